What follows belongs to an exercise in optimizing a design on an open flow for small area, a short achievable clock period and few clock cycles; a production flow would make more cautious choices. Where RTL was checked, it was by simulation tests only, not by an equivalence proof against the original. Runs are listed by start time; runs that overlapped did not see each other's results, and the first one shown may already differ from the original design. Some runs may be left out. An edit can pass the tests and still lose a function that they never use. Function not checked in runs 1, 5, 6, 14, 18 and 19: the RTL went through the layout flow alone.

[flow/constraint.sdc]
create_clock -name core_clock -period 10.0 [get_ports {i_clk}]
set_input_delay 2.0000 -clock core_clock [delete_from_list [all_inputs] [get_ports {i_clk}]]
set_output_delay 2.0000 -clock core_clock [all_outputs]
set_load 0.01 [all_outputs]
[flow/standard.sh]
#!/bin/bash
# synth_recipe.tcl (not shown) runs the flow's synth.tcl, then flattens the netlist and writes it again
# the make line also repeats each setting of config.mk as NAME=value (left out here)
make -C /OpenROAD-flow-scripts/flow DESIGN_CONFIG=/design/flow/config.mk WORK_HOME=/design/flow/orfs CLKGATE_MAP_FILE= SYNTH_SCRIPT=/design/flow/synth_recipe.tcl "${@:-finish}"
[flow/config.mk]
export PLATFORM = sky130hd
export DESIGN_NAME = sw_align_top
export DESIGN_NICKNAME = sw_align_top
export VERILOG_FILES = /design/flow/design.v
export SDC_FILE = /design/flow/constraint.sdc
export NUM_CORES = 4
export LEC_CHECK = 0
export CAP_MARGIN = 20
export CORE_MARGIN = 2
export CORE_UTILIZATION = 40
export SLEW_MARGIN = 20
[flow/design.v]
`default_nettype none
package sw_pkg;
    typedef logic signed [14-1:0] score_t;
    typedef logic [2-1:0] base_t;
    typedef logic [16*2-1:0] query_t;
    typedef logic [10-1:0] pos_t;
    typedef logic [5-1:0] col_t;
    typedef logic [7-1:0] hval_t;
    typedef logic [16*7-1:0] hvec_t;
endpackage
`default_nettype wire
`default_nettype none
module symbol_intake (
    input  wire                i_clk,
    input  wire                i_rst,
    input  wire                i_start,
    input  wire                i_done,
    input  wire                i_sym_req,
    input  wire sw_pkg::base_t i_sym,
    input  wire                i_sym_last,
    output logic               o_sym_ack,
    output logic               o_busy,
    output logic               o_start_q,
    output logic               o_step,
    output sw_pkg::base_t      o_step_base,
    output logic               o_last_step
);
    logic run;       
    logic start_ok;
    logic accept;
    assign start_ok = i_start && !o_busy;
    assign accept   = run && i_sym_req && !o_sym_ack;
    always_ff @(posedge i_clk or posedge i_rst) begin
        if (i_rst) begin
            o_busy      <= 1'b0;
            run         <= 1'b0;
            o_sym_ack   <= 1'b0;
            o_start_q   <= 1'b0;
            o_step      <= 1'b0;
            o_last_step <= 1'b0;
        end else begin
            o_start_q   <= start_ok;
            o_step      <= accept;
            o_last_step <= accept && i_sym_last;
            if (start_ok) begin
                o_busy <= 1'b1;
            end else if (i_done) begin
                o_busy <= 1'b0;
            end
            if (start_ok) begin
                run <= 1'b1;
            end else if (accept && i_sym_last) begin
                run <= 1'b0;
            end
            o_sym_ack <= accept || (o_sym_ack && i_sym_req);
        end
    end
    always_ff @(posedge i_clk) begin
        o_step_base <= i_sym;
    end
endmodule
`default_nettype wire
`default_nettype none
module pe_cell #(
    parameter int C  = 1,
    parameter int HB = 2,    
    parameter int DB = 1,    
    parameter int FB = 0,    
    parameter int FW = 1     
) (
    input  wire sw_pkg::base_t   i_a,
    input  wire sw_pkg::base_t   i_b,
    input  wire [DB-1:0]         i_h_diag,
    input  wire [HB-1:0]         i_h_top,
    input  wire [FW-1:0] i_f_top,
    output logic [HB-1:0]        o_h,
    output logic [FW-1:0] o_f
);
    localparam int W = HB + 1;
    logic [W-1:0] diag;
    logic [W-1:0] h_diag;
    logic [W-1:0] f_ext;
    logic [W-1:0] f_open;
    logic [W-1:0] top;
    logic [W-1:0] f_new;
    always_comb begin
        diag = W'(i_h_diag);
        top  = W'(i_h_top);
        if (i_a == i_b) begin
            h_diag = diag + W'(2);
        end else if (diag > W'(-(-3))) begin
            h_diag = diag - W'(-(-3));
        end else begin
            h_diag = '0;
        end
        f_ext  = '0;
        f_open = '0;
        f_new  = '0;
        if (FB > 0) begin
            f_ext  = (W'(i_f_top) > W'(-(-1))) ? W'(i_f_top) - W'(-(-1)) : '0;
            f_open = (top > W'(-(-12))) ? top - W'(-(-12)) : '0;
            f_new  = (f_ext > f_open) ? f_ext : f_open;
        end
        o_f = f_new[FW-1:0];
        o_h = (f_new > h_diag) ? f_new[HB-1:0] : h_diag[HB-1:0];
    end
endmodule
`default_nettype wire
`default_nettype none
module pe_array (
    input  wire                 i_clk,
    input  wire                 i_rst,
    input  wire                 i_start,
    input  wire                 i_query_load,
    input  wire sw_pkg::query_t i_query,
    input  wire                 i_step,
    input  wire sw_pkg::base_t  i_step_base,
    input  wire                 i_last_step,
    output sw_pkg::hvec_t       o_h_scores,
    output logic                o_valid,
    output logic                o_last
);
    localparam int N = 16;
    localparam int W = 7;
    sw_pkg::query_t query_q;
    sw_pkg::hval_t  h  [N+1];    
    logic [5:0]     z  [N+1];    
    logic [5:0]     pm [N+1];    
    logic           v1;
    logic           l1;
    assign h[0] = '0;
    assign z[0] = '0;
    logic [5:0] m78, m89, m910, m1011, m1112, m1213, m1314, m1415, m9to12;
    function automatic logic [5:0] max6(input logic [5:0] a, input logic [5:0] b);
        max6 = (a > b) ? a : b;
    endfunction
    assign m78    = max6(z[7],  z[8]);
    assign m89    = max6(z[8],  z[9]);
    assign m910   = max6(z[9],  z[10]);
    assign m1011  = max6(z[10], z[11]);
    assign m1112  = max6(z[11], z[12]);
    assign m1213  = max6(z[12], z[13]);
    assign m1314  = max6(z[13], z[14]);
    assign m1415  = max6(z[14], z[15]);
    assign m9to12 = max6(m910, m1112);
    assign pm[8]  = z[7];
    assign pm[9]  = m78;
    assign pm[10] = m89;
    assign pm[11] = max6(m89, z[10]);
    assign pm[12] = max6(m89, m1011);
    assign pm[13] = m9to12;
    assign pm[14] = max6(m9to12, z[13]);
    assign pm[15] = max6(m9to12, m1314);
    assign pm[16] = max6(max6(m1011, m1213), m1415);
    genvar gc;
    generate
        for (gc = 1; gc <= N; gc++) begin : g_col
            localparam int HB = $clog2(2 * gc + 1);
            localparam int DB = (gc == 1) ? 1 : $clog2(2 * gc - 1);
            localparam int FB = (2 * gc - 12 <= 0) ? 0 : $clog2(2 * gc - 11);
            localparam int FW = (FB > 0) ? FB : 1;
            logic [HB-1:0] hq;
            logic [HB-1:0] h1;
            logic [HB-1:0] h2;
            logic [FW-1:0] f1;
            logic [FW-1:0] fq;
            pe_cell #(.C(gc), .HB(HB), .DB(DB), .FB(FB), .FW(FW)) u_cell (
                .i_a      (query_q[(gc-1)*2 +: 2]),
                .i_b      (i_step_base),
                .i_h_diag (h[gc-1][DB-1:0]),
                .i_h_top  (hq),
                .i_f_top  (fq),
                .o_h      (h1),
                .o_f      (f1)
            );
            assign h[gc] = W'(hq);
            assign z[gc] = 6'(hq) + 6'(gc);
            if (gc >= 8) begin : g_gap
                logic signed [7:0] e;
                assign e  = $signed({2'b0, pm[gc]}) - 8'sd11 - 8'(gc);
                assign h2 = (e > $signed(8'(hq))) ? e[HB-1:0] : hq;
            end else begin : g_nogap
                assign h2 = hq;
            end
            if (gc == 1) begin : g_h1
                logic hb;
                always_ff @(posedge i_clk) begin
                    if (i_start) hb <= 1'b0;
                    else if (i_step) hb <= h1[1];
                end
                assign hq = {hb, 1'b0};
            end else begin : g_h
                always_ff @(posedge i_clk) begin
                    if (i_start) hq <= '0;
                    else if (i_step) hq <= h1;
                    else hq <= h2;
                end
            end
            if (FB == 0) begin : g_nof
                assign fq = '0;
            end else begin : g_f
                always_ff @(posedge i_clk) begin
                    if (i_start) fq <= '0;
                    else if (i_step) fq <= f1;
                end
            end
            assign o_h_scores[(gc-1)*W +: W] = h[gc];
        end
    endgenerate
    always_ff @(posedge i_clk) begin
        if (i_query_load) query_q <= i_query;
    end
    always_ff @(posedge i_clk or posedge i_rst) begin
        if (i_rst) begin
            v1      <= 1'b0;
            l1      <= 1'b0;
            o_valid <= 1'b0;
            o_last  <= 1'b0;
        end else begin
            v1      <= i_step;
            l1      <= i_last_step;
            o_valid <= v1;
            o_last  <= l1;
        end
    end
endmodule
`default_nettype wire
`default_nettype none
module wavefront_max (
    input  wire                     i_clk,
    input  wire                     i_rst,
    input  wire sw_pkg::hvec_t      i_h_scores,
    input  wire                     i_valid,
    input  wire                     i_last,
    output sw_pkg::hval_t           o_row_max,
    output logic [5-2:0]    o_row_idx,     
    output logic                    o_valid,
    output logic                    o_last
);
    localparam int N     = 16;
    localparam int NODES = 2 * N - 1;
    localparam int W     = 7;
    sw_pkg::hval_t            node_val [NODES];
    logic [5-2:0]     node_idx [NODES];
    always_comb begin
        for (int k = 0; k < N; k++) begin
            node_val[N-1+k] = i_h_scores[k*W +: W];
            node_idx[N-1+k] = (5-1)'(k);
        end
        for (int k = N - 2; k >= 0; k--) begin
            if (node_val[2*k+2] >= node_val[2*k+1]) begin
                node_val[k] = node_val[2*k+2];
                node_idx[k] = node_idx[2*k+2];
            end else begin
                node_val[k] = node_val[2*k+1];
                node_idx[k] = node_idx[2*k+1];
            end
        end
    end
    always_ff @(posedge i_clk or posedge i_rst) begin
        if (i_rst) begin
            o_valid <= 1'b0;
            o_last  <= 1'b0;
        end else begin
            o_valid <= i_valid;
            o_last  <= i_last;
        end
    end
    always_ff @(posedge i_clk) begin
        if (i_valid) begin
            o_row_max <= node_val[0];
            o_row_idx <= node_idx[0];
        end
    end
endmodule
`default_nettype wire
`default_nettype none
module score_max_tracker (
    input  wire                  i_clk,
    input  wire                  i_rst,
    input  wire                  i_start,
    input  wire sw_pkg::hval_t   i_row_max,
    input  wire [5-2:0]  i_row_idx,     
    input  wire                  i_valid,
    input  wire                  i_last,
    output sw_pkg::score_t       o_max_score,
    output sw_pkg::pos_t         o_max_row,
    output sw_pkg::col_t         o_max_col,
    output logic                 o_done,
    output logic                 o_done_d
);
    sw_pkg::hval_t          best;
    logic [5-2:0]   delta;
    sw_pkg::pos_t           row;
    logic                   win;
    assign win = (i_row_max > best) || ((i_row_max == best) && (i_row_idx >= delta));
    assign o_max_score = sw_pkg::score_t'(best);
    assign o_done_d    = i_valid && i_last;
    always_ff @(posedge i_clk or posedge i_rst) begin
        if (i_rst) begin
            o_done <= 1'b0;
        end else begin
            o_done <= o_done_d;
        end
    end
    always_ff @(posedge i_clk) begin
        if (i_start) begin
            best  <= '0;
            delta <= '0;
            row   <= sw_pkg::pos_t'(1);
        end else if (i_valid) begin
            row <= row + 1'b1;
            if (win) begin
                best      <= i_row_max;
                delta     <= i_row_idx;
                o_max_row <= row;
                o_max_col <= sw_pkg::col_t'(i_row_idx) + 1'b1;
            end else if (delta != '0) begin
                delta <= delta - 1'b1;
            end
        end
    end
endmodule
`default_nettype wire
`default_nettype none
module sw_align_top (
    input  wire                 i_clk,
    input  wire                 i_rst,
    input  wire                 i_start,
    input  wire sw_pkg::query_t i_query,
    input  wire                 i_sym_req,
    input  wire sw_pkg::base_t  i_sym,
    input  wire                 i_sym_last,
    output logic                o_sym_ack,
    output logic                o_busy,
    output logic                o_done,
    output sw_pkg::score_t      o_max_score,
    output sw_pkg::pos_t        o_max_row,
    output sw_pkg::col_t        o_max_col
);
    logic               start_q;
    logic               done_d;
    logic               step;
    sw_pkg::base_t      step_base;
    logic               last_step;
    sw_pkg::hvec_t      h_scores;
    logic               h_valid;
    logic               h_last;
    sw_pkg::hval_t      row_max;
    logic [5-2:0] row_idx;
    logic               row_valid;
    logic               row_last;
    symbol_intake u_intake (
        .i_clk        (i_clk),
        .i_rst        (i_rst),
        .i_start      (i_start),
        .i_done       (done_d),
        .i_sym_req    (i_sym_req),
        .i_sym        (i_sym),
        .i_sym_last   (i_sym_last),
        .o_sym_ack    (o_sym_ack),
        .o_busy       (o_busy),
        .o_start_q    (start_q),
        .o_step       (step),
        .o_step_base  (step_base),
        .o_last_step  (last_step)
    );
    pe_array u_array (
        .i_clk        (i_clk),
        .i_rst        (i_rst),
        .i_start      (start_q),
        .i_query_load (!o_busy),
        .i_query      (i_query),
        .i_step       (step),
        .i_step_base  (step_base),
        .i_last_step  (last_step),
        .o_h_scores   (h_scores),
        .o_valid      (h_valid),
        .o_last       (h_last)
    );
    wavefront_max u_wave_max (
        .i_clk        (i_clk),
        .i_rst        (i_rst),
        .i_h_scores   (h_scores),
        .i_valid      (h_valid),
        .i_last       (h_last),
        .o_row_max    (row_max),
        .o_row_idx    (row_idx),
        .o_valid      (row_valid),
        .o_last       (row_last)
    );
    score_max_tracker u_tracker (
        .i_clk        (i_clk),
        .i_rst        (i_rst),
        .i_start      (start_q),
        .i_row_max    (row_max),
        .i_row_idx    (row_idx),
        .i_valid      (row_valid),
        .i_last       (row_last),
        .o_max_score  (o_max_score),
        .o_max_row    (o_max_row),
        .o_max_col    (o_max_col),
        .o_done       (o_done),
        .o_done_d     (done_d)
    );
endmodule
`default_nettype wire
[flow/flow/run.sh]
#!/bin/bash
# Standard ORFS layout, except that synthesis leaves adders to ABC instead of
# extracting them into half/full adder cells (ADDER_MAP_FILE empty), which lets
# ABC optimise the small constant adders and comparators of this design.
set -euo pipefail
cd "$(dirname "$0")/.."
bash standard.sh ADDER_MAP_FILE= finish > make_finish.log 2>&1
==> results of run 1 <==
-- final timing paths --
| kind | from | to | cells past startpoint |
|---|---|---|---|
| worst max-delay path | u_array.g_col[10].hq[3] | u_array.g_col[12].hq[1] | 20 |
| worst min-delay path | u_array.v1 | u_array.o_valid | 0 |
| worst max register to register | u_array.g_col[10].hq[3] | u_array.g_col[12].hq[1] | 20 |
| worst min register to register | u_array.v1 | u_array.o_valid | 0 |
| max in group asynchronous | i_rst | u_intake.o_step | 2 |
| min in group asynchronous | i_rst | u_intake.o_busy | 2 |
-- per-stage QoR --
step | hold slack [ns] | cells | utilization
floorplan | 0.331 | 2825 | -
global placement | 0.336 | 3384 | 0.424
detailed placement | 0.340 | 3384 | 0.424
CTS | 0.357 | 3416 | 0.436
global route | 0.359 | 3416 | 0.436
finish | 0.355 | 3416 | 0.436
-- sequential cells by signal, summed over array words and instances, names as in the netlist, 2 cells and up --
name,count
u_tracker.o_max_row,10
u_wave_max.o_row_max,6
u_tracker.delta,4
u_array.g_col.hq,67
u_intake.o_step_base,2
u_array.g_col.fq,39
u_array.query_q,32
u_tracker.row,10
u_tracker.best,6
u_tracker.o_max_col,5
u_wave_max.o_row_idx,4
-- area by class of cell --
class / count / area, sq um / share of cell area
tap: 664 / 831 / 0.0388
timing repair buffer: 99 / 898 / 0.0420
multi-input combinational: 2326 / 14100 / 0.660
clock inverter: 10 / 78.8 / 0.00368
inverter: 96 / 360 / 0.0168
clock buffer: 22 / 487 / 0.0227
sequential: 199 / 4630 / 0.216
-- cell families after synthesis --
group / count (synthesis)
and+or+nand+nor: 1042
AOI/OAI and AO/OA: 995
buffers and inverters: 300
DFF: 199
muxes: 130
xor gates and xnor gates: 105
adders and majority gates: 46
other: 1
-- synthesized netlist by cell type (all sizes together), types with 10 or more instances --
master	n	share of area
xnor2	68	0.030
clkbuf	157	0.030
and2	36	0.011
dfxtp	129	0.13
a22o	10	0.0044
nor2	353	0.067
o21ai	239	0.061
a21boi	10	0.0038
nor4	19	0.0060
a211oi	74	0.029
a221oi	16	0.0074
nand4	12	0.0038
nand2b	47	0.015
a211o	11	0.0048
nand3	59	0.015
dfrtp	13	0.016
o311ai	11	0.0048
a21o	20	0.0075
or2	25	0.0080
a22oi	21	0.0082
buf	47	0.013
a31oi	48	0.015
nor3	98	0.025
or3	23	0.0072
inv	86	0.016
nor2b	31	0.0097
mux2	19	0.011
clkinv	10	0.0019
nand2	289	0.055
and3	17	0.0053
o221ai	21	0.0092
edfxtp	57	0.086
a311oi	20	0.0091
o22ai	43	0.014
mux2i	111	0.056
o21a	20	0.0075
maj3	46	0.023
a21oi	263	0.067
o31ai	30	0.012
o211ai	35	0.014
xor2	36	0.016
-- layer usage --
metal | up-vias | share of wire | GRT usage
met3 | 99 | 0.060 | 0.0355
met5 | - | 0 | 0
li1 | 10200 | - | -
met4 | 0 | 0.024 | 0.0875
met1 | 9986 | 0.46 | 0.339
met2 | 735 | 0.46 | 0.397
==> impl_results.md, run 1 <==
* Maximum buffer depth of the clock tree at 2
* Die footprint at 51600 sq um
* Result of the run: timing/DRC/antenna clean
* Overall fraction of global-route tracks in use at 0.248
* Worst-case headroom to the max-slew limit at 0.306
* Number of standard-cell rows in the floorplan at 81
* H-tree depth reported by CTS at 4
* Area fraction in and, or, nand and nor cells after synthesis at 0.240
* Number of global-route vias before repair at 18900
* RSZ-0062 raised after global routing: no
* Detailed-route via count at 21000
* Post-synthesis cell count at 2818
* Max incr delay on CP at 0.75 ns
* Count of hold-fix buffers inserted at cts at 0
* Average wire per standard cell at 18.9 um
* Core Box Area at 49100 sq um
* Synth async-reset ratio at 0.0653
* Post-detailed-route count of antenna-violating nets at 0
* Hold violation count in the final report at 0
* CTS tree: done
* Worst path setup slack after routing at 3.26 ns
* Total placed instance area at 20800 sq um
* Final #Nets at 2778
* HPWL after detailed placement at 46200 um
* Type of element capturing the critical path: register
* Clock tree skew after final layout at 0.0196 ns
* Wire length of the first global-routing pass at 103000 um
* Clk pin slew, worst setup/hold paths at 0.09 ns
* Critical path fanouts, max at 19
* Top_reg_cell synth: dfxtp_1
* Internal reg-to-reg setup slack at 3.26 ns
* Max-capacitance violation count at 0
* Fraction of the mapped netlist area in adder cells at 0.0232
* Count of unresolved DRC violations after routing at 0
* Cells along the critical path: buf_4 -> a21oi_2 -> xnor2_1 -> o22ai_1 -> a211o_1 -> o21ai_2 -> maj3_2 -> mux2i_1 -> nand3_1 -> o2111a_1 -> o31ai_1 -> maj3_1 -> maj3_1 -> mux2i_1 -> o221ai_1 -> a31oi_1 -> maj3_1 -> a21oi_2 -> mux2i_1 -> nor2_1
* Pin slew with the least headroom to its limit at 1.04 ns
* Initial detailed-routing violation count at 1918
* Yosys warnings at 28
* Total routed wirelength at 64600 um
* Family with the most delay on the worst path: compound AO/OA/AOI/OAI gates
* Max frequency at 148 MHz
* Area growth from synthesis to final layout at 7.49%
* Slowest-stage cell, CP: mux2i_1
* Clock latency on the worst-skew pair at 0.50 ns
* Post-synthesis cell type count at 111
* Hold WC Path Type: reg -> reg
* CTS Buf Count at 17
* Die height at 227 um
* Die Span X at 227 um
* Proportion of synthesized area in mux cells at 0.0674
* Clock period minus worst slack at 6.74 ns
* Antenna violations before repair at 0
* Avg Synthesized Cell Area at 7.06 sq um
* Most common cell after layout, fill and taps aside: nor2_1
* Count of state elements after synthesis at 199
* Category of the critical setup timing path: reg -> reg
* Fillers at 5051
* Number of pins with negative max-slew slack in the final report at 0
* Cell at the root of the clock tree: clkbuf_16
* Main combinational cell family by area after synthesis: compound AO/OA/AOI/OAI gates
* Critical path data required time at 10.36 ns
* Final number of setup-violating endpoints at 0
* Post-cts repair resize count at 0
* Fraction of the mapped netlist area in compound gates at 0.329
* Final period utilization at 0.674
* XOR/XNOR Fraction of Synth Area at 0.0469
* Pin count of the biggest net entering global routing at 79
* Total of buffers placed on input and output ports at 62
* Effective utilization at floorplan at 0.406
* Setup TNS at 0 ns
* Ant diodes at 0
* Post-placement setup slack at 3.33 ns
* Via density per instance at 6.16
* First-pass DRT Iterations at 8
* Number of flops mapped to enable cells by yosys at 57
* Global route overflow at 0
* Top library cells by usage in the layout, fill and taps aside: 351 x nor2_1, 288 x nand2_1, 259 x a21oi_1
* Buf+Inv Stages, Crit Path at 1
* CP Launch Type: register
* CTS Sinks at 199
* Post-Layout Inst Area at 21400 sq um
* Proportion of layout cells with a drive suffix above 1 at 0.0570
* Number of buffers inserted to repair setup after CTS at 0
* Number of I/O pins at 71
* Fraction of the yosys area taken by sequential cells at 0.232
* Total standard cell area after synthesis at 19900 sq um
* Routability-driven placement congestion ratio at 0.984
* Arrival time at the worst endpoint at 7.10 ns
Power of run 1 is not shown: default switching activity piles up to over one toggle a cycle in this logic, so the estimate is an artifact.
==> inputs of run 2 (changes only) <==
--- a/flow/design.v
+++ b/flow/design.v
@@ -176,9 +176,11 @@
             assign h[gc] = W'(hq);
             assign z[gc] = 6'(hq) + 6'(gc);
             if (gc >= 8) begin : g_gap
-                logic signed [7:0] e;
-                assign e  = $signed({2'b0, pm[gc]}) - 8'sd11 - 8'(gc);
-                assign h2 = (e > $signed(8'(hq))) ? e[HB-1:0] : hq;
+                logic [6:0] e;
+                logic [6:0] thr;
+                assign e   = 7'(pm[gc]) - 7'(11 + gc);
+                assign thr = 7'(hq) + 7'(11 + gc);
+                assign h2  = (7'(pm[gc]) > thr) ? e[HB-1:0] : hq;
             end else begin : g_nogap
                 assign h2 = hq;
             end
@@ -230,9 +232,10 @@
     input  wire                     i_clk,
     input  wire                     i_rst,
     input  wire sw_pkg::hvec_t      i_h_scores,
+    input  wire sw_pkg::hval_t      i_best,
     input  wire                     i_valid,
     input  wire                     i_last,
-    output sw_pkg::hval_t           o_row_max,
+    output logic [1:0]              o_row_key,
     output logic [5-2:0]    o_row_idx,     
     output logic                    o_valid,
     output logic                    o_last
@@ -240,19 +243,23 @@
     localparam int N     = 16;
     localparam int NODES = 2 * N - 1;
     localparam int W     = 7;
-    sw_pkg::hval_t            node_val [NODES];
+    logic [1:0]               node_key [NODES];
     logic [5-2:0]     node_idx [NODES];
     always_comb begin
         for (int k = 0; k < N; k++) begin
-            node_val[N-1+k] = i_h_scores[k*W +: W];
+            sw_pkg::hval_t hk;
+            logic [1:0]    dk;
+            hk = i_h_scores[k*W +: W];
+            dk = hk[1:0] - i_best[1:0];
+            node_key[N-1+k] = (hk >= i_best) ? dk + 2'd1 : 2'd0;
             node_idx[N-1+k] = (5-1)'(k);
         end
         for (int k = N - 2; k >= 0; k--) begin
-            if (node_val[2*k+2] >= node_val[2*k+1]) begin
-                node_val[k] = node_val[2*k+2];
+            if (node_key[2*k+2] >= node_key[2*k+1]) begin
+                node_key[k] = node_key[2*k+2];
                 node_idx[k] = node_idx[2*k+2];
             end else begin
-                node_val[k] = node_val[2*k+1];
+                node_key[k] = node_key[2*k+1];
                 node_idx[k] = node_idx[2*k+1];
             end
         end
@@ -268,7 +275,7 @@
     end
     always_ff @(posedge i_clk) begin
         if (i_valid) begin
-            o_row_max <= node_val[0];
+            o_row_key <= node_key[0];
             o_row_idx <= node_idx[0];
         end
     end
@@ -279,22 +286,22 @@
     input  wire                  i_clk,
     input  wire                  i_rst,
     input  wire                  i_start,
-    input  wire sw_pkg::hval_t   i_row_max,
+    input  wire [1:0]            i_row_key,
     input  wire [5-2:0]  i_row_idx,     
     input  wire                  i_valid,
     input  wire                  i_last,
+    output sw_pkg::hval_t        o_best,
     output sw_pkg::score_t       o_max_score,
     output sw_pkg::pos_t         o_max_row,
     output sw_pkg::col_t         o_max_col,
     output logic                 o_done,
     output logic                 o_done_d
 );
-    sw_pkg::hval_t          best;
     logic [5-2:0]   delta;
     sw_pkg::pos_t           row;
     logic                   win;
-    assign win = (i_row_max > best) || ((i_row_max == best) && (i_row_idx >= delta));
-    assign o_max_score = sw_pkg::score_t'(best);
+    assign win = i_row_key[1] || (i_row_key[0] && (i_row_idx >= delta));
+    assign o_max_score = sw_pkg::score_t'(o_best);
     assign o_done_d    = i_valid && i_last;
     always_ff @(posedge i_clk or posedge i_rst) begin
         if (i_rst) begin
@@ -305,13 +312,13 @@
     end
     always_ff @(posedge i_clk) begin
         if (i_start) begin
-            best  <= '0;
-            delta <= '0;
-            row   <= sw_pkg::pos_t'(1);
+            o_best <= '0;
+            delta  <= '0;
+            row    <= sw_pkg::pos_t'(1);
         end else if (i_valid) begin
             row <= row + 1'b1;
             if (win) begin
-                best      <= i_row_max;
+                o_best    <= o_best + sw_pkg::hval_t'(i_row_key) - 1'b1;
                 delta     <= i_row_idx;
                 o_max_row <= row;
                 o_max_col <= sw_pkg::col_t'(i_row_idx) + 1'b1;
@@ -346,7 +353,8 @@
     sw_pkg::hvec_t      h_scores;
     logic               h_valid;
     logic               h_last;
-    sw_pkg::hval_t      row_max;
+    sw_pkg::hval_t      best;
+    logic [1:0]         row_key;
     logic [5-2:0] row_idx;
     logic               row_valid;
     logic               row_last;
@@ -382,9 +390,10 @@
         .i_clk        (i_clk),
         .i_rst        (i_rst),
         .i_h_scores   (h_scores),
+        .i_best       (best),
         .i_valid      (h_valid),
         .i_last       (h_last),
-        .o_row_max    (row_max),
+        .o_row_key    (row_key),
         .o_row_idx    (row_idx),
         .o_valid      (row_valid),
         .o_last       (row_last)
@@ -393,10 +402,11 @@
         .i_clk        (i_clk),
         .i_rst        (i_rst),
         .i_start      (start_q),
-        .i_row_max    (row_max),
+        .i_row_key    (row_key),
         .i_row_idx    (row_idx),
         .i_valid      (row_valid),
         .i_last       (row_last),
+        .o_best       (best),
         .o_max_score  (o_max_score),
         .o_max_row    (o_max_row),
         .o_max_col    (o_max_col),
--- a/flow/config.mk
+++ b/flow/config.mk
@@ -5,6 +5,7 @@
 export SDC_FILE = /design/flow/constraint.sdc
 export NUM_CORES = 4
 export LEC_CHECK = 0
+export ABC_AREA = 1
 export CAP_MARGIN = 20
 export CORE_MARGIN = 2
 export CORE_UTILIZATION = 40
==> run 2 against run 1 <==
  * Still clean
  * Synthesized cell count up 14%
  * First-iteration DRC count down 14%
  * Core utilization up 0.43 points
  * Fmax up 35%
  * Wire length down 8.5%
==> impl_results.md, run 2 <==
* Wire length of the first global-routing pass at 96700 um (was 103000 um)
* Worst-case headroom to the max-slew limit at 0.350 (was 0.306)
* Post-detailed-route count of antenna-violating nets at 0 (unchanged)
* Initial detailed-routing violation count at 1646 (was 1918)
* HPWL after detailed placement at 45300 um (was 46200 um)
* Final Instance Count excl. Fillers at 3848 (was 3416)
* Detailed-route via count at 20800 (was 21000)
* Final #Nets at 3267 (was 2778)
* Die Span X at 220 um (was 227 um)
* RSZ-0062 raised after global routing: no (unchanged)
* Post-cts repair resize count at 0 (unchanged)
* Average wire per standard cell at 15.4 um (was 18.9 um)
* Top library cells by usage in the layout, fill and taps aside: 857 x nand2_1, 433 x inv_1, 430 x nor2_1 (was 351 x nor2_1, 288 x nand2_1, 259 x a21oi_1)
* Post-synthesis cell type count at 64 (was 111)
* Top cell types by occurrence after synthesis: 857 x nand2_1, 434 x inv_1, 430 x nor2_1 (was 352 x nor2_1, 288 x nand2_1, 259 x a21oi_1)
* CP Launch Type: register (unchanged)
* Clk pin slew, worst setup/hold paths at 0.09 ns (about the same)
* Yosys warnings at 28 (unchanged)
* Top register by number of flip-flops: u_array.g_col.hq (unchanged)
* Total placed instance area at 19700 sq um (was 20800 sq um)
* Count of unresolved DRC violations after routing at 0 (unchanged)
* Final number of setup-violating endpoints at 0 (unchanged)
* Number of I/O pins at 71 (unchanged)
* Cell at the root of the clock tree: clkbuf_16 (unchanged)
* Overall fraction of global-route tracks in use at 0.249 (was 0.248)
* Core Box Area at 46300 sq um (was 49100 sq um)
* Synth async-reset ratio at 0.0663 (was 0.0653)
* Reg-to-reg critical path endpoint: u_array.g_col[16].hq[4] (was u_array.g_col[12].hq[1])
* Pin slew with the least headroom to its limit at 0.973 ns (was 1.04 ns)
* Largest register FFs at 67 (unchanged)
* Total standard cell area after synthesis at 18600 sq um (was 19900 sq um)
* Number of global-route vias before repair at 19100 (was 18900)
* Via density per instance at 5.41 (was 6.16)
* Top_reg_cell synth: dfxtp_1 (unchanged)
* Die height at 220 um (was 227 um)
* Registers with the most flip-flops: u_array.g_col.hq (67), u_array.g_col.fq (39), u_array.query_q (32) (unchanged)
* Max incr delay on CP at 0.70 ns (was 0.75 ns)
* Category of the critical setup timing path: reg -> reg (unchanged)
* Clock tree skew after final layout at 0.0155 ns (was 0.0196 ns)
* Startpoint of the worst setup timing path: u_array.g_col[14].hq[1] (was u_array.g_col[10].hq[3])
* Max-capacitance violation count at 0 (unchanged)
* Number of buffers inserted to repair setup after CTS at 0 (unchanged)
* Fraction of synthesized cell area taken by the top area cell type at 0.173 (was 0.130)
* Total of buffers placed on input and output ports at 63 (was 62)
* Synth area leaders: nand2_1 17%, dfxtp_1 14%, inv_1 8.7%, nor2_1 8.7%, edfxtp_1 8.5% (was dfxtp_1 13%, edfxtp_1 8.6%, nor2_1 6.6%, a21oi_1 6.5%, o21ai_0 5.6%)
* Critical path data required time at 10.42 ns (was 10.36 ns)
* Post-placement setup slack at 5.04 ns (was 3.33 ns)
* Result of the run: timing/DRC/antenna clean (unchanged)
* Die footprint at 48300 sq um (was 51600 sq um)
* H-tree depth reported by CTS at 4 (unchanged)
* Setup TNS at 0 ns (unchanged)
* Number of standard-cell rows in the floorplan at 79 (was 81)
* Number of placed instances, taps included at 3816 (was 3384)
* Pin count of the biggest net entering global routing at 63 (was 79)
* Global route overflow at 0 (unchanged)
* Arrival time at the worst endpoint at 5.40 ns (was 7.10 ns)
* Fraction of the yosys area taken by sequential cells at 0.243 (was 0.232)
* Final period utilization at 0.498 (was 0.674)
* Cell taking the most area after synthesis: nand2_1 (was dfxtp_1)
* Post-Layout Inst Area at 20400 sq um (was 21400 sq um)
* Total routed wirelength at 59100 um (was 64600 um)
* CTS tree: done (unchanged)
* Termination of the worst setup path: u_array.g_col[16].hq[4] (was u_array.g_col[12].hq[1])
* Hold violation count in the final report at 0 (unchanged)
* Post-synthesis cell count at 3226 (was 2818)
* Count of hold-fix buffers inserted at cts at 0 (unchanged)
* Slowest-stage cell, CP: dfxtp_1 (was mux2i_1)
* Antenna violations before repair at 0 (unchanged)
* Clock period minus worst slack at 4.98 ns (was 6.74 ns)
* Hold WC Path Type: reg -> reg (unchanged)
* Effective utilization at floorplan at 0.403 (was 0.406)
* Max frequency at 201 MHz (was 148 MHz)
* Worst path setup slack after routing at 5.02 ns (was 3.26 ns)
* Top-count cell post-synth: nand2_1 (was nor2_1)
* Number of pins with negative max-slew slack in the final report at 0 (unchanged)
* Internal reg-to-reg setup slack at 5.02 ns (was 3.26 ns)
* Critical path fanouts, max at 12 (was 19)
* CTS Buf Count at 17 (unchanged)
* First-pass DRT Iterations at 6 (was 8)
* CTS Sinks at 196 (was 199)
* Most common cell after layout, fill and taps aside: nand2_1 (was nor2_1)
* Maximum buffer depth of the clock tree at 2 (unchanged)
* Area growth from synthesis to final layout at 9.38% (was 7.49%)
* Routability-driven placement congestion ratio at 0.959 (was 0.984)
* Clock latency on the worst-skew pair at 0.52 ns (was 0.50 ns)
* Count of state elements after synthesis at 196 (was 199)
* Avg Synthesized Cell Area at 5.77 sq um (was 7.06 sq um)
* Worst R2R Start: u_array.g_col[14].hq[1] (was u_array.g_col[10].hq[3])
* Number of flops mapped to enable cells by yosys at 53 (was 57)
* Ant diodes at 0 (unchanged)
* Worst R2R Path Depth at 27 (was 20)
* Proportion of layout cells with a drive suffix above 1 at 0.0562 (was 0.0570)
* Most frequent CP cell: nand2_1
* Type of element capturing the critical path: register (unchanged)
-- run 2: how the worst min path moves through the flow --
stage / start / to / slack (ns) / cells past startpoint
after floorplan: u_intake.o_last_step / u_array.l1 / 0.33 / 0
after global placement: u_array.l1 / u_array.o_last / 0.33 / 0
after global routing: u_array.l1 / u_array.o_last / 0.37 / 0
final: u_array.v1 / u_array.o_valid / 0.36 / 0
after detailed placement: u_array.l1 / u_array.o_last / 0.34 / 0
after CTS: u_array.l1 / u_array.o_last / 0.36 / 0
-- run 2: final cells by class --
class,count,area (sq um)
timing repair buffer,76,736
fill,4977,25900
inverter,466,1750
clock inverter,15,240
tap,607,759
sequential,196,4520
multi-input combinational,2471,11900
clock buffer,17,425
-- run 2: per-layer routing --
layer | part of all wire | track usage | up-vias
met2 | 0.46 | 0.417 | 632
li1 | - | - | 10600
met3 | 0.064 | 0.0367 | 90
met5 | 0 | 0 | -
met4 | 0.026 | 0.0855 | 0
met1 | 0.45 | 0.327 | 9507
-- run 2: cell families after synthesis --
family	share of synthesized area
AO/OA/AOI/OAI	0.232
other	0.000201
flip-flops	0.243
multiplexers	0.00107
buffers and inverters	0.118
XOR/XNOR	0.0324
AND/OR/NAND/NOR	0.374
-- run 2: critical path: cells and delay by family, from the launching register on --
kind | cells | cell delay (ns)
compound gates | 6 | 1.52
flops | 1 | 0.70
buf+inv | 3 | 0.74
simple gates | 18 | 1.94
-- run 2: stage by stage --
step                      hold slack, ns   util
after detailed placement           0.336  0.426
after floorplan                    0.331      -
after CTS                          0.357  0.440
final                              0.356  0.440
after global routing               0.366  0.440
after global placement             0.332  0.426
Testbench counts for the RTL of run 2, summed over its fixed seeds: cycles 102,964.
Power of run 2 is left out for the same reason.
==> inputs of run 3 (changes only) <==
--- a/flow/flow/run.sh
+++ b/flow/flow/run.sh
@@ -4,4 +4,4 @@
 # ABC optimise the small constant adders and comparators of this design.
 set -euo pipefail
 cd "$(dirname "$0")/.."
-bash standard.sh ADDER_MAP_FILE= finish > make_finish.log 2>&1
+bash standard.sh ADDER_MAP_FILE= SETUP_SLACK_MARGIN=6.5 finish > make_finish.log 2>&1
==> run 3 against run 2 <==
  * Final cell count grew 4.3%
  * First-iteration DRC count grew 0.43%
  * Synthesized cell count is the same
  * Final area grew 16%
  * Highest routed layer unchanged
  * Die area is the same
  * Register-to-register slack gained 0.78 ns
  * Fmax grew 18%
  * Wire length grew 10%
  * Still clean on timing, DRC and antenna
  * Critical endpoint is now u_array.g_col[16].hq[0]
  * Clock skew grew 0.00066 ns
  * Core utilization grew 7.2 points
  * Flip-flop and latch count is the same
  * Global-route usage grew 1.5 points
==> impl_results.md, run 3 <==
* Top_reg_cell synth: dfxtp_1 (unchanged)
* Wire length of the first global-routing pass at 102000 um (was 96700 um)
* Post-synthesis cell type count at 64 (unchanged)
* Internal reg-to-reg setup slack at 5.80 ns (was 5.02 ns)
* Post-synthesis cell count at 3226 (unchanged)
* Total of buffers placed on input and output ports at 63 (unchanged)
* Yosys warnings at 28 (unchanged)
* Total standard cell area after synthesis at 18600 sq um (unchanged)
* CTS Buf Count at 17 (unchanged)
* RSZ-0062 raised after global routing: yes (was no)
* Pin slew with the least headroom to its limit at 0.872 ns (was 0.973 ns)
* Max incr delay on CP at 0.33 ns (was 0.70 ns)
* Main combinational cell family by area after synthesis: simple AND/OR/NAND/NOR gates (unchanged)
* CTS Sinks at 196 (unchanged)
* Clock latency on the worst-skew pair at 0.52 ns (about the same)
* Post-layout utilization of the core at 0.512 (was 0.440)
* Fraction of the mapped netlist area in adder cells at 0 (unchanged)
* Detailed-route via count at 22000 (was 20800)
* Avg Synthesized Cell Area at 5.77 sq um (unchanged)
* Worst R2R Path Depth at 40 (was 27)
* Clock tree skew after final layout at 0.0161 ns (was 0.0155 ns)
* Slowest-stage cell, CP: dfxtp_2 (was dfxtp_1)
* Count of hold-fix buffers inserted at cts at 0 (unchanged)
* Worst-case headroom to the max-slew limit at 0.419 (was 0.350)
* Average wire per standard cell at 16.2 um (was 15.4 um)
* Final #Nets at 3434 (was 3267)
* Global route overflow at 0 (unchanged)
* Total routed wirelength at 65100 um (was 59100 um)
* Cell at the root of the clock tree: clkbuf_16 (unchanged)
* Category of the critical setup timing path: reg -> reg (unchanged)
* Final period utilization at 0.420 (was 0.498)
* Most common cell after layout, fill and taps aside: nand2_1 (unchanged)
* Critical path fanouts, max at 7 (was 12)
* Hold WC Path Type: reg -> reg (unchanged)
* Core Box Area at 46300 sq um (unchanged)
* Overall fraction of global-route tracks in use at 0.265 (was 0.249)
* Worst R2R Start: u_array.g_col[11].hq[0] (was u_array.g_col[14].hq[1])
* Hold-critical path endpoint: u_wave_max.o_last (was u_array.o_valid)
* Proportion of synthesized area in mux cells at 0.00107 (unchanged)
* Synth area leaders: nand2_1 17%, dfxtp_1 14%, inv_1 8.7%, nor2_1 8.7%, edfxtp_1 8.5% (unchanged)
* Worst min-delay path startpoint: u_array.o_last (was u_array.v1)
* Synth async-reset ratio at 0.0663 (unchanged)
* Proportion of layout cells with a drive suffix above 1 at 0.200 (was 0.0562)
* Pin count of the biggest net entering global routing at 77 (was 63)
* Number of standard-cell rows in the floorplan at 79 (unchanged)
* Hold violation count in the final report at 0 (unchanged)
* Number of global-route vias before repair at 20200 (was 19100)
* Number of I/O pins at 71 (unchanged)
* CP Launch Type: register (unchanged)
* Area growth from synthesis to final layout at 27.2% (was 9.38%)
* Result of the run: timing/DRC/antenna clean (unchanged)
* Initial detailed-routing violation count at 1653 (was 1646)
* Most frequent CP cell: nand2_4 (was nand2_1)
* Type of element capturing the critical path: register (unchanged)
* Top register by number of flip-flops: u_array.g_col.hq (unchanged)
* CTS tree: done (unchanged)
* H-tree depth reported by CTS at 4 (unchanged)
* Ant diodes at 0 (unchanged)
* Fraction of synthesized cell area taken by the top area cell type at 0.173 (unchanged)
* Max frequency at 238 MHz (was 201 MHz)
* Area fraction in and, or, nand and nor cells after synthesis at 0.374 (unchanged)
* Registers with the most flip-flops: u_array.g_col.hq (67), u_array.g_col.fq (39), u_array.query_q (32) (unchanged)
* XOR/XNOR Fraction of Synth Area at 0.0324 (unchanged)
* Count of unresolved DRC violations after routing at 0 (unchanged)
* Routability-driven placement congestion ratio at 0.938 (was 0.959)
* Setup TNS at 0 ns (unchanged)
* Post-detailed-route count of antenna-violating nets at 0 (unchanged)
* HPWL after detailed placement at 45500 um (was 45300 um)
* Clock period minus worst slack at 4.20 ns (was 4.98 ns)
* Top-count cell post-synth: nand2_1 (unchanged)
* Die footprint at 48300 sq um (unchanged)
* Die height at 220 um (unchanged)
* Critical path data required time at 10.45 ns (was 10.42 ns)
* Fraction of the yosys area taken by sequential cells at 0.243 (unchanged)
* Number of flops mapped to enable cells by yosys at 53 (unchanged)
* Count of state elements after synthesis at 196 (unchanged)
* Clk pin slew, worst setup/hold paths at 0.09 ns (about the same)
* Hold Path Cell Cnt at 0 (unchanged)
* Fraction of the mapped netlist area in compound gates at 0.232 (unchanged)
* First-pass DRT Iterations at 7 (was 6)
* Antenna violations before repair at 0 (unchanged)
* Top cell types by occurrence after synthesis: 857 x nand2_1, 434 x inv_1, 430 x nor2_1 (unchanged)
* Effective utilization at floorplan at 0.403 (unchanged)
* Arrival time at the worst endpoint at 4.65 ns (was 5.40 ns)
* Cell taking the most area after synthesis: nand2_1 (unchanged)
* Reg-to-reg critical path endpoint: u_array.g_col[16].hq[0] (was u_array.g_col[16].hq[4])
* Die Span X at 220 um (unchanged)
* Top library cells by usage in the layout, fill and taps aside: 749 x nand2_1, 405 x nor2_1, 403 x inv_1 (was 857 x nand2_1, 433 x inv_1, 430 x nor2_1)
* Number of pins with negative max-slew slack in the final report at 0 (unchanged)
* Largest register FFs at 67 (unchanged)
* Maximum buffer depth of the clock tree at 2 (unchanged)
* Max-capacitance violation count at 0 (unchanged)
* Final number of setup-violating endpoints at 0 (unchanged)
* Via density per instance at 5.48 (was 5.41)
-- run 3: layout make-up --
| cell class | count | area [sq um] |
|---|---|---|
| sequential | 196 | 4650 |
| clock buffer | 17 | 425 |
| inverter | 466 | 1860 |
| multi-input combinational | 2478 | 13700 |
| clock inverter | 15 | 234 |
| timing repair inverter | 1 | 5.00 |
| fill | 4668 | 22600 |
| timing repair buffer | 235 | 2040 |
| tap | 607 | 759 |
-- run 3: worst max-delay path, delay by kind of cell, from the launching register on --
family / cells / cell delay (ns)
buf+inv: 5 / 0.51
simple gates: 35 / 3.29
flops: 1 / 0.33
-- run 3: stage by stage --
stage / area [sq um] / setup WS, ns / instances / hold slack, ns
final: 23700 / 5.80 / 4015 / 0.361
after global routing: 23700 / 5.58 / 4015 / 0.369
after CTS: 22300 / 6.06 / 3944 / 0.364
after detailed placement: 19800 / 4.96 / 3815 / 0.343
after global placement: 19800 / 5.06 / 3815 / 0.332
after floorplan: 18700 / 6.50 / 3232 / 0.331
-- run 3: cell families (layout without fill, tap and decap cells) --
group | after synthesis | in the layout
buf+inv | 565 | 734
xor+xnor | 69 | 69
mux | 2 | 2
simple gates | 1644 | 1650
compound gates | 749 | 750
other cells | 1 | 7
flops | 196 | 196
-- run 3: worst max path at each step --
| stage | endpoint | from | cells past startpoint |
|---|---|---|---|
| final | u_array.g_col[16].hq[0] | u_array.g_col[11].hq[0] | 40 |
| after global routing | u_array.g_col[16].hq[3] | u_array.g_col[11].hq[0] | 41 |
| after CTS | u_array.g_col[16].hq[4] | u_array.g_col[11].hq[0] | 36 |
| after detailed placement | u_array.g_col[16].hq[4] | u_array.g_col[14].hq[1] | 27 |
| after global placement | u_array.g_col[16].hq[4] | u_array.g_col[14].hq[1] | 27 |
| after floorplan | u_array.g_col[16].hq[3] | u_array.g_col[10].hq[2] | 40 |
-- run 3: metal layers --
metal / vias up / GRT usage / share of wire
li1: 11000 / - / -
met3: 144 / 0.0367 / 0.063
met5: - / 0 / 0
met4: 0 / 0.103 / 0.032
met2: 743 / 0.441 / 0.47
met1: 10200 / 0.345 / 0.43
-- run 3: repair_timing --
action,in CTS,in global routing
gates resized for setup,343,231
pin swaps,79,132
gates cloned,8,1
endpoints found under the setup margin,48,48
setup buffers,89,70
Power of run 3 is left out for the same reason.
==> inputs of run 4 (changes only) <==
--- a/flow/flow/run.sh
+++ b/flow/flow/run.sh
@@ -4,4 +4,4 @@
 # ABC optimise the small constant adders and comparators of this design.
 set -euo pipefail
 cd "$(dirname "$0")/.."
-bash standard.sh ADDER_MAP_FILE= SETUP_SLACK_MARGIN=6.5 finish > make_finish.log 2>&1
+bash standard.sh ADDER_MAP_FILE= finish > make_finish.log 2>&1
--- a/flow/config.mk
+++ b/flow/config.mk
@@ -9,4 +9,5 @@
 export CAP_MARGIN = 20
 export CORE_MARGIN = 2
 export CORE_UTILIZATION = 40
+export SETUP_SLACK_MARGIN = 5
 export SLEW_MARGIN = 20
==> run 4 against run 3 <==
  * Final cell count fell by 4.2%
  * Critical path depth is 5 lower
  * Synthesized area stayed put
  * Global-route usage fell by 1.5 points
  * Flip-flop and latch count unchanged
  * Register-to-register slack lost 0.34 ns
  * First-iteration DRC count increased by 0.18%
  * Hold slack lost 0.0047 ns
  * Wire length fell by 9.0%
==> impl_results.md, run 4 <==
* Pin count of the biggest net entering global routing at 63 (was 77)
* Top-count cell post-synth: nand2_1 (unchanged)
* Cell taking the most area after synthesis: nand2_1 (unchanged)
* Clock tree skew after final layout at 0.0151 ns (was 0.0161 ns)
* Post-layout utilization of the core at 0.441 (was 0.512)
* Maximum buffer depth of the clock tree at 2 (unchanged)
* Max incr delay on CP at 0.57 ns (was 0.33 ns)
* Fraction of synthesized cell area taken by the top area cell type at 0.173 (unchanged)
* Post-synthesis cell type count at 64 (unchanged)
* Result of the run: timing/DRC/antenna clean (unchanged)
* H-tree depth reported by CTS at 4 (unchanged)
* Effective utilization at floorplan at 0.403 (unchanged)
* Critical path fanouts, max at 14 (was 7)
* Number of pins with negative max-slew slack in the final report at 0 (unchanged)
* Wire length of the first global-routing pass at 96700 um (was 102000 um)
* Antenna violations before repair at 0 (unchanged)
* Hold violation count in the final report at 0 (unchanged)
* Count of unresolved DRC violations after routing at 0 (unchanged)
* CTS Sinks at 196 (unchanged)
* Arrival time at the worst endpoint at 4.96 ns (was 4.65 ns)
* Most frequent CP cell: nand2_1 (was nand2_4)
* Die height at 220 um (unchanged)
* Registers with the most flip-flops: u_array.g_col.hq (67), u_array.g_col.fq (39), u_array.query_q (32) (unchanged)
* Largest register FFs at 67 (unchanged)
* Ant diodes at 0 (unchanged)
* Synth area leaders: nand2_1 17%, dfxtp_1 14%, inv_1 8.7%, nor2_1 8.7%, edfxtp_1 8.5% (unchanged)
* Worst-case headroom to the max-slew limit at 0.368 (was 0.419)
* Type of element capturing the critical path: register (unchanged)
* CTS tree: done (unchanged)
* Top register by number of flip-flops: u_array.g_col.hq (unchanged)
* Critical path data required time at 10.42 ns (was 10.45 ns)
* HPWL after detailed placement at 45300 um (was 45500 um)
* Count of state elements after synthesis at 196 (unchanged)
* Number of I/O pins at 71 (unchanged)
* Yosys warnings at 28 (unchanged)
* Number of buffers inserted to repair setup after CTS at 0 (was 89)
* Final Instance Count excl. Fillers at 3848 (was 4015)
* Via density per instance at 5.39 (was 5.48)
* Total standard cell area after synthesis at 18600 sq um (unchanged)
* Clock period minus worst slack at 4.55 ns (was 4.20 ns)
* Total routed wirelength at 59200 um (was 65100 um)
* Die footprint at 48300 sq um (unchanged)
* Max-capacitance violation count at 0 (unchanged)
* Number of global-route vias before repair at 19100 (was 20200)
* Core Box Area at 46300 sq um (unchanged)
* Fraction of the yosys area taken by sequential cells at 0.243 (unchanged)
* Detailed-route via count at 20800 (was 22000)
* Final number of setup-violating endpoints at 0 (unchanged)
* Clk pin slew, worst setup/hold paths at 0.09 ns (about the same)
* Top cell types by occurrence after synthesis: 857 x nand2_1, 434 x inv_1, 430 x nor2_1 (unchanged)
* Number of flops mapped to enable cells by yosys at 53 (unchanged)
* Initial detailed-routing violation count at 1656 (was 1653)
* Overall fraction of global-route tracks in use at 0.249 (was 0.265)
* Top library cells by usage in the layout, fill and taps aside: 857 x nand2_1, 433 x inv_1, 429 x nor2_1 (was 749 x nand2_1, 405 x nor2_1, 403 x inv_1)
* First-pass DRT Iterations at 6 (was 7)
* Total of buffers placed on input and output ports at 63 (unchanged)
* Top_reg_cell synth: dfxtp_1 (unchanged)
* Hold WC Path Type: reg -> reg (unchanged)
* Fillers at 4973 (was 4668)
* Avg Synthesized Cell Area at 5.77 sq um (unchanged)
* Cell at the root of the clock tree: clkbuf_16 (unchanged)
* Die Span X at 220 um (unchanged)
* Routability-driven placement congestion ratio at 0.959 (was 0.938)
* Final #Nets at 3267 (was 3434)
* Most common cell after layout, fill and taps aside: nand2_1 (unchanged)
* Setup TNS at 0 ns (unchanged)
* Clock latency on the worst-skew pair at 0.51 ns (was 0.52 ns)
* Count of hold-fix buffers inserted at cts at 0 (unchanged)
* Post-detailed-route count of antenna-violating nets at 0 (unchanged)
* Max frequency at 220 MHz (was 238 MHz)
* Slowest-stage cell, CP: dfxtp_2 (unchanged)
* Global route overflow at 0 (unchanged)
* Post-synthesis cell count at 3226 (unchanged)
* Final period utilization at 0.455 (was 0.420)
* Pin slew with the least headroom to its limit at 0.945 ns (was 0.872 ns)
* Number of placed instances, taps included at 3816 (was 3815)
* Number of standard-cell rows in the floorplan at 79 (unchanged)
* RSZ-0062 raised after global routing: no (was yes)
* Proportion of layout cells with a drive suffix above 1 at 0.0611 (was 0.200)
* Average wire per standard cell at 15.4 um (was 16.2 um)
* CTS Buf Count at 17 (unchanged)
* Synth async-reset ratio at 0.0663 (unchanged)
* Area growth from synthesis to final layout at 9.59% (was 27.2%)
* Category of the critical setup timing path: reg -> reg (unchanged)
* CP Launch Type: register (unchanged)
[run 4: cell counts after synthesis]
Identical to the previous run, type by type.
[run 4: repair_timing]
item	CTS	global route
setup endpoints to repair	0	27
endpoints found under the hold margin	0	0
gates resized for setup	0	19
[run 4: final timing paths]
check	from	to	slack, ns	cells past startpoint
min in group asynchronous	i_rst	u_intake.o_sym_ack	1.84	2
min reg2reg	u_intake.o_last_step	u_array.l1	0.36	0
max in group asynchronous	i_rst	u_intake.o_step	7.81	2
max	u_array.g_col[10].hq[1]	u_array.g_col[16].hq[4]	5.45	35
max reg2reg	u_array.g_col[10].hq[1]	u_array.g_col[16].hq[4]	5.45	35
min	u_intake.o_last_step	u_array.l1	0.36	0
[run 4: metrics by stage]
| step | area (sq um) | hold WS, ns | worst slack, ns |
|---|---|---|---|
| 2_1_floorplan | 18700 | 0.331 | 6.48 |
| 3_3_place_gp | 19700 | 0.332 | 5.04 |
| 3_5_place_dp | 19700 | 0.336 | 5.04 |
| 4_1_cts | 20400 | 0.357 | 5.02 |
| 5_1_grt | 20400 | 0.366 | 5.01 |
| 6_report | 20400 | 0.356 | 5.45 |
[run 4: worst max-delay path, delay by kind of cell (launching register included)]
kind / cells / cell delay [ns]
simple gates: 32 / 3.41
flops: 1 / 0.57
buf+inv: 3 / 0.48
[run 4: area by class of cell]
class                           instances  area [sq um]  area share
Multi-Input combinational cell       2471         12000       0.586
Sequential cell                       196          4540       0.222
Inverter                              466          1760      0.0860
Tap cell                              607           759      0.0372
Timing Repair Buffer                   76           736      0.0360
Clock buffer                           17           425      0.0208
Clock inverter                         15           240      0.0118
[run 4: metal layers]
metal  track usage  vias to the layer above  part of all wire
met3        0.0367                       87             0.061
li1              -                    10600                 -
met4        0.0855                        0             0.025
met2         0.417                      617              0.46
met1         0.327                     9475              0.45
met5             0                        -                 0
[run 4: cells by family after synthesis]
kind of cell | share of synthesized area
compound gates | 0.232
xor+xnor | 0.0324
buf+inv | 0.118
flops | 0.243
mux | 0.00107
other cells | 0.000201
simple gates | 0.374
Power of run 4 is left out for the same reason.
==> inputs of run 5 (changes only) <==
--- a/flow/design.v
+++ b/flow/design.v
@@ -20,6 +20,7 @@
     input  wire                i_sym_last,
     output logic               o_sym_ack,
     output logic               o_busy,
+    output logic               o_busy_i,    
     output logic               o_start_q,
     output logic               o_step,
     output sw_pkg::base_t      o_step_base,
@@ -28,11 +29,12 @@
     logic run;       
     logic start_ok;
     logic accept;
-    assign start_ok = i_start && !o_busy;
+    assign start_ok = i_start && !o_busy_i;
     assign accept   = run && i_sym_req && !o_sym_ack;
     always_ff @(posedge i_clk or posedge i_rst) begin
         if (i_rst) begin
             o_busy      <= 1'b0;
+            o_busy_i    <= 1'b0;
             run         <= 1'b0;
             o_sym_ack   <= 1'b0;
             o_start_q   <= 1'b0;
@@ -43,9 +45,11 @@
             o_step      <= accept;
             o_last_step <= accept && i_sym_last;
             if (start_ok) begin
-                o_busy <= 1'b1;
+                o_busy   <= 1'b1;
+                o_busy_i <= 1'b1;
             end else if (i_done) begin
-                o_busy <= 1'b0;
+                o_busy   <= 1'b0;
+                o_busy_i <= 1'b0;
             end
             if (start_ok) begin
                 run <= 1'b1;
@@ -299,9 +303,10 @@
 );
     logic [5-2:0]   delta;
     sw_pkg::pos_t           row;
+    sw_pkg::hval_t          score_q;     
     logic                   win;
     assign win = i_row_key[1] || (i_row_key[0] && (i_row_idx >= delta));
-    assign o_max_score = sw_pkg::score_t'(o_best);
+    assign o_max_score = sw_pkg::score_t'(score_q);
     assign o_done_d    = i_valid && i_last;
     always_ff @(posedge i_clk or posedge i_rst) begin
         if (i_rst) begin
@@ -312,13 +317,15 @@
     end
     always_ff @(posedge i_clk) begin
         if (i_start) begin
-            o_best <= '0;
+            o_best  <= '0;
+            score_q <= '0;
             delta  <= '0;
             row    <= sw_pkg::pos_t'(1);
         end else if (i_valid) begin
             row <= row + 1'b1;
             if (win) begin
                 o_best    <= o_best + sw_pkg::hval_t'(i_row_key) - 1'b1;
+                score_q   <= o_best + sw_pkg::hval_t'(i_row_key) - 1'b1;
                 delta     <= i_row_idx;
                 o_max_row <= row;
                 o_max_col <= sw_pkg::col_t'(i_row_idx) + 1'b1;
@@ -346,6 +353,7 @@
     output sw_pkg::col_t        o_max_col
 );
     logic               start_q;
+    logic               busy_i;
     logic               done_d;
     logic               step;
     sw_pkg::base_t      step_base;
@@ -368,6 +376,7 @@
         .i_sym_last   (i_sym_last),
         .o_sym_ack    (o_sym_ack),
         .o_busy       (o_busy),
+        .o_busy_i     (busy_i),
         .o_start_q    (start_q),
         .o_step       (step),
         .o_step_base  (step_base),
@@ -377,7 +386,7 @@
         .i_clk        (i_clk),
         .i_rst        (i_rst),
         .i_start      (start_q),
-        .i_query_load (!o_busy),
+        .i_query_load (!busy_i),
         .i_query      (i_query),
         .i_step       (step),
         .i_step_base  (step_base),
==> flow/flow/run.sh (replaced) <==
#!/bin/bash
# Standard ORFS layout with three changes, none of which touches the design or
# its constraints:
#  - synthesis leaves adders to ABC instead of extracting them into half/full
#    adder cells (ADDER_MAP_FILE empty), so ABC can optimise the small
#    constant adders and comparators of this design;
#  - the port buffers are buf_2 cells instead of the delay buffer that
#    buffer_ports picks by default;
#  - timing repair aims at the margin given below.
set -euo pipefail
cd "$(dirname "$0")/.."
bash standard.sh ADDER_MAP_FILE= "BUFFER_PORTS_ARGS=-buffer_cell sky130_fd_sc_hd__buf_2" \
    SETUP_SLACK_MARGIN=5 finish > make_finish.log 2>&1
--- a/flow/config.mk
+++ b/flow/config.mk
@@ -9,5 +9,4 @@
 export CAP_MARGIN = 20
 export CORE_MARGIN = 2
 export CORE_UTILIZATION = 40
-export SETUP_SLACK_MARGIN = 5
 export SLEW_MARGIN = 20
==> run 5 against run 4 <==
  * Still clean
  * Via count is 1.1% higher
  * Register-to-register slack hardly changed
  * Worst setup slack better by 0.0096 ns
  * Non-clock buffer count grew 5
  * Final cell count is 0.73% higher
  * First-iteration DRC count decreased by 4.7%
  * Flip-flop and latch count unchanged
  * Synthesized area rose by 1.1%
  * Synthesized cell count up 0.74%
  * Critical path depth fell by 2
  * Critical endpoint is now u_array.g_col[14].hq[1]
==> impl_results.md, run 5 <==
* Clock latency on the worst-skew pair at 0.51 ns (about the same)
* Synth area leaders: nand2_1 17%, dfxtp_1 14%, inv_1 9.1%, edfxtp_1 8.4%, nor2_1 8.4% (was nand2_1 17%, dfxtp_1 14%, inv_1 8.7%, nor2_1 8.7%, edfxtp_1 8.5%)
* Result of the run: timing/DRC/antenna clean (unchanged)
* Global route overflow at 0 (unchanged)
* Overall fraction of global-route tracks in use at 0.248 (was 0.249)
* Number of standard-cell rows in the floorplan at 79 (unchanged)
* Number of buffers inserted to repair setup after CTS at 0 (unchanged)
* Die Span X at 221 um (was 220 um)
* CTS Sinks at 196 (unchanged)
* RSZ-0062 raised after global routing: no (unchanged)
* Multi-input gate area at 12000 sq um (about the same)
* Via density per instance at 5.42 (was 5.39)
* Critical path fanouts, max at 10 (was 14)
* Fillers at 5006 (was 4973)
* Type of element capturing the critical path: register (unchanged)
* Fraction of the yosys area taken by sequential cells at 0.240 (was 0.243)
* Proportion of layout cells with a drive suffix above 1 at 0.0869 (was 0.0611)
* Clock period minus worst slack at 4.54 ns (was 4.55 ns)
* Hold WC Path Type: reg -> reg (unchanged)
* Final Instance Count excl. Fillers at 3876 (was 3848)
* Effective utilization at floorplan at 0.405 (was 0.403)
* Final period utilization at 0.454 (was 0.455)
* Pin count of the biggest net entering global routing at 68 (was 63)
* Count of state elements after synthesis at 196 (unchanged)
* Synth async-reset ratio at 0.0663 (unchanged)
* Slowest-stage cell, CP: dfxtp_1 (was dfxtp_2)
* Cell taking the most area after synthesis: nand2_1 (unchanged)
* Max-capacitance violation count at 0 (unchanged)
* Number of placed instances, taps included at 3844 (was 3816)
* Cell at the root of the clock tree: clkbuf_16 (unchanged)
* Arrival time at the worst endpoint at 4.93 ns (was 4.96 ns)
* Post-layout utilization of the core at 0.435 (was 0.441)
* Top register by number of flip-flops: u_array.g_col.hq (unchanged)
* Setup TNS at 0 ns (unchanged)
* CTS tree: done (unchanged)
* Post-cts repair resize count at 0 (unchanged)
* Detailed-route via count at 21000 (was 20800)
* Routability-driven placement congestion ratio at 0.934 (was 0.959)
* Registers with the most flip-flops: u_array.g_col.hq (67), u_array.g_col.fq (39), u_array.query_q (32) (unchanged)
* Core Box Area at 46600 sq um (was 46300 sq um)
* Critical path data required time at 10.40 ns (was 10.42 ns)
* Buf+Inv Stages, Crit Path at 3 (unchanged)
* Clock tree skew after final layout at 0.0306 ns (was 0.0151 ns)
* Most common cell after layout, fill and taps aside: nand2_1 (unchanged)
* Number of global-route vias before repair at 19100 (about the same)
* Count of unresolved DRC violations after routing at 0 (unchanged)
* Die height at 221 um (was 220 um)
* Max incr delay on CP at 0.55 ns (was 0.57 ns)
* Top_reg_cell synth: dfxtp_1 (unchanged)
* Category of the critical setup timing path: reg -> reg (unchanged)
* Maximum buffer depth of the clock tree at 2 (unchanged)
* Number of pins with negative max-slew slack in the final report at 0 (unchanged)
* Top library cells by usage in the layout, fill and taps aside: 852 x nand2_1, 457 x inv_1, 423 x nor2_1 (was 857 x nand2_1, 433 x inv_1, 429 x nor2_1)
* Post-synthesis cell type count at 62 (was 64)
* HPWL after detailed placement at 46600 um (was 45300 um)
* Initial detailed-routing violation count at 1578 (was 1656)
* Die footprint at 48800 sq um (was 48300 sq um)
* Final number of setup-violating endpoints at 0 (unchanged)
* Antenna violations before repair at 1 (was 0)
* Most frequent CP cell: nand2_1 (unchanged)
* Total standard cell area after synthesis at 18800 sq um (was 18600 sq um)
* Family with the most delay on the worst path: simple AND/OR/NAND/NOR gates (unchanged)
* Total routed wirelength at 61800 um (was 59200 um)
* Fraction of synthesized cell area taken by the top area cell type at 0.170 (was 0.173)
* H-tree depth reported by CTS at 4 (unchanged)
* First-pass DRT Iterations at 6 (unchanged)
* Yosys warnings at 28 (unchanged)
* CTS Buf Count at 17 (unchanged)
* Avg Synthesized Cell Area at 5.80 sq um (was 5.77 sq um)
* Average wire per standard cell at 15.9 um (was 15.4 um)
* Clk pin slew, worst setup/hold paths at 0.09 ns (about the same)
* Top cell types by occurrence after synthesis: 853 x nand2_1, 459 x inv_1, 423 x nor2_1 (was 857 x nand2_1, 434 x inv_1, 430 x nor2_1)
* Top-count cell post-synth: nand2_1 (unchanged)
* Ant diodes at 0 (unchanged)
* Largest register FFs at 67 (unchanged)
* Number of I/O pins at 71 (unchanged)
* Count of hold-fix buffers inserted at cts at 0 (unchanged)
* Number of flops mapped to enable cells by yosys at 53 (unchanged)
* Flip-flop and latch area at 4540 sq um (unchanged)
* Pin slew with the least headroom to its limit at 0.926 ns (was 0.945 ns)
* Worst-case headroom to the max-slew limit at 0.376 (was 0.368)
* Wire length of the first global-routing pass at 98600 um (was 96700 um)
* Area growth from synthesis to final layout at 7.56% (was 9.59%)
* Total of buffers placed on input and output ports at 63 (unchanged)
* Final #Nets at 3295 (was 3267)
* Hold violation count in the final report at 0 (unchanged)
* CP Launch Type: register (unchanged)
* Max frequency at 220 MHz (about the same)
* Post-synthesis cell count at 3250 (was 3226)
* Post-detailed-route count of antenna-violating nets at 0 (unchanged)
## run 5: cell types whose count changed after synthesis, moves of 5 or more
cell      before  now
o211ai_1      46   56
nand4_1       18   11
xor2_1        25   19
a31oi_1       28   35
o22ai_1       35   44
inv_1        434  459
a21oi_1      201  193
nor3_1        25   34
nor2_1       430  423
o21ai_0      300  282
a22oi_1       16   11
## run 5: area by class of cell
cell class / count / share of cell area
Timing Repair Buffer: 81 / 0.0222
Sequential cell: 196 / 0.224
Clock inverter: 14 / 0.00945
Tap cell: 607 / 0.0375
Multi-Input combinational cell: 2466 / 0.594
Inverter: 494 / 0.0916
Clock buffer: 18 / 0.0217
## run 5: per-stage QoR
| stage | instance area (sq um) | hold WS, ns | setup WS (ns) |
|---|---|---|---|
| 6_report | 20300 | 0.353 | 5.46 |
| 5_1_grt | 20300 | 0.361 | 5.01 |
| 4_1_cts | 20200 | 0.355 | 5.19 |
| 3_5_place_dp | 19600 | 0.335 | 5.22 |
| 3_3_place_gp | 19600 | 0.333 | 5.23 |
| 2_1_floorplan | 18900 | 0.331 | 6.47 |
## run 5: worst register-to-register path, delay by kind of cell (launching register included)
family                 cells  cell delay, ns
AO/OA/AOI/OAI              2            0.34
AND/OR/NAND/NOR           28            3.18
buffers and inverters      3            0.38
flip-flops                 1            0.55
## run 5: logic make-up after synthesis
logic type | count (synthesis) | share of synthesized area
compound gates | 743 | 0.230
xor+xnor | 60 | 0.0279
buf+inv | 594 | 0.123
flops | 196 | 0.240
mux | 1 | 0.000531
other cells | 1 | 0.000199
simple gates | 1655 | 0.378
## run 5: final timing paths
| path | cells after the start | startpoint | end | slack [ns] |
|---|---|---|---|---|
| worst min register to register | 0 | u_array.o_last | u_wave_max.o_last | 0.35 |
| max in group asynchronous | 2 | i_rst | u_intake.o_step | 8.12 |
| worst max-delay path | 33 | u_array.g_col[9].hq[2] | u_array.g_col[14].hq[1] | 5.46 |
| worst max register to register | 33 | u_array.g_col[9].hq[2] | u_array.g_col[14].hq[1] | 5.46 |
| worst min-delay path | 0 | u_array.o_last | u_wave_max.o_last | 0.35 |
| min in group asynchronous | 2 | i_rst | u_intake.o_busy | 1.51 |
## run 5: per-layer routing
layer | GRT usage | vias to the layer above | share of wire
li1 | - | 10600 | -
met4 | 0.0927 | 2 | 0.029
met3 | 0.0347 | 117 | 0.048
met2 | 0.419 | 570 | 0.46
met1 | 0.320 | 9654 | 0.46
met5 | 0 | - | 0.00016
Power of run 5 is left out for the same reason.
==> inputs of run 6 (changes only) <==
--- a/flow/design.v
+++ b/flow/design.v
@@ -134,28 +134,34 @@
     logic           l1;
     assign h[0] = '0;
     assign z[0] = '0;
-    logic [5:0] m78, m89, m910, m1011, m1112, m1213, m1314, m1415, m9to12;
-    function automatic logic [5:0] max6(input logic [5:0] a, input logic [5:0] b);
-        max6 = (a > b) ? a : b;
-    endfunction
-    assign m78    = max6(z[7],  z[8]);
-    assign m89    = max6(z[8],  z[9]);
-    assign m910   = max6(z[9],  z[10]);
-    assign m1011  = max6(z[10], z[11]);
-    assign m1112  = max6(z[11], z[12]);
-    assign m1213  = max6(z[12], z[13]);
-    assign m1314  = max6(z[13], z[14]);
-    assign m1415  = max6(z[14], z[15]);
-    assign m9to12 = max6(m910, m1112);
-    assign pm[8]  = z[7];
-    assign pm[9]  = m78;
-    assign pm[10] = m89;
-    assign pm[11] = max6(m89, z[10]);
-    assign pm[12] = max6(m89, m1011);
-    assign pm[13] = m9to12;
-    assign pm[14] = max6(m9to12, z[13]);
-    assign pm[15] = max6(m9to12, m1314);
-    assign pm[16] = max6(max6(m1011, m1213), m1415);
+    localparam int KL = 7;
+    localparam int KH = 15;
+    logic gt [KL:KH][KL:KH];     
+    always_comb begin
+        for (int a = KL; a <= KH; a++) begin
+            for (int b = KL; b <= KH; b++) begin
+                gt[a][b] = (z[a] > z[b]);
+            end
+        end
+    end
+    always_comb begin
+        for (int c = 0; c <= N; c++) pm[c] = '0;
+        for (int c = 8; c <= N; c++) begin
+            for (int k = KL; k <= KH; k++) begin
+                if (k >= (14 + c) / 3 && k < c) begin
+                    logic win;
+                    win = 1'b1;
+                    for (int j = KL; j <= KH; j++) begin
+                        if (j >= (14 + c) / 3 && j < c) begin
+                            if (j < k) win = win & !gt[j][k];
+                            if (j > k) win = win & gt[k][j];
+                        end
+                    end
+                    pm[c] = pm[c] | (win ? z[k] : 6'd0);
+                end
+            end
+        end
+    end
     genvar gc;
     generate
         for (gc = 1; gc <= N; gc++) begin : g_col
==> run 6 against run 5 <==
  * Register-to-register slack got worse by 0.10 ns
  * Non-clock buffer count rose by 1
  * Global-route usage rose by 2.4 points
  * Via count rose by 14%
  * Critical path depth fell by 7
  * Wire length rose by 18%
  * Worst setup slack got worse by 0.10 ns
  * Final cell count rose by 15%
  * Core utilization fell by 0.47 points
  * First-iteration DRC count rose by 38%
  * Synthesized cell count rose by 17%
  * Flip-flop and latch count did not move
==> impl_results.md, run 6 <==
* Max-capacitance violation count at 0 (unchanged)
* Maximum buffer depth of the clock tree at 2 (unchanged)
* Met1 global-route usage at 0.368 (was 0.320)
* First-pass DRT Iterations at 6 (unchanged)
* Average wire per standard cell at 16.3 um (was 15.9 um)
* Detailed-route via count at 23900 (was 21000)
* Max frequency at 216 MHz (was 220 MHz)
* Worst path setup slack after routing at 5.36 ns (was 5.46 ns)
* Post-synthesis cell type count at 59 (was 62)
* Ant diodes at 0 (unchanged)
* Count of state elements after synthesis at 196 (unchanged)
* CTS tree: done (unchanged)
* CP Launch Type: register (unchanged)
* Registers with the most flip-flops: u_array.g_col.hq (67), u_array.g_col.fq (39), u_array.query_q (32) (unchanged)
* Post-detailed-route count of antenna-violating nets at 0 (unchanged)
* Hold WC Path Type: reg -> reg (unchanged)
* Synth area leaders: nand2_1 21%, dfxtp_1 12%, nor2_1 9.7%, inv_1 8.3%, nand3_1 7.7% (was nand2_1 17%, dfxtp_1 14%, inv_1 9.1%, edfxtp_1 8.4%, nor2_1 8.4%)
* Largest register FFs at 67 (unchanged)
* Type of element capturing the critical path: register (unchanged)
* Top register by number of flip-flops: u_array.g_col.hq (unchanged)
* Post-synthesis cell count at 3797 (was 3250)
* RSZ-0062 raised after global routing: no (unchanged)
* Post-layout utilization of the core at 0.431 (was 0.435)
* Die Span X at 232 um (was 221 um)
* Fraction of synthesized cell area taken by the top area cell type at 0.215 (was 0.170)
* Total routed wirelength at 72800 um (was 61800 um)
* CTS Sinks at 196 (unchanged)
* Cell taking the most area after synthesis: nand2_1 (unchanged)
* HPWL after detailed placement at 53300 um (was 46600 um)
* Top_reg_cell synth: dfxtp_1 (unchanged)
* Post-cts repair resize count at 0 (unchanged)
* Number of buffers inserted to repair setup after CTS at 0 (unchanged)
* Proportion of layout cells with a drive suffix above 1 at 0.0716 (was 0.0869)
* Initial detailed-routing violation count at 2172 (was 1578)
* Routability-driven placement congestion ratio at 1.03 (was 0.934)
* GR Layer Usage met2 at 0.428 (was 0.419)
* Via density per instance at 5.35 (was 5.42)
* Category of the critical setup timing path: reg -> reg (unchanged)
* Total standard cell area after synthesis at 20800 sq um (was 18800 sq um)
* Synth async-reset ratio at 0.0663 (unchanged)
* Pin count of the biggest net entering global routing at 84 (was 68)
* Top library cells by usage in the layout, fill and taps aside: 1193 x nand2_1, 537 x nor2_1, 456 x inv_1 (was 852 x nand2_1, 457 x inv_1, 423 x nor2_1)
* Avg Synthesized Cell Area at 5.49 sq um (was 5.80 sq um)
* Wire length of the first global-routing pass at 115000 um (was 98600 um)
* Pin slew with the least headroom to its limit at 1.04 ns (was 0.926 ns)
* Fraction of the yosys area taken by sequential cells at 0.217 (was 0.240)
* Count of unresolved DRC violations after routing at 0 (unchanged)
* Number of standard-cell rows in the floorplan at 83 (was 79)
* Cell at the root of the clock tree: clkbuf_16 (unchanged)
* Clock tree skew after final layout at 0.0261 ns (was 0.0306 ns)
* Most common cell after layout, fill and taps aside: nand2_1 (unchanged)
* Top cell types by occurrence after synthesis: 1193 x nand2_1, 537 x nor2_1, 458 x inv_1 (was 853 x nand2_1, 459 x inv_1, 423 x nor2_1)
* Critical path data required time at 10.45 ns (was 10.40 ns)
* Arrival time at the worst endpoint at 5.09 ns (was 4.93 ns)
* Clk pin slew, worst setup/hold paths at 0.08 ns (was 0.09 ns)
* Global route overflow at 0 (unchanged)
* CTS Buf Count at 17 (unchanged)
* Setup TNS at 0 ns (unchanged)
* Final period utilization at 0.464 (was 0.454)
* Worst-case headroom to the max-slew limit at 0.308 (was 0.376)
* Die height at 232 um (was 221 um)
* Final #Nets at 3809 (was 3295)
* Result of the run: timing/DRC/antenna clean (unchanged)
* Die footprint at 53900 sq um (was 48800 sq um)
* Core Box Area at 51400 sq um (was 46600 sq um)
* Number of flops mapped to enable cells by yosys at 53 (unchanged)
* Most congested layer reported by global routing: met2 (unchanged)
* Overall fraction of global-route tracks in use at 0.272 (was 0.248)
* Total of buffers placed on input and output ports at 63 (unchanged)
* Area growth from synthesis to final layout at 6.23% (was 7.56%)
* Top-count cell post-synth: nand2_1 (unchanged)
* Global routing met3 resource utilization at 0.0497 (was 0.0347)
* Antenna violations before repair at 0 (was 1)
* Post-placement setup slack at 5.60 ns (was 5.22 ns)
* Clock latency on the worst-skew pair at 0.53 ns (was 0.51 ns)
* Number of pins with negative max-slew slack in the final report at 0 (unchanged)
* Number of I/O pins at 71 (unchanged)
* Yosys warnings at 30 (was 28)
* Critical path fanouts, max at 19 (was 10)
* H-tree depth reported by CTS at 4 (unchanged)
* Hold violation count in the final report at 0 (unchanged)
* Final number of setup-violating endpoints at 0 (unchanged)
* Count of hold-fix buffers inserted at cts at 0 (unchanged)
* Number of global-route vias before repair at 21600 (was 19100)
* Clock period minus worst slack at 4.64 ns (was 4.54 ns)
* Effective utilization at floorplan at 0.405 (about the same)
[run 6: cell types whose count changed after synthesis, moves of 16 or more]
cell / delta
a31oi_1: -16
buf_2: +22
nand2_1: +340
nor2_1: +114
nand2_4: -16
a21oi_1: -19
nand3_1: +119
nand4_1: +35
[run 6: through the flow]
step                      hold slack [ns]  cells  instance area (sq um)
after floorplan                     0.331   3803                  20900
after global placement              0.332   4431                  21500
after detailed placement            0.336   4431                  21500
after CTS                           0.356   4463                  22100
after global routing                0.362   4463                  22100
final                               0.352   4463                  22100
[run 6: area by class of cell]
type / instances / area, sq um
clock inverter: 15 / 220
clock buffer: 17 / 425
sequential: 196 / 4520
fill: 5791 / 29300
inverter: 497 / 1870
tap: 680 / 851
timing repair buffer: 82 / 458
multi-input combinational: 2976 / 13800
[run 6: metal layers]
metal,up-vias,part of all wire
li1,12200,-
met1,10700,0.45
met2,906,0.43
met3,146,0.087
met4,0,0.034
met5,-,0
[run 6: worst paths after layout]
check	startpoint	depth (start not counted)	to	slack, ns
max reg2reg	u_array.g_col[12].hq[2]	26	u_array.g_col[14].hq[2]	5.36
min	u_intake.o_last_step	0	u_array.l1	0.35
min in group asynchronous	i_rst	2	u_wave_max.o_valid	1.50
max in group asynchronous	i_rst	2	u_intake.o_step	8.14
max	u_array.g_col[12].hq[2]	26	u_array.g_col[14].hq[2]	5.36
min reg2reg	u_intake.o_last_step	0	u_array.l1	0.35
[run 6: kinds of logic (layout without fill, tap and decap cells)]
kind of cell | Yosys count | after routing | synth area share
AO/OA/AOI/OAI | 634 | 634 | 0.171
XOR/XNOR | 60 | 60 | 0.0252
adder cells (fa/ha/maj) | 3 | 3 | 0.00144
flip-flops | 196 | 196 | 0.217
buffers and inverters | 631 | 611 | 0.123
other | 1 | 7 | 0.000180
AND/OR/NAND/NOR | 2272 | 2272 | 0.462
[run 6: worst max-delay path: stages (launching register included)]
cell     delay [ns]
dfxtp_1        0.88
inv_1          0.56
nand2_1        0.21
nand2_2        0.13
nand2_2        0.16
inv_2          0.14
nand2_1        0.09
nand2_1        0.06
nand2_1        0.07
nand2_1        0.06
nor2_2         0.22
nand2_1        0.10
nor2_2         0.36
nand2_1        0.23
inv_2          0.15
nand2_1        0.06
nand3_1        0.12
nor2_1         0.09
nand2_1        0.09
nand2_1        0.07
nor2_2         0.11
nand4_1        0.12
nand2_2        0.13
nand2_2        0.10
nand2_1        0.11
nand2_1        0.05
nor2_1         0.11
Power of run 6 is left out for the same reason.
==> inputs of run 7 (changes only) <==
--- a/flow/design.v
+++ b/flow/design.v
@@ -128,8 +128,8 @@
     localparam int W = 7;
     sw_pkg::query_t query_q;
     sw_pkg::hval_t  h  [N+1];    
-    logic [5:0]     z  [N+1];    
-    logic [5:0]     pm [N+1];    
+    logic [4:0]     z  [N+1];    
+    logic [4:0]     pm [N+1];    
     logic           v1;
     logic           l1;
     assign h[0] = '0;
@@ -157,7 +157,7 @@
                             if (j > k) win = win & gt[k][j];
                         end
                     end
-                    pm[c] = pm[c] | (win ? z[k] : 6'd0);
+                    pm[c] = pm[c] | (win ? z[k] : 5'd0);
                 end
             end
         end
@@ -184,12 +184,12 @@
                 .o_f      (f1)
             );
             assign h[gc] = W'(hq);
-            assign z[gc] = 6'(hq) + 6'(gc);
+            assign z[gc] = (7'(hq) + 7'(gc) >= 7'd20) ? 5'(7'(hq) + 7'(gc) - 7'd19) : 5'd0;
             if (gc >= 8) begin : g_gap
                 logic [6:0] e;
                 logic [6:0] thr;
-                assign e   = 7'(pm[gc]) - 7'(11 + gc);
-                assign thr = 7'(hq) + 7'(11 + gc);
+                assign e   = 7'(pm[gc]) + 7'd8 - 7'(gc);
+                assign thr = 7'(hq) + 7'(gc - 8);
                 assign h2  = (7'(pm[gc]) > thr) ? e[HB-1:0] : hq;
             end else begin : g_nogap
                 assign h2 = hq;
--- a/flow/flow/run.sh
+++ b/flow/flow/run.sh
@@ -10,4 +10,4 @@
 set -euo pipefail
 cd "$(dirname "$0")/.."
 bash standard.sh ADDER_MAP_FILE= "BUFFER_PORTS_ARGS=-buffer_cell sky130_fd_sc_hd__buf_2" \
-    SETUP_SLACK_MARGIN=5 finish > make_finish.log 2>&1
+    SETUP_SLACK_MARGIN=7.0 finish > make_finish.log 2>&1
==> run 7 against run 6 <==
  * Still clean on timing, DRC and antenna
  * Wire length down 1.5%
  * Critical path depth down 1
  * Final cell count down 1.7%
  * Critical endpoint is now u_array.g_col[13].hq[2]
  * Largest cell class unchanged
==> impl_results.md, run 7 <==
* Post-detailed-route count of antenna-violating nets at 0 (unchanged)
* Fraction of the mapped netlist area in compound gates at 0.199 (was 0.171)
* Area fraction in and, or, nand and nor cells after synthesis at 0.413 (was 0.462)
* Hold Path Cell Cnt at 0 (unchanged)
* Hold violation count in the final report at 0 (unchanged)
* Ant diodes at 0 (unchanged)
* Average wire per standard cell at 16.3 um (about the same)
* Synth area leaders: nand2_1 19%, dfxtp_1 13%, inv_1 9.0%, nor2_1 8.8%, edfxtp_1 8.1% (was nand2_1 21%, dfxtp_1 12%, nor2_1 9.7%, inv_1 8.3%, nand3_1 7.7%)
* Fraction of the mapped netlist area in adder cells at 0 (was 0.00144)
* First-pass DRT Iterations at 8 (was 6)
* Global route overflow at 0 (unchanged)
* Result of the run: timing/DRC/antenna clean (unchanged)
* Hold WC Path Type: reg -> reg (unchanged)
* Cell taking the most area after synthesis: nand2_1 (unchanged)
* Fraction of the yosys area taken by sequential cells at 0.230 (was 0.217)
* Largest register FFs at 67 (unchanged)
* Setup TNS at 0 ns (unchanged)
* Number of standard-cell rows in the floorplan at 81 (was 83)
* XOR/XNOR Fraction of Synth Area at 0.0276 (was 0.0252)
* Worst R2R Path Depth at 25 (was 26)
* Core Box Area at 48700 sq um (was 51400 sq um)
* Count of state elements after synthesis at 196 (unchanged)
* Final #Nets at 3749 (was 3809)
* Maximum buffer depth of the clock tree at 2 (unchanged)
* CTS Buf Count at 17 (unchanged)
* Multi-input gate area at 14000 sq um (was 13800 sq um)
* Area growth from synthesis to final layout at 25.0% (was 6.23%)
* CP Launch Type: register (unchanged)
* Top-count cell post-synth: nand2_1 (unchanged)
* Flip-flop and latch area at 4690 sq um (was 4520 sq um)
* Final number of setup-violating endpoints at 0 (unchanged)
* Worst-case headroom to the max-slew limit at 0.347 (was 0.308)
* Top_reg_cell synth: dfxtp_1 (unchanged)
* Worst R2R Start: u_array.g_col[10].hq[1] (was u_array.g_col[12].hq[2])
* Type of element capturing the critical path: register (unchanged)
* Proportion of layout cells with a drive suffix above 1 at 0.216 (was 0.0716)
* Number of flops mapped to enable cells by yosys at 53 (unchanged)
* Pin slew with the least headroom to its limit at 0.980 ns (was 1.04 ns)
* Proportion of synthesized area in mux cells at 0 (unchanged)
* Total standard cell area after synthesis at 19700 sq um (was 20800 sq um)
* Worst min-delay path startpoint: u_array.v1 (was u_intake.o_last_step)
* HPWL after detailed placement at 49000 um (was 53300 um)
* Arrival time at the worst endpoint at 3.68 ns (was 5.09 ns)
* H-tree depth reported by CTS at 4 (unchanged)
* Number of I/O pins at 71 (unchanged)
* Top library cells by usage in the layout, fill and taps aside: 926 x nand2_1, 441 x inv_1, 422 x nor2_1 (was 1193 x nand2_1, 537 x nor2_1, 456 x inv_1)
* Routability-driven placement congestion ratio at 1.03 (unchanged)
* Critical path data required time at 10.42 ns (was 10.45 ns)
* Category of the critical setup timing path: reg -> reg (unchanged)
* Total routed wirelength at 71700 um (was 72800 um)
* Fraction of synthesized cell area taken by the top area cell type at 0.194 (was 0.215)
* Die height at 226 um (was 232 um)
* Via density per instance at 5.41 (was 5.35)
* Max incr delay on CP at 0.45 ns (was 0.88 ns)
* Registers with the most flip-flops: u_array.g_col.hq (67), u_array.g_col.fq (39), u_array.query_q (32) (unchanged)
* Hold-critical path endpoint: u_array.o_valid (was u_array.l1)
* Final period utilization at 0.326 (was 0.464)
* Effective utilization at floorplan at 0.404 (was 0.405)
* Reg-to-reg critical path endpoint: u_array.g_col[13].hq[2] (was u_array.g_col[14].hq[2])
* Total of buffers placed on input and output ports at 63 (unchanged)
* Max frequency at 307 MHz (was 216 MHz)
* Detailed-route via count at 23700 (was 23900)
* Number of global-route vias before repair at 20900 (was 21600)
* Cell at the root of the clock tree: clkbuf_16 (unchanged)
* Die Span X at 226 um (was 232 um)
* Number of pins with negative max-slew slack in the final report at 0 (unchanged)
* Clock latency on the worst-skew pair at 0.50 ns (was 0.53 ns)
* Post-synthesis cell count at 3496 (was 3797)
* Top register by number of flip-flops: u_array.g_col.hq (unchanged)
* Clk pin slew, worst setup/hold paths at 0.09 ns (was 0.08 ns)
* Die footprint at 51000 sq um (was 53900 sq um)
* Avg Synthesized Cell Area at 5.63 sq um (was 5.49 sq um)
* Initial detailed-routing violation count at 2489 (was 2172)
* Top cell types by occurrence after synthesis: 1015 x nand2_1, 470 x inv_1, 463 x nor2_1 (was 1193 x nand2_1, 537 x nor2_1, 458 x inv_1)
* Main combinational cell family by area after synthesis: simple AND/OR/NAND/NOR gates (unchanged)
* Slowest-stage cell, CP: dfxtp_4 (was dfxtp_1)
* Yosys warnings at 30 (unchanged)
* Pin count of the biggest net entering global routing at 86 (was 84)
* Wire length of the first global-routing pass at 109000 um (was 115000 um)
* Internal reg-to-reg setup slack at 6.74 ns (was 5.36 ns)
* Count of unresolved DRC violations after routing at 0 (unchanged)
* Clock period minus worst slack at 3.26 ns (was 4.64 ns)
* Overall fraction of global-route tracks in use at 0.271 (was 0.272)
* Critical path fanouts, max at 8 (was 19)
* Antenna violations before repair at 0 (unchanged)
* CTS Sinks at 196 (unchanged)
* RSZ-0062 raised after global routing: yes (was no)
* Max-capacitance violation count at 0 (unchanged)
* Most common cell after layout, fill and taps aside: nand2_1 (unchanged)
* Clock tree skew after final layout at 0.0159 ns (was 0.0261 ns)
* Synth async-reset ratio at 0.0663 (unchanged)
* Fillers at 5027 (was 5791)
* CTS tree: done (unchanged)
* Post-synthesis cell type count at 64 (was 59)
[run 7: cell types whose count changed in the layout (fill, tap and decap cells not counted), sizes merged, moves of 16 or more]
cell,change
clkinvlp,+16
nand2,-182
buf,+213
o22ai,+22
nand3,-91
a21oi,+19
nor2,-77
[run 7: worst max-delay path, delay by kind of cell, from the launching register on]
| family | cells | cell delay, ns |
|---|---|---|
| buf+inv | 6 | 0.73 |
| compound gates | 4 | 0.52 |
| flops | 1 | 0.45 |
| simple gates | 15 | 1.47 |
[run 7: cell type report]
| class | instances | share of cell area |
|---|---|---|
| Clock buffer | 18 | 0.0174 |
| Timing Repair Buffer | 295 | 0.0948 |
| Inverter | 532 | 0.0877 |
| Sequential cell | 196 | 0.191 |
| Timing Repair inverter | 1 | 0.000305 |
| Multi-Input combinational cell | 2667 | 0.568 |
| Clock inverter | 14 | 0.00692 |
| Tap cell | 664 | 0.0338 |
[run 7: routing by layer]
layer,share of wire,global-route usage,wire (um)
met5,0,0,0
met4,0.049,0.117,3510
met3,0.092,0.0556,6610
met2,0.43,0.421,31200
met1,0.42,0.362,30400
[run 7: cells by family (layout without fill, tap and decap cells)]
logic type / count (synthesis) / in the layout
and+or+nand+nor: 1903 / 1907
other: 1 / 7
AOI/OAI and AO/OA: 691 / 691
DFF: 196 / 196
xor gates and xnor gates: 62 / 62
buffers and inverters: 643 / 860
[run 7: timing repair]
action | in CTS | in global routing
pin swaps | 84 | 85
hold buffers | 0 | 0
hold endpoints to repair | 0 | 0
gates resized for setup | 329 | 239
setup endpoints to repair | 76 | 74
setup buffers | 164 | 54
gates cloned | 5 | 0
[run 7: per-stage QoR]
step                setup WS [ns]  hold WS (ns)  instance area, sq um   util  std cells
floorplan                    7.26         0.331                 19700      -       3502
global placement             6.04         0.332                 20400  0.418       4132
detailed placement           6.05         0.336                 20400  0.419       4132
CTS                          6.88         0.354                 23400  0.480       4333
global route                 6.55         0.367                 24600  0.505       4387
finish                       6.74         0.350                 24600  0.505       4387
[run 7: worst max-delay path by stage]
| stage | from | to | slack, ns | depth (start not counted) |
|---|---|---|---|---|
| floorplan | u_tracker.score_q[3] | u_wave_max.o_row_idx[1] | 7.26 | 13 |
| global placement | u_array.g_col[9].hq[1] | u_array.g_col[15].hq[4] | 6.04 | 22 |
| detailed placement | u_tracker.score_q[2] | u_wave_max.o_row_idx[1] | 6.05 | 13 |
| CTS | u_tracker.score_q[1] | o_max_score[1] | 6.88 | 2 |
| global route | u_array.g_col[10].hq[1] | u_array.g_col[13].hq[2] | 6.55 | 27 |
| finish | u_array.g_col[10].hq[1] | u_array.g_col[13].hq[2] | 6.74 | 25 |
Testbench counts for the RTL of run 7, summed over its fixed seeds: cycles 102,964.
Power of run 7 is left out for the same reason.
==> inputs of run 8 (changes only) <==
==> flow/flow/run.sh (replaced) <==
#!/bin/bash
# Standard ORFS layout with these changes, none of which touches the design or
# its constraints:
#  - synthesis leaves adders to ABC instead of extracting them into half/full
#    adder cells (ADDER_MAP_FILE empty), so ABC can optimise the small
#    constant adders and comparators of this design;
#  - ABC maps for area only (a copy of ORFS's scripts folder whose
#    abc_area.script is "strash; dch; map -a; topo"), leaving sizing and
#    buffering to OpenROAD's timing repair;
#  - the port buffers are buf_2 cells instead of the delay buffer that
#    buffer_ports picks by default;
#  - timing repair aims at the margin given below.
# make's output goes to make_finish.log; each ORFS step logs to orfs/logs/.
set -euo pipefail
cd "$(dirname "$0")/.."
rm -rf scripts_abc
cp -r "$FLOW_HOME/scripts" scripts_abc
printf 'strash\ndch\nmap -a\ntopo\n' > scripts_abc/abc_area.script
bash standard.sh ADDER_MAP_FILE= "SCRIPTS_DIR=$PWD/scripts_abc" \
    "BUFFER_PORTS_ARGS=-buffer_cell sky130_fd_sc_hd__buf_2" \
    SETUP_SLACK_MARGIN=6.5 finish > make_finish.log 2>&1
==> run 8 against run 7 <==
  * Register-to-register slack worse by 1.0 ns
  * Critical endpoint is now u_array.g_col[12].hq[3]
  * Still clean on timing, DRC and antenna
  * Synthesized area shrank 14%
  * First-iteration DRC count fell by 18%
  * Highest routed layer unchanged
==> impl_results.md, run 8 <==
* First-pass DRT Iterations at 8 (unchanged)
* Detailed-route via count at 21500 (was 23700)
* Core Box Area at 41900 sq um (was 48700 sq um)
* Registers with the most flip-flops: u_array.g_col.hq (67), u_array.g_col.fq (39), u_array.query_q (32) (unchanged)
* Worst-case headroom to the max-slew limit at 0.273 (was 0.347)
* Initial detailed-routing violation count at 2041 (was 2489)
* Setup TNS at 0 ns (unchanged)
* Final period utilization at 0.429 (was 0.326)
* Die Span X at 210 um (was 226 um)
* Yosys warnings at 30 (unchanged)
* Top library cells by usage in the layout, fill and taps aside: 536 x nor2_1, 339 x nand2_1, 326 x clkinv_1 (was 926 x nand2_1, 441 x inv_1, 422 x nor2_1)
* Wire length of the first global-routing pass at 104000 um (was 109000 um)
* Cell taking the most area after synthesis: dfxtp_1 (was nand2_1)
* Pin count of the biggest net entering global routing at 64 (was 86)
* Critical path data required time at 10.43 ns (was 10.42 ns)
* Pin slew with the least headroom to its limit at 1.08 ns (was 0.980 ns)
* Proportion of layout cells with a drive suffix above 1 at 0.262 (was 0.216)
* RSZ-0062 raised after global routing: yes (unchanged)
* Die footprint at 44000 sq um (was 51000 sq um)
* Total standard cell area after synthesis at 16900 sq um (was 19700 sq um)
* Count of state elements after synthesis at 196 (unchanged)
* Number of global-route vias before repair at 19500 (was 20900)
* Result of the run: timing/DRC/antenna clean (unchanged)
* Global route overflow at 0 (unchanged)
* Hold violation count in the final report at 0 (unchanged)
* Post-synthesis cell count at 2820 (was 3496)
* Fraction of the yosys area taken by sequential cells at 0.267 (was 0.230)
* Maximum buffer depth of the clock tree at 2 (unchanged)
* Cell at the root of the clock tree: clkbuf_16 (unchanged)
* Synth area leaders: dfxtp_1 15%, nor2_1 15%, clkinv_1 9.9%, edfxtp_1 9.4%, o21ai_0 9.1% (was nand2_1 19%, dfxtp_1 13%, inv_1 9.0%, nor2_1 8.8%, edfxtp_1 8.1%)
* Via density per instance at 5.85 (was 5.41)
* Total routed wirelength at 67400 um (was 71700 um)
* Effective utilization at floorplan at 0.405 (was 0.404)
* Final #Nets at 3163 (was 3749)
* Top register by number of flip-flops: u_array.g_col.hq (unchanged)
* Routability-driven placement congestion ratio at 1.06 (was 1.03)
* Die height at 210 um (was 226 um)
* Max-capacitance violation count at 0 (unchanged)
* Fillers at 4074 (was 5027)
* Clock tree skew after final layout at 0.0137 ns (was 0.0159 ns)
* Largest register FFs at 67 (unchanged)
* Count of unresolved DRC violations after routing at 0 (unchanged)
* Number of I/O pins at 71 (unchanged)
* Worst min-delay path startpoint: u_intake.o_last_step (was u_array.v1)
* Avg Synthesized Cell Area at 6.00 sq um (was 5.63 sq um)
* Number of standard-cell rows in the floorplan at 75 (was 81)
* Top-count cell post-synth: nor2_1 (was nand2_1)
* Fraction of synthesized cell area taken by the top area cell type at 0.154 (was 0.194)
* Startpoint of the worst setup timing path: u_array.g_col[9].hq[1] (was u_array.g_col[10].hq[1])
* Category of the critical setup timing path: reg -> reg (unchanged)
* Clk pin slew, worst setup/hold paths at 0.08 ns (was 0.09 ns)
* Post-synthesis cell type count at 54 (was 64)
* CTS tree: done (unchanged)
* Top cell types by occurrence after synthesis: 664 x nor2_1, 448 x clkinv_1, 368 x nand2_1 (was 1015 x nand2_1, 470 x inv_1, 463 x nor2_1)
* Post-detailed-route count of antenna-violating nets at 0 (unchanged)
* Number of flops mapped to enable cells by yosys at 53 (unchanged)
* HPWL after detailed placement at 45500 um (was 49000 um)
* Ant diodes at 0 (unchanged)
* Count of hold-fix buffers inserted at cts at 0 (unchanged)
* Worst R2R Start: u_array.g_col[9].hq[1] (was u_array.g_col[10].hq[1])
* Most common cell after layout, fill and taps aside: nor2_1 (was nand2_1)
* Clock latency on the worst-skew pair at 0.51 ns (was 0.50 ns)
* Max frequency at 233 MHz (was 307 MHz)
* Total of buffers placed on input and output ports at 63 (unchanged)
* Number of pins with negative max-slew slack in the final report at 0 (unchanged)
* Type of element capturing the critical path: register (unchanged)
* Max incr delay on CP at 0.40 ns (was 0.45 ns)
* Antenna violations before repair at 0 (unchanged)
* Clock period minus worst slack at 4.29 ns (was 3.26 ns)
* Most frequent CP cell: nor2_4
* Hold WC Path Type: reg -> reg (unchanged)
* Average wire per standard cell at 18.3 um (was 16.3 um)
* CP Launch Type: register (unchanged)
* H-tree depth reported by CTS at 4 (unchanged)
* Slowest-stage cell, CP: dfxtp_4 (unchanged)
* Critical path fanouts, max at 8 (unchanged)
* Area growth from synthesis to final layout at 35.0% (was 25.0%)
* Synth async-reset ratio at 0.0663 (unchanged)
* Overall fraction of global-route tracks in use at 0.296 (was 0.271)
* CTS Buf Count at 17 (unchanged)
* Final number of setup-violating endpoints at 0 (unchanged)
* Top_reg_cell synth: dfxtp_1 (unchanged)
* CTS Sinks at 196 (unchanged)
* Arrival time at the worst endpoint at 4.71 ns (was 3.68 ns)
-- run 8: cell count changes in the layout (fill, tap and decap cells not counted), sizes merged, moves of 53 or more --
cell    previous run  this run
clkinv            14       412
inv              516        47
a21oi            198       264
nand2           1059       368
nor2             492       664
nand3            243        51
o22ai             53       106
-- run 8: metal layers --
| metal | global-route usage | wire, um |
|---|---|---|
| met3 | 0.0461 | 5560 |
| met1 | 0.387 | 28400 |
| met4 | 0.145 | 3230 |
| met5 | 0 | 0 |
| met2 | 0.477 | 30200 |
-- run 8: path summary, 6_finish.rpt --
kind / end / slack [ns] / cells past startpoint
worst max register to register: u_array.g_col[12].hq[3] / 5.71 / 30
worst min register to register: u_array.l1 / 0.35 / 0
worst min-delay path: u_array.l1 / 0.35 / 0
min in group asynchronous: u_array.o_valid / 1.43 / 2
max in group asynchronous: u_intake.o_step / 8.29 / 2
worst max-delay path: u_array.g_col[12].hq[3] / 5.71 / 30
-- run 8: per-stage QoR --
stage,setup WS (ns),instances,utilization,cell area (sq um),hold WS (ns)
after floorplan,6.00,2826,-,17500,0.331
after global placement,4.84,3439,0.444,18600,0.331
after detailed placement,4.84,3440,0.444,18600,0.337
after CTS,5.91,3601,0.510,21400,0.357
after global routing,5.45,3676,0.546,22900,0.364
final,5.71,3676,0.546,22900,0.354
-- run 8: logic make-up (layout without fill, tap and decap cells) --
logic type	Yosys count	in the layout	share of synthesized area
AO/OA/AOI/OAI	922	923	0.324
buffers and inverters	455	765	0.102
adder cells (fa/ha/maj)	3	3	0.00177
flip-flops	196	196	0.267
AND/OR/NAND/NOR	1199	1199	0.282
XOR/XNOR	42	42	0.0217
other	1	7	0.000221
multiplexers	2	2	0.00118
-- run 8: repair_timing --
item                                    in CTS  in global routing
resized for setup                          324                255
pin swaps                                   90                 96
endpoints found under the setup margin      51                 49
cloned                                       1                  2
setup buffers                              128                 73
-- run 8: final cells by class --
class / count / area, sq um / share of cell area
Inverter: 448 / 2050 / 0.0897
Tap cell: 539 / 674 / 0.0295
Clock inverter: 15 / 221 / 0.00969
Timing Repair inverter: 1 / 5.00 / 0.000219
Clock buffer: 17 / 425 / 0.0186
Timing Repair Buffer: 284 / 2160 / 0.0947
Multi-Input combinational cell: 2176 / 12700 / 0.555
Sequential cell: 196 / 4630 / 0.203
-- run 8: worst max-delay path: cells and delay by family (launching register included) --
family	cells	cell delay [ns]
AO/OA/AOI/OAI	7	0.78
buffers and inverters	9	1.02
flip-flops	1	0.40
AND/OR/NAND/NOR	14	1.98
Power of run 8 is left out for the same reason.
==> inputs of run 9 (changes only) <==
==> flow/flow/run.sh (replaced) <==
#!/bin/bash
# Standard ORFS layout with these changes, none of which touches the design or
# its constraints:
#  - synthesis leaves adders to ABC instead of extracting them into half/full
#    adder cells (ADDER_MAP_FILE empty), so ABC can optimise the small
#    constant adders and comparators of this design;
#  - ABC restructures and maps for area only (a copy of ORFS's scripts
#    folder whose abc_area.script runs &deepsyn for 60 s, then
#    "dch; map -a; topo"), leaving sizing and buffering to OpenROAD's
#    timing repair;
#  - the port buffers are buf_2 cells instead of the delay buffer that
#    buffer_ports picks by default;
#  - timing repair aims at the margin given below.
# make's output goes to make_finish.log; each ORFS step logs to orfs/logs/.
set -euo pipefail
cd "$(dirname "$0")/.."
rm -rf scripts_abc
cp -r "$FLOW_HOME/scripts" scripts_abc
printf 'strash\n&get -n\n&deepsyn -T 60\n&put\ndch\nmap -a\ntopo\n' > scripts_abc/abc_area.script
bash standard.sh ADDER_MAP_FILE= "SCRIPTS_DIR=$PWD/scripts_abc" \
    "BUFFER_PORTS_ARGS=-buffer_cell sky130_fd_sc_hd__buf_2" \
    SETUP_SLACK_MARGIN=6.5 finish > make_finish.log 2>&1
==> run 9 against run 8 <==
  * Still clean
  * Register-to-register slack gained 0.34 ns
  * Synthesized area down 14%
  * Final cell count down 19%
  * First-iteration DRC count down 16%
  * Wire length shrank 18%
  * Non-clock buffer count shrank 78
  * Core utilization down 2.7 points
  * Worst setup slack improved by 0.34 ns
  * Hold slack worse by 0.0066 ns
  * Critical path type unchanged
  * Critical endpoint is now u_array.g_col[15].hq[3]
  * Largest cell class unchanged
==> impl_results.md, run 9 <==
* Top_reg_cell synth: dfxtp_1 (unchanged)
* GR Layer Usage met2 at 0.462 (was 0.477)
* Synth area leaders: dfxtp_1 18%, nor2_1 11%, edfxtp_1 11%, clkinv_1 10%, o21ai_0 9.5% (was dfxtp_1 15%, nor2_1 15%, clkinv_1 9.9%, edfxtp_1 9.4%, o21ai_0 9.1%)
* Most congested layer reported by global routing: met2 (unchanged)
* Number of I/O pins at 71 (unchanged)
* Total standard cell area after synthesis at 14600 sq um (was 16900 sq um)
* Number of standard-cell rows in the floorplan at 69 (was 75)
* CP Launch Type: register (unchanged)
* Detailed-route via count at 17500 (was 21500)
* Family with the most delay on the worst path: compound AO/OA/AOI/OAI gates (was simple AND/OR/NAND/NOR gates)
* Type of element capturing the critical path: register (unchanged)
* Wire length of the first global-routing pass at 86100 um (was 104000 um)
* Final period utilization at 0.395 (was 0.429)
* Clock latency on the worst-skew pair at 0.48 ns (was 0.51 ns)
* Flip-flop and latch area at 4620 sq um (was 4630 sq um)
* CTS tree: done (unchanged)
* Antenna violations before repair at 1 (was 0)
* Pin count of the biggest net entering global routing at 57 (was 64)
* Cell taking the most area after synthesis: dfxtp_1 (unchanged)
* Clock tree skew after final layout at 0.0172 ns (was 0.0137 ns)
* Global routing met3 resource utilization at 0.0538 (was 0.0461)
* Max-capacitance violation count at 0 (unchanged)
* Worst min-delay path startpoint: u_array.l1 (was u_intake.o_last_step)
* Synth async-reset ratio at 0.0663 (unchanged)
* Number of global-route vias before repair at 16100 (was 19500)
* RSZ-0062 raised after global routing: yes (unchanged)
* Max frequency at 253 MHz (was 233 MHz)
* Arrival time at the worst endpoint at 4.31 ns (was 4.71 ns)
* Worst R2R Start: u_array.g_col[13].hq[1] (was u_array.g_col[9].hq[1])
* Top-count cell post-synth: nor2_1 (unchanged)
* Cells along the critical path: clkinv_8 -> nor2_1 -> nor2_2 -> nor2_4 -> buf_4 -> buf_4 -> o221ai_1 -> o21ai_1 -> clkinv_1 -> nor2_4 -> o2111ai_4 -> buf_6 -> a21oi_4 -> nand2_1 -> o21a_1 -> buf_4 -> o211ai_1 -> nand2_1 -> nor2_2 -> nor2_2 -> inv_2 -> o22ai_2
* Hold WC Path Type: reg -> reg (unchanged)
* Final number of setup-violating endpoints at 0 (unchanged)
* Number of placed instances, taps included at 2821 (was 3440)
* Via density per instance at 5.86 (was 5.85)
* Post-synthesis cell type count at 44 (was 54)
* Slowest-stage cell, CP: dfxtp_4 (unchanged)
* Die height at 195 um (was 210 um)
* Total of buffers placed on input and output ports at 63 (unchanged)
* Area growth from synthesis to final layout at 27.5% (was 35.0%)
* CTS Buf Count at 17 (unchanged)
* Fillers at 3582 (was 4074)
* Number of flops mapped to enable cells by yosys at 53 (unchanged)
* Die Span X at 195 um (was 210 um)
* Top library cells by usage in the layout, fill and taps aside: 358 x nor2_1, 300 x nand2_1, 296 x clkinv_1 (was 536 x nor2_1, 339 x nand2_1, 326 x clkinv_1)
* Average wire per standard cell at 18.4 um (was 18.3 um)
* Total routed wirelength at 55000 um (was 67400 um)
* Critical path data required time at 10.36 ns (was 10.43 ns)
* Final Instance Count excl. Fillers at 2984 (was 3676)
* Registers with the most flip-flops: u_array.g_col.hq (67), u_array.g_col.fq (39), u_array.query_q (32) (unchanged)
* Core Box Area at 35700 sq um (was 41900 sq um)
* Setup TNS at 0 ns (unchanged)
* Largest register FFs at 67 (unchanged)
* Met1 global-route usage at 0.376 (was 0.387)
* Clock period minus worst slack at 3.95 ns (was 4.29 ns)
* CTS Sinks at 196 (unchanged)
* Most common cell after layout, fill and taps aside: nor2_1 (unchanged)
* Pin slew with the least headroom to its limit at 0.877 ns (was 1.08 ns)
* Initial detailed-routing violation count at 1717 (was 2041)
* H-tree depth reported by CTS at 4 (unchanged)
* Avg Synthesized Cell Area at 6.37 sq um (was 6.00 sq um)
* Clk pin slew, worst setup/hold paths at 0.08 ns (about the same)
* Top register by number of flip-flops: u_array.g_col.hq (unchanged)
* Post-Layout Inst Area at 18600 sq um (was 22900 sq um)
* HPWL after detailed placement at 38800 um (was 45500 um)
* Count of unresolved DRC violations after routing at 0 (unchanged)
* Max incr delay on CP at 0.41 ns (was 0.40 ns)
* Hold violation count in the final report at 0 (unchanged)
* Top cell types by occurrence after synthesis: 435 x nor2_1, 386 x clkinv_1, 319 x nand2_1 (was 664 x nor2_1, 448 x clkinv_1, 368 x nand2_1)
* Category of the critical setup timing path: reg -> reg (unchanged)
* Yosys warnings at 30 (unchanged)
* Cell at the root of the clock tree: clkbuf_16 (unchanged)
* Post-detailed-route count of antenna-violating nets at 0 (unchanged)
* Effective utilization at floorplan at 0.407 (was 0.405)
* Die footprint at 37900 sq um (was 44000 sq um)
* Fraction of synthesized cell area taken by the top area cell type at 0.179 (was 0.154)
* Routability-driven placement congestion ratio at 1.02 (was 1.06)
* Global route overflow at 0 (unchanged)
* Buf+Inv Stages, Crit Path at 7 (was 9)
* Multi-input gate area at 9670 sq um (was 12700 sq um)
* Overall fraction of global-route tracks in use at 0.284 (was 0.296)
* Maximum buffer depth of the clock tree at 2 (unchanged)
* Startpoint of the worst setup timing path: u_array.g_col[13].hq[1] (was u_array.g_col[9].hq[1])
* Fraction of the yosys area taken by sequential cells at 0.310 (was 0.267)
* Proportion of layout cells with a drive suffix above 1 at 0.234 (was 0.262)
* Count of hold-fix buffers inserted at cts at 0 (unchanged)
* Post-synthesis cell count at 2285 (was 2820)
* Worst-case headroom to the max-slew limit at 0.412 (was 0.273)
* Critical path fanouts, max at 13 (was 8)
* Final #Nets at 2548 (was 3163)
* First-pass DRT Iterations at 6 (was 8)
* Count of state elements after synthesis at 196 (unchanged)
* Number of pins with negative max-slew slack in the final report at 0 (unchanged)
* Total placed instance area at 15800 sq um (was 18600 sq um)
* Result of the run: timing/DRC/antenna clean (unchanged)
[run 9: worst paths after layout]
path                                                 to  slack [ns]  cells past startpoint
worst max register to register  u_array.g_col[15].hq[3]        6.05                     22
max in group asynchronous            u_intake.o_start_q        8.28                      2
worst min-delay path                     u_array.o_last        0.35                      0
min in group asynchronous            u_wave_max.o_valid        1.46                      2
worst min register to register           u_array.o_last        0.35                      0
worst max-delay path            u_array.g_col[15].hq[3]        6.05                     22
[run 9: area by class of cell]
| type | count | share of cell area |
|---|---|---|
| multi-input combinational | 1702 | 0.521 |
| sequential | 196 | 0.249 |
| inverter | 386 | 0.0902 |
| timing repair buffer | 206 | 0.0771 |
| tap | 461 | 0.0311 |
| clock buffer | 17 | 0.0229 |
| clock inverter | 15 | 0.00856 |
| antenna | 1 | 0.000135 |
[run 9: metal layers]
| layer | wire length (um) | up-vias |
|---|---|---|
| li1 | - | 8445 |
| met1 | 23800 | 8130 |
| met2 | 24900 | 758 |
| met3 | 4290 | 143 |
| met4 | 1980 | 0 |
| met5 | 0 | - |
[run 9: what timing repair did]
| action | CTS | global route |
|---|---|---|
| setup buffers | 77 | 53 |
| setup endpoints to repair | 76 | 38 |
| gates resized for setup | 271 | 159 |
| pin swaps | 54 | 59 |
[run 9: per-stage QoR]
| step | util | setup slack [ns] | hold WS (ns) |
|---|---|---|---|
| 5_1_grt | 0.519 | 5.90 | 0.359 |
| 2_1_floorplan | - | 6.44 | 0.331 |
| 3_3_place_gp | 0.442 | 4.85 | 0.332 |
| 3_5_place_dp | 0.442 | 4.77 | 0.337 |
| 6_report | 0.519 | 6.05 | 0.348 |
| 4_1_cts | 0.495 | 6.22 | 0.351 |
[run 9: kinds of logic after synthesis]
logic type,synth area share
AND/OR/NAND/NOR,0.237
other,0.000258
buffers and inverters,0.103
AO/OA/AOI/OAI,0.324
adder cells (fa/ha/maj),0.00275
XOR/XNOR,0.0223
flip-flops,0.310
Power of run 9 is not shown: the default activity estimate is doubtful for this run.
==> inputs of run 10 (changes only) <==
==> flow/flow/run.sh (replaced) <==
#!/bin/bash
# Standard ORFS layout with three changes, none of which touches the design or
# its constraints:
#  - synthesis leaves adders to ABC instead of extracting them into half/full
#    adder cells (ADDER_MAP_FILE empty), so ABC can optimise the small
#    constant adders and comparators of this design;
#  - the port buffers are buf_2 cells instead of the delay buffer that
#    buffer_ports picks by default;
#  - timing repair aims at the margin given below.
set -euo pipefail
cd "$(dirname "$0")/.."
bash standard.sh ADDER_MAP_FILE= "BUFFER_PORTS_ARGS=-buffer_cell sky130_fd_sc_hd__buf_2" \
    SETUP_SLACK_MARGIN=6.5 finish > make_finish.log 2>&1
==> run 10 against run 9 <==
  * Still clean on timing, DRC and antenna
  * Register-to-register slack better by 0.61 ns
  * Flip-flop and latch count is the same
  * Critical path depth shrank 20
  * Hold slack better by 0.0024 ns
  * Synthesized area rose by 35%
  * Die area increased by 34%
  * Final area is 20% higher
  * Worst setup slack better by 0.56 ns
  * Core utilization down 6.1 points
  * Clock-buffer cell count up 1
  * Fmax is 17% higher
  * First-iteration DRC count increased by 37%
  * Largest cell class unchanged
==> impl_results.md, run 10 <==
* Top_reg_cell synth: dfxtp_1 (unchanged)
* Multi-input gate area at 13000 sq um (was 9670 sq um)
* Number of global-route vias before repair at 19600 (was 16100)
* Maximum buffer depth of the clock tree at 2 (unchanged)
* Wire length of the first global-routing pass at 104000 um (was 86100 um)
* Die height at 226 um (was 195 um)
* Synth area leaders: nand2_1 19%, dfxtp_1 13%, inv_1 9.0%, nor2_1 8.8%, edfxtp_1 8.1% (was dfxtp_1 18%, nor2_1 11%, edfxtp_1 11%, clkinv_1 10%, o21ai_0 9.5%)
* RSZ-0062 raised after global routing: yes (unchanged)
* Proportion of layout cells with a drive suffix above 1 at 0.132 (was 0.234)
* Final period utilization at 0.339 (was 0.395)
* Max-capacitance violation count at 0 (unchanged)
* CTS tree: done (unchanged)
* Top register by number of flip-flops: u_array.g_col.hq (unchanged)
* Yosys warnings at 30 (unchanged)
* Effective utilization at floorplan at 0.404 (was 0.407)
* Largest register FFs at 67 (unchanged)
* Initial detailed-routing violation count at 2353 (was 1717)
* Worst R2R Start: u_array.g_col[10].hq[1] (was u_array.g_col[13].hq[1])
* Synth async-reset ratio at 0.0663 (unchanged)
* Number of pins with negative max-slew slack in the final report at 0 (unchanged)
* Slowest-stage cell, CP: dfxtp_4 (unchanged)
* Clock tree skew after final layout at 0.0144 ns (was 0.0172 ns)
* Final number of setup-violating endpoints at 0 (unchanged)
* Number of I/O pins at 71 (unchanged)
* Cell taking the most area after synthesis: nand2_1 (was dfxtp_1)
* Fraction of the yosys area taken by sequential cells at 0.230 (was 0.310)
* Hold WC Path Type: reg -> reg (unchanged)
* Ant diodes at 0 (was 1)
* HPWL after detailed placement at 49000 um (was 38800 um)
* Flip-flop and latch area at 4640 sq um (was 4620 sq um)
* Startpoint of the worst setup timing path: u_tracker.score_q[1] (was u_array.g_col[13].hq[1])
* Post-detailed-route count of antenna-violating nets at 0 (unchanged)
* Count of hold-fix buffers inserted at cts at 0 (unchanged)
* Fraction of synthesized cell area taken by the top area cell type at 0.194 (was 0.179)
* Final #Nets at 3608 (was 2548)
* Global route overflow at 0 (unchanged)
* Total routed wirelength at 67000 um (was 55000 um)
* Via density per instance at 5.30 (was 5.86)
* Worst min-delay path startpoint: u_array.v1 (was u_array.l1)
* Number of flops mapped to enable cells by yosys at 53 (unchanged)
* Arrival time at the worst endpoint at 1.39 ns (was 4.31 ns)
* Result of the run: timing/DRC/antenna clean (unchanged)
* Clock latency on the worst-skew pair at 0.50 ns (was 0.48 ns)
* Cells along the critical path: buf_6 -> buf_2 (was clkinv_8 -> nor2_1 -> nor2_2 -> nor2_4 -> buf_4 -> buf_4 -> o221ai_1 -> o21ai_1 -> clkinv_1 -> nor2_4 -> o2111ai_4 -> buf_6 -> a21oi_4 -> nand2_1 -> o21a_1 -> buf_4 -> o211ai_1 -> nand2_1 -> nor2_2 -> nor2_2 -> inv_2 -> o22ai_2)
* Critical path data required time at 8.00 ns (was 10.36 ns)
* Count of unresolved DRC violations after routing at 0 (unchanged)
* Post-synthesis cell type count at 64 (was 44)
* Cell at the root of the clock tree: clkbuf_16 (unchanged)
* Pin count of the biggest net entering global routing at 86 (was 57)
* Overall fraction of global-route tracks in use at 0.256 (was 0.284)
* Total standard cell area after synthesis at 19700 sq um (was 14600 sq um)
* Die footprint at 51000 sq um (was 37900 sq um)
* Worst path setup slack after routing at 6.61 ns (was 6.05 ns)
* Top library cells by usage in the layout, fill and taps aside: 991 x nand2_1, 454 x nor2_1, 450 x inv_1 (was 358 x nor2_1, 300 x nand2_1, 296 x clkinv_1)
* CTS Buf Count at 17 (unchanged)
* Post-synthesis cell count at 3496 (was 2285)
* CTS Sinks at 196 (unchanged)
* Hold violation count in the final report at 0 (unchanged)
* Core Box Area at 48700 sq um (was 35700 sq um)
* Average wire per standard cell at 15.8 um (was 18.4 um)
* Area growth from synthesis to final layout at 13.4% (was 27.5%)
* Top cell types by occurrence after synthesis: 1015 x nand2_1, 470 x inv_1, 463 x nor2_1 (was 435 x nor2_1, 386 x clkinv_1, 319 x nand2_1)
* Antenna violations before repair at 0 (was 1)
* Total of buffers placed on input and output ports at 63 (unchanged)
* Type of element capturing the critical path: output pin (was register)
* Category of the critical setup timing path: reg -> out (was reg -> reg)
* Die Span X at 226 um (was 195 um)
* Max incr delay on CP at 0.50 ns (was 0.41 ns)
* Detailed-route via count at 22500 (was 17500)
* Registers with the most flip-flops: u_array.g_col.hq (67), u_array.g_col.fq (39), u_array.query_q (32) (unchanged)
* Top-count cell post-synth: nand2_1 (was nor2_1)
* Post-placement setup slack at 6.05 ns (was 4.77 ns)
* Fillers at 5303 (was 3582)
* Max frequency at 295 MHz (was 253 MHz)
* Pin slew with the least headroom to its limit at 0.942 ns (was 0.877 ns)
* Number of standard-cell rows in the floorplan at 81 (was 69)
* First-pass DRT Iterations at 8 (was 6)
* Avg Synthesized Cell Area at 5.63 sq um (was 6.37 sq um)
* Critical path fanouts, max at 19 (was 13)
* Count of state elements after synthesis at 196 (unchanged)
* Routability-driven placement congestion ratio at 1.03 (was 1.02)
* CP Launch Type: register (unchanged)
* Clk pin slew, worst setup/hold paths at 0.08 ns (about the same)
* Setup TNS at 0 ns (unchanged)
* Worst-case headroom to the max-slew limit at 0.372 (was 0.412)
* H-tree depth reported by CTS at 4 (unchanged)
* Clock period minus worst slack at 3.39 ns (was 3.95 ns)
* Most common cell after layout, fill and taps aside: nand2_1 (was nor2_1)
-- run 10: logic make-up after synthesis --
logic type | count (synthesis) | share of synthesized area
other cells | 1 | 0.000190
buf+inv | 643 | 0.130
compound gates | 691 | 0.199
xor+xnor | 62 | 0.0276
flops | 196 | 0.230
simple gates | 1903 | 0.413
-- run 10: path summary, 6_finish.rpt --
path | to | slack (ns) | depth (start not counted)
min in group asynchronous | u_intake.o_last_step | 1.51 | 2
hold / removal | u_array.o_valid | 0.35 | 0
setup / recovery | o_max_score[1] | 6.61 | 2
max in group asynchronous | u_intake.o_step | 8.11 | 2
hold reg to reg | u_array.o_valid | 0.35 | 0
setup reg to reg | u_array.g_col[16].hq[4] | 6.66 | 28
-- run 10: layout make-up --
cell class | count | share of cell area
Clock inverter | 14 | 0.00762
Timing Repair Buffer | 155 | 0.0499
Tap cell | 664 | 0.0372
Clock buffer | 18 | 0.0192
Inverter | 532 | 0.0937
Sequential cell | 196 | 0.208
Multi-Input combinational cell | 2666 | 0.584
Timing Repair inverter | 1 | 0.000336
-- run 10: critical path: cells and delay by family, from the launching register on --
family,cells,cell delay [ns]
buf+inv,2,0.39
flops,1,0.50
-- run 10: per-stage QoR --
step	utilization	instances	area [sq um]	hold WS, ns
3_3_place_gp	0.418	4132	20400	0.332
5_1_grt	0.458	4246	22300	0.367
6_report	0.458	4246	22300	0.350
2_1_floorplan	-	3502	19700	0.331
3_5_place_dp	0.419	4132	20400	0.336
4_1_cts	0.433	4167	21100	0.354
-- run 10: timing repair --
item | CTS | global route
gates cloned | 1 | 3
pin swaps | 0 | 16
hold endpoints to repair | 0 | 0
gates resized for setup | 35 | 170
setup buffers | 2 | 76
endpoints found under the setup margin | 44 | 52
-- run 10: per-layer routing --
metal / up-vias / global-route usage / part of all wire
met4: 0 / 0.0897 / 0.033
met2: 849 / 0.404 / 0.43
li1: 11500 / - / -
met5: - / 0 / 0
met1: 10000 / 0.351 / 0.45
met3: 172 / 0.0450 / 0.078
Power of run 10 is left out: the tool's default activity adds up to more than one toggle a clock period on the data nets, which glitch-free logic cannot reach.
==> inputs of run 11 (changes only) <==
==> flow/flow/run.sh (replaced) <==
#!/bin/bash
# Standard ORFS layout with these changes, none of which touches the design or
# its constraints:
#  - synthesis leaves adders to ABC instead of extracting them into half/full
#    adder cells (ADDER_MAP_FILE empty), so ABC can optimise the small
#    constant adders and comparators of this design;
#  - ABC restructures and maps for area only (a copy of ORFS's scripts
#    folder whose abc_area.script runs &deepsyn for 60 s, then ORFS's
#    own area script: "dch; map -B 0.9; topo; stime; buffer; upsize;
#    dnsize");
#  - the port buffers are buf_2 cells instead of the delay buffer that
#    buffer_ports picks by default;
#  - timing repair aims at the margin given below.
# make's output goes to make_finish.log; each ORFS step logs to orfs/logs/.
set -euo pipefail
cd "$(dirname "$0")/.."
rm -rf scripts_abc
cp -r "$FLOW_HOME/scripts" scripts_abc
printf 'strash\n&get -n\n&deepsyn -T 60\n&put\ndch\nmap -B 0.9\ntopo\nstime -c\nbuffer -c\nupsize -c\ndnsize -c\n' > scripts_abc/abc_area.script
bash standard.sh ADDER_MAP_FILE= "SCRIPTS_DIR=$PWD/scripts_abc" \
    "BUFFER_PORTS_ARGS=-buffer_cell sky130_fd_sc_hd__buf_2" \
    SETUP_SLACK_MARGIN=6.0 finish > make_finish.log 2>&1
==> run 11 against run 10 <==
  * Core utilization fell by 2.2 points
  * Sequential share of layout area rose by 4.7 points
  * Flip-flop and latch count unchanged
  * First-iteration DRC count is 22% lower
  * Final area fell by 21%
  * Die area is 16% lower
  * Clock skew is 0.0023 ns higher
  * Fmax is 8.6% lower
  * Synthesized area is 17% lower
==> impl_results.md, run 11 <==
* First-pass DRT Iterations at 6 (was 8)
* Effective utilization at floorplan at 0.404 (about the same)
* Max-capacitance violation count at 0 (unchanged)
* Arrival time at the worst endpoint at 1.71 ns (was 1.39 ns)
* Cell at the root of the clock tree: clkbuf_16 (unchanged)
* Post-synthesis cell count at 2644 (was 3496)
* Number of pins with negative max-slew slack in the final report at 0 (unchanged)
* Top_reg_cell synth: dfxtp_1 (unchanged)
* Number of global-route vias before repair at 16900 (was 19600)
* Top register by number of flip-flops: u_array.g_col.hq (unchanged)
* Yosys warnings at 30 (unchanged)
* Initial detailed-routing violation count at 1830 (was 2353)
* Top-count cell post-synth: nand2_1 (unchanged)
* Proportion of layout cells with a drive suffix above 1 at 0.0973 (was 0.132)
* Cells along the critical path: buf_2 (was buf_6 -> buf_2)
* Number of I/O pins at 71 (unchanged)
* Result of the run: timing/DRC/antenna clean (unchanged)
* Most common cell after layout, fill and taps aside: nand2_1 (unchanged)
* Antenna violations before repair at 0 (unchanged)
* HPWL after detailed placement at 43800 um (was 49000 um)
* Buf+Inv Stages, Crit Path at 1 (was 2)
* Registers with the most flip-flops: u_array.g_col.hq (67), u_array.g_col.fq (39), u_array.query_q (32) (unchanged)
* Worst-case headroom to the max-slew limit at 0.369 (was 0.372)
* Largest register FFs at 67 (unchanged)
* Category of the critical setup timing path: reg -> out (unchanged)
* Synth area leaders: nand2_1 16%, dfxtp_1 16%, edfxtp_1 9.7%, inv_1 7.0%, nand3_1 6.6% (was nand2_1 19%, dfxtp_1 13%, inv_1 9.0%, nor2_1 8.8%, edfxtp_1 8.1%)
* Pin slew with the least headroom to its limit at 0.945 ns (was 0.942 ns)
* Total standard cell area after synthesis at 16400 sq um (was 19700 sq um)
* Overall fraction of global-route tracks in use at 0.278 (was 0.256)
* Max incr delay on CP at 0.94 ns (was 0.50 ns)
* Area growth from synthesis to final layout at 7.95% (was 13.4%)
* Core Box Area at 40600 sq um (was 48700 sq um)
* Synth async-reset ratio at 0.0663 (unchanged)
* Die Span X at 207 um (was 226 um)
* Critical path fanouts, max at 22 (was 19)
* Count of state elements after synthesis at 196 (unchanged)
* Die footprint at 42700 sq um (was 51000 sq um)
* Total of buffers placed on input and output ports at 63 (unchanged)
* Critical path data required time at 8.00 ns (about the same)
* Global route overflow at 0 (unchanged)
* Detailed-route via count at 18300 (was 22500)
* Fraction of the yosys area taken by sequential cells at 0.275 (was 0.230)
* Clock period minus worst slack at 3.71 ns (was 3.39 ns)
* Final period utilization at 0.371 (was 0.339)
* H-tree depth reported by CTS at 4 (unchanged)
* Hold violation count in the final report at 0 (unchanged)
* Type of element capturing the critical path: output pin (unchanged)
* Ant diodes at 0 (unchanged)
* CTS Buf Count at 17 (unchanged)
* Worst path setup slack after routing at 6.29 ns (was 6.61 ns)
* Routability-driven placement congestion ratio at 1.04 (was 1.03)
* CTS tree: done (unchanged)
* CP Launch Type: register (unchanged)
* Total routed wirelength at 58800 um (was 67000 um)
* Family with the most delay on the worst path: flip-flops (unchanged)
* Setup TNS at 0 ns (unchanged)
* Internal reg-to-reg setup slack at 6.34 ns (was 6.66 ns)
* Via density per instance at 5.68 (was 5.30)
* Post-placement setup slack at 6.29 ns (was 6.05 ns)
* Average wire per standard cell at 18.3 um (was 15.8 um)
* Maximum buffer depth of the clock tree at 2 (unchanged)
* CTS Sinks at 196 (unchanged)
* Wire length of the first global-routing pass at 91800 um (was 104000 um)
* Post-detailed-route count of antenna-violating nets at 0 (unchanged)
* Top cell types by occurrence after synthesis: 721 x nand2_1, 305 x inv_1, 247 x nor2_1 (was 1015 x nand2_1, 470 x inv_1, 463 x nor2_1)
* Top library cells by usage in the layout, fill and taps aside: 720 x nand2_1, 303 x inv_1, 245 x nor2_1 (was 991 x nand2_1, 454 x nor2_1, 450 x inv_1)
* Slowest-stage cell, CP: dfxtp_1 (was dfxtp_4)
* Number of buffers inserted to repair setup after CTS at 0 (was 2)
* Fillers at 4303 (was 5303)
* Post-synthesis cell type count at 66 (was 64)
* Avg Synthesized Cell Area at 6.21 sq um (was 5.63 sq um)
* Max frequency at 269 MHz (was 295 MHz)
* Count of hold-fix buffers inserted at cts at 0 (unchanged)
* Count of unresolved DRC violations after routing at 0 (unchanged)
* Clock tree skew after final layout at 0.0167 ns (was 0.0144 ns)
* Final #Nets at 2709 (was 3608)
* Pin count of the biggest net entering global routing at 53 (was 86)
* RSZ-0062 raised after global routing: no (was yes)
* Clk pin slew, worst setup/hold paths at 0.07 ns (was 0.08 ns)
* Clock latency on the worst-skew pair at 0.51 ns (was 0.50 ns)
* Post-route worst hold slack at 0.358 ns (was 0.350 ns)
* Hold WC Path Type: reg -> reg (unchanged)
* Number of flops mapped to enable cells by yosys at 53 (unchanged)
* Die height at 207 um (was 226 um)
* Fraction of synthesized cell area taken by the top area cell type at 0.165 (was 0.194)
* Final number of setup-violating endpoints at 0 (unchanged)
* Number of standard-cell rows in the floorplan at 74 (was 81)
* Cell taking the most area after synthesis: nand2_1 (unchanged)
[run 11: path summary, 6_finish.rpt]
kind / startpoint / end / depth (start not counted)
max: u_tracker.score_q[0] / o_max_score[0] / 1
max in group asynchronous: i_rst / u_intake.o_start_q / 2
min in group asynchronous: i_rst / u_intake.o_sym_ack / 2
min reg2reg: u_intake.o_last_step / u_array.l1 / 0
min: u_intake.o_last_step / u_array.l1 / 0
max reg2reg: u_array.g_col[15].hq[2] / u_array.g_col[16].hq[2] / 19
[run 11: logic make-up after synthesis]
group | Yosys count | share of synthesized area
muxes | 1 | 0.000610
AOI/OAI and AO/OA | 550 | 0.200
DFF | 196 | 0.275
and+or+nand+nor | 1397 | 0.381
xor gates and xnor gates | 69 | 0.0368
buffers and inverters | 430 | 0.106
other | 1 | 0.000229
[run 11: final cells by class]
class,instances,area (sq um),share of cell area
repair buffers,82,458,0.0259
multi-input cells,2024,10200,0.575
well taps,532,666,0.0376
clock inverters,14,125,0.00706
inverters,349,1320,0.0747
flip-flops and latches,196,4520,0.255
clock buffers,18,429,0.0242
[run 11: metrics by stage]
stage,utilization,instance area [sq um],cells
floorplan,-,16400,2650
global placement,0.422,17200,3183
detailed placement,0.422,17200,3183
CTS,0.436,17700,3215
global route,0.436,17700,3215
finish,0.436,17700,3215
[run 11: worst reg2reg max path: stages (launching register included)]
cell,delay [ns]
dfxtp_1,0.79
nand2_1,0.31
nor2_1,0.52
inv_1,0.22
nand3_1,0.12
a21oi_1,0.05
nand2_1,0.08
o21ai_0,0.12
inv_1,0.10
nand2_1,0.05
nor2_1,0.22
nand3_1,0.12
o21ai_1,0.12
nor2_1,0.08
nand2_1,0.09
nand2_1,0.09
a21oi_4,0.21
nand2_2,0.11
nand3_1,0.08
nand3_1,0.08
[run 11: repair_timing]
| item | 4_1_cts | 5_1_grt |
|---|---|---|
| setup endpoints to repair | 0 | 4 |
| gates resized for setup | 0 | 1 |
| endpoints found under the hold margin | 0 | 0 |
[run 11: layer usage]
| metal | wire, um | GRT usage | share of wire | vias up |
|---|---|---|---|---|
| li1 | - | - | - | 8882 |
| met1 | 26300 | 0.368 | 0.45 | 8557 |
| met2 | 26600 | 0.448 | 0.45 | 703 |
| met3 | 3890 | 0.0463 | 0.066 | 128 |
| met4 | 2000 | 0.120 | 0.034 | 0 |
| met5 | 0 | 0 | 0 | - |
Power of run 11 is not shown: the default activity estimate is doubtful for this run.
==> inputs of run 12 (changes only) <==
--- a/flow/flow/run.sh
+++ b/flow/flow/run.sh
@@ -19,4 +19,4 @@
 printf 'strash\n&get -n\n&deepsyn -T 60\n&put\ndch\nmap -B 0.9\ntopo\nstime -c\nbuffer -c\nupsize -c\ndnsize -c\n' > scripts_abc/abc_area.script
 bash standard.sh ADDER_MAP_FILE= "SCRIPTS_DIR=$PWD/scripts_abc" \
     "BUFFER_PORTS_ARGS=-buffer_cell sky130_fd_sc_hd__buf_2" \
-    SETUP_SLACK_MARGIN=6.0 finish > make_finish.log 2>&1
+    SETUP_SLACK_MARGIN=6.5 finish > make_finish.log 2>&1
==> run 12 against run 11 <==
  * Clock skew about the same
  * Synthesized cell count unchanged
  * Clock-buffer cell count unchanged
  * Fmax increased by 10%
  * Final area increased by 0.44%
  * Via count decreased by 0.14%
==> impl_results.md, run 12 <==
* Die footprint at 42700 sq um (unchanged)
* Fraction of the mapped netlist area in compound gates at 0.200 (unchanged)
* Worst-case headroom to the max-slew limit at 0.445 (was 0.369)
* Buf+Inv Stages, Crit Path at 1 (unchanged)
* Post-synthesis cell type count at 66 (unchanged)
* Die height at 207 um (unchanged)
* Number of flops mapped to enable cells by yosys at 53 (unchanged)
* Internal reg-to-reg setup slack at 6.69 ns (was 6.34 ns)
* Hold WC Path Type: reg -> reg (unchanged)
* Category of the critical setup timing path: reg -> out (unchanged)
* Arrival time at the worst endpoint at 1.37 ns (was 1.71 ns)
* Yosys warnings at 30 (unchanged)
* H-tree depth reported by CTS at 4 (unchanged)
* CTS Buf Count at 17 (unchanged)
* Maximum buffer depth of the clock tree at 2 (unchanged)
* Overall fraction of global-route tracks in use at 0.278 (unchanged)
* Hold violation count in the final report at 0 (unchanged)
* Avg Synthesized Cell Area at 6.21 sq um (unchanged)
* Largest register FFs at 67 (unchanged)
* Post-route worst hold slack at 0.358 ns (about the same)
* Critical path fanouts, max at 22 (unchanged)
* Top library cells by usage in the layout, fill and taps aside: 720 x nand2_1, 301 x inv_1, 243 x nor2_1 (was 720 x nand2_1, 303 x inv_1, 245 x nor2_1)
* Max frequency at 297 MHz (was 269 MHz)
* Routability-driven placement congestion ratio at 1.04 (unchanged)
* Final period utilization at 0.337 (was 0.371)
* Total routed wirelength at 58900 um (was 58800 um)
* Setup TNS at 0 ns (unchanged)
* Number of global-route vias before repair at 16900 (unchanged)
* Proportion of synthesized area in mux cells at 0.000610 (unchanged)
* Fraction of synthesized cell area taken by the top area cell type at 0.165 (unchanged)
* Fraction of the yosys area taken by sequential cells at 0.275 (unchanged)
* Top_reg_cell synth: dfxtp_1 (unchanged)
* Area fraction in and, or, nand and nor cells after synthesis at 0.381 (unchanged)
* Top cell types by occurrence after synthesis: 721 x nand2_1, 305 x inv_1, 247 x nor2_1 (unchanged)
* Die Span X at 207 um (unchanged)
* Most common cell after layout, fill and taps aside: nand2_1 (unchanged)
* Number of I/O pins at 71 (unchanged)
* Fraction of the mapped netlist area in adder cells at 0 (unchanged)
* Top-count cell post-synth: nand2_1 (unchanged)
* Synth area leaders: nand2_1 16%, dfxtp_1 16%, edfxtp_1 9.7%, inv_1 7.0%, nand3_1 6.6% (unchanged)
* CTS tree: done (unchanged)
* Final #Nets at 2714 (was 2709)
* Average wire per standard cell at 18.3 um (about the same)
* CTS Sinks at 196 (unchanged)
* Count of unresolved DRC violations after routing at 0 (unchanged)
* Number of pins with negative max-slew slack in the final report at 0 (unchanged)
* Cells along the critical path: buf_2 (unchanged)
* Worst path setup slack after routing at 6.63 ns (was 6.29 ns)
* Final number of setup-violating endpoints at 0 (unchanged)
* Registers with the most flip-flops: u_array.g_col.hq (67), u_array.g_col.fq (39), u_array.query_q (32) (unchanged)
* Core Box Area at 40600 sq um (unchanged)
* Max incr delay on CP at 0.65 ns (was 0.94 ns)
* Number of standard-cell rows in the floorplan at 74 (unchanged)
* Via density per instance at 5.67 (was 5.68)
* Total of buffers placed on input and output ports at 63 (unchanged)
* Clock tree skew after final layout at 0.0168 ns (was 0.0167 ns)
* Post-placement setup slack at 6.29 ns (unchanged)
* Clock period minus worst slack at 3.37 ns (was 3.71 ns)
* CP Launch Type: register (unchanged)
* Detailed-route via count at 18200 (was 18300)
* Post-synthesis cell count at 2644 (unchanged)
* Proportion of layout cells with a drive suffix above 1 at 0.104 (was 0.0973)
* Total placed instance area at 17200 sq um (unchanged)
* Total standard cell area after synthesis at 16400 sq um (unchanged)
* Slowest-stage cell, CP: dfxtp_2 (was dfxtp_1)
* Cell at the root of the clock tree: clkbuf_16 (unchanged)
* Worst R2R Path Depth at 19 (unchanged)
* Main combinational cell family by area after synthesis: simple AND/OR/NAND/NOR gates (unchanged)
* First-pass DRT Iterations at 6 (unchanged)
* XOR/XNOR Fraction of Synth Area at 0.0368 (unchanged)
* Critical path data required time at 8.00 ns (about the same)
* Pin slew with the least headroom to its limit at 0.832 ns (was 0.945 ns)
* Family with the most delay on the worst path: flip-flops (unchanged)
* Top register by number of flip-flops: u_array.g_col.hq (unchanged)
* Worst R2R Start: u_array.g_col[13].hq[2] (was u_array.g_col[15].hq[2])
* Clk pin slew, worst setup/hold paths at 0.07 ns (about the same)
* Area growth from synthesis to final layout at 8.42% (was 7.95%)
* Clock latency on the worst-skew pair at 0.51 ns (about the same)
* Count of state elements after synthesis at 196 (unchanged)
* Antenna violations before repair at 0 (unchanged)
* Hold Path Cell Cnt at 0 (unchanged)
* Max-capacitance violation count at 0 (unchanged)
* Ant diodes at 0 (unchanged)
* Pin count of the biggest net entering global routing at 53 (unchanged)
* Initial detailed-routing violation count at 1695 (was 1830)
* Effective utilization at floorplan at 0.404 (unchanged)
* Reg-to-reg critical path endpoint: u_array.g_col[16].hq[2] (unchanged)
* Cell taking the most area after synthesis: nand2_1 (unchanged)
* Global route overflow at 0 (unchanged)
* Hold-critical path endpoint: u_array.l1 (unchanged)
* Result of the run: timing/DRC/antenna clean (unchanged)
* Synth async-reset ratio at 0.0663 (unchanged)
* RSZ-0062 raised after global routing: no (unchanged)
* Type of element capturing the critical path: output pin (unchanged)
* Post-detailed-route count of antenna-violating nets at 0 (unchanged)
* HPWL after detailed placement at 43800 um (unchanged)
* Post-Layout Inst Area at 17800 sq um (was 17700 sq um)
* Worst min-delay path startpoint: u_intake.o_last_step (unchanged)
* Wire length of the first global-routing pass at 91800 um (unchanged)
run 12: cell families after synthesis:
group / after synthesis
XOR/XNOR: 69
AO/OA/AOI/OAI: 550
AND/OR/NAND/NOR: 1397
buffers and inverters: 430
multiplexers: 1
other: 1
flip-flops: 196
run 12: worst max-delay path by stage:
stage / from / endpoint / depth (start not counted) / slack, ns
final: u_tracker.score_q[0] / o_max_score[0] / 1 / 6.63
after global placement: u_tracker.score_q[4] / u_wave_max.o_row_idx[1] / 16 / 6.28
after floorplan: u_tracker.score_q[2] / u_wave_max.o_row_idx[1] / 18 / 7.48
after detailed placement: u_tracker.score_q[4] / u_wave_max.o_row_idx[0] / 16 / 6.29
after global routing: u_tracker.score_q[6] / u_wave_max.o_row_idx[2] / 19 / 6.46
after CTS: u_tracker.score_q[0] / o_max_score[0] / 1 / 6.57
run 12: area by class of cell:
class | instances | area (sq um)
timing repair buffer | 87 | 495
clock inverter | 14 | 125
sequential | 196 | 4530
clock buffer | 18 | 429
tap | 532 | 666
multi-input combinational | 2024 | 10200
inverter | 349 | 1340
fill | 4305 | 22900
run 12: timing repair:
action | CTS | global route
setup endpoints to repair | 10 | 35
hold buffers | 0 | 0
cloned | 0 | 0
resized for setup | 3 | 14
setup buffers | 0 | 5
run 12: per-layer routing:
metal	GRT usage	up-vias	share of wire
met1	0.368	8445	0.44
met3	0.0463	135	0.076
met2	0.448	774	0.45
met5	0	-	0
li1	-	8890	-
met4	0.120	0	0.036
run 12: stage by stage:
step	utilization	cells
5_1_grt	0.438	3220
6_report	0.438	3220
3_5_place_dp	0.422	3183
4_1_cts	0.436	3215
3_3_place_gp	0.422	3183
2_1_floorplan	-	2650
Power of run 12 is not shown: the default activity estimate is doubtful for this run.
==> inputs of run 13 (changes only) <==
--- a/flow/flow/run.sh
+++ b/flow/flow/run.sh
@@ -19,4 +19,4 @@
 printf 'strash\n&get -n\n&deepsyn -T 60\n&put\ndch\nmap -B 0.9\ntopo\nstime -c\nbuffer -c\nupsize -c\ndnsize -c\n' > scripts_abc/abc_area.script
 bash standard.sh ADDER_MAP_FILE= "SCRIPTS_DIR=$PWD/scripts_abc" \
     "BUFFER_PORTS_ARGS=-buffer_cell sky130_fd_sc_hd__buf_2" \
-    SETUP_SLACK_MARGIN=6.5 finish > make_finish.log 2>&1
+    SETUP_SLACK_MARGIN=7.0 finish > make_finish.log 2>&1
==> run 13 against run 12 <==
  * First-iteration DRC count increased by 10%
  * Highest routed layer unchanged
  * Still clean
  * Register-to-register slack improved by 0.41 ns
  * Hold slack about the same
  * Largest cell class unchanged
  * Critical endpoint is now o_max_score[2]
==> impl_results.md, run 13 <==
* RSZ-0062 raised after global routing: yes (was no)
* Type of element capturing the critical path: output pin (unchanged)
* Post-synthesis cell count at 2644 (unchanged)
* Clock latency on the worst-skew pair at 0.51 ns (about the same)
* Final Instance Count excl. Fillers at 3288 (was 3220)
* Clock tree skew after final layout at 0.0175 ns (was 0.0168 ns)
* Detailed-route via count at 18600 (was 18200)
* Number of global-route vias before repair at 17000 (was 16900)
* Via density per instance at 5.67 (about the same)
* Arrival time at the worst endpoint at 1.07 ns (was 1.37 ns)
* Cell at the root of the clock tree: clkbuf_16 (unchanged)
* Max-capacitance violation count at 0 (unchanged)
* Global route overflow at 0 (unchanged)
* Die Span X at 207 um (unchanged)
* Top register by number of flip-flops: u_array.g_col.hq (unchanged)
* Number of pins with negative max-slew slack in the final report at 0 (unchanged)
* Number of standard-cell rows in the floorplan at 74 (unchanged)
* Avg Synthesized Cell Area at 6.21 sq um (unchanged)
* Synth async-reset ratio at 0.0663 (unchanged)
* Ant diodes at 0 (unchanged)
* Count of unresolved DRC violations after routing at 0 (unchanged)
* Final #Nets at 2782 (was 2714)
* HPWL after detailed placement at 43800 um (unchanged)
* Worst-case headroom to the max-slew limit at 0.525 (was 0.445)
* Synth area leaders: nand2_1 16%, dfxtp_1 16%, edfxtp_1 9.7%, inv_1 7.0%, nand3_1 6.6% (unchanged)
* Max frequency at 326 MHz (was 297 MHz)
* Clk pin slew, worst setup/hold paths at 0.07 ns (about the same)
* Fraction of synthesized cell area taken by the top area cell type at 0.165 (unchanged)
* CTS Buf Count at 17 (unchanged)
* Number of I/O pins at 71 (unchanged)
* Post-detailed-route count of antenna-violating nets at 0 (unchanged)
* Cell taking the most area after synthesis: nand2_1 (unchanged)
* Overall fraction of global-route tracks in use at 0.281 (was 0.278)
* Core Box Area at 40600 sq um (unchanged)
* Final number of setup-violating endpoints at 0 (unchanged)
* Count of state elements after synthesis at 196 (unchanged)
* Antenna violations before repair at 0 (unchanged)
* Routability-driven placement congestion ratio at 1.04 (unchanged)
* H-tree depth reported by CTS at 4 (unchanged)
* Critical path fanouts, max at 2 (was 22)
* Most congested layer reported by global routing: met2 (unchanged)
* Cells along the critical path: buf_12 -> buf_6 (was buf_2)
* Post-synthesis cell type count at 66 (unchanged)
* Number of flops mapped to enable cells by yosys at 53 (unchanged)
* Category of the critical setup timing path: reg -> out (unchanged)
* CP Launch Type: register (unchanged)
* Top_reg_cell synth: dfxtp_1 (unchanged)
* CTS tree: done (unchanged)
* Number of placed instances, taps included at 3183 (unchanged)
* Die footprint at 42700 sq um (unchanged)
* Result of the run: timing/DRC/antenna clean (unchanged)
* Met1 global-route usage at 0.371 (was 0.368)
* Die height at 207 um (unchanged)
* Largest register FFs at 67 (unchanged)
* Top library cells by usage in the layout, fill and taps aside: 696 x nand2_1, 287 x inv_1, 230 x nor2_1 (was 720 x nand2_1, 301 x inv_1, 243 x nor2_1)
* Max incr delay on CP at 0.34 ns (was 0.65 ns)
* Maximum buffer depth of the clock tree at 2 (unchanged)
* Hold violation count in the final report at 0 (unchanged)
* Yosys warnings at 30 (unchanged)
* Total routed wirelength at 60300 um (was 58900 um)
* Clock period minus worst slack at 3.07 ns (was 3.37 ns)
* Most common cell after layout, fill and taps aside: nand2_1 (unchanged)
* Hold WC Path Type: reg -> reg (unchanged)
* Final period utilization at 0.307 (was 0.337)
* Fraction of the yosys area taken by sequential cells at 0.275 (unchanged)
* Registers with the most flip-flops: u_array.g_col.hq (67), u_array.g_col.fq (39), u_array.query_q (32) (unchanged)
* Total of buffers placed on input and output ports at 63 (unchanged)
* Total standard cell area after synthesis at 16400 sq um (unchanged)
* Proportion of layout cells with a drive suffix above 1 at 0.164 (was 0.104)
* Pin count of the biggest net entering global routing at 54 (was 53)
* First-pass DRT Iterations at 6 (unchanged)
* Top cell types by occurrence after synthesis: 721 x nand2_1, 305 x inv_1, 247 x nor2_1 (unchanged)
* Fillers at 4225 (was 4305)
* Setup TNS at 0 ns (unchanged)
* Global routing met3 resource utilization at 0.0477 (was 0.0463)
* Initial detailed-routing violation count at 1869 (was 1695)
* Slowest-stage cell, CP: dfxtp_2 (unchanged)
* Average wire per standard cell at 18.4 um (was 18.3 um)
* Top-count cell post-synth: nand2_1 (unchanged)
* GR Layer Usage met2 at 0.453 (was 0.448)
* Area growth from synthesis to final layout at 15.6% (was 8.42%)
* Wire length of the first global-routing pass at 92600 um (was 91800 um)
* Effective utilization at floorplan at 0.404 (unchanged)
* Pin slew with the least headroom to its limit at 0.705 ns (was 0.832 ns)
* CTS Sinks at 196 (unchanged)
* Critical path data required time at 8.00 ns (about the same)
-- run 13: metrics by stage --
step | utilization | hold WS, ns | instance area, sq um | setup WS, ns
6_report | 0.467 | 0.358 | 19000 | 6.93
5_1_grt | 0.467 | 0.368 | 19000 | 6.90
4_1_cts | 0.443 | 0.361 | 18000 | 6.90
3_5_place_dp | 0.422 | 0.337 | 17200 | 6.29
3_3_place_gp | 0.422 | 0.334 | 17200 | 6.28
2_1_floorplan | - | 0.331 | 16400 | 7.48
-- run 13: timing repair --
action                                  CTS  global route
cloned                                    1             1
hold buffers                              0             0
pin swaps                                 0            20
endpoints found under the setup margin   64            64
setup buffers                            15            56
gates resized for setup                  69           169
-- run 13: layout make-up --
| class | instances | area (sq um) | area share |
|---|---|---|---|
| timing repair buffer | 153 | 1130 | 0.0597 |
| clock buffer | 18 | 429 | 0.0226 |
| inverter | 349 | 1430 | 0.0754 |
| multi-input combinational | 2025 | 10500 | 0.556 |
| clock inverter | 14 | 125 | 0.00660 |
| sequential | 196 | 4640 | 0.245 |
| tap | 532 | 666 | 0.0351 |
| timing repair inverter | 1 | 5.00 | 0.000264 |
-- run 13: metal layers --
metal / routed length (um) / vias up
met2: 27400 / 782
met1: 26300 / 8686
met4: 2160 / 0
met3: 4490 / 137
met5: 0 / -
li1: - / 9044
-- run 13: cell families after synthesis --
kind of cell	after synthesis	synth area share
AND/OR/NAND/NOR	1397	0.381
AO/OA/AOI/OAI	550	0.200
buffers and inverters	430	0.106
flip-flops	196	0.275
XOR/XNOR	69	0.0368
multiplexers	1	0.000610
other	1	0.000229
-- run 13: worst paths after layout --
path	cells after the start	start	slack [ns]	end
setup / recovery	2	u_tracker.score_q[2]	6.93	o_max_score[2]
hold reg to reg	0	u_intake.o_last_step	0.36	u_array.l1
max in group asynchronous	2	i_rst	8.18	u_intake.o_start_q
hold / removal	0	u_intake.o_last_step	0.36	u_array.l1
min in group asynchronous	2	i_rst	1.49	u_intake.o_sym_ack
setup reg to reg	17	u_array.g_col[11].hq[0]	7.10	u_array.g_col[16].hq[2]
-- run 13: worst max-delay path: cells and delay by family (launching register included) --
family   cells  cell delay, ns
flops        1            0.34
buf+inv      2            0.23
Power of run 13 is not shown: the default activity estimate is doubtful for this run.
==> inputs of run 14 (changes only) <==
==> flow/design.v: back to that of run 5 <==
--- a/flow/flow/run.sh
+++ b/flow/flow/run.sh
@@ -19,4 +19,4 @@
 printf 'strash\n&get -n\n&deepsyn -T 60\n&put\ndch\nmap -B 0.9\ntopo\nstime -c\nbuffer -c\nupsize -c\ndnsize -c\n' > scripts_abc/abc_area.script
 bash standard.sh ADDER_MAP_FILE= "SCRIPTS_DIR=$PWD/scripts_abc" \
     "BUFFER_PORTS_ARGS=-buffer_cell sky130_fd_sc_hd__buf_2" \
-    SETUP_SLACK_MARGIN=7.0 finish > make_finish.log 2>&1
+    SETUP_SLACK_MARGIN=6.5 finish > make_finish.log 2>&1
==> run 14 against run 13 <==
  * Hold slack worse by 0.0073 ns
  * Critical path depth is 1 lower
  * Still clean
  * Fmax is 11% lower
  * Critical endpoint is now o_max_score[3]
  * Largest cell class unchanged
==> impl_results.md, run 14 <==
* Result of the run: timing/DRC/antenna clean (unchanged)
* Number of I/O pins at 71 (unchanged)
* Multi-input gate area at 9610 sq um (was 10500 sq um)
* Count of hold-fix buffers inserted at cts at 0 (unchanged)
* Critical path fanouts, max at 16 (was 2)
* Post-synthesis cell type count at 65 (was 66)
* Clock latency on the worst-skew pair at 0.47 ns (was 0.51 ns)
* Number of standard-cell rows in the floorplan at 72 (was 74)
* CTS Sinks at 196 (unchanged)
* Die Span X at 201 um (was 207 um)
* Worst-case headroom to the max-slew limit at 0.274 (was 0.525)
* Fraction of the yosys area taken by sequential cells at 0.291 (was 0.275)
* Type of element capturing the critical path: output pin (unchanged)
* Top cell types by occurrence after synthesis: 633 x nand2_1, 322 x inv_1, 260 x nor2_1 (was 721 x nand2_1, 305 x inv_1, 247 x nor2_1)
* Top library cells by usage in the layout, fill and taps aside: 621 x nand2_1, 316 x inv_1, 254 x nor2_1 (was 696 x nand2_1, 287 x inv_1, 230 x nor2_1)
* Number of global-route vias before repair at 15900 (was 17000)
* Pin count of the biggest net entering global routing at 50 (was 54)
* Top register by number of flip-flops: u_array.g_col.hq (unchanged)
* Category of the critical setup timing path: reg -> out (unchanged)
* Cell at the root of the clock tree: clkbuf_16 (unchanged)
* Termination of the worst setup path: o_max_score[3] (was o_max_score[2])
* Number of pins with negative max-slew slack in the final report at 0 (unchanged)
* Registers with the most flip-flops: u_array.g_col.hq (67), u_array.g_col.fq (39), u_array.query_q (32) (unchanged)
* Wire length of the first global-routing pass at 79900 um (was 92600 um)
* Flip-flop and latch area at 4620 sq um (was 4640 sq um)
* Startpoint of the worst setup timing path: u_tracker.score_q[3] (was u_tracker.score_q[2])
* HPWL after detailed placement at 36200 um (was 43800 um)
* Top-count cell post-synth: nand2_1 (unchanged)
* Worst R2R Start: u_array.g_col[13].hq[1] (was u_array.g_col[11].hq[0])
* Total standard cell area after synthesis at 15500 sq um (was 16400 sq um)
* Total of buffers placed on input and output ports at 63 (unchanged)
* Avg Synthesized Cell Area at 6.22 sq um (was 6.21 sq um)
* Fraction of synthesized cell area taken by the top area cell type at 0.167 (was 0.165)
* Hold violation count in the final report at 0 (unchanged)
* Detailed-route via count at 17200 (was 18600)
* Worst R2R Path Depth at 36 (was 17)
* Internal reg-to-reg setup slack at 6.62 ns (was 7.10 ns)
* Cells along the critical path: buf_2 (was buf_12 -> buf_6)
* Max incr delay on CP at 0.73 ns (was 0.34 ns)
* Synth area leaders: dfxtp_1 17%, nand2_1 15%, edfxtp_1 10%, o21ai_0 8.2%, inv_1 7.8% (was nand2_1 16%, dfxtp_1 16%, edfxtp_1 9.7%, inv_1 7.0%, nand3_1 6.6%)
* Post-route worst hold slack at 0.351 ns (was 0.358 ns)
* Synth async-reset ratio at 0.0663 (unchanged)
* Average wire per standard cell at 16.2 um (was 18.4 um)
* Count of state elements after synthesis at 196 (unchanged)
* Core Box Area at 38500 sq um (was 40600 sq um)
* Ant diodes at 0 (unchanged)
* Critical path data required time at 8.00 ns (about the same)
* Final #Nets at 2614 (was 2782)
* Antenna violations before repair at 0 (unchanged)
* Effective utilization at floorplan at 0.404 (about the same)
* Total routed wirelength at 50400 um (was 60300 um)
* Reg-to-reg critical path endpoint: u_array.g_col[16].hq[0] (was u_array.g_col[16].hq[2])
* Final period utilization at 0.344 (was 0.307)
* Yosys warnings at 28 (was 30)
* Fillers at 3968 (was 4225)
* Top_reg_cell synth: dfxtp_1 (unchanged)
* Clk pin slew, worst setup/hold paths at 0.07 ns (about the same)
* Die footprint at 40500 sq um (was 42700 sq um)
* RSZ-0062 raised after global routing: no (was yes)
* Maximum buffer depth of the clock tree at 2 (unchanged)
* Pin slew with the least headroom to its limit at 1.08 ns (was 0.705 ns)
* Buf+Inv Stages, Crit Path at 1 (was 2)
* CTS tree: done (unchanged)
* Global route overflow at 0 (unchanged)
* Overall fraction of global-route tracks in use at 0.242 (was 0.281)
* Arrival time at the worst endpoint at 1.44 ns (was 1.07 ns)
* Clock period minus worst slack at 3.44 ns (was 3.07 ns)
* Most common cell after layout, fill and taps aside: nand2_1 (unchanged)
* Slowest-stage cell, CP: dfxtp_2 (unchanged)
* Number of flops mapped to enable cells by yosys at 53 (unchanged)
* Post-detailed-route count of antenna-violating nets at 0 (unchanged)
* Die height at 201 um (was 207 um)
* Number of gates on the worst path with buffers counted at 1 (was 2)
* Hold WC Path Type: reg -> reg (unchanged)
* First-pass DRT Iterations at 6 (unchanged)
* Area growth from synthesis to final layout at 14.1% (was 15.6%)
* CTS Buf Count at 17 (unchanged)
* Clock tree skew after final layout at 0.0158 ns (was 0.0175 ns)
* Number of placed instances, taps included at 3016 (was 3183)
* Count of unresolved DRC violations after routing at 0 (unchanged)
* Family with the most delay on the worst path: flip-flops (unchanged)
* Final number of setup-violating endpoints at 0 (unchanged)
* Proportion of layout cells with a drive suffix above 1 at 0.142 (was 0.164)
* Via density per instance at 5.55 (was 5.67)
* Post-synthesis cell count at 2501 (was 2644)
* Setup TNS at 0 ns (unchanged)
* Routability-driven placement congestion ratio at 0.988 (was 1.04)
* Cell taking the most area after synthesis: dfxtp_1 (was nand2_1)
* CP Launch Type: register (unchanged)
* Largest register FFs at 67 (unchanged)
* H-tree depth reported by CTS at 4 (unchanged)
* Post-layout utilization of the core at 0.461 (was 0.467)
* Max frequency at 291 MHz (was 326 MHz)
* Initial detailed-routing violation count at 1583 (was 1869)
* Final Instance Count excl. Fillers at 3106 (was 3288)
* Max-capacitance violation count at 0 (unchanged)
[run 14: changes by cell type in the layout (fill, tap and decap cells not counted), sizes merged, moves of 25 or more]
cell	before	now
nand4	71	17
a21oi	135	106
o21ai	244	301
inv	334	359
nand2	761	675
nand3	241	179
[run 14: final cells by class]
type / instances / share of cell area
tap: 518 / 0.0365
inverter: 365 / 0.0800
sequential: 196 / 0.261
multi-input combinational: 1863 / 0.542
clock inverter: 10 / 0.00642
clock buffer: 22 / 0.0268
timing repair buffer: 132 / 0.0477
[run 14: routing by layer]
layer | vias up | routed length (um) | track usage
li1 | 8482 | - | -
met1 | 7935 | 21800 | 0.311
met2 | 675 | 23500 | 0.404
met3 | 138 | 3450 | 0.0420
met4 | 0 | 1620 | 0.0915
met5 | - | 0 | 0
[run 14: kinds of logic after synthesis]
group | Yosys count | share of synthesized area
other | 1 | 0.000241
DFF | 196 | 0.291
and+or+nand+nor | 1187 | 0.326
xor gates and xnor gates | 57 | 0.0321
buffers and inverters | 451 | 0.116
AOI/OAI and AO/OA | 609 | 0.235
[run 14: worst min path at each step]
stage,start,to,slack (ns),depth (start not counted)
after floorplan,u_intake.o_last_step,u_array.l1,0.33,0
after global placement,u_intake.o_last_step,u_array.l1,0.33,0
after detailed placement,u_intake.o_last_step,u_array.l1,0.34,0
after CTS,u_intake.o_last_step,u_array.l1,0.35,0
after global routing,u_intake.o_last_step,u_array.l1,0.37,0
final,u_intake.o_last_step,u_array.l1,0.35,0
[run 14: metrics by stage]
stage / setup WS, ns / area (sq um)
2_1_floorplan: 7.14 / 15600
3_3_place_gp: 6.16 / 16200
3_5_place_dp: 6.03 / 16200
4_1_cts: 6.50 / 16900
5_1_grt: 6.40 / 17700
6_report: 6.56 / 17700
[run 14: what timing repair did]
| item | CTS | global route |
|---|---|---|
| endpoints found under the hold margin | 0 | 0 |
| endpoints found under the setup margin | 30 | 31 |
| pin swaps | 0 | 12 |
| cloned | 0 | 3 |
| setup buffers | 8 | 47 |
| resized for setup | 21 | 134 |
Power of run 14 is left out: the tool's default activity adds up to more than one toggle a clock period on the data nets, which glitch-free logic cannot reach.
==> inputs of run 15 (changes only) <==
--- a/flow/design.v
+++ b/flow/design.v
@@ -128,34 +128,40 @@
     localparam int W = 7;
     sw_pkg::query_t query_q;
     sw_pkg::hval_t  h  [N+1];    
-    logic [5:0]     z  [N+1];    
-    logic [5:0]     pm [N+1];    
+    logic [4:0]     z  [N+1];    
+    logic [4:0]     pm [N+1];    
     logic           v1;
     logic           l1;
     assign h[0] = '0;
     assign z[0] = '0;
-    logic [5:0] m78, m89, m910, m1011, m1112, m1213, m1314, m1415, m9to12;
-    function automatic logic [5:0] max6(input logic [5:0] a, input logic [5:0] b);
-        max6 = (a > b) ? a : b;
-    endfunction
-    assign m78    = max6(z[7],  z[8]);
-    assign m89    = max6(z[8],  z[9]);
-    assign m910   = max6(z[9],  z[10]);
-    assign m1011  = max6(z[10], z[11]);
-    assign m1112  = max6(z[11], z[12]);
-    assign m1213  = max6(z[12], z[13]);
-    assign m1314  = max6(z[13], z[14]);
-    assign m1415  = max6(z[14], z[15]);
-    assign m9to12 = max6(m910, m1112);
-    assign pm[8]  = z[7];
-    assign pm[9]  = m78;
-    assign pm[10] = m89;
-    assign pm[11] = max6(m89, z[10]);
-    assign pm[12] = max6(m89, m1011);
-    assign pm[13] = m9to12;
-    assign pm[14] = max6(m9to12, z[13]);
-    assign pm[15] = max6(m9to12, m1314);
-    assign pm[16] = max6(max6(m1011, m1213), m1415);
+    localparam int KL = 7;
+    localparam int KH = 15;
+    logic gt [KL:KH][KL:KH];     
+    always_comb begin
+        for (int a = KL; a <= KH; a++) begin
+            for (int b = KL; b <= KH; b++) begin
+                gt[a][b] = (z[a] > z[b]);
+            end
+        end
+    end
+    always_comb begin
+        for (int c = 0; c <= N; c++) pm[c] = '0;
+        for (int c = 8; c <= N; c++) begin
+            for (int k = KL; k <= KH; k++) begin
+                if (k >= (14 + c) / 3 && k < c) begin
+                    logic win;
+                    win = 1'b1;
+                    for (int j = KL; j <= KH; j++) begin
+                        if (j >= (14 + c) / 3 && j < c) begin
+                            if (j < k) win = win & !gt[j][k];
+                            if (j > k) win = win & gt[k][j];
+                        end
+                    end
+                    pm[c] = pm[c] | (win ? z[k] : 5'd0);
+                end
+            end
+        end
+    end
     genvar gc;
     generate
         for (gc = 1; gc <= N; gc++) begin : g_col
@@ -178,12 +184,12 @@
                 .o_f      (f1)
             );
             assign h[gc] = W'(hq);
-            assign z[gc] = 6'(hq) + 6'(gc);
+            assign z[gc] = (7'(hq) + 7'(gc) >= 7'd20) ? 5'(7'(hq) + 7'(gc) - 7'd19) : 5'd0;
             if (gc >= 8) begin : g_gap
                 logic [6:0] e;
                 logic [6:0] thr;
-                assign e   = 7'(pm[gc]) - 7'(11 + gc);
-                assign thr = 7'(hq) + 7'(11 + gc);
+                assign e   = 7'(pm[gc]) + 7'd8 - 7'(gc);
+                assign thr = 7'(hq) + 7'(gc - 8);
                 assign h2  = (7'(pm[gc]) > thr) ? e[HB-1:0] : hq;
             end else begin : g_nogap
                 assign h2 = hq;
@@ -303,10 +309,11 @@
 );
     logic [5-2:0]   delta;
     sw_pkg::pos_t           row;
-    sw_pkg::hval_t          score_q;     
+    logic [5:0]             best;        
     logic                   win;
     assign win = i_row_key[1] || (i_row_key[0] && (i_row_idx >= delta));
-    assign o_max_score = sw_pkg::score_t'(score_q);
+    assign o_max_score = sw_pkg::score_t'(best);
+    assign o_best      = sw_pkg::hval_t'(best);
     assign o_done_d    = i_valid && i_last;
     always_ff @(posedge i_clk or posedge i_rst) begin
         if (i_rst) begin
@@ -317,15 +324,13 @@
     end
     always_ff @(posedge i_clk) begin
         if (i_start) begin
-            o_best  <= '0;
-            score_q <= '0;
+            best  <= '0;
             delta  <= '0;
             row    <= sw_pkg::pos_t'(1);
         end else if (i_valid) begin
             row <= row + 1'b1;
             if (win) begin
-                o_best    <= o_best + sw_pkg::hval_t'(i_row_key) - 1'b1;
-                score_q   <= o_best + sw_pkg::hval_t'(i_row_key) - 1'b1;
+                best      <= best + 6'(i_row_key) - 1'b1;
                 delta     <= i_row_idx;
                 o_max_row <= row;
                 o_max_col <= sw_pkg::col_t'(i_row_idx) + 1'b1;
--- a/flow/flow/run.sh
+++ b/flow/flow/run.sh
@@ -19,4 +19,4 @@
 printf 'strash\n&get -n\n&deepsyn -T 60\n&put\ndch\nmap -B 0.9\ntopo\nstime -c\nbuffer -c\nupsize -c\ndnsize -c\n' > scripts_abc/abc_area.script
 bash standard.sh ADDER_MAP_FILE= "SCRIPTS_DIR=$PWD/scripts_abc" \
     "BUFFER_PORTS_ARGS=-buffer_cell sky130_fd_sc_hd__buf_2" \
-    SETUP_SLACK_MARGIN=6.5 finish > make_finish.log 2>&1
+    SETUP_SLACK_MARGIN=7.0 finish > make_finish.log 2>&1
==> run 15 against run 14 <==
  * Core utilization up 2.4 points
  * Critical path depth unchanged
  * Register-to-register slack better by 0.47 ns
  * Fmax up 13%
  * Final cell count up 9.6%
  * Via count up 9.2%
==> impl_results.md, run 15 <==
* Overall fraction of global-route tracks in use at 0.279 (was 0.242)
* Cell taking the most area after synthesis: nand2_1 (was dfxtp_1)
* Post-synthesis cell count at 2706 (was 2501)
* CTS tree: done (unchanged)
* Synth async-reset ratio at 0.0667 (was 0.0663)
* Yosys warnings at 30 (was 28)
* Avg Synthesized Cell Area at 6.07 sq um (was 6.22 sq um)
* Pin count of the biggest net entering global routing at 51 (was 50)
* Global route overflow at 0 (unchanged)
* Registers with the most flip-flops: u_array.g_col.hq (67), u_array.g_col.fq (39), u_array.query_q (32) (unchanged)
* Largest register FFs at 67 (unchanged)
* Post-synthesis cell type count at 62 (was 65)
* Clock period minus worst slack at 3.04 ns (was 3.44 ns)
* Category of the critical setup timing path: reg -> out (unchanged)
* XOR/XNOR Fraction of Synth Area at 0.0352 (was 0.0321)
* Top_reg_cell synth: dfxtp_1 (unchanged)
* Number of I/O pins at 71 (unchanged)
* Fillers at 4272 (was 3968)
* Antenna violations before repair at 0 (unchanged)
* Post-detailed-route count of antenna-violating nets at 0 (unchanged)
* CTS Buf Count at 17 (unchanged)
* Number of flops mapped to enable cells by yosys at 53 (unchanged)
* Total standard cell area after synthesis at 16400 sq um (was 15500 sq um)
* Count of hold-fix buffers inserted at cts at 0 (unchanged)
* Top cell types by occurrence after synthesis: 790 x nand2_1, 316 x inv_1, 268 x nor2_1 (was 633 x nand2_1, 322 x inv_1, 260 x nor2_1)
* Wire length of the first global-routing pass at 92300 um (was 79900 um)
* Result of the run: timing/DRC/antenna clean (unchanged)
* Cell at the root of the clock tree: clkbuf_16 (unchanged)
* Final Instance Count excl. Fillers at 3403 (was 3106)
* Ant diodes at 0 (unchanged)
* Synth area leaders: nand2_1 18%, dfxtp_1 16%, edfxtp_1 9.7%, inv_1 7.2%, o21ai_0 6.7% (was dfxtp_1 17%, nand2_1 15%, edfxtp_1 10%, o21ai_0 8.2%, inv_1 7.8%)
* RSZ-0062 raised after global routing: yes (was no)
* Count of unresolved DRC violations after routing at 0 (unchanged)
* Max incr delay on CP at 0.39 ns (was 0.73 ns)
* First-pass DRT Iterations at 7 (was 6)
* Routability-driven placement congestion ratio at 1.01 (was 0.988)
* Proportion of layout cells with a drive suffix above 1 at 0.193 (was 0.142)
* CTS Sinks at 195 (was 196)
* Cells along the critical path: buf_2 (unchanged)
* H-tree depth reported by CTS at 4 (unchanged)
* Maximum buffer depth of the clock tree at 2 (unchanged)
* Worst path setup slack after routing at 6.96 ns (was 6.56 ns)
* Fraction of the yosys area taken by sequential cells at 0.274 (was 0.291)
* Number of placed instances, taps included at 3230 (was 3016)
* Die Span X at 207 um (was 201 um)
* Core Box Area at 40600 sq um (was 38500 sq um)
* Via density per instance at 5.53 (was 5.55)
* Max-capacitance violation count at 0 (unchanged)
* Total routed wirelength at 60200 um (was 50400 um)
* Number of pins with negative max-slew slack in the final report at 0 (unchanged)
* Detailed-route via count at 18800 (was 17200)
* CP Launch Type: register (unchanged)
* Area fraction in and, or, nand and nor cells after synthesis at 0.390 (was 0.326)
* Critical path fanouts, max at 1 (was 16)
* Critical path data required time at 8.00 ns (about the same)
* Count of state elements after synthesis at 195 (was 196)
* Initial detailed-routing violation count at 1777 (was 1583)
* Number of global-route vias before repair at 16900 (was 15900)
* Clk pin slew, worst setup/hold paths at 0.08 ns (was 0.07 ns)
* Worst-case headroom to the max-slew limit at 0.554 (was 0.274)
* Die footprint at 42700 sq um (was 40500 sq um)
* Clock latency on the worst-skew pair at 0.49 ns (was 0.47 ns)
* Proportion of synthesized area in mux cells at 0.000610 (was 0)
* Main combinational cell family by area after synthesis: simple AND/OR/NAND/NOR gates (unchanged)
* Clock tree skew after final layout at 0.00827 ns (was 0.0158 ns)
* Area growth from synthesis to final layout at 20.1% (was 14.1%)
* Die height at 207 um (was 201 um)
* Post-placement setup slack at 6.20 ns (was 6.03 ns)
* Buf+Inv Stages, Crit Path at 1 (unchanged)
* Fraction of the mapped netlist area in compound gates at 0.191 (was 0.235)
* Fraction of synthesized cell area taken by the top area cell type at 0.181 (was 0.167)
* Most common cell after layout, fill and taps aside: nand2_1 (unchanged)
* Type of element capturing the critical path: output pin (unchanged)
* HPWL after detailed placement at 43400 um (was 36200 um)
* Average wire per standard cell at 17.7 um (was 16.2 um)
* Top library cells by usage in the layout, fill and taps aside: 743 x nand2_1, 290 x inv_1, 247 x nor2_1 (was 621 x nand2_1, 316 x inv_1, 254 x nor2_1)
* Fraction of the mapped netlist area in adder cells at 0 (unchanged)
* Pin slew with the least headroom to its limit at 0.662 ns (was 1.08 ns)
* Number of standard-cell rows in the floorplan at 74 (was 72)
* Setup TNS at 0 ns (unchanged)
* Slowest-stage cell, CP: edfxtp_1 (was dfxtp_2)
* Hold violation count in the final report at 0 (unchanged)
* Final #Nets at 2897 (was 2614)
* Top register by number of flip-flops: u_array.g_col.hq (unchanged)
* Family with the most delay on the worst path: flip-flops (unchanged)
* Hold WC Path Type: reg -> reg (unchanged)
* Final number of setup-violating endpoints at 0 (unchanged)
* Effective utilization at floorplan at 0.404 (about the same)
* Total of buffers placed on input and output ports at 62 (was 63)
* Arrival time at the worst endpoint at 1.04 ns (was 1.44 ns)
* Final period utilization at 0.304 (was 0.344)
* Top-count cell post-synth: nand2_1 (unchanged)
* Max frequency at 329 MHz (was 291 MHz)
## run 15: path summary, 6_finish.rpt
check	cells after the start	slack [ns]	to	from
worst max-delay path	1	6.96	o_max_col[3]	u_tracker.o_max_col[3]
worst min-delay path	0	0.35	u_array.l1	u_intake.o_last_step
worst max register to register	19	7.09	u_array.g_col[15].hq[0]	u_array.g_col[10].hq[0]
worst min register to register	0	0.35	u_array.l1	u_intake.o_last_step
max in group asynchronous	2	8.16	u_intake.o_start_q	i_rst
min in group asynchronous	2	1.51	u_array.v1	i_rst
## run 15: cell type report
type,count,area [sq um],area share
clock inverters,14,154,0.00781
well taps,532,666,0.0338
inverters,350,1450,0.0736
multi-input cells,2077,10700,0.545
repair buffers,217,1610,0.0815
clock buffers,18,439,0.0223
flip-flops and latches,195,4640,0.236
## run 15: timing repair
| item | CTS | global route |
|---|---|---|
| setup endpoints to repair | 88 | 61 |
| resized for setup | 92 | 219 |
| setup buffers | 41 | 100 |
| pin swaps | 4 | 40 |
## run 15: cell families (layout without fill, tap and decap cells)
| group | after synthesis | in the layout |
|---|---|---|
| DFF | 195 | 195 |
| and+or+nand+nor | 1468 | 1468 |
| other | 1 | 8 |
| AOI/OAI and AO/OA | 534 | 534 |
| xor gates and xnor gates | 66 | 66 |
| buffers and inverters | 441 | 599 |
| muxes | 1 | 1 |
## run 15: metal layers
metal  vias to the layer above  track usage  wire (um)
li1                       9273            -          -
met1                      8661        0.370      26200
met2                       722        0.444      27300
met3                       153       0.0457       4230
met4                         0        0.130       2480
met5                         -            0          0
## run 15: through the flow
stage / area [sq um] / hold WS, ns / util
global placement: 17100 / 0.332 / 0.420
CTS: 18200 / 0.358 / 0.448
finish: 19700 / 0.355 / 0.485
global route: 19700 / 0.361 / 0.485
detailed placement: 17100 / 0.338 / 0.420
floorplan: 16400 / 0.331 / -
Testbench counts for the RTL of run 15, summed over its fixed seeds: cycles 102,964.
Power of run 15 is not shown: the default activity estimate is doubtful for this run.
==> inputs of run 16 (changes only) <==
--- a/flow/config.mk
+++ b/flow/config.mk
@@ -8,5 +8,5 @@
 export ABC_AREA = 1
 export CAP_MARGIN = 20
 export CORE_MARGIN = 2
-export CORE_UTILIZATION = 40
+export CORE_UTILIZATION = 55
 export SLEW_MARGIN = 20
==> run 16 against run 15 <==
  * Via count is 3.5% higher
  * Global-route usage is 9.9 points higher
  * Worst setup slack better by 0.011 ns
  * Wire length is 1.3% higher
==> impl_results.md, run 16 <==
* Clock period minus worst slack at 3.03 ns (was 3.04 ns)
* Wire length of the first global-routing pass at 92100 um (was 92300 um)
* Hold WC Path Type: reg -> reg (unchanged)
* CTS Buf Count at 17 (unchanged)
* Worst-case headroom to the max-slew limit at 0.464 (was 0.554)
* Overall fraction of global-route tracks in use at 0.378 (was 0.279)
* Arrival time at the worst endpoint at 1.03 ns (was 1.04 ns)
* Via density per instance at 6.01 (was 5.53)
* Family with the most delay on the worst path: flip-flops (unchanged)
* Number of pins with negative max-slew slack in the final report at 0 (unchanged)
* HPWL after detailed placement at 43300 um (was 43400 um)
* Detailed-route via count at 19500 (was 18800)
* Top-count cell post-synth: nand2_1 (unchanged)
* Critical path fanouts, max at 1 (unchanged)
* Antenna violations before repair at 1 (was 0)
* Flip-flop and latch area at 4640 sq um (about the same)
* Largest register FFs at 67 (unchanged)
* Reg-to-reg critical path endpoint: u_array.g_col[15].hq[4] (was u_array.g_col[15].hq[0])
* Clock tree skew after final layout at 0.0183 ns (was 0.00827 ns)
* Number of global-route vias before repair at 17400 (was 16900)
* Critical path data required time at 8.00 ns (about the same)
* DR top layer: met4 (unchanged)
* Hold Path Cell Cnt at 0 (unchanged)
* Setup TNS at 0 ns (unchanged)
* Buf+Inv Stages, Crit Path at 1 (unchanged)
* First-pass DRT Iterations at 9 (was 7)
* Cells along the critical path: buf_2 (unchanged)
* Post-synthesis cell count at 2706 (unchanged)
* Count of state elements after synthesis at 195 (unchanged)
* Post-synthesis cell type count at 62 (unchanged)
* Total routed wirelength at 60900 um (was 60200 um)
* Fraction of synthesized cell area taken by the top area cell type at 0.181 (unchanged)
* Result of the run: timing/DRC/antenna clean (unchanged)
* Category of the critical setup timing path: reg -> out (unchanged)
* Synth area leaders: nand2_1 18%, dfxtp_1 16%, edfxtp_1 9.7%, inv_1 7.2%, o21ai_0 6.7% (unchanged)
* Ant diodes at 0 (unchanged)
* Number of standard-cell rows in the floorplan at 63 (was 74)
* Die Span X at 177 um (was 207 um)
* Most common cell after layout, fill and taps aside: nand2_1 (unchanged)
* Total standard cell area after synthesis at 16400 sq um (unchanged)
* Max-capacitance violation count at 0 (unchanged)
* Final number of setup-violating endpoints at 0 (unchanged)
* Clock latency on the worst-skew pair at 0.48 ns (was 0.49 ns)
* Worst R2R Path Depth at 20 (was 19)
* Area growth from synthesis to final layout at 16.3% (was 20.1%)
* Hold violation count in the final report at 0 (unchanged)
* Avg Synthesized Cell Area at 6.07 sq um (unchanged)
* Maximum buffer depth of the clock tree at 2 (unchanged)
* Final period utilization at 0.303 (was 0.304)
* Pin slew with the least headroom to its limit at 0.797 ns (was 0.662 ns)
* Post-detailed-route count of antenna-violating nets at 0 (unchanged)
* Routability-driven placement congestion ratio at 1.06 (was 1.01)
* Number of flops mapped to enable cells by yosys at 53 (unchanged)
* Effective utilization at floorplan at 0.557 (was 0.404)
* Top_reg_cell synth: dfxtp_1 (unchanged)
* H-tree depth reported by CTS at 4 (unchanged)
* Total of buffers placed on input and output ports at 62 (unchanged)
* Clk pin slew, worst setup/hold paths at 0.08 ns (about the same)
* Synth async-reset ratio at 0.0667 (unchanged)
* Initial detailed-routing violation count at 2071 (was 1777)
* Global route overflow at 0 (unchanged)
* Cell at the root of the clock tree: clkbuf_16 (unchanged)
* CTS Sinks at 195 (unchanged)
* Top cell types by occurrence after synthesis: 790 x nand2_1, 316 x inv_1, 268 x nor2_1 (unchanged)
* Average wire per standard cell at 18.8 um (was 17.7 um)
* Final #Nets at 2873 (was 2897)
* Worst min-delay path startpoint: u_array.v1 (was u_intake.o_last_step)
* Total routed wire length on the met1 layer at 24500 um (was 26200 um)
* Internal reg-to-reg setup slack at 7.10 ns (was 7.09 ns)
* DR WL met3 at 5870 um (was 4230 um)
* Multi-input gate area at 10600 sq um (was 10700 sq um)
* Die footprint at 31200 sq um (was 42700 sq um)
* CTS tree: done (unchanged)
* Fraction of the yosys area taken by sequential cells at 0.274 (unchanged)
* CP Launch Type: register (unchanged)
* Number of I/O pins at 71 (unchanged)
* Slowest-stage cell, CP: edfxtp_1 (unchanged)
* Top library cells by usage in the layout, fill and taps aside: 766 x nand2_1, 297 x inv_1, 246 x nor2_1 (was 743 x nand2_1, 290 x inv_1, 247 x nor2_1)
* Hold-critical path endpoint: u_array.o_valid (was u_array.l1)
* Fillers at 2779 (was 4272)
* Type of element capturing the critical path: output pin (unchanged)
* Pin count of the biggest net entering global routing at 48 (was 51)
* Proportion of layout cells with a drive suffix above 1 at 0.172 (was 0.193)
* Count of unresolved DRC violations after routing at 0 (unchanged)
* Max incr delay on CP at 0.40 ns (was 0.39 ns)
* Yosys warnings at 30 (unchanged)
* Amount of wire on met2 after detailed routing at 27900 um (was 27300 um)
* Max frequency at 331 MHz (was 329 MHz)
* Registers with the most flip-flops: u_array.g_col.hq (67), u_array.g_col.fq (39), u_array.query_q (32) (unchanged)
* Top register by number of flip-flops: u_array.g_col.hq (unchanged)
* RSZ-0062 raised after global routing: yes (unchanged)
* Cell taking the most area after synthesis: nand2_1 (unchanged)
* Worst R2R Start: u_array.g_col[10].hq[0] (unchanged)
* Die height at 177 um (was 207 um)
* Core Box Area at 29500 sq um (was 40600 sq um)
## run 16: changes by cell type in the layout (fill, tap and decap cells not counted), sizes merged
cell / previous run / this run
inv: 335 / 339
buf: 216 / 192
clkinvlp: 19 / 16
clkbuf: 19 / 23
clkinv: 10 / 5
## run 16: per-stage QoR
step | worst slack [ns] | cells | hold WS [ns] | utilization | instance area [sq um]
2_1_floorplan | 7.49 | 2713 | 0.331 | - | 16400
5_1_grt | 6.92 | 3237 | 0.367 | 0.648 | 19100
3_5_place_dp | 6.26 | 3085 | 0.343 | 0.572 | 16900
4_1_cts | 6.96 | 3158 | 0.359 | 0.610 | 18000
3_3_place_gp | 6.34 | 3084 | 0.332 | 0.572 | 16900
6_report | 6.97 | 3237 | 0.354 | 0.648 | 19100
## run 16: worst max-delay path by stage
| stage | start | endpoint | slack [ns] | cells past startpoint |
|---|---|---|---|---|
| floorplan | u_tracker.best[4] | u_wave_max.o_row_idx[0] | 7.49 | 17 |
| global placement | u_tracker.best[1] | u_wave_max.o_row_idx[1] | 6.34 | 16 |
| detailed placement | u_tracker.best[3] | u_wave_max.o_row_idx[0] | 6.26 | 17 |
| CTS | u_tracker.best[5] | u_wave_max.o_row_idx[0] | 6.96 | 18 |
| global route | u_array.g_col[9].hq[1] | u_wave_max.o_row_idx[1] | 6.92 | 20 |
| finish | u_tracker.o_max_col[4] | o_max_col[4] | 6.97 | 1 |
## run 16: cells by family (layout without fill, tap and decap cells)
kind of cell | count (synthesis) | in the layout | synth area share
compound gates | 534 | 534 | 0.191
mux | 1 | 1 | 0.000610
flops | 195 | 195 | 0.274
xor+xnor | 66 | 66 | 0.0352
other cells | 1 | 8 | 0.000228
simple gates | 1468 | 1468 | 0.390
buf+inv | 441 | 575 | 0.109
## run 16: per-layer routing
layer / vias up / global-route usage
met3: 211 / 0.0672
met4: 0 / 0.156
li1: 9229 / -
met1: 8983 / 0.488
met5: - / 0
met2: 1041 / 0.623
## run 16: final cells by class
type | instances | share of cell area
clock buffers | 23 | 0.0263
clock inverters | 9 | 0.00426
inverters | 350 | 0.0745
multi-input cells | 2077 | 0.554
flip-flops and latches | 195 | 0.243
well taps | 390 | 0.0256
repair buffers | 192 | 0.0726
repair inverters | 1 | 0.000262
## run 16: what timing repair did
item | in CTS | in global routing
gates resized for setup | 83 | 159
gates cloned | 0 | 1
hold buffers | 0 | 0
hold endpoints to repair | 0 | 0
setup endpoints to repair | 51 | 47
pin swaps | 5 | 28
setup buffers | 41 | 78
Power of run 16 is not shown: the default activity estimate is doubtful for this run.
==> inputs of run 17 (changes only) <==
--- a/flow/flow/run.sh
+++ b/flow/flow/run.sh
@@ -6,7 +6,7 @@
 #    constant adders and comparators of this design;
 #  - ABC restructures and maps for area only (a copy of ORFS's scripts
 #    folder whose abc_area.script runs &deepsyn for 60 s, then ORFS's
-#    own area script: "dch; map -B 0.9; topo; stime; buffer; upsize;
+#    own area script: "dch; amap; topo; stime; buffer; upsize;
 #    dnsize");
 #  - the port buffers are buf_2 cells instead of the delay buffer that
 #    buffer_ports picks by default;
@@ -16,7 +16,7 @@
 cd "$(dirname "$0")/.."
 rm -rf scripts_abc
 cp -r "$FLOW_HOME/scripts" scripts_abc
-printf 'strash\n&get -n\n&deepsyn -T 60\n&put\ndch\nmap -B 0.9\ntopo\nstime -c\nbuffer -c\nupsize -c\ndnsize -c\n' > scripts_abc/abc_area.script
+printf 'strash\n&get -n\n&deepsyn -T 60\n&put\ndch\namap\ntopo\nstime -c\nbuffer -c\nupsize -c\ndnsize -c\n' > scripts_abc/abc_area.script
 bash standard.sh ADDER_MAP_FILE= "SCRIPTS_DIR=$PWD/scripts_abc" \
     "BUFFER_PORTS_ARGS=-buffer_cell sky130_fd_sc_hd__buf_2" \
     SETUP_SLACK_MARGIN=7.0 finish > make_finish.log 2>&1
--- a/flow/config.mk
+++ b/flow/config.mk
@@ -8,5 +8,5 @@
 export ABC_AREA = 1
 export CAP_MARGIN = 20
 export CORE_MARGIN = 2
-export CORE_UTILIZATION = 55
+export CORE_UTILIZATION = 40
 export SLEW_MARGIN = 20
==> run 17 against run 16 <==
  * Core utilization down 11 points
  * Via count down 8.1%
  * Still clean on timing, DRC and antenna
  * Clock-buffer cell count fell by 5
  * Clock skew decreased by 0.00060 ns
  * Highest routed layer is now met5
  * Non-clock buffer count up 85
  * Largest cell class unchanged
  * First-iteration DRC count shrank 3.1%
  * Die area up 23%
  * Global-route usage shrank 7.1 points
  * Wire length increased by 0.11%
  * Fmax down 24%
  * Hold slack worse by 0.0030 ns
==> impl_results.md, run 17 <==
* Result of the run: timing/DRC/antenna clean (unchanged)
* Maximum buffer depth of the clock tree at 2 (unchanged)
* Worst-case headroom to the max-slew limit at 0.450 (was 0.464)
* Top library cells by usage in the layout, fill and taps aside: 381 x nor2_1, 231 x inv_1, 183 x buf_4 (was 766 x nand2_1, 297 x inv_1, 246 x nor2_1)
* Initial detailed-routing violation count at 2007 (was 2071)
* Max-capacitance violation count at 0 (unchanged)
* Registers with the most flip-flops: u_array.g_col.hq (67), u_array.g_col.fq (39), u_array.query_q (32) (unchanged)
* Max frequency at 251 MHz (was 331 MHz)
* Category of the critical setup timing path: reg -> reg (was reg -> out)
* Number of standard-cell rows in the floorplan at 70 (was 63)
* Post-synthesis cell count at 2178 (was 2706)
* Internal reg-to-reg setup slack at 6.02 ns (was 7.10 ns)
* Total of buffers placed on input and output ports at 62 (unchanged)
* Area fraction in and, or, nand and nor cells after synthesis at 0.221 (was 0.390)
* Synth area leaders: dfxtp_1 17%, nor2_1 11%, edfxtp_1 11%, o21ai_0 6.6%, inv_1 6.6% (was nand2_1 18%, dfxtp_1 16%, edfxtp_1 9.7%, inv_1 7.2%, o21ai_0 6.7%)
* Average wire per standard cell at 21.2 um (was 18.8 um)
* Count of unresolved DRC violations after routing at 0 (unchanged)
* Pin slew with the least headroom to its limit at 0.825 ns (was 0.797 ns)
* Via density per instance at 6.21 (was 6.01)
* Most common cell after layout, fill and taps aside: nor2_1 (was nand2_1)
* Synth async-reset ratio at 0.0667 (unchanged)
* Setup TNS at 0 ns (unchanged)
* Top_reg_cell synth: dfxtp_1 (unchanged)
* Hold Path Cell Cnt at 0 (unchanged)
* Proportion of synthesized area in mux cells at 0 (was 0.000610)
* CTS Sinks at 195 (unchanged)
* Final Instance Count excl. Fillers at 2878 (was 3237)
* Total standard cell area after synthesis at 14800 sq um (was 16400 sq um)
* Fraction of the mapped netlist area in adder cells at 0 (unchanged)
* CTS Buf Count at 17 (unchanged)
* Avg Synthesized Cell Area at 6.78 sq um (was 6.07 sq um)
* Antenna violations before repair at 1 (unchanged)
* Critical path data required time at 10.39 ns (was 8.00 ns)
* Effective utilization at floorplan at 0.404 (was 0.557)
* Fillers at 3501 (was 2779)
* Cell at the root of the clock tree: clkbuf_16 (unchanged)
* Worst R2R Start: u_array.g_col[9].hq[2] (was u_array.g_col[10].hq[0])
* Fraction of the yosys area taken by sequential cells at 0.305 (was 0.274)
* Proportion of layout cells with a drive suffix above 1 at 0.288 (was 0.172)
* Top register by number of flip-flops: u_array.g_col.hq (unchanged)
* Worst R2R Path Depth at 25 (was 20)
* Clock tree skew after final layout at 0.0177 ns (was 0.0183 ns)
* Post-Layout Inst Area at 19500 sq um (was 19100 sq um)
* Post-synthesis cell type count at 83 (was 62)
* Number of placed instances, taps included at 2642 (was 3085)
* Yosys warnings at 30 (unchanged)
* Reg-to-reg critical path endpoint: u_array.g_col[14].hq[3] (was u_array.g_col[15].hq[4])
* Total placed instance area at 15600 sq um (was 16900 sq um)
* CTS tree: done (unchanged)
* CP Launch Type: register (unchanged)
* Fraction of synthesized cell area taken by the top area cell type at 0.175 (was 0.181)
* Number of flops mapped to enable cells by yosys at 53 (unchanged)
* Top cell types by occurrence after synthesis: 443 x nor2_1, 258 x inv_1, 194 x o21ai_0 (was 790 x nand2_1, 316 x inv_1, 268 x nor2_1)
* Wire length of the first global-routing pass at 92200 um (was 92100 um)
* Clk pin slew, worst setup/hold paths at 0.08 ns (about the same)
* Arrival time at the worst endpoint at 4.37 ns (was 1.03 ns)
* Hold-critical path endpoint: u_array.o_valid (unchanged)
* HPWL after detailed placement at 41000 um (was 43300 um)
* Die height at 196 um (was 177 um)
* Post-detailed-route count of antenna-violating nets at 0 (unchanged)
* Number of I/O pins at 71 (unchanged)
* Detailed-route via count at 17900 (was 19500)
* Global route overflow at 0 (unchanged)
* Die footprint at 38500 sq um (was 31200 sq um)
* Final number of setup-violating endpoints at 0 (unchanged)
* Total routed wirelength at 61000 um (was 60900 um)
* Routability-driven placement congestion ratio at 1.05 (was 1.06)
* Main combinational cell family by area after synthesis: compound AO/OA/AOI/OAI gates (was simple AND/OR/NAND/NOR gates)
* Fraction of the mapped netlist area in compound gates at 0.367 (was 0.191)
* Worst min-delay path startpoint: u_array.v1 (unchanged)
* Largest register FFs at 67 (unchanged)
* XOR/XNOR Fraction of Synth Area at 0.00119 (was 0.0352)
* Number of pins with negative max-slew slack in the final report at 0 (unchanged)
* Hold WC Path Type: reg -> reg (unchanged)
* Core Box Area at 36500 sq um (was 29500 sq um)
* Type of element capturing the critical path: register (was output pin)
* Die Span X at 196 um (was 177 um)
* Area growth from synthesis to final layout at 32.2% (was 16.3%)
* Cell taking the most area after synthesis: dfxtp_1 (was nand2_1)
* Final #Nets at 2435 (was 2873)
* First-pass DRT Iterations at 6 (was 9)
* Clock latency on the worst-skew pair at 0.47 ns (was 0.48 ns)
* Post-route worst hold slack at 0.351 ns (was 0.354 ns)
* RSZ-0062 raised after global routing: yes (unchanged)
* Clock period minus worst slack at 3.98 ns (was 3.03 ns)
* Critical path fanouts, max at 5 (was 1)
* Final period utilization at 0.398 (was 0.303)
* Overall fraction of global-route tracks in use at 0.307 (was 0.378)
* Top-count cell post-synth: nor2_1 (was nand2_1)
* Count of state elements after synthesis at 195 (unchanged)
* Count of hold-fix buffers inserted at cts at 0 (unchanged)
* Hold violation count in the final report at 0 (unchanged)
* Number of global-route vias before repair at 16600 (was 17400)
* Pin count of the biggest net entering global routing at 51 (was 48)
* H-tree depth reported by CTS at 4 (unchanged)
run 17: cell count changes after synthesis, moves of 25 or more:
cell	before	now
xor2_1	31	0
nor3_1	18	69
a21oi_1	116	175
nand3_1	217	11
nand4_1	67	2
a211oi_1	4	40
nand2_1	790	144
o21ai_0	219	194
inv_1	316	258
xnor2_1	35	2
nand2_2	37	1
o221ai_1	20	67
o22ai_1	51	110
nor2_1	268	443
run 17: routing by layer:
layer	global-route usage	wire length (um)	vias up
met5	0	25	-
met4	0.145	3150	4
met3	0.0588	5190	225
met2	0.492	27600	882
met1	0.399	25000	8468
li1	-	-	8303
run 17: worst max path at each step:
stage | from | to | slack [ns] | cells after the start
2_1_floorplan | u_array.g_col[9].hq[1] | u_array.g_col[14].hq[3] | 6.38 | 23
3_3_place_gp | u_array.g_col[14].hq[2] | u_array.g_col[15].hq[2] | 4.77 | 17
3_5_place_dp | u_array.g_col[14].hq[2] | u_array.g_col[15].hq[2] | 4.86 | 17
4_1_cts | u_array.g_col[9].hq[3] | u_array.g_col[14].hq[3] | 6.04 | 23
5_1_grt | u_array.g_col[9].hq[2] | u_array.g_col[13].hq[1] | 5.84 | 21
6_report | u_array.g_col[9].hq[2] | u_array.g_col[14].hq[3] | 6.02 | 25
run 17: area by class of cell:
cell class                      instances  area, sq um  area share
Sequential cell                       195         4650       0.238
Multi-Input combinational cell       1596        10200       0.520
Timing Repair inverter                  1         7.51    0.000385
Timing Repair Buffer                  277         2230       0.114
Antenna cell                            1         2.50    0.000128
Clock inverter                         14          148     0.00756
Tap cell                              468          586      0.0300
Clock buffer                           18          429      0.0220
Inverter                              308         1320      0.0676
run 17: critical path, cell delays in order, from the launching register on:
cell      delay [ns]
dfxtp_4         0.43
nor2_4          0.08
buf_4           0.16
nor2_4          0.22
inv_2           0.11
o21ai_2         0.12
o21ai_1         0.08
a211oi_2        0.23
a31oi_2         0.08
nor2_1          0.15
nand2_2         0.09
buf_4           0.14
o22ai_1         0.14
a31oi_1         0.08
o21ai_2         0.11
inv_2           0.09
o22ai_4         0.14
inv_2           0.09
nor2_4          0.11
a211oi_1        0.08
o32a_1          0.35
a211oi_2        0.20
a211oi_2        0.08
or2_4           0.28
a31o_1          0.19
o21ai_1         0.07
run 17: stage by stage:
step	utilization	setup WS, ns
3_5_place_dp	0.426	4.86
6_report	0.534	6.02
5_1_grt	0.534	5.84
3_3_place_gp	0.426	4.77
2_1_floorplan	-	6.38
4_1_cts	0.499	6.04
run 17: kinds of logic (layout without fill, tap and decap cells):
family	after synthesis	count (layout)
and+or+nand+nor	761	761
AOI/OAI and AO/OA	825	825
xor gates and xnor gates	2	2
buffers and inverters	394	618
DFF	195	195
other	1	9
run 17: repair_timing:
action / CTS / global route
endpoints found under the setup margin: 64 / 66
pin swaps: 54 / 58
setup buffers: 130 / 68
gates resized for setup: 283 / 196
gates cloned: 4 / 0
Power of run 17 is not shown: the default activity estimate is doubtful for this run.
==> inputs of run 18 (changes only) <==
==> flow/design.v: back to that of run 5 <==
==> flow/flow/run.sh (replaced) <==
#!/bin/bash
# Standard ORFS layout with these changes, none of which touches the design or
# its constraints:
#  - synthesis leaves adders to ABC instead of extracting them into half/full
#    adder cells (ADDER_MAP_FILE empty), so ABC can optimise the small
#    constant adders and comparators of this design;
#  - ABC restructures and maps for area (a copy of ORFS's scripts
#    folder whose abc_area.script runs &deepsyn for 60 s, then a
#    mapping script like ORFS's area one: "dch; map -B 0.9; topo; stime; buffer; upsize;
#    dnsize");
#  - the port buffers are buf_2 cells instead of the delay buffer that
#    buffer_ports picks by default;
#  - timing repair aims at the margin given below.
# make's output goes to make_finish.log; each ORFS step logs to orfs/logs/.
set -euo pipefail
cd "$(dirname "$0")/.."
rm -rf scripts_abc
cp -r "$FLOW_HOME/scripts" scripts_abc
printf 'strash\n&get -n\n&deepsyn -T 60\n&put\ndch\nmap -B 0.9\ntopo\nstime -c\nbuffer -c\nupsize -c\ndnsize -c\n' > scripts_abc/abc_area.script
bash standard.sh ADDER_MAP_FILE= "SCRIPTS_DIR=$PWD/scripts_abc" \
    "BUFFER_PORTS_ARGS=-buffer_cell sky130_fd_sc_hd__buf_2" \
    SETUP_SLACK_MARGIN=7.0 finish > make_finish.log 2>&1
==> run 18 against run 17 <==
  * Synthesized cell count is 13% higher
  * Hold slack is essentially flat
  * Final area shrank 2.0%
  * Fmax increased by 13%
  * Worst setup slack better by 0.45 ns
  * Global-route usage down 5.4 points
  * Final cell count up 9.9%
  * Flip-flop and latch count increased by 1
  * Core utilization shrank 3.7 points
  * Non-clock buffer count shrank 57
  * Sequential share of layout area rose by 0.54 points
  * Clock skew is 0.0066 ns higher
  * Critical path type unchanged
  * Largest cell class unchanged
==> impl_results.md, run 18 <==
* Result of the run: timing/DRC/antenna clean (unchanged)
* Number of pins with negative max-slew slack in the final report at 0 (unchanged)
* Arrival time at the worst endpoint at 3.96 ns (was 4.37 ns)
* Final #Nets at 2671 (was 2435)
* Critical path data required time at 10.43 ns (was 10.39 ns)
* Die footprint at 40300 sq um (was 38500 sq um)
* Worst min-delay path startpoint: u_array.l1 (was u_array.v1)
* Top cell types by occurrence after synthesis: 607 x nand2_1, 349 x inv_1, 267 x o21ai_0 (was 443 x nor2_1, 258 x inv_1, 194 x o21ai_0)
* Ant diodes at 0 (was 1)
* Buf+Inv Stages, Crit Path at 6 (was 5)
* Hold WC Path Type: reg -> reg (unchanged)
* Synth area leaders: dfxtp_1 17%, nand2_1 15%, edfxtp_1 10%, o21ai_0 8.6%, inv_1 8.5% (was dfxtp_1 17%, nor2_1 11%, edfxtp_1 11%, o21ai_0 6.6%, inv_1 6.6%)
* HPWL after detailed placement at 36300 um (was 41000 um)
* Post-synthesis cell type count at 67 (was 83)
* Cell at the root of the clock tree: clkbuf_16 (unchanged)
* Count of state elements after synthesis at 196 (was 195)
* Top register by number of flip-flops: u_array.g_col.hq (unchanged)
* Worst-case headroom to the max-slew limit at 0.249 (was 0.450)
* Overall fraction of global-route tracks in use at 0.253 (was 0.307)
* Fraction of synthesized cell area taken by the top area cell type at 0.168 (was 0.175)
* Fraction of the yosys area taken by sequential cells at 0.292 (was 0.305)
* Effective utilization at floorplan at 0.402 (was 0.404)
* Max frequency at 283 MHz (was 251 MHz)
* Type of element capturing the critical path: register (unchanged)
* CTS Sinks at 196 (was 195)
* Post-synthesis cell count at 2467 (was 2178)
* Yosys warnings at 28 (was 30)
* Number of placed instances, taps included at 2983 (was 2642)
* Top-count cell post-synth: nand2_1 (was nor2_1)
* Cell taking the most area after synthesis: dfxtp_1 (unchanged)
* Max incr delay on CP at 0.39 ns (was 0.43 ns)
* Pin count of the biggest net entering global routing at 47 (was 51)
* Largest register FFs at 67 (unchanged)
* Critical path fanouts, max at 6 (was 5)
* CTS Buf Count at 17 (unchanged)
* Number of global-route vias before repair at 16600 (about the same)
* Total standard cell area after synthesis at 15500 sq um (was 14800 sq um)
* Clock latency on the worst-skew pair at 0.49 ns (was 0.47 ns)
* Initial detailed-routing violation count at 1570 (was 2007)
* Count of hold-fix buffers inserted at cts at 0 (unchanged)
* Antenna violations before repair at 1 (unchanged)
* CP Launch Type: register (unchanged)
* Core Box Area at 38500 sq um (was 36500 sq um)
* Routability-driven placement congestion ratio at 0.972 (was 1.05)
* Total routed wirelength at 52500 um (was 61000 um)
* First-pass DRT Iterations at 5 (was 6)
* Max-capacitance violation count at 0 (unchanged)
* Number of flops mapped to enable cells by yosys at 53 (unchanged)
* Synth async-reset ratio at 0.0663 (was 0.0667)
* Final period utilization at 0.353 (was 0.398)
* Post-layout utilization of the core at 0.497 (was 0.534)
* Top_reg_cell synth: dfxtp_1 (unchanged)
* Avg Synthesized Cell Area at 6.27 sq um (was 6.78 sq um)
* Via density per instance at 5.53 (was 6.21)
* Top library cells by usage in the layout, fill and taps aside: 564 x nand2_1, 323 x inv_1, 239 x nor2_1 (was 381 x nor2_1, 231 x inv_1, 183 x buf_4)
* Proportion of layout cells with a drive suffix above 1 at 0.218 (was 0.288)
* Global route overflow at 0 (unchanged)
* Internal reg-to-reg setup slack at 6.47 ns (was 6.02 ns)
* Hold violation count in the final report at 0 (unchanged)
* Number of I/O pins at 71 (unchanged)
* Slowest-stage cell, CP: dfxtp_4 (unchanged)
* RSZ-0062 raised after global routing: yes (unchanged)
* Reg-to-reg critical path endpoint: u_array.g_col[15].hq[1] (was u_array.g_col[14].hq[3])
* Final Instance Count excl. Fillers at 3163 (was 2878)
* Clock period minus worst slack at 3.53 ns (was 3.98 ns)
* Hold-critical path endpoint: u_array.o_last (was u_array.o_valid)
* Registers with the most flip-flops: u_array.g_col.hq (67), u_array.g_col.fq (39), u_array.query_q (32) (unchanged)
* Area growth from synthesis to final layout at 23.6% (was 32.2%)
* Setup TNS at 0 ns (unchanged)
* Wire length of the first global-routing pass at 82900 um (was 92200 um)
* Worst R2R Start: u_array.g_col[10].hq[2] (was u_array.g_col[9].hq[2])
* Worst R2R Path Depth at 35 (was 25)
* Clock tree skew after final layout at 0.0242 ns (was 0.0177 ns)
* Hold Path Cell Cnt at 0 (unchanged)
* Family with the most delay on the worst path: simple AND/OR/NAND/NOR gates (was compound AO/OA/AOI/OAI gates)
* Number of gates on the worst path with buffers counted at 35 (was 25)
* Die height at 201 um (was 196 um)
* Category of the critical setup timing path: reg -> reg (unchanged)
* H-tree depth reported by CTS at 4 (unchanged)
* Post-detailed-route count of antenna-violating nets at 0 (unchanged)
* Clk pin slew, worst setup/hold paths at 0.09 ns (was 0.08 ns)
* CTS tree: done (unchanged)
* Detailed-route via count at 17500 (was 17900)
* Die Span X at 201 um (was 196 um)
* Maximum buffer depth of the clock tree at 2 (unchanged)
* Most common cell after layout, fill and taps aside: nand2_1 (was nor2_1)
* Average wire per standard cell at 16.6 um (was 21.2 um)
* Final number of setup-violating endpoints at 0 (unchanged)
* Number of standard-cell rows in the floorplan at 72 (was 70)
* Total of buffers placed on input and output ports at 63 (was 62)
* Pin slew with the least headroom to its limit at 1.13 ns (was 0.825 ns)
* Count of unresolved DRC violations after routing at 0 (unchanged)
[run 18: cell count changes in the layout (fill, tap and decap cells not counted), moves of 31 or more]
cell,before,now
nor2_1,381,239
o22ai_1,91,53
buf_4,183,138
inv_1,231,323
nand3_2,1,34
a21oi_1,157,102
nor3_1,62,13
nor2_4,46,6
nand2_1,133,564
nand2_2,8,49
xnor2_1,2,33
o21ai_0,170,232
nand3_1,9,100
[run 18: how the worst max path moves through the flow]
stage,startpoint,end
floorplan,u_array.g_col[10].hq[1],u_array.g_col[16].hq[2]
global placement,u_tracker.score_q[1],u_wave_max.o_row_idx[0]
detailed placement,u_tracker.score_q[1],u_wave_max.o_row_idx[0]
CTS,u_array.g_col[10].hq[2],u_array.g_col[15].hq[1]
global route,u_array.g_col[10].hq[2],u_array.g_col[15].hq[1]
finish,u_array.g_col[10].hq[2],u_array.g_col[15].hq[1]
[run 18: logic make-up after synthesis]
| logic type | after synthesis | share of synthesized area |
|---|---|---|
| simple gates | 1102 | 0.305 |
| mux | 1 | 0.000727 |
| flops | 196 | 0.292 |
| xor+xnor | 56 | 0.0317 |
| other cells | 1 | 0.000242 |
| compound gates | 645 | 0.251 |
| buf+inv | 466 | 0.119 |
[run 18: per-stage QoR]
stage	instance area (sq um)	setup slack, ns	hold slack [ns]
global route	19100	6.28	0.364
detailed placement	16200	5.80	0.336
CTS	18400	6.64	0.353
floorplan	15500	7.01	0.331
finish	19100	6.47	0.351
global placement	16200	6.07	0.333
[run 18: area by class of cell]
class	instances	area (sq um)
Multi-Input combinational cell	1815	10000
Clock inverter	15	170
Timing Repair Buffer	220	1690
Tap cell	518	648
Sequential cell	196	4660
Inverter	382	1510
Clock buffer	17	425
Fill cell	3830	19300
[run 18: routing by layer]
metal / vias to the layer above / share of wire / track usage
li1: 8592 / - / -
met1: 8085 / 0.42 / 0.313
met2: 667 / 0.47 / 0.428
met3: 151 / 0.070 / 0.0474
met4: 2 / 0.037 / 0.115
met5: - / 0.00023 / 0
[run 18: worst reg2reg max path: cells and delay by family, from the launching register on]
kind            cells  cell delay, ns
compound gates      2            0.32
buf+inv             6            0.48
flops               1            0.39
simple gates       27            2.27
[run 18: what timing repair did]
action / in CTS / in global routing
gates cloned: 5 / 1
resized for setup: 238 / 133
setup buffers: 106 / 36
pin swaps: 25 / 52
endpoints found under the setup margin: 59 / 61
Power of run 18 is not shown: default switching activity piles up to over one toggle a cycle in this logic, so the estimate is an artifact.
==> inputs of run 19 (changes only) <==
--- a/flow/design.v
+++ b/flow/design.v
@@ -20,7 +20,6 @@
     input  wire                i_sym_last,
     output logic               o_sym_ack,
     output logic               o_busy,
-    output logic               o_busy_i,    
     output logic               o_start_q,
     output logic               o_step,
     output sw_pkg::base_t      o_step_base,
@@ -29,12 +28,11 @@
     logic run;       
     logic start_ok;
     logic accept;
-    assign start_ok = i_start && !o_busy_i;
+    assign start_ok = i_start && !o_busy;
     assign accept   = run && i_sym_req && !o_sym_ack;
     always_ff @(posedge i_clk or posedge i_rst) begin
         if (i_rst) begin
             o_busy      <= 1'b0;
-            o_busy_i    <= 1'b0;
             run         <= 1'b0;
             o_sym_ack   <= 1'b0;
             o_start_q   <= 1'b0;
@@ -45,11 +43,9 @@
             o_step      <= accept;
             o_last_step <= accept && i_sym_last;
             if (start_ok) begin
-                o_busy   <= 1'b1;
-                o_busy_i <= 1'b1;
+                o_busy <= 1'b1;
             end else if (i_done) begin
-                o_busy   <= 1'b0;
-                o_busy_i <= 1'b0;
+                o_busy <= 1'b0;
             end
             if (start_ok) begin
                 run <= 1'b1;
@@ -60,7 +56,7 @@
         end
     end
     always_ff @(posedge i_clk) begin
-        o_step_base <= i_sym;
+        if (accept) o_step_base <= i_sym;
     end
 endmodule
 `default_nettype wire
@@ -128,34 +124,46 @@
     localparam int W = 7;
     sw_pkg::query_t query_q;
     sw_pkg::hval_t  h  [N+1];    
-    logic [5:0]     z  [N+1];    
-    logic [5:0]     pm [N+1];    
+    logic [4:0]     z  [N+1];    
+    logic [4:0]     pm [N+1];    
     logic           v1;
     logic           l1;
     assign h[0] = '0;
     assign z[0] = '0;
-    logic [5:0] m78, m89, m910, m1011, m1112, m1213, m1314, m1415, m9to12;
-    function automatic logic [5:0] max6(input logic [5:0] a, input logic [5:0] b);
-        max6 = (a > b) ? a : b;
-    endfunction
-    assign m78    = max6(z[7],  z[8]);
-    assign m89    = max6(z[8],  z[9]);
-    assign m910   = max6(z[9],  z[10]);
-    assign m1011  = max6(z[10], z[11]);
-    assign m1112  = max6(z[11], z[12]);
-    assign m1213  = max6(z[12], z[13]);
-    assign m1314  = max6(z[13], z[14]);
-    assign m1415  = max6(z[14], z[15]);
-    assign m9to12 = max6(m910, m1112);
-    assign pm[8]  = z[7];
-    assign pm[9]  = m78;
-    assign pm[10] = m89;
-    assign pm[11] = max6(m89, z[10]);
-    assign pm[12] = max6(m89, m1011);
-    assign pm[13] = m9to12;
-    assign pm[14] = max6(m9to12, z[13]);
-    assign pm[15] = max6(m9to12, m1314);
-    assign pm[16] = max6(max6(m1011, m1213), m1415);
+    localparam int KL = 7;
+    localparam int KH = 15;
+    logic gt [KL:KH][KL:KH];     
+    always_comb begin
+        for (int a = KL; a <= KH; a++) begin
+            for (int b = KL; b <= KH; b++) begin
+                gt[a][b] = (z[a] > z[b]);
+            end
+        end
+    end
+    always_comb begin
+        for (int c = 0; c <= N; c++) pm[c] = '0;
+        for (int c = 8; c <= N; c++) begin
+            for (int k = KL; k <= KH; k++) begin
+                if (k >= (14 + c) / 3 && k < c) begin
+                    logic win;
+                    win = 1'b1;
+                    for (int j = KL; j <= KH; j++) begin
+                        if (j >= (14 + c) / 3 && j < c) begin
+                            if (j < k) win = win & !gt[j][k];
+                            if (j > k) win = win & gt[k][j];
+                        end
+                    end
+                    pm[c] = pm[c] | (win ? z[k] : 5'd0);
+                end
+            end
+        end
+    end
+    localparam int NA = 11;      
+    localparam int NS = 5;       
+    logic [4:0] fv [N+1];       
+    logic [4:0] h11_q;           
+    logic [5:0] sh_h1 [NS];
+    logic [4:0] sh_f1 [NS];
     genvar gc;
     generate
         for (gc = 1; gc <= N; gc++) begin : g_col
@@ -163,27 +171,37 @@
             localparam int DB = (gc == 1) ? 1 : $clog2(2 * gc - 1);
             localparam int FB = (2 * gc - 12 <= 0) ? 0 : $clog2(2 * gc - 11);
             localparam int FW = (FB > 0) ? FB : 1;
+            localparam bit PB = (gc > NA);   
             logic [HB-1:0] hq;
             logic [HB-1:0] h1;
             logic [HB-1:0] h2;
             logic [FW-1:0] f1;
             logic [FW-1:0] fq;
-            pe_cell #(.C(gc), .HB(HB), .DB(DB), .FB(FB), .FW(FW)) u_cell (
-                .i_a      (query_q[(gc-1)*2 +: 2]),
-                .i_b      (i_step_base),
-                .i_h_diag (h[gc-1][DB-1:0]),
-                .i_h_top  (hq),
-                .i_f_top  (fq),
-                .o_h      (h1),
-                .o_f      (f1)
-            );
-            assign h[gc] = W'(hq);
-            assign z[gc] = 6'(hq) + 6'(gc);
+            logic          wr;
+            assign wr = PB ? v1 : i_step;
+            if (gc < 7) begin : g_own
+                pe_cell #(.C(gc), .HB(HB), .DB(DB), .FB(FB), .FW(FW)) u_cell (
+                    .i_a      (query_q[(gc-1)*2 +: 2]),
+                    .i_b      (i_step_base),
+                    .i_h_diag (h[gc-1][DB-1:0]),
+                    .i_h_top  (hq),
+                    .i_f_top  (fq),
+                    .o_h      (h1),
+                    .o_f      (f1)
+                );
+            end else if (!PB) begin : g_sha
+                assign h1 = sh_h1[gc-7][HB-1:0];
+                assign f1 = sh_f1[gc-7][FW-1:0];
+            end else begin : g_shb
+                assign h1 = sh_h1[gc-12][HB-1:0];
+                assign f1 = sh_f1[gc-12][FW-1:0];
+            end
+            assign z[gc] = (7'(hq) + 7'(gc) >= 7'd20) ? 5'(7'(hq) + 7'(gc) - 7'd19) : 5'd0;
             if (gc >= 8) begin : g_gap
                 logic [6:0] e;
                 logic [6:0] thr;
-                assign e   = 7'(pm[gc]) - 7'(11 + gc);
-                assign thr = 7'(hq) + 7'(11 + gc);
+                assign e   = 7'(pm[gc]) + 7'd8 - 7'(gc);
+                assign thr = 7'(hq) + 7'(gc - 8);
                 assign h2  = (7'(pm[gc]) > thr) ? e[HB-1:0] : hq;
             end else begin : g_nogap
                 assign h2 = hq;
@@ -192,13 +210,13 @@
                 logic hb;
                 always_ff @(posedge i_clk) begin
                     if (i_start) hb <= 1'b0;
-                    else if (i_step) hb <= h1[1];
+                    else if (wr) hb <= h1[1];
                 end
                 assign hq = {hb, 1'b0};
             end else begin : g_h
                 always_ff @(posedge i_clk) begin
                     if (i_start) hq <= '0;
-                    else if (i_step) hq <= h1;
+                    else if (wr) hq <= h1;
                     else hq <= h2;
                 end
             end
@@ -207,13 +225,48 @@
             end else begin : g_f
                 always_ff @(posedge i_clk) begin
                     if (i_start) fq <= '0;
-                    else if (i_step) fq <= f1;
+                    else if (wr) fq <= f1;
                 end
             end
+            assign h[gc]  = W'(hq);
+            assign fv[gc] = 5'(fq);
             assign o_h_scores[(gc-1)*W +: W] = h[gc];
         end
+        for (gc = 0; gc < NS; gc++) begin : g_sh
+            localparam int CA = 7 + gc;
+            localparam int CB = 12 + gc;
+            logic [4:0]     hd;
+            logic [5:0]     ht;
+            logic [4:0]     ft;
+            sw_pkg::base_t  qa;
+            always_comb begin
+                if (v1) begin
+                    hd = (gc == 0) ? h11_q : 5'(h[CB-1]);
+                    ht = 6'(h[CB]);
+                    ft = fv[CB];
+                    qa = query_q[(CB-1)*2 +: 2];
+                end else begin
+                    hd = 5'(h[CA-1]);
+                    ht = 6'(h[CA]);
+                    ft = fv[CA];
+                    qa = query_q[(CA-1)*2 +: 2];
+                end
+            end
+            pe_cell #(.C(CB), .HB(6), .DB(5), .FB(5), .FW(5)) u_cell (
+                .i_a      (qa),
+                .i_b      (i_step_base),
+                .i_h_diag (hd),
+                .i_h_top  (ht),
+                .i_f_top  (ft),
+                .o_h      (sh_h1[gc]),
+                .o_f      (sh_f1[gc])
+            );
+        end
     endgenerate
     always_ff @(posedge i_clk) begin
+        if (i_step) h11_q <= 5'(h[NA]);
+    end
+    always_ff @(posedge i_clk) begin
         if (i_query_load) query_q <= i_query;
     end
     always_ff @(posedge i_clk or posedge i_rst) begin
@@ -244,29 +297,87 @@
     output logic                    o_valid,
     output logic                    o_last
 );
-    localparam int N     = 16;
-    localparam int NODES = 2 * N - 1;
-    localparam int W     = 7;
-    logic [1:0]               node_key [NODES];
-    logic [5-2:0]     node_idx [NODES];
+    localparam int N  = 16;
+    localparam int NA = 11;
+    localparam int W  = 7;
+    localparam int IW = 5 - 1;
+    logic [1:0]    leaf_key [N];
+    logic [1:0]    p1_key;
+    logic [IW-1:0] p1_idx;
+    logic [1:0]    a_key;
+    logic [IW-1:0] a_idx;
     always_comb begin
         for (int k = 0; k < N; k++) begin
             sw_pkg::hval_t hk;
             logic [1:0]    dk;
             hk = i_h_scores[k*W +: W];
             dk = hk[1:0] - i_best[1:0];
-            node_key[N-1+k] = (hk >= i_best) ? dk + 2'd1 : 2'd0;
-            node_idx[N-1+k] = (5-1)'(k);
+            leaf_key[k] = (hk >= i_best) ? dk + 2'd1 : 2'd0;
+        end
+    end
+    always_comb begin
+        logic [1:0]    k2 [6];
+        logic [IW-1:0] i2 [6];
+        logic [1:0]    k4 [3];
+        logic [IW-1:0] i4 [3];
+        logic [1:0]    k8;
+        logic [IW-1:0] i8;
+        for (int j = 0; j < 5; j++) begin
+            if (leaf_key[2*j+1] >= leaf_key[2*j]) begin
+                k2[j] = leaf_key[2*j+1]; i2[j] = IW'(2*j+1);
+            end else begin
+                k2[j] = leaf_key[2*j];   i2[j] = IW'(2*j);
+            end
         end
-        for (int k = N - 2; k >= 0; k--) begin
-            if (node_key[2*k+2] >= node_key[2*k+1]) begin
-                node_key[k] = node_key[2*k+2];
-                node_idx[k] = node_idx[2*k+2];
+        k2[5] = leaf_key[10]; i2[5] = IW'(10);
+        for (int j = 0; j < 3; j++) begin
+            if (k2[2*j+1] >= k2[2*j]) begin
+                k4[j] = k2[2*j+1]; i4[j] = i2[2*j+1];
             end else begin
-                node_key[k] = node_key[2*k+1];
-                node_idx[k] = node_idx[2*k+1];
+                k4[j] = k2[2*j];   i4[j] = i2[2*j];
             end
         end
+        if (k4[1] >= k4[0]) begin
+            k8 = k4[1]; i8 = i4[1];
+        end else begin
+            k8 = k4[0]; i8 = i4[0];
+        end
+        if (k4[2] >= k8) begin
+            a_key = k4[2]; a_idx = i4[2];
+        end else begin
+            a_key = k8;    a_idx = i8;
+        end
+    end
+    always_comb begin
+        logic [1:0]    kb [3];
+        logic [IW-1:0] ib [3];
+        logic [1:0]    kc;
+        logic [IW-1:0] ic;
+        if (leaf_key[11] >= p1_key) begin
+            kb[0] = leaf_key[11]; ib[0] = IW'(11);
+        end else begin
+            kb[0] = p1_key;       ib[0] = p1_idx;
+        end
+        if (leaf_key[13] >= leaf_key[12]) begin
+            kb[1] = leaf_key[13]; ib[1] = IW'(13);
+        end else begin
+            kb[1] = leaf_key[12]; ib[1] = IW'(12);
+        end
+        if (leaf_key[15] >= leaf_key[14]) begin
+            kb[2] = leaf_key[15]; ib[2] = IW'(15);
+        end else begin
+            kb[2] = leaf_key[14]; ib[2] = IW'(14);
+        end
+        if (kb[1] >= kb[0]) begin
+            kc = kb[1]; ic = ib[1];
+        end else begin
+            kc = kb[0]; ic = ib[0];
+        end
+        if (kb[2] >= kc) begin
+            o_row_key = kb[2]; o_row_idx = ib[2];
+        end else begin
+            o_row_key = kc;    o_row_idx = ic;
+        end
     end
     always_ff @(posedge i_clk or posedge i_rst) begin
         if (i_rst) begin
@@ -279,8 +390,8 @@
     end
     always_ff @(posedge i_clk) begin
         if (i_valid) begin
-            o_row_key <= node_key[0];
-            o_row_idx <= node_idx[0];
+            p1_key <= a_key;
+            p1_idx <= a_idx;
         end
     end
 endmodule
@@ -303,10 +414,9 @@
 );
     logic [5-2:0]   delta;
     sw_pkg::pos_t           row;
-    sw_pkg::hval_t          score_q;     
     logic                   win;
     assign win = i_row_key[1] || (i_row_key[0] && (i_row_idx >= delta));
-    assign o_max_score = sw_pkg::score_t'(score_q);
+    assign o_max_score = sw_pkg::score_t'(o_best);
     assign o_done_d    = i_valid && i_last;
     always_ff @(posedge i_clk or posedge i_rst) begin
         if (i_rst) begin
@@ -317,15 +427,13 @@
     end
     always_ff @(posedge i_clk) begin
         if (i_start) begin
-            o_best  <= '0;
-            score_q <= '0;
+            o_best <= '0;
             delta  <= '0;
             row    <= sw_pkg::pos_t'(1);
         end else if (i_valid) begin
             row <= row + 1'b1;
             if (win) begin
                 o_best    <= o_best + sw_pkg::hval_t'(i_row_key) - 1'b1;
-                score_q   <= o_best + sw_pkg::hval_t'(i_row_key) - 1'b1;
                 delta     <= i_row_idx;
                 o_max_row <= row;
                 o_max_col <= sw_pkg::col_t'(i_row_idx) + 1'b1;
@@ -353,7 +461,6 @@
     output sw_pkg::col_t        o_max_col
 );
     logic               start_q;
-    logic               busy_i;
     logic               done_d;
     logic               step;
     sw_pkg::base_t      step_base;
@@ -376,7 +483,6 @@
         .i_sym_last   (i_sym_last),
         .o_sym_ack    (o_sym_ack),
         .o_busy       (o_busy),
-        .o_busy_i     (busy_i),
         .o_start_q    (start_q),
         .o_step       (step),
         .o_step_base  (step_base),
@@ -386,7 +492,7 @@
         .i_clk        (i_clk),
         .i_rst        (i_rst),
         .i_start      (start_q),
-        .i_query_load (!busy_i),
+        .i_query_load (!o_busy),
         .i_query      (i_query),
         .i_step       (step),
         .i_step_base  (step_base),
==> run 19 against run 18 <==
  * Largest cell class unchanged
  * Die area is 3.4% higher
  * Final cell count up 2.4%
  * Hold slack got worse by 0.0029 ns
  * Still clean on timing, DRC and antenna
  * Flip-flop and latch count is 5 higher
  * Sequential share of layout area shrank 0.42 points
  * Wire length is 21% higher
  * Critical endpoint is now o_max_score[1]
  * Clock skew fell by 0.0098 ns
  * Synthesized cell count grew 2.6%
  * Critical path depth is 33 lower
==> impl_results.md, run 19 <==
* Number of placed instances, taps included at 3052 (was 2983)
* Via density per instance at 5.63 (was 5.53)
* Clk pin slew, worst setup/hold paths at 0.06 ns (was 0.09 ns)
* Number of global-route vias before repair at 16600 (about the same)
* Number of standard-cell rows in the floorplan at 73 (was 72)
* Area growth from synthesis to final layout at 25.6% (was 23.6%)
* Worst-case headroom to the max-slew limit at 0.286 (was 0.249)
* Pin slew with the least headroom to its limit at 1.07 ns (was 1.13 ns)
* Largest register FFs at 67 (unchanged)
* Max frequency at 316 MHz (was 283 MHz)
* Routability-driven placement congestion ratio at 1.06 (was 0.972)
* Setup TNS at 0 ns (unchanged)
* Final number of setup-violating endpoints at 0 (unchanged)
* Average wire per standard cell at 19.5 um (was 16.6 um)
* Final period utilization at 0.316 (was 0.353)
* Fillers at 4052 (was 3830)
* First-pass DRT Iterations at 6 (was 5)
* Total of buffers placed on input and output ports at 63 (unchanged)
* Die footprint at 41700 sq um (was 40300 sq um)
* Number of pins with negative max-slew slack in the final report at 0 (unchanged)
* Slowest-stage cell, CP: dfxtp_4 (unchanged)
* Total standard cell area after synthesis at 16000 sq um (was 15500 sq um)
* Buf+Inv Stages, Crit Path at 2 (was 6)
* Total routed wirelength at 63200 um (was 52500 um)
* Die Span X at 204 um (was 201 um)
* Post-synthesis cell count at 2530 (was 2467)
* Cells along the critical path: buf_6 -> buf_6
* Core Box Area at 39600 sq um (was 38500 sq um)
* CTS Sinks at 201 (was 196)
* Antenna violations before repair at 1 (unchanged)
* CP Launch Type: register (unchanged)
* Initial detailed-routing violation count at 1589 (was 1570)
* Synth async-reset ratio at 0.0647 (was 0.0663)
* Overall fraction of global-route tracks in use at 0.291 (was 0.253)
* CTS tree: done (unchanged)
* Top cell types by occurrence after synthesis: 734 x nand2_1, 296 x inv_1, 223 x nand3_1 (was 607 x nand2_1, 349 x inv_1, 267 x o21ai_0)
* Max-capacitance violation count at 0 (unchanged)
* Clock latency on the worst-skew pair at 0.57 ns (was 0.49 ns)
* H-tree depth reported by CTS at 1 (was 4)
* Proportion of layout cells with a drive suffix above 1 at 0.261 (was 0.218)
* Critical path data required time at 8.00 ns (was 10.43 ns)
* Count of state elements after synthesis at 201 (was 196)
* Hold WC Path Type: reg -> reg (unchanged)
* Number of I/O pins at 71 (unchanged)
* Cell taking the most area after synthesis: nand2_1 (was dfxtp_1)
* Detailed-route via count at 18300 (was 17500)
* Most common cell after layout, fill and taps aside: nand2_1 (unchanged)
* Hold violation count in the final report at 0 (unchanged)
* Ant diodes at 0 (unchanged)
* Family with the most delay on the worst path: flip-flops (was simple AND/OR/NAND/NOR gates)
* Count of hold-fix buffers inserted at cts at 0 (unchanged)
* Critical path fanouts, max at 3 (was 6)
* Pin count of the biggest net entering global routing at 45 (was 47)
* Post-detailed-route count of antenna-violating nets at 0 (unchanged)
* Avg Synthesized Cell Area at 6.33 sq um (was 6.27 sq um)
* Post-synthesis cell type count at 70 (was 67)
* Post-route worst hold slack at 0.348 ns (was 0.351 ns)
* Category of the critical setup timing path: reg -> out (was reg -> reg)
* Fraction of the yosys area taken by sequential cells at 0.293 (was 0.292)
* Fraction of synthesized cell area taken by the top area cell type at 0.172 (was 0.168)
* Top library cells by usage in the layout, fill and taps aside: 663 x nand2_1, 272 x inv_1, 190 x nand3_1 (was 564 x nand2_1, 323 x inv_1, 239 x nor2_1)
* Final Instance Count excl. Fillers at 3240 (was 3163)
* RSZ-0062 raised after global routing: yes (unchanged)
* Wire length of the first global-routing pass at 94000 um (was 82900 um)
* Top register by number of flip-flops: u_array.g_col.hq (unchanged)
* Final #Nets at 2735 (was 2671)
* Count of unresolved DRC violations after routing at 0 (unchanged)
* Yosys warnings at 34 (was 28)
* Most frequent CP cell: buf_6
* Post-placement setup slack at 5.90 ns (was 5.80 ns)
* Top_reg_cell synth: dfxtp_1 (unchanged)
* Die height at 204 um (was 201 um)
* Worst path setup slack after routing at 6.84 ns (was 6.47 ns)
* HPWL after detailed placement at 44800 um (was 36300 um)
* CTS Buf Count at 25 (was 17)
* Type of element capturing the critical path: output pin (was register)
* Max incr delay on CP at 0.36 ns (was 0.39 ns)
* Arrival time at the worst endpoint at 1.16 ns (was 3.96 ns)
* Clock tree skew after final layout at 0.0145 ns (was 0.0242 ns)
* Result of the run: timing/DRC/antenna clean (unchanged)
* Effective utilization at floorplan at 0.404 (was 0.402)
* Maximum buffer depth of the clock tree at 3 (was 2)
* Cell at the root of the clock tree: clkbuf_16 (unchanged)
* Synth area leaders: nand2_1 17%, dfxtp_1 16%, edfxtp_1 11%, nand3_1 7.0%, inv_1 6.9% (was dfxtp_1 17%, nand2_1 15%, edfxtp_1 10%, o21ai_0 8.6%, inv_1 8.5%)
* Number of flops mapped to enable cells by yosys at 60 (was 53)
* Registers with the most flip-flops: u_array.g_col.hq (67), u_array.g_col.fq (39), u_array.query_q (32) (unchanged)
* Clock period minus worst slack at 3.16 ns (was 3.53 ns)
* Top-count cell post-synth: nand2_1 (unchanged)
* Global route overflow at 0 (unchanged)
## run 19: cell count changes after synthesis, sizes merged, moves of 21 or more
cell	previous run	this run
nand2	646	801
nand3	135	233
o21ai	305	250
inv	377	341
nor2	265	233
a21oi	109	82
nand4	22	47
clkbuf	49	28
## run 19: layer usage
layer,up-vias,track usage,share of wire
li1,8703,-,-
met1,8459,0.391,0.42
met2,858,0.454,0.44
met3,232,0.0464,0.087
met4,0,0.138,0.056
met5,-,0,0
## run 19: final timing paths
check                                    start                      end  slack (ns)  cells past startpoint
hold reg to reg                 u_array.o_last        u_wave_max.o_last        0.35                      0
max in group asynchronous                i_rst               u_array.v1        8.19                      2
setup / recovery           u_tracker.o_best[1]           o_max_score[1]        6.84                      2
hold / removal                  u_array.o_last        u_wave_max.o_last        0.35                      0
setup reg to reg                    u_array.v1  u_array.g_col[11].hq[0]        6.90                     16
min in group asynchronous                i_rst               u_array.v1        1.45                      2
## run 19: logic make-up after synthesis
| logic type | synth area share |
|---|---|
| and+or+nand+nor | 0.382 |
| other | 0.000234 |
| adders and majority gates | 0.000625 |
| xor gates and xnor gates | 0.0241 |
| AOI/OAI and AO/OA | 0.185 |
| buffers and inverters | 0.114 |
| muxes | 0.000703 |
| DFF | 0.293 |
## run 19: cell type report
cell class,count,area [sq um],area share
Sequential cell,201,4820,0.239
Tap cell,525,657,0.0326
Inverter,350,1420,0.0704
Timing Repair Buffer,214,1780,0.0884
Clock inverter,16,193,0.00957
Multi-Input combinational cell,1904,10600,0.527
Clock buffer,30,664,0.0330
## run 19: timing repair
item,CTS,global route
cloned,3,3
resized for setup,180,249
pin swaps,21,65
setup buffers,64,72
endpoints found under the setup margin,128,102
## run 19: through the flow
| step | area (sq um) | utilization |
|---|---|---|
| after detailed placement | 16600 | 0.418 |
| after CTS | 18600 | 0.470 |
| after global placement | 16600 | 0.418 |
| after global routing | 20100 | 0.508 |
| final | 20100 | 0.508 |
| after floorplan | 16000 | - |
Power of run 19 is left out for the same reason.
==> inputs of run 20 (changes only) <==
==> flow/design.v: back to that of run 15 <==
--- a/flow/flow/run.sh
+++ b/flow/flow/run.sh
@@ -6,8 +6,7 @@
 #    constant adders and comparators of this design;
 #  - ABC restructures and maps for area (a copy of ORFS's scripts
 #    folder whose abc_area.script runs &deepsyn for 60 s, then a
-#    mapping script like ORFS's area one: "dch; map -B 0.9; topo; stime; buffer; upsize;
-#    dnsize");
+#    mapping script like ORFS's area one: "dch; map -B 0.9; topo"), leaving sizing to OpenROAD;
 #  - the port buffers are buf_2 cells instead of the delay buffer that
 #    buffer_ports picks by default;
 #  - timing repair aims at the margin given below.
@@ -16,7 +15,7 @@
 cd "$(dirname "$0")/.."
 rm -rf scripts_abc
 cp -r "$FLOW_HOME/scripts" scripts_abc
-printf 'strash\n&get -n\n&deepsyn -T 60\n&put\ndch\nmap -B 0.9\ntopo\nstime -c\nbuffer -c\nupsize -c\ndnsize -c\n' > scripts_abc/abc_area.script
+printf 'strash\n&get -n\n&deepsyn -T 60\n&put\ndch\nmap -B 0.9\ntopo\n' > scripts_abc/abc_area.script
 bash standard.sh ADDER_MAP_FILE= "SCRIPTS_DIR=$PWD/scripts_abc" \
     "BUFFER_PORTS_ARGS=-buffer_cell sky130_fd_sc_hd__buf_2" \
     SETUP_SLACK_MARGIN=7.0 finish > make_finish.log 2>&1
==> run 20 against run 19 <==
  * Synthesized cell count increased by 5.0%
  * Core utilization is 0.89 points higher
  * Non-clock buffer count did not move
  * Die area down 1.5%
  * Final area fell by 0.33%
  * Fmax up 3.1%
  * Worst setup slack improved by 0.096 ns
  * Largest cell class unchanged
  * Sequential share of layout area is 0.77 points lower
==> impl_results.md, run 20 <==
* Worst R2R Path Depth at 22 (was 16)
* Fraction of synthesized cell area taken by the top area cell type at 0.204 (was 0.172)
* Cell taking the most area after synthesis: nand2_1 (unchanged)
* Number of I/O pins at 71 (unchanged)
* Count of state elements after synthesis at 195 (was 201)
* CTS tree: done (unchanged)
* Number of global-route vias before repair at 17900 (was 16600)
* Die height at 203 um (was 204 um)
* Clock period minus worst slack at 3.07 ns (was 3.16 ns)
* Count of unresolved DRC violations after routing at 0 (unchanged)
* Post-detailed-route count of antenna-violating nets at 0 (unchanged)
* Critical path fanouts, max at 2 (was 3)
* Worst R2R Start: u_array.g_col[10].hq[0] (was u_array.v1)
* Number of gates on the worst path with buffers counted at 2 (unchanged)
* Synth area leaders: nand2_1 20%, dfxtp_1 16%, edfxtp_1 10%, clkinv_1 8.7%, o21ai_0 7.7% (was nand2_1 17%, dfxtp_1 16%, edfxtp_1 11%, nand3_1 7.0%, inv_1 6.9%)
* Top cell types by occurrence after synthesis: 858 x nand2_1, 364 x clkinv_1, 280 x nor2_1 (was 734 x nand2_1, 296 x inv_1, 223 x nand3_1)
* Total routed wirelength at 64800 um (was 63200 um)
* Registers with the most flip-flops: u_array.g_col.hq (67), u_array.g_col.fq (39), u_array.query_q (32) (unchanged)
* Core Box Area at 38800 sq um (was 39600 sq um)
* Fillers at 3968 (was 4052)
* Initial detailed-routing violation count at 2034 (was 1589)
* Area growth from synthesis to final layout at 27.1% (was 25.6%)
* CTS Sinks at 195 (was 201)
* Termination of the worst setup path: o_max_score[3] (was o_max_score[1])
* CTS Buf Count at 17 (was 25)
* Maximum buffer depth of the clock tree at 2 (was 3)
* Internal reg-to-reg setup slack at 7.13 ns (was 6.90 ns)
* Setup TNS at 0 ns (unchanged)
* Global route overflow at 0 (unchanged)
* CP Launch Type: register (unchanged)
* Final number of setup-violating endpoints at 0 (unchanged)
* Startpoint of the worst setup timing path: u_tracker.best[3] (was u_tracker.o_best[1])
* Final period utilization at 0.307 (was 0.316)
* Fraction of the yosys area taken by sequential cells at 0.285 (was 0.293)
* Clk pin slew, worst setup/hold paths at 0.09 ns (was 0.06 ns)
* First-pass DRT Iterations at 6 (unchanged)
* Effective utilization at floorplan at 0.406 (was 0.404)
* Post-synthesis cell count at 2656 (was 2530)
* Top library cells by usage in the layout, fill and taps aside: 760 x nand2_1, 292 x clkinv_1, 234 x nor2_1 (was 663 x nand2_1, 272 x inv_1, 190 x nand3_1)
* Arrival time at the worst endpoint at 1.07 ns (was 1.16 ns)
* Overall fraction of global-route tracks in use at 0.305 (was 0.291)
* Cell at the root of the clock tree: clkbuf_16 (unchanged)
* Total of buffers placed on input and output ports at 62 (was 63)
* Reg-to-reg critical path endpoint: u_array.g_col[14].hq[1] (was u_array.g_col[11].hq[0])
* Slowest-stage cell, CP: dfxtp_2 (was dfxtp_4)
* GR Layer Usage met2 at 0.483 (was 0.454)
* Top-count cell post-synth: nand2_1 (unchanged)
* Max-capacitance violation count at 0 (unchanged)
* Number of flops mapped to enable cells by yosys at 53 (was 60)
* Hold violation count in the final report at 0 (unchanged)
* RSZ-0062 raised after global routing: yes (unchanged)
* Buf+Inv Stages, Crit Path at 2 (unchanged)
* Hold WC Path Type: reg -> reg (unchanged)
* Category of the critical setup timing path: reg -> out (unchanged)
* Max frequency at 326 MHz (was 316 MHz)
* Yosys warnings at 30 (was 34)
* Post-synthesis cell type count at 45 (was 70)
* Clock tree skew after final layout at 0.0194 ns (was 0.0145 ns)
* Proportion of layout cells with a drive suffix above 1 at 0.207 (was 0.261)
* HPWL after detailed placement at 45400 um (was 44800 um)
* Avg Synthesized Cell Area at 5.94 sq um (was 6.33 sq um)
* Wire length of the first global-routing pass at 98400 um (was 94000 um)
* Average wire per standard cell at 18.9 um (was 19.5 um)
* Die Span X at 203 um (was 204 um)
* Antenna violations before repair at 0 (was 1)
* Die footprint at 41100 sq um (was 41700 sq um)
* Clock latency on the worst-skew pair at 0.48 ns (was 0.57 ns)
* Result of the run: timing/DRC/antenna clean (unchanged)
* Post-route worst hold slack at 0.357 ns (was 0.348 ns)
* Detailed-route via count at 19700 (was 18300)
* Max incr delay on CP at 0.35 ns (was 0.36 ns)
* Top_reg_cell synth: dfxtp_1 (unchanged)
* Routability-driven placement congestion ratio at 1.02 (was 1.06)
* Family with the most delay on the worst path: flip-flops (unchanged)
* Ant diodes at 0 (unchanged)
* Total standard cell area after synthesis at 15800 sq um (was 16000 sq um)
* Final #Nets at 2928 (was 2735)
* Largest register FFs at 67 (unchanged)
* Number of standard-cell rows in the floorplan at 72 (was 73)
* Most common cell after layout, fill and taps aside: nand2_1 (unchanged)
* Met1 global-route usage at 0.412 (was 0.391)
* Pin slew with the least headroom to its limit at 0.789 ns (was 1.07 ns)
* Type of element capturing the critical path: output pin (unchanged)
* Top register by number of flip-flops: u_array.g_col.hq (unchanged)
* Synth async-reset ratio at 0.0667 (was 0.0647)
* Global routing met3 resource utilization at 0.0477 (was 0.0464)
* Cells along the critical path: buf_12 -> buf_6 (was buf_6 -> buf_6)
* Via density per instance at 5.75 (was 5.63)
* Number of pins with negative max-slew slack in the final report at 0 (unchanged)
* Count of hold-fix buffers inserted at cts at 0 (unchanged)
* Worst-case headroom to the max-slew limit at 0.474 (was 0.286)
* H-tree depth reported by CTS at 4 (was 1)
* Critical path data required time at 8.00 ns (about the same)
* Most congested layer reported by global routing: met2 (unchanged)
* Pin count of the biggest net entering global routing at 47 (was 45)
## run 20: cell count changes in the layout (fill, tap and decap cells not counted), sizes merged, moves of 8 or more
cell    before  now
xnor2       13   37
o211ai      19   38
nand2      801  858
inv        335   46
a22oi       13    5
nor2       233  281
o21ai      250  242
clkinv      14  317
a21oi       82  102
clkbuf      33   20
nand4       47   77
## run 20: cell families (layout without fill, tap and decap cells)
logic type	Yosys count	in the layout	share of synthesized area
AO/OA/AOI/OAI	518	518	0.191
XOR/XNOR	62	62	0.0344
buffers and inverters	372	610	0.0904
flip-flops	195	195	0.285
other	1	8	0.000238
AND/OR/NAND/NOR	1508	1509	0.399
## run 20: per-stage QoR
stage	std cells	util	area, sq um	worst slack [ns]
finish	3420	0.517	20100	6.93
global route	3420	0.517	20100	6.91
CTS	3322	0.475	18400	6.91
detailed placement	3253	0.434	16900	5.86
global placement	3253	0.434	16900	5.85
floorplan	2663	-	15800	6.99
## run 20: layer usage
metal / share of wire / up-vias
met4: 0.043 / 0
met3: 0.081 / 173
met5: 0 / -
met1: 0.43 / 9134
li1: - / 9450
met2: 0.45 / 914
## run 20: worst min-delay path by stage
stage / startpoint / depth (start not counted) / slack (ns) / to
after CTS: u_array.l1 / 0 / 0.36 / u_array.o_last
final: u_array.l1 / 0 / 0.36 / u_array.o_last
after floorplan: u_intake.o_last_step / 0 / 0.33 / u_array.l1
after global placement: u_array.o_last / 0 / 0.33 / u_wave_max.o_last
after detailed placement: u_array.o_last / 0 / 0.33 / u_wave_max.o_last
after global routing: u_array.l1 / 0 / 0.36 / u_array.o_last
## run 20: timing repair
item                                    4_1_cts  5_1_grt
endpoints found under the setup margin      124       64
resized for setup                           244      268
gates cloned                                  2        2
setup buffers                                35       96
pin swaps                                    15       62
## run 20: area by class of cell
class                           count  area, sq um  area share
Multi-Input combinational cell   2097        10900       0.543
Sequential cell                   195         4650       0.232
Timing Repair Buffer              214         1710      0.0853
Inverter                          364         1560      0.0777
Tap cell                          518          648      0.0323
Clock buffer                       18          439      0.0219
Clock inverter                     14          155     0.00773
Testbench counts for the RTL of run 20, summed over its fixed seeds: cycles 102,964.
Power of run 20 is not shown: the default activity estimate is doubtful for this run.
==> inputs of run 21 (changes only) <==
--- a/flow/flow/run.sh
+++ b/flow/flow/run.sh
@@ -6,7 +6,8 @@
 #    constant adders and comparators of this design;
 #  - ABC restructures and maps for area (a copy of ORFS's scripts
 #    folder whose abc_area.script runs &deepsyn for 60 s, then a
-#    mapping script like ORFS's area one: "dch; map -B 0.9; topo"), leaving sizing to OpenROAD;
+#    mapping script like ORFS's area one: "dch; map -B 0.9; topo; stime; buffer; upsize;
+#    dnsize");
 #  - the port buffers are buf_2 cells instead of the delay buffer that
 #    buffer_ports picks by default;
 #  - timing repair aims at the margin given below.
@@ -15,7 +16,7 @@
 cd "$(dirname "$0")/.."
 rm -rf scripts_abc
 cp -r "$FLOW_HOME/scripts" scripts_abc
-printf 'strash\n&get -n\n&deepsyn -T 60\n&put\ndch\nmap -B 0.9\ntopo\n' > scripts_abc/abc_area.script
+printf 'strash\n&get -n\n&deepsyn -T 60\n&put\ndch\nmap -B 0.9\ntopo\nstime -c\nbuffer -c\nupsize -c\ndnsize -c\n' > scripts_abc/abc_area.script
 bash standard.sh ADDER_MAP_FILE= "SCRIPTS_DIR=$PWD/scripts_abc" \
     "BUFFER_PORTS_ARGS=-buffer_cell sky130_fd_sc_hd__buf_2" \
     SETUP_SLACK_MARGIN=7.0 finish > make_finish.log 2>&1
--- a/flow/config.mk
+++ b/flow/config.mk
@@ -8,5 +8,5 @@
 export ABC_AREA = 1
 export CAP_MARGIN = 20
 export CORE_MARGIN = 2
-export CORE_UTILIZATION = 40
+export CORE_UTILIZATION = 55
 export SLEW_MARGIN = 20
==> run 21 against run 20 <==
  * Critical endpoint is now o_max_row[8]
  * Still clean
  * Global-route usage is 6.4 points higher
  * Sequential share of layout area up 1.0 points
  * Critical path type unchanged
  * Hold slack is essentially flat
  * Synthesized area grew 6.4%
  * Register-to-register slack worse by 0.06 ns
  * Final area is 4.3% lower
  * Fmax shrank 0.19%
  * Clock-buffer cell count rose by 3
  * Die area shrank 22%
==> impl_results.md, run 21 <==
* Buf+Inv Stages, Crit Path at 1 (was 2)
* Registers with the most flip-flops: u_array.g_col.hq (67), u_array.g_col.fq (39), u_array.query_q (32) (unchanged)
* Core Box Area at 29900 sq um (was 38800 sq um)
* Category of the critical setup timing path: reg -> out (unchanged)
* Worst R2R Path Depth at 23 (was 22)
* Area growth from synthesis to final layout at 14.4% (was 27.1%)
* Final Instance Count excl. Fillers at 3241 (was 3420)
* Critical path data required time at 8.00 ns (about the same)
* RSZ-0062 raised after global routing: yes (unchanged)
* Avg Synthesized Cell Area at 6.13 sq um (was 5.94 sq um)
* Number of pins with negative max-slew slack in the final report at 0 (unchanged)
* Die Span X at 179 um (was 203 um)
* Family with the most delay on the worst path: flip-flops (unchanged)
* CTS tree: done (unchanged)
* Top_reg_cell synth: dfxtp_1 (unchanged)
* Arrival time at the worst endpoint at 1.07 ns (about the same)
* Setup TNS at 0 ns (unchanged)
* Die height at 179 um (was 203 um)
* Clock latency on the worst-skew pair at 0.48 ns (about the same)
* Detailed-route via count at 19500 (was 19700)
* Total of buffers placed on input and output ports at 62 (unchanged)
* Clk pin slew, worst setup/hold paths at 0.08 ns (was 0.09 ns)
* Clock tree skew after final layout at 0.0213 ns (was 0.0194 ns)
* Number of placed instances, taps included at 3122 (was 3253)
* Pin count of the biggest net entering global routing at 53 (was 47)
* Final #Nets at 2877 (was 2928)
* Top library cells by usage in the layout, fill and taps aside: 742 x nand2_1, 313 x inv_1, 225 x nor2_1 (was 760 x nand2_1, 292 x clkinv_1, 234 x nor2_1)
* Maximum buffer depth of the clock tree at 2 (unchanged)
* Ant diodes at 0 (unchanged)
* Final period utilization at 0.307 (about the same)
* Die footprint at 31900 sq um (was 41100 sq um)
* Worst path setup slack after routing at 6.93 ns (about the same)
* CTS Sinks at 195 (unchanged)
* Count of state elements after synthesis at 195 (unchanged)
* Count of unresolved DRC violations after routing at 0 (unchanged)
* Hold Path Cell Cnt at 0 (unchanged)
* Post-synthesis cell type count at 67 (was 45)
* Post-placement setup slack at 6.53 ns (was 5.86 ns)
* Pin slew with the least headroom to its limit at 1.07 ns (was 0.789 ns)
* Cells along the critical path: buf_6 (was buf_12 -> buf_6)
* Total routed wire length on the met1 layer at 25100 um (was 27800 um)
* Wire length of the first global-routing pass at 91500 um (was 98400 um)
* Largest register FFs at 67 (unchanged)
* Global route overflow at 0 (unchanged)
* H-tree depth reported by CTS at 4 (unchanged)
* Average wire per standard cell at 18.8 um (was 18.9 um)
* Critical path fanouts, max at 1 (was 2)
* Synth area leaders: nand2_1 17%, dfxtp_1 15%, edfxtp_1 9.5%, inv_1 7.5%, o21ai_0 6.7% (was nand2_1 20%, dfxtp_1 16%, edfxtp_1 10%, clkinv_1 8.7%, o21ai_0 7.7%)
* First-pass DRT Iterations at 6 (unchanged)
* Type of element capturing the critical path: output pin (unchanged)
* Effective utilization at floorplan at 0.562 (was 0.406)
* Number of standard-cell rows in the floorplan at 63 (was 72)
* Result of the run: timing/DRC/antenna clean (unchanged)
* Number of global-route vias before repair at 17300 (was 17900)
* Number of flops mapped to enable cells by yosys at 53 (unchanged)
* Total standard cell area after synthesis at 16800 sq um (was 15800 sq um)
* Hold violation count in the final report at 0 (unchanged)
* Startpoint of the worst setup timing path: u_tracker.o_max_row[8] (was u_tracker.best[3])
* Total routed wirelength at 60900 um (was 64800 um)
* Most common cell after layout, fill and taps aside: nand2_1 (unchanged)
* Yosys warnings at 30 (unchanged)
* Hold WC Path Type: reg -> reg (unchanged)
* DR top layer: met5 (was met4)
* Via density per instance at 6.01 (was 5.75)
* Max frequency at 325 MHz (was 326 MHz)
* Fraction of the yosys area taken by sequential cells at 0.268 (was 0.285)
* Cell taking the most area after synthesis: nand2_1 (unchanged)
* Max-capacitance violation count at 0 (unchanged)
* Routability-driven placement congestion ratio at 1.04 (was 1.02)
* Worst-case headroom to the max-slew limit at 0.284 (was 0.474)
* Top-count cell post-synth: nand2_1 (unchanged)
* Worst min-delay path startpoint: u_array.o_last (was u_array.l1)
* Clock period minus worst slack at 3.07 ns (about the same)
* CTS Buf Count at 17 (unchanged)
* Worst R2R Start: u_array.g_col[13].hq[1] (was u_array.g_col[10].hq[0])
* Top cell types by occurrence after synthesis: 772 x nand2_1, 335 x inv_1, 238 x nor2_1 (was 858 x nand2_1, 364 x clkinv_1, 280 x nor2_1)
* Initial detailed-routing violation count at 2129 (was 2034)
* Max incr delay on CP at 0.45 ns (was 0.35 ns)
* Count of hold-fix buffers inserted at cts at 0 (unchanged)
* Number of I/O pins at 71 (unchanged)
* Post-layout utilization of the core at 0.643 (was 0.517)
* DR WL met3 at 5890 um (was 5270 um)
* Final number of setup-violating endpoints at 0 (unchanged)
* Fraction of synthesized cell area taken by the top area cell type at 0.173 (was 0.204)
* Overall fraction of global-route tracks in use at 0.369 (was 0.305)
* Antenna violations before repair at 1 (was 0)
* Proportion of layout cells with a drive suffix above 1 at 0.172 (was 0.207)
* HPWL after detailed placement at 43500 um (was 45400 um)
* Cell at the root of the clock tree: clkbuf_16 (unchanged)
* Post-synthesis cell count at 2739 (was 2656)
* CP Launch Type: register (unchanged)
* Post-detailed-route count of antenna-violating nets at 0 (unchanged)
* Top register by number of flip-flops: u_array.g_col.hq (unchanged)
* Number of gates on the worst path with buffers counted at 1 (was 2)
* Amount of wire on met2 after detailed routing at 27300 um (was 28900 um)
* Synth async-reset ratio at 0.0667 (unchanged)
* Slowest-stage cell, CP: edfxtp_1 (was dfxtp_2)
==> run 21: cell types whose count changed in the layout (fill, tap and decap cells not counted), sizes merged, moves of 5 or more <==
cell    delta
inv      +322
nor2      -21
nand3b     -6
xor2       +6
a21oi     +21
o211ai     -5
o221ai     -6
o22ai      -6
nand2     -27
buf       -47
clkinv   -309
o21ai     +17
nand3      +8
==> run 21: area by class of cell <==
type / count / area, sq um
clock buffers: 21 / 503
repair inverters: 1 / 7.51
inverters: 382 / 1520
well taps: 390 / 488
flip-flops and latches: 195 / 4640
fillers: 2798 / 10700
repair buffers: 164 / 1230
multi-input cells: 2077 / 10700
clock inverters: 11 / 109
==> run 21: metal layers <==
layer	vias to the layer above	global-route usage
met5	-	0
met1	8915	0.483
met3	190	0.0668
met4	2	0.154
li1	9273	-
met2	1085	0.599
==> run 21: repair_timing <==
action / 4_1_cts / 5_1_grt
setup endpoints to repair: 47 / 60
pin swaps: 1 / 21
setup buffers: 17 / 68
hold endpoints to repair: 0 / 0
resized for setup: 70 / 151
cloned: 0 / 2
==> run 21: logic make-up after synthesis <==
family,count (synthesis),share of synthesized area
AND/OR/NAND/NOR,1455,0.389
AO/OA/AOI/OAI,546,0.191
buffers and inverters,475,0.117
flip-flops,195,0.268
XOR/XNOR,67,0.0350
other,1,0.000223
==> run 21: per-stage QoR <==
stage / cell area (sq um) / hold slack, ns
floorplan: 16800 / 0.331
global placement: 17200 / 0.332
detailed placement: 17200 / 0.341
CTS: 18200 / 0.359
global route: 19200 / 0.363
finish: 19200 / 0.356
==> run 21: path summary, 6_finish.rpt <==
kind                                                 to  slack, ns
worst max-delay path                       o_max_row[8]       6.93
worst min-delay path                  u_wave_max.o_last       0.36
worst max register to register  u_array.g_col[14].hq[1]       7.07
worst min register to register        u_wave_max.o_last       0.36
max in group asynchronous               u_intake.o_busy       8.11
min in group asynchronous            u_wave_max.o_valid       1.54
Power of run 21 is left out: the tool's default activity adds up to more than one toggle a clock period on the data nets, which glitch-free logic cannot reach.
==> inputs of run 22 (changes only) <==
--- a/flow/design.v
+++ b/flow/design.v
@@ -102,11 +102,11 @@
         f_new  = '0;
         if (FB > 0) begin
             f_ext  = (W'(i_f_top) > W'(-(-1))) ? W'(i_f_top) - W'(-(-1)) : '0;
-            f_open = (top > W'(-(-12))) ? top - W'(-(-12)) : '0;
-            f_new  = (f_ext > f_open) ? f_ext : f_open;
+            f_open = (h_diag > W'(-(-12) - 1)) ? h_diag - W'(-(-12) - 1) : '0;
         end
+        o_h = (f_ext > h_diag) ? f_ext[HB-1:0] : h_diag[HB-1:0];
+        f_new = (f_open > f_ext) ? f_open : f_ext;
         o_f = f_new[FW-1:0];
-        o_h = (f_new > h_diag) ? f_new[HB-1:0] : h_diag[HB-1:0];
     end
 endmodule
 `default_nettype wire
--- a/flow/config.mk
+++ b/flow/config.mk
@@ -8,5 +8,5 @@
 export ABC_AREA = 1
 export CAP_MARGIN = 20
 export CORE_MARGIN = 2
-export CORE_UTILIZATION = 55
+export CORE_UTILIZATION = 40
 export SLEW_MARGIN = 20
==> run 22 against run 21 <==
  * Highest routed layer is now met4
  * Register-to-register slack lost 0.04 ns
  * Core utilization shrank 17 points
  * First-iteration DRC count shrank 15%
  * Fmax shrank 1.3%
  * Critical path type unchanged
  * Still clean on timing, DRC and antenna
  * Critical endpoint is now o_max_score[2]
==> impl_results.md, run 22 <==
* Result of the run: timing/DRC/antenna clean (unchanged)
* Synth async-reset ratio at 0.0667 (unchanged)
* Clk pin slew, worst setup/hold paths at 0.08 ns (about the same)
* First-pass DRT Iterations at 6 (unchanged)
* RSZ-0062 raised after global routing: yes (unchanged)
* Total of buffers placed on input and output ports at 62 (unchanged)
* CTS tree: done (unchanged)
* Internal reg-to-reg setup slack at 7.03 ns (was 7.07 ns)
* Max-capacitance violation count at 0 (unchanged)
* Area growth from synthesis to final layout at 16.6% (was 14.4%)
* Number of pins with negative max-slew slack in the final report at 0 (unchanged)
* Core Box Area at 39900 sq um (was 29900 sq um)
* Setup TNS at 0 ns (unchanged)
* Worst R2R Path Depth at 19 (was 23)
* Hold-critical path endpoint: u_array.l1 (was u_wave_max.o_last)
* Largest register FFs at 67 (unchanged)
* Final #Nets at 2774 (was 2877)
* Total routed wirelength at 58600 um (was 60900 um)
* Category of the critical setup timing path: reg -> out (unchanged)
* Initial detailed-routing violation count at 1803 (was 2129)
* Die Span X at 206 um (was 179 um)
* Pin slew with the least headroom to its limit at 0.747 ns (was 1.07 ns)
* Critical path data required time at 8.00 ns (about the same)
* Antenna violations before repair at 0 (was 1)
* Yosys warnings at 30 (unchanged)
* Count of state elements after synthesis at 195 (unchanged)
* Count of unresolved DRC violations after routing at 0 (unchanged)
* Max frequency at 321 MHz (was 325 MHz)
* CTS Sinks at 195 (unchanged)
* Top register by number of flip-flops: u_array.g_col.hq (unchanged)
* H-tree depth reported by CTS at 4 (unchanged)
* Total standard cell area after synthesis at 16200 sq um (was 16800 sq um)
* Proportion of layout cells with a drive suffix above 1 at 0.169 (was 0.172)
* Average wire per standard cell at 17.9 um (was 18.8 um)
* Hold violation count in the final report at 0 (unchanged)
* Number of flops mapped to enable cells by yosys at 53 (unchanged)
* Number of I/O pins at 71 (unchanged)
* Final period utilization at 0.312 (was 0.307)
* Clock period minus worst slack at 3.12 ns (was 3.07 ns)
* Number of standard-cell rows in the floorplan at 73 (was 63)
* Cell at the root of the clock tree: clkbuf_16 (unchanged)
* Detailed-route via count at 18600 (was 19500)
* Top_reg_cell synth: dfxtp_1 (unchanged)
* Die height at 206 um (was 179 um)
* Startpoint of the worst setup timing path: u_tracker.best[2] (was u_tracker.o_max_row[8])
* Effective utilization at floorplan at 0.407 (was 0.562)
* Cell taking the most area after synthesis: nand2_1 (unchanged)
* Critical path fanouts, max at 3 (was 1)
* Clock latency on the worst-skew pair at 0.52 ns (was 0.48 ns)
* Overall fraction of global-route tracks in use at 0.274 (was 0.369)
* Clock tree skew after final layout at 0.0157 ns (was 0.0213 ns)
* Top-count cell post-synth: nand2_1 (unchanged)
* Reg-to-reg critical path endpoint: u_array.g_col[16].hq[2] (was u_array.g_col[14].hq[1])
* Worst R2R Start: u_array.g_col[15].hq[2] (was u_array.g_col[13].hq[1])
* Top library cells by usage in the layout, fill and taps aside: 680 x nand2_1, 300 x inv_1, 269 x nor2_1 (was 742 x nand2_1, 313 x inv_1, 225 x nor2_1)
* Global route overflow at 0 (unchanged)
* Post-synthesis cell type count at 73 (was 67)
* Hold Path Cell Cnt at 0 (unchanged)
* CP Launch Type: register (unchanged)
* Arrival time at the worst endpoint at 1.12 ns (was 1.07 ns)
* Most common cell after layout, fill and taps aside: nand2_1 (unchanged)
* Die footprint at 42200 sq um (was 31900 sq um)
* CTS Buf Count at 17 (unchanged)
* Routability-driven placement congestion ratio at 1.03 (was 1.04)
* Count of hold-fix buffers inserted at cts at 0 (unchanged)
* Maximum buffer depth of the clock tree at 2 (unchanged)
* Fraction of synthesized cell area taken by the top area cell type at 0.165 (was 0.173)
* Pin count of the biggest net entering global routing at 47 (was 53)
* Ant diodes at 0 (unchanged)
* Worst-case headroom to the max-slew limit at 0.497 (was 0.284)
* Registers with the most flip-flops: u_array.g_col.hq (67), u_array.g_col.fq (39), u_array.query_q (32) (unchanged)
* Top cell types by occurrence after synthesis: 715 x nand2_1, 319 x inv_1, 283 x nor2_1 (was 772 x nand2_1, 335 x inv_1, 238 x nor2_1)
* Avg Synthesized Cell Area at 6.17 sq um (was 6.13 sq um)
* Post-detailed-route count of antenna-violating nets at 0 (unchanged)
* Final number of setup-violating endpoints at 0 (unchanged)
* Worst min-delay path startpoint: u_intake.o_last_step (was u_array.o_last)
* Post-synthesis cell count at 2633 (was 2739)
* HPWL after detailed placement at 42000 um (was 43500 um)
* Fraction of the yosys area taken by sequential cells at 0.277 (was 0.268)
* Type of element capturing the critical path: output pin (unchanged)
* Via density per instance at 5.67 (was 6.01)
* Synth area leaders: nand2_1 17%, dfxtp_1 16%, edfxtp_1 9.8%, inv_1 7.4%, o21ai_0 6.8% (was nand2_1 17%, dfxtp_1 15%, edfxtp_1 9.5%, inv_1 7.5%, o21ai_0 6.7%)
* Number of global-route vias before repair at 16600 (was 17300)
* Post-route worst hold slack at 0.353 ns (was 0.356 ns)
* Hold WC Path Type: reg -> reg (unchanged)
* Wire length of the first global-routing pass at 89500 um (was 91500 um)
[run 22: stage by stage]
stage	std cells	worst slack, ns	instance area, sq um	util
after detailed placement	3151	5.80	16900	0.423
after global routing	3273	6.85	18900	0.474
after floorplan	2640	7.45	16300	-
after global placement	3151	5.87	16900	0.423
after CTS	3205	6.66	17800	0.447
final	3273	6.88	18900	0.474
[run 22: final cells by class]
cell class | count | area, sq um
clock inverters | 14 | 165
flip-flops and latches | 195 | 4630
multi-input cells | 2002 | 10400
fillers | 4167 | 21000
repair buffers | 165 | 1210
inverters | 353 | 1410
well taps | 525 | 657
repair inverters | 1 | 7.51
clock buffers | 18 | 429
[run 22: logic make-up after synthesis]
logic type	synth area share
simple gates	0.356
compound gates	0.219
buf+inv	0.112
flops	0.277
xor+xnor	0.0345
fa+ha+maj	0.00123
other cells	0.000231
[run 22: per-layer routing]
metal	vias to the layer above	GRT usage	wire, um
met5	-	0	0
met1	8565	0.366	25500
met3	160	0.0519	4570
met2	837	0.427	26000
met4	0	0.127	2530
li1	9005	-	-
[run 22: timing repair]
item | in CTS | in global routing
resized for setup | 84 | 174
setup buffers | 22 | 67
endpoints found under the setup margin | 120 | 87
pin swaps | 0 | 27
cloned | 0 | 1
[run 22: worst max path at each step]
| stage | end | slack, ns | cells after the start |
|---|---|---|---|
| CTS | u_wave_max.o_row_idx[1] | 6.66 | 19 |
| floorplan | u_wave_max.o_row_idx[1] | 7.45 | 20 |
| global placement | u_wave_max.o_row_idx[1] | 5.87 | 15 |
| detailed placement | u_wave_max.o_row_idx[1] | 5.80 | 15 |
| finish | o_max_score[2] | 6.88 | 2 |
| global route | o_max_score[2] | 6.85 | 2 |
[run 22: critical path: stages, from the launching register on]
cell,delay (ns)
dfxtp_4,0.37
buf_12,0.12
buf_6,0.11
Testbench counts for the RTL of run 22, summed over its fixed seeds: cycles 102,964.
Power of run 22 is not shown: the default activity estimate is doubtful for this run.
==> inputs of run 23 (changes only) <==
--- a/flow/flow/run.sh
+++ b/flow/flow/run.sh
@@ -19,4 +19,4 @@
 printf 'strash\n&get -n\n&deepsyn -T 60\n&put\ndch\nmap -B 0.9\ntopo\nstime -c\nbuffer -c\nupsize -c\ndnsize -c\n' > scripts_abc/abc_area.script
 bash standard.sh ADDER_MAP_FILE= "SCRIPTS_DIR=$PWD/scripts_abc" \
     "BUFFER_PORTS_ARGS=-buffer_cell sky130_fd_sc_hd__buf_2" \
-    SETUP_SLACK_MARGIN=7.0 finish > make_finish.log 2>&1
+    SETUP_SLACK_MARGIN=7.2 finish > make_finish.log 2>&1
--- a/flow/config.mk
+++ b/flow/config.mk
@@ -9,4 +9,5 @@
 export CAP_MARGIN = 20
 export CORE_MARGIN = 2
 export CORE_UTILIZATION = 40
+export CTS_CLUSTER_SIZE = 40
 export SLEW_MARGIN = 20
==> run 23 against run 22 <==
  * Still clean
  * Non-clock buffer count is 147 higher
  * Sequential share of layout area is 2.8 points lower
  * Synthesized area is 1.3% lower
  * Final area is 13% higher
  * Worst setup slack better by 0.016 ns
  * Die area is 1.2% lower
  * Hold slack worse by 0.0023 ns
  * Register-to-register slack worse by 0.02 ns
  * Final cell count is 3.5% higher
  * Via count is 4.4% higher
  * Fmax is 0.51% higher
  * Critical path type unchanged
  * Largest cell class unchanged
  * Highest routed layer unchanged
==> impl_results.md, run 23 <==
* Top_reg_cell synth: dfxtp_1 (unchanged)
* Fillers at 3888 (was 4167)
* Core Box Area at 39600 sq um (was 39900 sq um)
* Top library cells by usage in the layout, fill and taps aside: 558 x nand2_1, 288 x inv_1, 236 x nor2_1 (was 680 x nand2_1, 300 x inv_1, 269 x nor2_1)
* Post-synthesis cell type count at 68 (was 73)
* Initial detailed-routing violation count at 1822 (was 1803)
* Worst min-delay path startpoint: u_array.o_last (was u_intake.o_last_step)
* Total standard cell area after synthesis at 16000 sq um (was 16200 sq um)
* Pin slew with the least headroom to its limit at 0.715 ns (was 0.747 ns)
* Fraction of the yosys area taken by sequential cells at 0.280 (was 0.277)
* Number of pins with negative max-slew slack in the final report at 0 (unchanged)
* Setup TNS at 0 ns (unchanged)
* Final #Nets at 2887 (was 2774)
* Most common cell after layout, fill and taps aside: nand2_1 (unchanged)
* CTS Buf Count at 17 (unchanged)
* Hold violation count in the final report at 0 (unchanged)
* Internal reg-to-reg setup slack at 7.01 ns (was 7.03 ns)
* Critical path data required time at 8.00 ns (about the same)
* Post-detailed-route count of antenna-violating nets at 0 (unchanged)
* Post-route worst hold slack at 0.351 ns (was 0.353 ns)
* Total routed wirelength at 61500 um (was 58600 um)
* Area growth from synthesis to final layout at 33.9% (was 16.6%)
* Post-synthesis cell count at 2592 (was 2633)
* Total of buffers placed on input and output ports at 62 (unchanged)
* Clock tree skew after final layout at 0.0184 ns (was 0.0157 ns)
* Max frequency at 323 MHz (was 321 MHz)
* Overall fraction of global-route tracks in use at 0.277 (was 0.274)
* Worst-case headroom to the max-slew limit at 0.523 (was 0.497)
* First-pass DRT Iterations at 6 (unchanged)
* Die Span X at 204 um (was 206 um)
* Count of unresolved DRC violations after routing at 0 (unchanged)
* Critical path fanouts, max at 2 (was 3)
* Total placed instance area at 16700 sq um (was 16900 sq um)
* Routability-driven placement congestion ratio at 1.03 (about the same)
* Arrival time at the worst endpoint at 1.10 ns (was 1.12 ns)
* Post-Layout Inst Area at 21500 sq um (was 18900 sq um)
* Average wire per standard cell at 18.2 um (was 17.9 um)
* Number of I/O pins at 71 (unchanged)
* Slowest-stage cell, CP: dfxtp_4 (unchanged)
* Clock latency on the worst-skew pair at 0.52 ns (about the same)
* Effective utilization at floorplan at 0.405 (was 0.407)
* Pin count of the biggest net entering global routing at 49 (was 47)
* Count of state elements after synthesis at 195 (unchanged)
* Registers with the most flip-flops: u_array.g_col.hq (67), u_array.g_col.fq (39), u_array.query_q (32) (unchanged)
* Reg-to-reg critical path endpoint: u_array.g_col[10].hq[0] (was u_array.g_col[16].hq[2])
* Clock period minus worst slack at 3.10 ns (was 3.12 ns)
* RSZ-0062 raised after global routing: yes (unchanged)
* Hold-critical path endpoint: u_wave_max.o_last (was u_array.l1)
* Clk pin slew, worst setup/hold paths at 0.08 ns (about the same)
* Synth async-reset ratio at 0.0667 (unchanged)
* Number of global-route vias before repair at 17100 (was 16600)
* Number of standard-cell rows in the floorplan at 73 (unchanged)
* Type of element capturing the critical path: output pin (unchanged)
* Fraction of synthesized cell area taken by the top area cell type at 0.161 (was 0.165)
* Largest register FFs at 67 (unchanged)
* Proportion of layout cells with a drive suffix above 1 at 0.290 (was 0.169)
* Max-capacitance violation count at 0 (unchanged)
* Detailed-route via count at 19400 (was 18600)
* Max incr delay on CP at 0.36 ns (was 0.37 ns)
* Yosys warnings at 30 (unchanged)
* Worst R2R Path Depth at 18 (was 19)
* Hold WC Path Type: reg -> reg (unchanged)
* H-tree depth reported by CTS at 4 (unchanged)
* Cells along the critical path: buf_12 -> buf_6 (unchanged)
* Die height at 204 um (was 206 um)
* Global route overflow at 0 (unchanged)
* Category of the critical setup timing path: reg -> out (unchanged)
* Cell at the root of the clock tree: clkbuf_16 (unchanged)
* Cell taking the most area after synthesis: dfxtp_1 (was nand2_1)
* Top cell types by occurrence after synthesis: 674 x nand2_1, 323 x inv_1, 282 x nor2_1 (was 715 x nand2_1, 319 x inv_1, 283 x nor2_1)
* Result of the run: timing/DRC/antenna clean (unchanged)
* HPWL after detailed placement at 40900 um (was 42000 um)
* Synth area leaders: dfxtp_1 16%, nand2_1 16%, edfxtp_1 9.9%, inv_1 7.6%, o21ai_0 6.9% (was nand2_1 17%, dfxtp_1 16%, edfxtp_1 9.8%, inv_1 7.4%, o21ai_0 6.8%)
* Die footprint at 41700 sq um (was 42200 sq um)
* Top register by number of flip-flops: u_array.g_col.hq (unchanged)
* Avg Synthesized Cell Area at 6.19 sq um (was 6.17 sq um)
* Final period utilization at 0.310 (was 0.312)
* Wire length of the first global-routing pass at 90800 um (was 89500 um)
* Worst R2R Start: u_array.g_col[9].hq[1] (was u_array.g_col[15].hq[2])
* Top-count cell post-synth: nand2_1 (unchanged)
* Hold Path Cell Cnt at 0 (unchanged)
* Via density per instance at 5.73 (was 5.67)
* CP Launch Type: register (unchanged)
* Final number of setup-violating endpoints at 0 (unchanged)
* Antenna violations before repair at 0 (unchanged)
* CTS Sinks at 195 (unchanged)
* Number of flops mapped to enable cells by yosys at 53 (unchanged)
* CTS tree: done (unchanged)
* Ant diodes at 0 (unchanged)
* Maximum buffer depth of the clock tree at 2 (unchanged)
-- run 23: cell type report --
class | instances | area, sq um | area share
multi-input cells | 1965 | 11500 | 0.536
clock inverters | 15 | 236 | 0.0110
well taps | 525 | 657 | 0.0306
clock buffers | 17 | 425 | 0.0198
flip-flops and latches | 195 | 4660 | 0.217
repair buffers | 312 | 2490 | 0.116
repair inverters | 1 | 7.51 | 0.000349
inverters | 356 | 1480 | 0.0688
-- run 23: stage by stage --
stage / setup slack [ns] / utilization / std cells
CTS: 6.89 / 0.473 / 3229
finish: 6.90 / 0.542 / 3386
detailed placement: 6.35 / 0.421 / 3115
global placement: 6.40 / 0.421 / 3115
global route: 6.86 / 0.542 / 3386
floorplan: 7.41 / - / 2599
-- run 23: worst max path at each step --
stage,start,to,slack (ns),depth (start not counted)
3_3_place_gp,u_intake.o_step_base[1],u_array.g_col[16].hq[3],6.40,14
5_1_grt,u_array.g_col[9].hq[1],u_array.g_col[10].hq[0],6.86,18
4_1_cts,u_tracker.best[0],o_max_score[0],6.89,2
3_5_place_dp,u_intake.o_step_base[0],u_array.g_col[16].hq[3],6.35,14
6_report,u_tracker.best[0],o_max_score[0],6.90,2
2_1_floorplan,u_tracker.best[1],u_wave_max.o_row_idx[0],7.41,17
-- run 23: worst max-delay path, delay by kind of cell, from the launching register on --
family	cells	cell delay, ns
buffers and inverters	2	0.23
flip-flops	1	0.36
-- run 23: timing repair --
action                     4_1_cts  5_1_grt
setup endpoints to repair       93       85
cloned                           2        2
pin swaps                       27      130
hold buffers                     0        0
gates resized for setup        223      428
setup buffers                   80      155
-- run 23: cells by family after synthesis --
| kind of cell | after synthesis | share of synthesized area |
|---|---|---|
| simple gates | 1313 | 0.352 |
| compound gates | 578 | 0.221 |
| buf+inv | 440 | 0.111 |
| flops | 195 | 0.280 |
| xor+xnor | 63 | 0.0344 |
| fa+ha+maj | 2 | 0.00125 |
| other cells | 1 | 0.000234 |
-- run 23: layer usage --
metal / GRT usage / share of wire / wire length (um)
met1: 0.366 / 0.42 / 26000
met2: 0.440 / 0.46 / 28000
met3: 0.0489 / 0.077 / 4710
met4: 0.124 / 0.044 / 2720
met5: 0 / 0 / 0
Power of run 23 is not shown: the default activity estimate is doubtful for this run.

[what the ideal ports hide]
The results above use ideal ports. As a check the final layouts listed here were re-extracted and re-timed, cells and wires unchanged.
Step 1: set_driving_cell puts a clkbuf_16 on i_clk and a buf_2 on each other input, an assumption about the parent block.
Step 2 adds t to the input delays and takes it off the output delays; t is the mean of the earliest and latest rising clock arrival at the registers after step 1. Input paths then give back, and output paths get back, about the clock's delay inside the block.
Three values: no drivers, after step 1, after step 2; two values: the first two.
run | t (ns) | setup slack, ns | worst setup path at the end | slew at the worst register clock pin (ns)
run 1 | 0.548 | 3.258 / 3.258 / 3.258 | register to register | 0.09 / 0.09
run 2 | 0.565 | 5.018 / 5.018 / 5.018 | register to register | 0.10 / 0.10
run 3 | 0.570 | 5.795 / 5.795 / 5.795 | register to register | 0.10 / 0.10
run 4 | 0.562 | 5.454 / 5.454 / 5.454 | register to register | 0.10 / 0.10
run 5 | 0.550 | 5.464 / 5.464 / 5.464 | register to register | 0.10 / 0.10
run 6 | 0.574 | 5.362 / 5.362 / 5.362 | register to register | 0.09 / 0.09
run 7 | 0.558 | 6.739 / 6.739 / 6.739 | register to register | 0.09 / 0.09
run 8 | 0.560 | 5.712 / 5.712 / 5.712 | register to register | 0.09 / 0.09
run 9 | 0.525 | 6.048 / 6.048 / 6.048 | register to register | 0.09 / 0.09
run 10 | 0.550 | 6.610 / 6.548 / 6.660 | register to register | 0.08 / 0.08
run 11 | 0.558 | 6.289 / 6.227 / 6.336 | register to register | 0.08 / 0.08
run 12 | 0.560 | 6.631 / 6.571 / 6.689 | register to register | 0.08 / 0.08
run 13 | 0.559 | 6.934 / 6.875 / 7.103 | register to register | 0.08 / 0.08
run 14 | 0.516 | 6.562 / 6.505 / 6.622 | register to register | 0.08 / 0.08
run 15 | 0.548 | 6.964 / 6.905 / 7.095 | register to register | 0.08 / 0.08
run 16 | 0.527 | 6.975 / 6.918 / 7.105 | register to register | 0.09 / 0.09
run 17 | 0.521 | 6.020 / 6.020 / 6.020 | register to register | 0.09 / 0.09
run 18 | 0.534 | 6.471 / 6.471 / 6.471 | register to register | 0.09 / 0.09
run 19 | 0.617 | 6.836 / 6.777 / 6.899 | register to register | 0.06 / 0.06
run 20 | 0.530 | 6.931 / 6.872 / 7.126 | register to register | 0.09 / 0.09
run 21 | 0.525 | 6.925 / 6.870 / 7.070 | register to register | 0.09 / 0.09
run 22 | 0.563 | 6.884 / 6.829 / 7.033 | register to register | 0.08 / 0.08
run 23 | 0.560 | 6.900 / 6.846 / 7.007 | register to register | 0.08 / 0.08
After both steps setup and hold are still met in every run listed.
